Context: an optimization exercise on an open-source flow, tuned for small area, a short achievable clock period and few clock cycles per item. The choices shown serve that exercise and are no tape-out recipe. RTL that was checked went through simulation tests only; none was proved equivalent to the original. Order is by start time. A run may have started before the one above it ended, and the first run may already hold edits. The series may have gaps, and a smaller design here may also do less where the tests do not look. Only the layout flow was run in runs 4 to 6, 12, 13 and 15 to 17; the RTL was not checked for function there. Power is estimated from default activity; no workload was simulated.

==> flow/config.mk <==
export PLATFORM = sky130hd
export DESIGN_NAME = rgb_hue_shifter
export DESIGN_NICKNAME = rgb_hue_shifter
export VERILOG_FILES = /design/flow/design.v
export SDC_FILE = /design/flow/constraint.sdc
export NUM_CORES = 4
export LEC_CHECK = 0
export CAP_MARGIN = 20
export CORE_MARGIN = 2
export CORE_UTILIZATION = 40
export SLEW_MARGIN = 20
==> flow/constraint.sdc <==
create_clock -name core_clock -period 10.0 [get_ports {clk}]
set_input_delay 2.0000 -clock core_clock [delete_from_list [all_inputs] [get_ports {clk}]]
set_output_delay 2.0000 -clock core_clock [all_outputs]
set_load 0.01 [all_outputs]
==> flow/design.v <==
`timescale 1ns / 1ps
package hsh_pkg;
  localparam int CB     = 8;
  localparam int HB     = 16;
  localparam int HQ_W   = HB + 1;
  localparam int HN_W   = HQ_W + 12;
  localparam int HD_W   = 12;
  localparam int SN_W   = 2 * CB + 2;
  localparam int SD_W   = CB + 1;
  localparam int NUM_W  = 11;
  localparam logic REG_HUE_OFFSET = 1'b0;
  typedef enum logic [1:0] {
    MAX_R,
    MAX_G,
    MAX_B
  } max_sel_t;
  typedef enum logic [2:0] {
    SEC_0,
    SEC_1,
    SEC_2,
    SEC_3,
    SEC_4,
    SEC_5
  } sector_t;
  typedef struct packed {
    logic [HN_W-1:0] hn;
    logic [HD_W-1:0] hd;
    logic [SN_W-1:0] sn;
    logic [SD_W-1:0] sd;
    logic [CB-1:0]   val;
  } div_in_t;
  typedef struct packed {
    logic [HB-1:0] hue;
    logic [CB-1:0] sat;
    logic [CB-1:0] val;
  } hsv_t;
  typedef struct packed {
    logic [CB-1:0] red;
    logic [CB-1:0] green;
    logic [CB-1:0] blue;
    logic [HB-1:0] hue;
    logic [CB-1:0] sat;
    logic [CB-1:0] val;
  } pix_t;
endpackage
`timescale 1ns / 1ps
module hsh_hsv_front (
  input  logic                  clk,
  input  logic                  rst_n,
  input  logic                  en,
  input  logic                  in_valid,
  input  logic [7:0]            red,
  input  logic [7:0]            green,
  input  logic [7:0]            blue,
  output logic                  out_valid,
  output hsh_pkg::div_in_t      div_in
);
  hsh_pkg::max_sel_t          maxsel;
  logic [7:0]                 vmax;
  logic [7:0]                 vmin;
  logic [7:0]                 delta;
  logic [hsh_pkg::NUM_W-1:0]  six_d;
  logic [hsh_pkg::NUM_W-1:0]  num;
  logic [15:0]                d255;
  logic                       valid_r;
  hsh_pkg::div_in_t           div_in_r;
  hsh_pkg::div_in_t           div_in_nxt;
  always_comb begin
    if (red >= green && red >= blue) begin
      maxsel = hsh_pkg::MAX_R;
      vmax   = red;
    end else if (green >= blue) begin
      maxsel = hsh_pkg::MAX_G;
      vmax   = green;
    end else begin
      maxsel = hsh_pkg::MAX_B;
      vmax   = blue;
    end
    vmin = (red < green) ? red : green;
    if (blue < vmin) begin
      vmin = blue;
    end
  end
  assign delta = vmax - vmin;
  assign six_d = {1'b0, delta, 2'b00} + {2'b00, delta, 1'b0};
  always_comb begin
    unique case (maxsel)
      hsh_pkg::MAX_R: begin
        if (green >= blue) begin
          num = {3'b000, green} - {3'b000, blue};
        end else begin
          num = {3'b000, green} + six_d - {3'b000, blue};
        end
      end
      hsh_pkg::MAX_G: num = {3'b000, blue} + {2'b00, delta, 1'b0} - {3'b000, red};
      default:        num = {3'b000, red} + {1'b0, delta, 2'b00} - {3'b000, green};
    endcase
  end
  assign d255 = {delta, 8'h00} - {8'h00, delta};
  always_comb begin
    div_in_nxt.hn  = {1'b0, num, {hsh_pkg::HQ_W{1'b0}}}
                     + {{(hsh_pkg::HN_W - hsh_pkg::NUM_W){1'b0}}, six_d};
    div_in_nxt.hd  = (delta == 8'd0) ? hsh_pkg::HD_W'(12) : {six_d, 1'b0};
    div_in_nxt.sn  = {1'b0, d255, 1'b0} + {10'd0, vmax};
    div_in_nxt.sd  = (vmax == 8'd0) ? hsh_pkg::SD_W'(2) : {vmax, 1'b0};
    div_in_nxt.val = vmax;
  end
  always_ff @(posedge clk) begin
    if (!rst_n) begin
      valid_r <= 1'b0;
    end else if (en) begin
      valid_r <= in_valid;
    end
  end
  always_ff @(posedge clk) begin
    if (en) begin
      div_in_r <= div_in_nxt;
    end
  end
  assign out_valid = valid_r;
  assign div_in    = div_in_r;
endmodule
`timescale 1ns / 1ps
module hsh_div_pipe (
  input  logic              clk,
  input  logic              rst_n,
  input  logic              en,
  input  logic              in_valid,
  input  hsh_pkg::div_in_t  div_in,
  output logic              out_valid,
  output hsh_pkg::hsv_t     hsv
);
  localparam int NS  = hsh_pkg::HQ_W;
  localparam int HW  = hsh_pkg::HN_W + hsh_pkg::HQ_W;
  localparam int SW  = hsh_pkg::SN_W + hsh_pkg::HQ_W;
  logic                       vld_r  [NS];
  logic [hsh_pkg::HN_W-1:0]   hrem_r [NS];
  logic [hsh_pkg::HD_W-1:0]   hden_r [NS];
  logic [hsh_pkg::HQ_W-1:0]   hq_r   [NS];
  logic [hsh_pkg::SN_W-1:0]   srem_r [NS];
  logic [hsh_pkg::SD_W-1:0]   sden_r [NS];
  logic [hsh_pkg::HQ_W-1:0]   sq_r   [NS];
  logic [hsh_pkg::CB-1:0]     val_r  [NS];
  for (genvar i = 0; i < NS; i++) begin : g_stage
    localparam int K = NS - 1 - i;
    logic                     vld_in;
    logic [hsh_pkg::HN_W-1:0] hrem_in;
    logic [hsh_pkg::HD_W-1:0] hden_in;
    logic [hsh_pkg::HQ_W-1:0] hq_in;
    logic [hsh_pkg::SN_W-1:0] srem_in;
    logic [hsh_pkg::SD_W-1:0] sden_in;
    logic [hsh_pkg::HQ_W-1:0] sq_in;
    logic [hsh_pkg::CB-1:0]   val_in;
    logic [HW-1:0]            hsh;
    logic [SW-1:0]            ssh;
    logic                     hge;
    logic                     sge;
    logic [hsh_pkg::HQ_W-1:0] hq_nxt;
    logic [hsh_pkg::HQ_W-1:0] sq_nxt;
    if (i == 0) begin : g_first
      assign vld_in  = in_valid;
      assign hrem_in = div_in.hn;
      assign hden_in = div_in.hd;
      assign hq_in   = '0;
      assign srem_in = div_in.sn;
      assign sden_in = div_in.sd;
      assign sq_in   = '0;
      assign val_in  = div_in.val;
    end else begin : g_next
      assign vld_in  = vld_r[i-1];
      assign hrem_in = hrem_r[i-1];
      assign hden_in = hden_r[i-1];
      assign hq_in   = hq_r[i-1];
      assign srem_in = srem_r[i-1];
      assign sden_in = sden_r[i-1];
      assign sq_in   = sq_r[i-1];
      assign val_in  = val_r[i-1];
    end
    assign hsh = {{(HW - hsh_pkg::HD_W){1'b0}}, hden_in} << K;
    assign ssh = {{(SW - hsh_pkg::SD_W){1'b0}}, sden_in} << K;
    assign hge = {{hsh_pkg::HQ_W{1'b0}}, hrem_in} >= hsh;
    assign sge = {{hsh_pkg::HQ_W{1'b0}}, srem_in} >= ssh;
    always_comb begin
      hq_nxt    = hq_in;
      hq_nxt[K] = hge;
      sq_nxt    = sq_in;
      sq_nxt[K] = sge;
    end
    always_ff @(posedge clk) begin
      if (!rst_n) begin
        vld_r[i] <= 1'b0;
      end else if (en) begin
        vld_r[i] <= vld_in;
      end
    end
    always_ff @(posedge clk) begin
      if (en) begin
        hrem_r[i] <= hge ? hrem_in - hsh[hsh_pkg::HN_W-1:0] : hrem_in;
        srem_r[i] <= sge ? srem_in - ssh[hsh_pkg::SN_W-1:0] : srem_in;
        hden_r[i] <= hden_in;
        sden_r[i] <= sden_in;
        hq_r[i]   <= hq_nxt;
        sq_r[i]   <= sq_nxt;
        val_r[i]  <= val_in;
      end
    end
  end
  assign out_valid = vld_r[NS-1];
  assign hsv.hue   = hq_r[NS-1][hsh_pkg::HB-1:0];
  assign hsv.sat   = sq_r[NS-1][hsh_pkg::CB-1:0];
  assign hsv.val   = val_r[NS-1];
endmodule
`timescale 1ns / 1ps
module hsh_hsv_back (
  input  logic                  clk,
  input  logic                  rst_n,
  input  logic                  en,
  input  logic                  in_valid,
  input  hsh_pkg::hsv_t         hsv,
  input  logic [15:0]           hue_offset,
  output logic                  out_valid,
  output hsh_pkg::pix_t         pix
);
  logic [15:0]       h2;
  logic [18:0]       scaled;
  logic              v1_r;
  hsh_pkg::hsv_t     hsv1_r;
  hsh_pkg::sector_t  sec1_r;
  logic [16:0]       t1_r;
  logic [16:0]       t1_nxt;
  logic [15:0]       vs1_r;
  assign h2     = hsv.hue + hue_offset;
  assign scaled = {3'b000, h2} * 19'd6;
  assign t1_nxt = scaled[16] ? (17'h10000 - {1'b0, scaled[15:0]})
                             : {1'b0, scaled[15:0]};
  always_ff @(posedge clk) begin
    if (en) begin
      hsv1_r <= hsv;
      sec1_r <= hsh_pkg::sector_t'(scaled[18:16]);
      t1_r   <= t1_nxt;
      vs1_r  <= hsv.val * hsv.sat;
    end
  end
  logic              v2_r;
  hsh_pkg::hsv_t     hsv2_r;
  hsh_pkg::sector_t  sec2_r;
  logic [32:0]       p2_r;
  logic [15:0]       m2_r;
  always_ff @(posedge clk) begin
    if (en) begin
      hsv2_r <= hsv1_r;
      sec2_r <= sec1_r;
      p2_r   <= {17'd0, vs1_r} * {16'd0, t1_r};
      m2_r   <= {hsv1_r.val, 8'h00} - {8'h00, hsv1_r.val} - vs1_r;
    end
  end
  logic              v3_r;
  hsh_pkg::hsv_t     hsv3_r;
  hsh_pkg::sector_t  sec3_r;
  logic [33:0]       xsum;
  logic [16:0]       wx3_r;
  logic [16:0]       wm3_r;
  assign xsum = {2'b00, m2_r, 16'h0000} + {1'b0, p2_r} + 34'h7F8000;
  always_ff @(posedge clk) begin
    if (en) begin
      hsv3_r <= hsv2_r;
      sec3_r <= sec2_r;
      wx3_r  <= xsum[32:16];
      wm3_r  <= {1'b0, m2_r} + 17'd127;
    end
  end
  logic              v4_r;
  hsh_pkg::hsv_t     hsv4_r;
  hsh_pkg::sector_t  sec4_r;
  logic [16:0]       wx4_r;
  logic [16:0]       wm4_r;
  logic [25:0]       px;
  logic [25:0]       pm;
  logic [8:0]        qx4_r;
  logic [8:0]        qm4_r;
  assign px = {9'd0, wx3_r} * 26'd257;
  assign pm = {9'd0, wm3_r} * 26'd257;
  always_ff @(posedge clk) begin
    if (en) begin
      hsv4_r <= hsv3_r;
      sec4_r <= sec3_r;
      wx4_r  <= wx3_r;
      wm4_r  <= wm3_r;
      qx4_r  <= px[24:16];
      qm4_r  <= pm[24:16];
    end
  end
  logic [16:0]       rx;
  logic [16:0]       rm;
  logic [8:0]        qx;
  logic [8:0]        qm;
  logic [7:0]        xv;
  logic [7:0]        mv;
  logic [7:0]        cv;
  logic              v5_r;
  hsh_pkg::pix_t     pix_r;
  hsh_pkg::pix_t     pix_nxt;
  assign rx = wx4_r - ({qx4_r, 8'h00} - {8'h00, qx4_r});
  assign rm = wm4_r - ({qm4_r, 8'h00} - {8'h00, qm4_r});
  assign qx = (rx >= 17'd255) ? qx4_r + 9'd1 : qx4_r;
  assign qm = (rm >= 17'd255) ? qm4_r + 9'd1 : qm4_r;
  assign xv = qx[8] ? 8'hFF : qx[7:0];
  assign mv = qm[8] ? 8'hFF : qm[7:0];
  assign cv = hsv4_r.val;
  always_comb begin
    pix_nxt.hue = hsv4_r.hue;
    pix_nxt.sat = hsv4_r.sat;
    pix_nxt.val = hsv4_r.val;
    unique case (sec4_r)
      hsh_pkg::SEC_0: begin
        pix_nxt.red = cv; pix_nxt.green = xv; pix_nxt.blue = mv;
      end
      hsh_pkg::SEC_1: begin
        pix_nxt.red = xv; pix_nxt.green = cv; pix_nxt.blue = mv;
      end
      hsh_pkg::SEC_2: begin
        pix_nxt.red = mv; pix_nxt.green = cv; pix_nxt.blue = xv;
      end
      hsh_pkg::SEC_3: begin
        pix_nxt.red = mv; pix_nxt.green = xv; pix_nxt.blue = cv;
      end
      hsh_pkg::SEC_4: begin
        pix_nxt.red = xv; pix_nxt.green = mv; pix_nxt.blue = cv;
      end
      default: begin
        pix_nxt.red = cv; pix_nxt.green = mv; pix_nxt.blue = xv;
      end
    endcase
  end
  always_ff @(posedge clk) begin
    if (en) begin
      pix_r <= pix_nxt;
    end
  end
  always_ff @(posedge clk) begin
    if (!rst_n) begin
      v1_r <= 1'b0;
      v2_r <= 1'b0;
      v3_r <= 1'b0;
      v4_r <= 1'b0;
      v5_r <= 1'b0;
    end else if (en) begin
      v1_r <= in_valid;
      v2_r <= v1_r;
      v3_r <= v2_r;
      v4_r <= v3_r;
      v5_r <= v4_r;
    end
  end
  assign out_valid = v5_r;
  assign pix       = pix_r;
endmodule
`timescale 1ns / 1ps
module rgb_hue_shifter (
  input  logic        clk,
  input  logic        rst_n,
  input  logic        in_tvalid,
  output logic        in_tready,
  input  logic [23:0] in_tdata,    
  output logic        out_tvalid,
  input  logic        out_tready,
  output logic [55:0] out_tdata,   
  input  logic        cfg_psel,
  input  logic        cfg_penable,
  input  logic        cfg_pwrite,
  input  logic [2:0]  cfg_paddr,
  input  logic [31:0] cfg_pwdata,
  output logic [31:0] cfg_prdata,
  output logic        cfg_pready
);
  logic              en;
  logic              cfg_wr;
  logic [15:0]       hue_offset_r;
  logic [15:0]       hue_offset_nxt;
  logic              f_valid;
  hsh_pkg::div_in_t  f_div;
  logic              d_valid;
  hsh_pkg::hsv_t     d_hsv;
  hsh_pkg::pix_t     pix;
  assign en        = !out_tvalid || out_tready;
  assign in_tready = en;
  assign cfg_pready = 1'b1;
  assign cfg_wr     = cfg_psel && cfg_penable && cfg_pwrite
                      && (cfg_paddr[2] == hsh_pkg::REG_HUE_OFFSET);
  assign hue_offset_nxt = cfg_wr ? cfg_pwdata[15:0] : hue_offset_r;
  always_ff @(posedge clk) begin
    if (!rst_n) begin
      hue_offset_r <= 16'h0000;
    end else begin
      hue_offset_r <= hue_offset_nxt;
    end
  end
  assign cfg_prdata = (cfg_paddr[2] == hsh_pkg::REG_HUE_OFFSET) ? {16'h0000, hue_offset_r}
                                                                 : 32'h0000_0000;
  hsh_hsv_front u_front (
    .clk       (clk),
    .rst_n     (rst_n),
    .en        (en),
    .in_valid  (in_tvalid),
    .red       (in_tdata[7:0]),
    .green     (in_tdata[15:8]),
    .blue      (in_tdata[23:16]),
    .out_valid (f_valid),
    .div_in    (f_div)
  );
  hsh_div_pipe u_div (
    .clk       (clk),
    .rst_n     (rst_n),
    .en        (en),
    .in_valid  (f_valid),
    .div_in    (f_div),
    .out_valid (d_valid),
    .hsv       (d_hsv)
  );
  hsh_hsv_back u_back (
    .clk        (clk),
    .rst_n      (rst_n),
    .en         (en),
    .in_valid   (d_valid),
    .hsv        (d_hsv),
    .hue_offset (hue_offset_r),
    .out_valid  (out_tvalid),
    .pix        (pix)
  );
  assign out_tdata = {pix.val, pix.sat, pix.hue, pix.blue, pix.green, pix.red};
endmodule
==> flow/run.sh <==
#!/bin/bash
# synth_recipe.tcl (not shown) runs the flow's synth.tcl, then flattens the netlist and writes it again
# the make line also repeats each setting of config.mk as NAME=value (left out here)
make -C /OpenROAD-flow-scripts/flow DESIGN_CONFIG=/design/flow/config.mk WORK_HOME=/design/flow/orfs CLKGATE_MAP_FILE= SYNTH_SCRIPT=/design/flow/synth_recipe.tcl finish
==> results of run 1 <==
[registers in the layout (all words and copies together), names as in the netlist, 36 cells and up]
name              count
u_div.sq_r           36
u_back.pix_r         56
u_div.srem_r        277
u_div.val_r         131
u_div.sden_r        128
u_div.hden_r        160
u_front.div_in_r     64
u_div.hq_r          136
u_div.hrem_r        421
[cell usage in the layout, fill, tap and decap left out, drive strengths merged, types with 48 or more instances in the layout]
cell type,Yosys,final
nand2,652,652
o21ai,329,329
nor2b,122,122
and2,140,140
nand2b,77,77
clkdlybuf4s50,0,120
nand3,93,93
a21oi,305,305
a21boi,131,131
nand4,71,71
nor2,411,411
o31ai,58,58
nor3,141,141
nor4,98,98
clkbuf,121,226
xnor2,299,299
fa,288,288
a21o,130,130
buf,24,160
inv,953,963
xor2,183,183
clkinv,4,75
edfxtp,1701,1701
ha,716,716
mux2,48,48
[layer usage]
layer | up-vias | global-route usage | wire, um
li1 | 27963 | - | -
met1 | 27501 | 0.190 | 80100
met2 | 965 | 0.272 | 91100
met3 | 306 | 0.0224 | 6970
met4 | 0 | 0.0529 | 5570
met5 | - | 0 | 0
[cell families (layout without fill, tap and decap cells)]
logic type / after synthesis / in the layout / share of synthesized area
adders and majority gates: 1006 / 1006 / 0.157
DFF: 1740 / 1740 / 0.552
buffers and inverters: 1102 / 1577 / 0.0448
and+or+nand+nor: 2039 / 2039 / 0.108
other: 2 / 17 / 0.0000799
AOI/OAI and AO/OA: 1220 / 1220 / 0.0830
muxes: 93 / 93 / 0.0105
xor gates and xnor gates: 483 / 483 / 0.0452
[metrics by stage]
step                utilization  cell area, sq um  std cells
finish                    0.455            106000      11307
global route              0.455            106000      11307
CTS                       0.455            106000      11307
detailed placement        0.428             99800      10967
global placement          0.428             99800      10967
floorplan                     -             94100       7700
[worst max path at each step]
stage / startpoint / end / slack [ns] / cells past startpoint
after floorplan: in_tdata[13] / u_front.div_in_r[31] / 0.58 / 32
after global placement: in_tdata[13] / u_front.div_in_r[74] / -0.38 / 36
after detailed placement: in_tdata[13] / u_front.div_in_r[74] / -0.38 / 36
after CTS: in_tdata[13] / u_front.div_in_r[73] / 0.48 / 36
after global routing: in_tdata[13] / u_front.div_in_r[74] / 0.08 / 36
final: in_tdata[13] / u_front.div_in_r[73] / 0.59 / 36
[timing repair]
action,4_1_cts,5_1_grt
setup buffers,0,0
setup endpoints to repair,0,2
gates resized for setup,0,1
hold buffers,0,0
[layout make-up]
| type | count | share of cell area |
|---|---|---|
| multi-input cells | 4858 | 0.358 |
| inverters | 957 | 0.0339 |
| clock buffers | 226 | 0.0453 |
| repair buffers | 280 | 0.0229 |
| well taps | 3132 | 0.0369 |
| flip-flops and latches | 1740 | 0.489 |
| clock inverters | 114 | 0.0139 |
==> results.ini, run 1 <==
[yosys]
synth_most_common_cell = edfxtp_1
avgSynthCellArea_sq_um = 12.2
ys_top_cells_by_area = edfxtp_1 54%, ha_1 9.5%, fa_1 6.1%, inv_1 3.8%, xnor2_1 2.8%
synth_cell_type_count = 95
synth_edf_count = 1701
synth_area_leader_cell = edfxtp_1
ys_ff_latch = 1740
ys.flop_type = edfxtp_1
yosys.area.top_type_share = 0.543
syn_inst = 7685
ys_async_sr_fraction = 0
ys_warn_count = 12
synthTopCellsByCount = 1701 x edfxtp_1, 951 x inv_1, 716 x ha_1
ys_seq_area_frac = 0.552
synth_area_sq_um = 94000

[clock_network]
cts_tree = built
root_buffer = clkbuf_16
h-tree-depth = 4
path_clk_slew_ns = 0.06
cts_inserted_buffers = 184
cts_sinks = 1740
clock_latency_ns = 0.82
clk_path_buf_depth = 3

[critical_path]
crit_path_end_kind = flop
r2r_slack_ns = 2.38
crit_buf_inv = 6
crit_required_ns = 10.54
critPathTopFamily = compound AO/OA/AOI/OAI gates
cp_slowest_stage_delay_ns = 0.48
crit_type = in2reg
arrival_ns = 9.95
cp-start-kind = input port
critPathMaxFanout = 7
reg2reg_to = u_back.p2_r[27]
r2r_start = u_back.vs1_r[2]
cpMostUsedCell = ha_1
critPathSlowestCell = clkdlybuf4s50_1
r2r_cells = 22

[hold_path]
worstHoldStart = u_div.hq_r[8][15]
hold_path_class = reg2reg
holdPathEnd = u_div.hq_r[9][15]
whs_path_depth = 0

[global_route]
grt_max_degree = 162
grt-ovfl-total = 0
grt_pass1_vias = 57666
antenna_found_initial = 1
grt_usage = 0.153
grt_pass1_wl_um = 296000

[route]
detail_route.wl_per_cell_um = 16.2
drc = 0
via_per_inst = 5.02
drtIter0Drc = 3159
dr.pass1.iters = 5
routed_wl_um = 184000
ant_nets = 0
vias = 56735

[final_layout]
num_antenna_cells = 0
multiInputGateArea_sq_um = 38000
syn_to_final_growth_pct = 12.9
regArea_sq_um = 51900
nFillCells = 20895
nets = 9091
drive_gt1_frac = 0.0663

[placed_design]
place_ws_ns = -0.380
dp_hpwl_um = 135000
gp_congestion = 0.879
place.port_buffers = 121

[floorplan]
io_pins = 157
die-area_sq_um = 239000
die_y_um = 489
rows = 177
core_sq_um = 233000
floorplan.initialDensity = 0.403
die_w_um = 489

[sta]
report.final.slew_viol_count = 0
period_needed_ns = 9.41
setup_viol = 0
slew_headroom = 0.252
whs_ns = 0.359
grt_setup_unrepaired = false
fin_skew_ns = 0.0596
period_share = 0.941
worst_slack_ns = 0.589
hold_viol = 0
finalSetupTns_ns = 0
clock.fmax_ghz = 0.106
worst_pin_slew_ns = 1.12

[run]
maxCapViolCount = 0

[run_status]
run_status = timing/DRC/antenna clean

Testbench counts, summed over its fixed seeds: cycles 32,952, items 32,768.
Power of run 1 is not shown: default switching activity piles up to over one toggle a cycle in this logic, so the estimate is an artifact.
==> inputs of run 2 (changes only) <==
==> flow/design.v (replaced) <==
`timescale 1ns / 1ps
package hsh_pkg;
  localparam int CB = 8;
  localparam int HB = 16;
endpackage
`timescale 1ns / 1ps
module rgb_hue_shifter (
  input  logic        clk,
  input  logic        rst_n,
  input  logic        in_tvalid,
  output logic        in_tready,
  input  logic [23:0] in_tdata,    
  output logic        out_tvalid,
  input  logic        out_tready,
  output logic [55:0] out_tdata,   
  input  logic        cfg_psel,
  input  logic        cfg_penable,
  input  logic        cfg_pwrite,
  input  logic [2:0]  cfg_paddr,
  input  logic [31:0] cfg_pwdata,
  output logic [31:0] cfg_prdata,
  output logic        cfg_pready
);
  logic rst_q;
  logic irst;
  logic vrst;
  always_ff @(posedge clk) rst_q <= rst_n;
  assign irst = !rst_q;
  assign vrst = !rst_n || !rst_q;
  logic [15:0] off_r;
  logic [17:0] off3_r;
  logic [15:0] rd_r;
  always_ff @(posedge clk) begin
    if (!rst_n) begin
      off_r <= 16'h0000;
    end else if (cfg_psel && cfg_penable && cfg_pwrite && !cfg_paddr[2]) begin
      off_r <= cfg_pwdata[15:0];
    end
  end
  always_ff @(posedge clk) off3_r <= {2'b00, off_r} + {1'b0, off_r, 1'b0};
  always_ff @(posedge clk) rd_r <= cfg_paddr[2] ? 16'h0000 : off_r;
  assign cfg_prdata = {16'h0000, rd_r};
  assign cfg_pready = 1'b1;
  logic en_r;
  assign in_tready = en_r;
  logic       s0_v;
  logic [7:0] s0_r, s0_g, s0_b;
  logic       s0_rg, s0_rb, s0_gb;
  always_ff @(posedge clk) begin
    if (irst)      s0_v <= 1'b0;
    else if (en_r) s0_v <= in_tvalid;
  end
  always_ff @(posedge clk) begin
    if (en_r) begin
      s0_r  <= in_tdata[7:0];
      s0_g  <= in_tdata[15:8];
      s0_b  <= in_tdata[23:16];
      s0_rg <= in_tdata[7:0] >= in_tdata[15:8];
      s0_rb <= in_tdata[7:0] >= in_tdata[23:16];
      s0_gb <= in_tdata[15:8] >= in_tdata[23:16];
    end
  end
  logic       max_r, max_g;
  logic [7:0] v1n, mn1n, ea1n, eb1n;
  logic [7:0] d1n;
  logic [8:0] e1n;
  logic [1:0] j1n;
  assign max_r = s0_rg && s0_rb;
  assign max_g = !max_r && s0_gb;
  always_comb begin
    if (max_r) begin
      v1n  = s0_r;
      mn1n = s0_gb ? s0_b : s0_g;
      ea1n = s0_g;
      eb1n = s0_b;
      j1n  = s0_gb ? 2'd0 : 2'd3;
    end else if (max_g) begin
      v1n  = s0_g;
      mn1n = s0_rb ? s0_b : s0_r;
      ea1n = s0_b;
      eb1n = s0_r;
      j1n  = 2'd1;
    end else begin
      v1n  = s0_b;
      mn1n = s0_rg ? s0_g : s0_r;
      ea1n = s0_r;
      eb1n = s0_g;
      j1n  = 2'd2;
    end
  end
  assign d1n = v1n - mn1n;
  assign e1n = {1'b0, ea1n} - {1'b0, eb1n};
  logic       s1_v;
  logic [7:0] s1_vv, s1_d;
  logic [8:0] s1_e;
  logic [1:0] s1_j;
  always_ff @(posedge clk) begin
    if (irst)      s1_v <= 1'b0;
    else if (en_r) s1_v <= s0_v;
  end
  always_ff @(posedge clk) begin
    if (en_r) begin
      s1_vv <= v1n;
      s1_d  <= d1n;
      s1_e  <= e1n;
      s1_j  <= j1n;
    end
  end
  logic [9:0]  d3_2n;
  logic [9:0]  m2n;
  logic [10:0] p0_2n;
  logic [7:0]  negd, sr0;
  logic [9:0]  sx0;
  assign d3_2n = {2'b00, s1_d} + {1'b0, s1_d, 1'b0};
  assign m2n   = (s1_j == 2'd0 || s1_j == 2'd3) ? d3_2n : {2'b00, s1_d};
  assign p0_2n = (s1_j == 2'd0 || s1_j == 2'd1)
               ? {{2{s1_e[8]}}, s1_e} - {1'b0, m2n}
               : {{2{s1_e[8]}}, s1_e} + {1'b0, m2n};
  assign negd = 8'd0 - s1_d;
  assign sr0  = (s1_d == 8'd0) ? 8'd0 : ~negd;
  assign sx0  = {1'b0, sr0, negd[7]} - {2'b00, s1_vv};
  function automatic [8:0] sat_nr(input [8:0] r, input b, input [7:0] v);
    reg [9:0] x;
    reg [9:0] rs;
    begin
      x  = {r, b};
      rs = r[8] ? x + {2'b00, v} : x - {2'b00, v};
      sat_nr = rs[8:0];
    end
  endfunction
  function automatic [10:0] nr_step(input [10:0] p, input [9:0] dv);
    reg [11:0] p2;
    reg [11:0] rs;
    begin
      p2 = {p, 1'b0};
      rs = p[10] ? p2 + {2'b00, dv} : p2 - {2'b00, dv};
      nr_step = rs[10:0];
    end
  endfunction
  localparam int NST = 8;    
  logic        dv_v  [NST+1];
  logic [7:0]  dv_vv [NST+1];
  logic [9:0]  dv_d3 [NST+1];
  logic [10:0] dv_p  [NST+1];
  logic [16:0] dv_hq [NST+1];
  logic [8:0]  dv_sr [NST+1];
  logic [6:0]  dv_sl [NST+1];
  logic [8:0]  dv_sq [NST+1];
  logic [7:0]  dv_s  [NST+1];
  logic [11:0] dv_pa [NST+1];
  logic [11:0] dv_pb [NST+1];
  logic [15:0] dv_pp [NST+1];
  logic [7:0]  dv_mq [NST+1];
  always_ff @(posedge clk) begin
    if (irst)      dv_v[0] <= 1'b0;
    else if (en_r) dv_v[0] <= s1_v;
  end
  always_ff @(posedge clk) begin
    if (en_r) begin
      dv_vv[0] <= s1_vv;
      dv_d3[0] <= d3_2n;
      dv_p[0]  <= p0_2n;
      dv_hq[0] <= {16'd0, !p0_2n[10]};
      dv_sr[0] <= sx0[8:0];
      dv_sl[0] <= negd[6:0];
      dv_sq[0] <= {8'd0, !sx0[9]};
    end
  end
  for (genvar k = 1; k <= NST; k++) begin : g_div
    logic [10:0] pa, pb;
    assign pa = nr_step(dv_p[k-1], dv_d3[k-1]);
    assign pb = nr_step(pa, dv_d3[k-1]);
    always_ff @(posedge clk) begin
      if (irst)      dv_v[k] <= 1'b0;
      else if (en_r) dv_v[k] <= dv_v[k-1];
    end
    always_ff @(posedge clk) begin
      if (en_r) begin
        dv_vv[k] <= dv_vv[k-1];
        dv_d3[k] <= dv_d3[k-1];
        dv_p[k]  <= pb;
        dv_hq[k] <= {dv_hq[k-1][14:0], !pa[10], !pb[10]};
      end
    end
    if (k <= 4) begin : g_sat
      logic [8:0] sa, sb;
      assign sa = sat_nr(dv_sr[k-1], dv_sl[k-1][6], dv_vv[k-1]);
      assign sb = sat_nr(sa, dv_sl[k-1][5], dv_vv[k-1]);
      always_ff @(posedge clk) begin
        if (en_r) begin
          dv_sr[k] <= sb;
          dv_sl[k] <= {dv_sl[k-1][4:0], 2'b00};
          dv_sq[k] <= {dv_sq[k-1][6:0], !sa[8], !sb[8]};
        end
      end
    end else if (k == 5) begin : g_s
      always_ff @(posedge clk) begin
        if (en_r) dv_s[k] <= dv_sq[k-1][8:1] + {7'd0, dv_sq[k-1][0]};
      end
    end else if (k == 6) begin : g_pab
      always_ff @(posedge clk) begin
        if (en_r) begin
          dv_s[k]  <= dv_s[k-1];
          dv_pa[k] <= dv_vv[k-1] * dv_s[k-1][3:0];
          dv_pb[k] <= dv_vv[k-1] * dv_s[k-1][7:4];
        end
      end
    end else if (k == 7) begin : g_p
      always_ff @(posedge clk) begin
        if (en_r) begin
          dv_s[k]  <= dv_s[k-1];
          dv_pp[k] <= {4'd0, dv_pa[k-1]} + {dv_pb[k-1], 4'd0};
        end
      end
    end else begin : g_mq
      logic [16:0] t;
      logic [24:0] u;
      assign t = {1'b0, dv_pp[k-1]} + 17'd128;
      assign u = {t, 8'd0} + {8'd0, t};
      always_ff @(posedge clk) begin
        if (en_r) begin
          dv_s[k]  <= dv_s[k-1];
          dv_pp[k] <= dv_pp[k-1];
          dv_mq[k] <= u[23:16];
        end
      end
    end
  end
  logic [15:0] hq, h_b1n;
  logic        q0;
  logic [18:0] x_b1n;
  logic [3:0]  t4, t4m6;
  logic [2:0]  sec_b1n;
  logic [14:0] g_b1n;
  assign hq     = dv_hq[NST][16:1];
  assign q0     = dv_hq[NST][0];
  assign h_b1n  = hq + {15'd0, q0};
  assign x_b1n  = {2'b00, hq, 1'b0} + {3'b000, hq} + {1'b0, off3_r} + {17'd0, q0, q0};
  assign t4     = x_b1n[18:15];
  assign t4m6   = t4 - 4'd6;
  assign sec_b1n = (t4 >= 4'd6) ? t4m6[2:0] : t4[2:0];
  assign g_b1n  = sec_b1n[0] ? x_b1n[14:0] : ~x_b1n[14:0];
  logic        b1_v;
  logic [15:0] b1_h, b1_p;
  logic [14:0] b1_g;
  logic [2:0]  b1_sec;
  logic [7:0]  b1_vv, b1_s, b1_mv;
  always_ff @(posedge clk) begin
    if (irst)      b1_v <= 1'b0;
    else if (en_r) b1_v <= dv_v[NST];
  end
  always_ff @(posedge clk) begin
    if (en_r) begin
      b1_h   <= h_b1n;
      b1_p   <= dv_pp[NST];
      b1_g   <= g_b1n;
      b1_sec <= sec_b1n;
      b1_vv  <= dv_vv[NST];
      b1_s   <= dv_s[NST];
      b1_mv  <= dv_vv[NST] - dv_mq[NST];
    end
  end
  localparam logic [24:0] RC = 25'd16383 + 25'd4161536;    
  logic [22:0] a_b2n;
  logic [24:0] bb_b2n;
  assign a_b2n  = b1_p * b1_g[14:8];
  assign bb_b2n = b1_p * b1_g[7:0] + (b1_sec[0] ? 25'd0 : {9'd0, b1_p}) + RC;
  logic        b2_v;
  logic [22:0] b2_a;
  logic [16:0] b2_b;
  logic [15:0] b2_h;
  logic [2:0]  b2_sec;
  logic [7:0]  b2_vv, b2_s, b2_mv;
  always_ff @(posedge clk) begin
    if (irst)      b2_v <= 1'b0;
    else if (en_r) b2_v <= b1_v;
  end
  always_ff @(posedge clk) begin
    if (en_r) begin
      b2_a   <= a_b2n;
      b2_b   <= bb_b2n[24:8];
      b2_h   <= b1_h;
      b2_sec <= b1_sec;
      b2_vv  <= b1_vv;
      b2_s   <= b1_s;
      b2_mv  <= b1_mv;
    end
  end
  logic [22:0] w_b3n;
  assign w_b3n = b2_a + {6'd0, b2_b};
  logic        b3_v;
  logic [15:0] b3_y;
  logic [15:0] b3_h;
  logic [2:0]  b3_sec;
  logic [7:0]  b3_vv, b3_s, b3_mv;
  always_ff @(posedge clk) begin
    if (irst)      b3_v <= 1'b0;
    else if (en_r) b3_v <= b2_v;
  end
  always_ff @(posedge clk) begin
    if (en_r) begin
      b3_y   <= w_b3n[22:7];
      b3_h   <= b2_h;
      b3_sec <= b2_sec;
      b3_vv  <= b2_vv;
      b3_s   <= b2_s;
      b3_mv  <= b2_mv;
    end
  end
  logic [24:0] xs;
  logic [7:0]  xv, cv, mv;
  logic [7:0]  ro, go, bo;
  logic [55:0] res;
  assign xs = {1'b0, b3_vv, 16'd65278} - {1'b0, b3_y, 8'd0} - {9'd0, b3_y};
  assign xv = xs[23:16];
  assign cv = b3_vv;
  assign mv = b3_mv;
  always_comb begin
    unique case (b3_sec)
      3'd0: begin ro = cv; go = xv; bo = mv; end
      3'd1: begin ro = xv; go = cv; bo = mv; end
      3'd2: begin ro = mv; go = cv; bo = xv; end
      3'd3: begin ro = mv; go = xv; bo = cv; end
      3'd4: begin ro = xv; go = mv; bo = cv; end
      default: begin ro = cv; go = mv; bo = xv; end
    endcase
  end
  assign res = {b3_vv, b3_s, b3_h, bo, go, ro};
  logic        o_v, k_v;
  logic [55:0] o_d, k_d;
  logic        push, pop, o_hold;
  logic        o_v_n, k_v_n;
  assign push   = en_r && b3_v;
  assign pop    = o_v && out_tready;
  assign o_hold = o_v && !pop;
  assign o_v_n  = o_hold || k_v || push;
  assign k_v_n  = k_v ? o_hold : (o_hold && push);
  always_ff @(posedge clk) begin
    if (vrst) begin
      o_v  <= 1'b0;
      k_v  <= 1'b0;
      en_r <= 1'b0;
    end else begin
      o_v  <= o_v_n;
      k_v  <= k_v_n;
      en_r <= !(o_v_n && k_v_n);
    end
  end
  always_ff @(posedge clk) begin
    if (!o_hold) o_d <= k_v ? k_d : res;
    if (en_r)    k_d <= res;
  end
  assign out_tvalid = o_v;
  assign out_tdata  = o_d;
endmodule
==> results.ini, run 2 <==
[run_status]
run_status = timing/DRC/antenna clean

[route]
routed_wl_um = 116000
drc = 0
via_per_inst = 4.99
detail_route.wl_per_cell_um = 14.9
drtIter0Drc = 1708
maxUsedRoutingLayer = met4
met2_length_um = 60700
wl_met1_um = 49900
dr.pass1.iters = 6
vias = 38935
ant_nets = 0
wl_met3_um = 3440

[final_layout]
final_cell_mix = 862 x edfxtp_1, 688 x ha_1, 654 x inv_1
final_common_cell = edfxtp_1
syn_to_final_growth_pct = 11.3
nets = 6675
regArea_sq_um = 27300
num_antenna_cells = 0
largestRegisters = dv_hq: 81 flops, dv_p: 81 flops, dv_d3: 76 flops
drive_gt1_frac = 0.0519
fin_cells = 7808
nFillCells = 14193
multiInputGateArea_sq_um = 32100
fin_area_sq_um = 69300

[yosys]
synth_most_common_cell = edfxtp_1
ys_seq_area_frac = 0.437
ys_top_cells_by_area = edfxtp_1 42%, ha_1 14%, fa_1 7.9%, xnor2_1 4.5%, inv_1 3.9%
synth_area_sq_um = 62300
ys_ff_latch = 930
synthTopCellsByCount = 862 x edfxtp_1, 689 x ha_1, 655 x inv_1
ys_async_sr_fraction = 0
syn_inst = 5539
synth_area_leader_cell = edfxtp_1
ys_warn_count = 14
ys.flop_type = edfxtp_1
synth_edf_count = 862
avgSynthCellArea_sq_um = 11.2
synth_cell_type_count = 84
yosys.area.top_type_share = 0.416

[global_route]
grt_usage = 0.147
antenna_found_initial = 2
grt_pass1_wl_um = 193000
grt-ovfl-total = 0
grt_max_degree = 167
grt_pass1_vias = 39910

[critical_path]
crit_type = reg2reg
critPathSlowestCell = edfxtp_1
crit_path_end_kind = flop
reg2reg_to = b2_b[16]
arrival_ns = 6.84
path_cells = nand2_1 > fa_1 > inv_1 > fa_1 > fa_1 > fa_1 > inv_1 > fa_1 > inv_1 > ha_1 > a21o_1 > a21o_1 > a21oi_1 > o21ai_1 > o41a_4 > a31oi_4 > a21oi_2 > a311o_1 > a21oi_2 > xnor2_1
r2r_cells = 20
cp_slowest_stage_delay_ns = 0.87
r2r_start = b1_p[5]
cp-start-kind = flop
r2r_slack_ns = 3.66
critPathMaxFanout = 16
cp-startpoint = b1_p[5]
cpMostUsedCell = fa_1
endpoint = b2_b[16]
crit_required_ns = 10.50

[clock_network]
clk_path_buf_depth = 3
cts_sinks = 930
root_buffer = clkbuf_16
path_clk_slew_ns = 0.06
cts_tree = built
cts-resized-gates = 0
clock_latency_ns = 0.76
h-tree-depth = 3
cts_setup_buffers = 0
cts_inserted_buffers = 105
cts_hold_buf = 0

[floorplan]
rows = 144
core_sq_um = 154000
io_pins = 157
die-area_sq_um = 159000
die_y_um = 399
floorplan.initialDensity = 0.403
die_w_um = 399

[sta]
grt_setup_unrepaired = false
clock.fmax_ghz = 0.158
worst_pin_slew_ns = 1.07
report.final.slew_viol_count = 0
finalSetupTns_ns = 0
period_needed_ns = 6.34
fin_skew_ns = 0.0702
setup_viol = 0
slew_headroom = 0.283
worst_slack_ns = 3.66
period_share = 0.634
hold_viol = 0

[placed_design]
placed_cells = 7612
gp_congestion = 0.842
placed_cell_area_sq_um = 65800
place_ws_ns = 3.64
place.port_buffers = 121
dp_hpwl_um = 87700

[run]
maxCapViolCount = 0

[hold_path]
hold_path_class = reg2reg

[run 2: worst min path at each step]
stage	from	endpoint	slack, ns	cells after the start
final	b2_mv[2]	b3_mv[2]	0.38	0
after global routing	b2_mv[2]	b3_mv[2]	0.40	0
after CTS	b2_mv[2]	b3_mv[2]	0.39	0
after detailed placement	dv_pp[8][13]	b1_p[13]	0.40	0
after global placement	b1_mv[4]	b2_mv[4]	0.40	0
after floorplan	off_r[0]	off3_r[0]	0.36	0
[run 2: area by class of cell]
type / instances / area share
Inverter: 657 / 0.0356
Clock inverter: 72 / 0.0120
Tap cell: 2044 / 0.0369
Clock buffer: 124 / 0.0395
Sequential cell: 930 / 0.393
Timing Repair Buffer: 145 / 0.0205
Multi-Input combinational cell: 3836 / 0.462
[run 2: kinds of logic (layout without fill, tap and decap cells)]
group | count (synthesis) | in the layout | share of synthesized area
other | 2 | 17 | 0.000121
and+or+nand+nor | 1155 | 1155 | 0.0884
muxes | 182 | 182 | 0.0304
DFF | 930 | 930 | 0.437
adders and majority gates | 934 | 934 | 0.217
xor gates and xnor gates | 459 | 459 | 0.0648
buffers and inverters | 788 | 998 | 0.0490
AOI/OAI and AO/OA | 1089 | 1089 | 0.113
[run 2: layer usage]
layer  global-route usage  vias up
met5                    0        -
met4               0.0413        0
met3               0.0216      166
met2                0.276      485
met1                0.173    18815
li1                     -    19469
[run 2: metrics by stage]
stage,utilization,hold WS (ns)
2_1_floorplan,-,0.364
3_3_place_gp,0.426,0.400
3_5_place_dp,0.426,0.405
4_1_cts,0.449,0.387
5_1_grt,0.449,0.400
6_report,0.449,0.384
[run 2: worst max-delay path: cells and delay by family, from the launching register on]
family	cells	cell delay [ns]
adder cells (fa/ha/maj)	6	2.84
AND/OR/NAND/NOR	1	0.14
AO/OA/AOI/OAI	9	2.00
flip-flops	1	0.87
XOR/XNOR	1	0.07
buffers and inverters	3	0.15
Testbench counts for the RTL of run 2, summed over its fixed seeds: cycles 32,888, items 32,768.
Power of run 2 is not shown: the default activity estimate is doubtful for this run.
==> inputs of run 3 (changes only) <==
--- a/flow/config.mk
+++ b/flow/config.mk
@@ -8,4 +8,6 @@
 export CAP_MARGIN = 20
 export CORE_MARGIN = 2
 export CORE_UTILIZATION = 40
+export SETUP_SLACK_MARGIN = 5
 export SLEW_MARGIN = 20
+export TNS_END_PERCENT = 100
==> results.ini, run 3 <==
[clock_network]
cts_sinks = 930
h-tree-depth = 3
root_buffer = clkbuf_16
cts_hold_buf = 0
clock_latency_ns = 0.75
path_clk_slew_ns = 0.06
clk_path_buf_depth = 3
cts_tree = built
cts_inserted_buffers = 103

[critical_path]
crit_buf_inv = 5
cp_slowest_stage_delay_ns = 0.57
critPathTopFamily = adder cells
crit_type = reg2reg
cpMostUsedCell = fa_1
arrival_ns = 5.97
cp-start-kind = flop
critPathSlowestCell = fa_1
critPathMaxFanout = 3
crit_path_end_kind = flop
crit_required_ns = 10.43
path_cells = buf_6 > and2_1 > fa_2 > fa_1 > fa_1 > fa_1 > inv_1 > fa_1 > inv_1 > ha_4 > a21o_1 > a21oi_2 > o21ai_2 > o41a_4 > buf_6 > buf_6 > a31oi_4 > o21ai_2 > o21ai_1 > nand2b_1 > xor2_1

[sta]
worst_pin_slew_ns = 1.16
report.final.slew_viol_count = 0
finalSetupTns_ns = 0
hold_viol = 0
period_share = 0.554
fin_skew_ns = 0.0772
grt_setup_unrepaired = true
slew_headroom = 0.227
period_needed_ns = 5.54
worst_slack_ns = 4.46
setup_viol = 0
clock.fmax_ghz = 0.180

[route]
vias = 39740
drc = 0
via_per_inst = 4.99
dr.pass1.iters = 6
drtIter0Drc = 1957
detail_route.wl_per_cell_um = 15.1
routed_wl_um = 120000
ant_nets = 0

[global_route]
antenna_found_initial = 4
grt_pass1_wl_um = 197000
grt_usage = 0.150
grt_max_degree = 159
grt_pass1_vias = 40503
grt-ovfl-total = 0

[yosys]
ys_top_cells_by_area = edfxtp_1 42%, ha_1 14%, fa_1 7.9%, xnor2_1 4.5%, inv_1 3.9%
synth_cell_type_count = 84
ys.flop_type = edfxtp_1
synth_most_common_cell = edfxtp_1
ys_async_sr_fraction = 0
avgSynthCellArea_sq_um = 11.2
synth_area_sq_um = 62300
ys_ff_latch = 930
synthTopCellsByCount = 862 x edfxtp_1, 689 x ha_1, 655 x inv_1
synth_edf_count = 862
ys_seq_area_frac = 0.437
synth_area_leader_cell = edfxtp_1
yosys.area.top_type_share = 0.416
ys_warn_count = 14
syn_inst = 5539

[final_layout]
final_util = 0.463
nFillCells = 13902
final_common_cell = edfxtp_1
largestRegisters = dv_hq: 81 flops, dv_p: 81 flops, dv_d3: 76 flops
final_cell_mix = 862 x edfxtp_1, 670 x ha_1, 637 x inv_1
num_antenna_cells = 0
fin_cells = 7965
multiInputGateArea_sq_um = 32800
syn_to_final_growth_pct = 14.7
regArea_sq_um = 27300
nets = 6832
drive_gt1_frac = 0.0974

[placed_design]
place_ws_ns = 3.90
gp_congestion = 0.838
place.port_buffers = 121
placed_cells = 7615
dp_hpwl_um = 88100

[run_status]
run_status = timing/DRC/antenna clean

[run]
maxCapViolCount = 0

[floorplan]
core_sq_um = 154000
rows = 144
io_pins = 157
floorplan.initialDensity = 0.403
die-area_sq_um = 159000
die_y_um = 399
die_w_um = 399

[hold_path]
hold_path_class = reg2reg

[run 3: cell count changes in the layout (fill, tap and decap cells not counted), moves of 9 or more]
| cell | before | now |
|---|---|---|
| o21ai_0 | 210 | 189 |
| fa_1 | 245 | 230 |
| a21oi_1 | 327 | 311 |
| inv_2 | 3 | 20 |
| ha_4 | 0 | 17 |
| a21oi_2 | 2 | 14 |
| nor2_1 | 298 | 289 |
| buf_6 | 1 | 22 |
| o21ai_2 | 0 | 13 |
| buf_4 | 21 | 151 |
| inv_1 | 654 | 637 |
| ha_1 | 688 | 670 |
| fa_2 | 0 | 15 |
[run 3: path summary, 6_finish.rpt]
| check | start | to | slack [ns] | depth (start not counted) |
|---|---|---|---|---|
| max | b1_p[2] | b2_b[9] | 4.46 | 21 |
| min | dv_hq[3][0] | dv_hq[4][2] | 0.39 | 0 |
| max reg2reg | b1_p[2] | b2_b[9] | 4.46 | 21 |
| min reg2reg | dv_hq[3][0] | dv_hq[4][2] | 0.39 | 0 |
[run 3: metrics by stage]
| stage | hold slack [ns] | instance area (sq um) |
|---|---|---|
| CTS | 0.386 | 70800 |
| global placement | 0.400 | 65800 |
| detailed placement | 0.405 | 65800 |
| global route | 0.394 | 71400 |
| floorplan | 0.364 | 62500 |
| finish | 0.388 | 71400 |
[run 3: layout make-up]
class,instances,area share
inverter,657,0.0345
multi-input combinational,3836,0.459
tap,2044,0.0358
clock inverter,63,0.0115
sequential,930,0.381
clock buffer,131,0.0384
timing repair buffer,304,0.0389
[run 3: layer usage]
layer  GRT usage  up-vias  routed length [um]
met3      0.0235      230                3940
met5           0        -                  20
met2       0.283      544               62700
met4      0.0474        2                3420
li1            -    19808                   -
met1       0.173    19156               50100
[run 3: cells by family (layout without fill, tap and decap cells)]
kind of cell    after synthesis  count (layout)  share of synthesized area
compound gates             1089            1089                      0.113
xor+xnor                    459             459                     0.0648
fa+ha+maj                   934             934                      0.217
buf+inv                     788            1155                     0.0490
flops                       930             930                      0.437
mux                         182             182                     0.0304
other cells                   2              17                   0.000121
simple gates               1155            1155                     0.0884
[run 3: worst reg2reg max path: stages (launching register included)]
cell and delay, ns:
edfxtp_1 0.49, buf_6 0.17, and2_1 0.16, fa_2 0.39
fa_1 0.57, fa_1 0.43, fa_1 0.49, inv_1 0.05
fa_1 0.50, inv_1 0.06, ha_4 0.22, a21o_1 0.18
a21oi_2 0.14, o21ai_2 0.08, o41a_4 0.40, buf_6 0.13
buf_6 0.11, a31oi_4 0.16, o21ai_2 0.11, o21ai_1 0.15
nand2b_1 0.08, xor2_1 0.15
[run 3: repair_timing]
item | CTS | global route
resized for setup | 97 | 98
pin swaps | 58 | 102
endpoints found under the setup margin | 33 | 31
setup buffers | 118 | 37
cloned | 1 | 0
Power of run 3 is not shown: the default activity estimate is doubtful for this run.
==> inputs of run 4 (changes only) <==
--- a/flow/design.v
+++ b/flow/design.v
@@ -42,10 +42,15 @@
   assign cfg_prdata = {16'h0000, rd_r};
   assign cfg_pready = 1'b1;
   logic en_r;
-  assign in_tready = en_r;
+  logic rdy_r;
+  assign in_tready = rdy_r;
   logic       s0_v;
   logic [7:0] s0_r, s0_g, s0_b;
-  logic       s0_rg, s0_rb, s0_gb;
+  logic       s0_rg, s0_rb, s0_gb, s0_mr, s0_mg;
+  logic       i_rg, i_rb, i_gb;
+  assign i_rg = in_tdata[7:0] >= in_tdata[15:8];
+  assign i_rb = in_tdata[7:0] >= in_tdata[23:16];
+  assign i_gb = in_tdata[15:8] >= in_tdata[23:16];
   always_ff @(posedge clk) begin
     if (irst)      s0_v <= 1'b0;
     else if (en_r) s0_v <= in_tvalid;
@@ -55,9 +60,11 @@
       s0_r  <= in_tdata[7:0];
       s0_g  <= in_tdata[15:8];
       s0_b  <= in_tdata[23:16];
-      s0_rg <= in_tdata[7:0] >= in_tdata[15:8];
-      s0_rb <= in_tdata[7:0] >= in_tdata[23:16];
-      s0_gb <= in_tdata[15:8] >= in_tdata[23:16];
+      s0_rg <= i_rg;
+      s0_rb <= i_rb;
+      s0_gb <= i_gb;
+      s0_mr <= i_rg && i_rb;
+      s0_mg <= !(i_rg && i_rb) && i_gb;
     end
   end
   logic       max_r, max_g;
@@ -65,8 +72,8 @@
   logic [7:0] d1n;
   logic [8:0] e1n;
   logic [1:0] j1n;
-  assign max_r = s0_rg && s0_rb;
-  assign max_g = !max_r && s0_gb;
+  assign max_r = s0_mr;
+  assign max_g = s0_mg;
   always_comb begin
     if (max_r) begin
       v1n  = s0_r;
@@ -120,12 +127,10 @@
   assign sr0  = (s1_d == 8'd0) ? 8'd0 : ~negd;
   assign sx0  = {1'b0, sr0, negd[7]} - {2'b00, s1_vv};
   function automatic [8:0] sat_nr(input [8:0] r, input b, input [7:0] v);
-    reg [9:0] x;
-    reg [9:0] rs;
+    reg [10:0] rs;
     begin
-      x  = {r, b};
-      rs = r[8] ? x + {2'b00, v} : x - {2'b00, v};
-      sat_nr = rs[8:0];
+      rs = {r, b, !r[8]} + ({2'b00, v, 1'b0} ^ {11{!r[8]}});
+      sat_nr = rs[9:1];
     end
   endfunction
   function automatic [10:0] nr_step(input [10:0] p, input [9:0] dv);
@@ -242,6 +247,7 @@
   assign g_b1n  = sec_b1n[0] ? x_b1n[14:0] : ~x_b1n[14:0];
   logic        b1_v;
   logic [15:0] b1_h, b1_p;
+  logic [17:0] b1_p3;
   logic [14:0] b1_g;
   logic [2:0]  b1_sec;
   logic [7:0]  b1_vv, b1_s, b1_mv;
@@ -253,6 +259,7 @@
     if (en_r) begin
       b1_h   <= h_b1n;
       b1_p   <= dv_pp[NST];
+      b1_p3  <= {2'b00, dv_pp[NST]} + {1'b0, dv_pp[NST], 1'b0};
       b1_g   <= g_b1n;
       b1_sec <= sec_b1n;
       b1_vv  <= dv_vv[NST];
@@ -260,14 +267,48 @@
       b1_mv  <= dv_vv[NST] - dv_mq[NST];
     end
   end
-  localparam logic [24:0] RC = 25'd16383 + 25'd4161536;    
-  logic [22:0] a_b2n;
-  logic [24:0] bb_b2n;
-  assign a_b2n  = b1_p * b1_g[14:8];
-  assign bb_b2n = b1_p * b1_g[7:0] + (b1_sec[0] ? 25'd0 : {9'd0, b1_p}) + RC;
+  localparam logic [30:0] RC = 31'd16383 + 31'd4161536;
+  function automatic [17:0] r4row(input [1:0] dg, input [15:0] p, input [17:0] p3);
+    begin
+      case (dg)
+        2'd0:    r4row = 18'd0;
+        2'd1:    r4row = {2'b00, p};
+        2'd2:    r4row = {1'b0, p, 1'b0};
+        default: r4row = p3;
+      endcase
+    end
+  endfunction
+  function automatic [61:0] csa(input [30:0] x, input [30:0] y, input [30:0] z);
+    reg [30:0] sm, cy;
+    begin
+      sm  = x ^ y ^ z;
+      cy  = (x & y) | (x & z) | (y & z);
+      csa = {cy[29:0], 1'b0, sm};
+    end
+  endfunction
+  logic [2:0]  dg0;
+  logic [17:0] rw0;
+  logic [30:0] pr [9];
+  logic [61:0] c1a, c1b, c1c, c2a, c2b, c3a;
+  assign dg0 = {1'b0, b1_g[1:0]} + {2'b00, !b1_sec[0]};
+  assign rw0 = (dg0 == 3'd4) ? {b1_p, 2'b00} : r4row(dg0[1:0], b1_p, b1_p3);
+  assign pr[0] = {13'd0, rw0};
+  logic [15:0] g16;
+  assign g16 = {1'b0, b1_g};
+  for (genvar i = 1; i < 8; i++) begin : g_rows
+    logic [17:0] rw;
+    assign rw    = r4row(g16[2*i+1:2*i], b1_p, b1_p3);
+    assign pr[i] = {13'd0, rw} << (2 * i);
+  end
+  assign pr[8] = RC;
+  assign c1a = csa(pr[0], pr[1], pr[2]);
+  assign c1b = csa(pr[3], pr[4], pr[5]);
+  assign c1c = csa(pr[6], pr[7], pr[8]);
+  assign c2a = csa(c1a[30:0], c1a[61:31], c1b[30:0]);
+  assign c2b = csa(c1b[61:31], c1c[30:0], c1c[61:31]);
+  assign c3a = csa(c2a[30:0], c2a[61:31], c2b[30:0]);
   logic        b2_v;
-  logic [22:0] b2_a;
-  logic [16:0] b2_b;
+  logic [30:0] b2_ws, b2_wc, b2_wd;
   logic [15:0] b2_h;
   logic [2:0]  b2_sec;
   logic [7:0]  b2_vv, b2_s, b2_mv;
@@ -277,8 +318,9 @@
   end
   always_ff @(posedge clk) begin
     if (en_r) begin
-      b2_a   <= a_b2n;
-      b2_b   <= bb_b2n[24:8];
+      b2_ws  <= c3a[30:0];
+      b2_wc  <= c3a[61:31];
+      b2_wd  <= c2b[61:31];
       b2_h   <= b1_h;
       b2_sec <= b1_sec;
       b2_vv  <= b1_vv;
@@ -286,8 +328,8 @@
       b2_mv  <= b1_mv;
     end
   end
-  logic [22:0] w_b3n;
-  assign w_b3n = b2_a + {6'd0, b2_b};
+  logic [30:0] w_b3n;
+  assign w_b3n = b2_ws + b2_wc + b2_wd;
   logic        b3_v;
   logic [15:0] b3_y;
   logic [15:0] b3_h;
@@ -299,7 +341,7 @@
   end
   always_ff @(posedge clk) begin
     if (en_r) begin
-      b3_y   <= w_b3n[22:7];
+      b3_y   <= w_b3n[30:15];
       b3_h   <= b2_h;
       b3_sec <= b2_sec;
       b3_vv  <= b2_vv;
@@ -337,13 +379,15 @@
   assign k_v_n  = k_v ? o_hold : (o_hold && push);
   always_ff @(posedge clk) begin
     if (vrst) begin
-      o_v  <= 1'b0;
-      k_v  <= 1'b0;
-      en_r <= 1'b0;
+      o_v   <= 1'b0;
+      k_v   <= 1'b0;
+      en_r  <= 1'b0;
+      rdy_r <= 1'b0;
     end else begin
-      o_v  <= o_v_n;
-      k_v  <= k_v_n;
-      en_r <= !(o_v_n && k_v_n);
+      o_v   <= o_v_n;
+      k_v   <= k_v_n;
+      en_r  <= !(o_v_n && k_v_n);
+      rdy_r <= !(o_hold && (k_v || push));
     end
   end
   always_ff @(posedge clk) begin
--- a/flow/config.mk
+++ b/flow/config.mk
@@ -8,6 +8,4 @@
 export CAP_MARGIN = 20
 export CORE_MARGIN = 2
 export CORE_UTILIZATION = 40
-export SETUP_SLACK_MARGIN = 5
 export SLEW_MARGIN = 20
-export TNS_END_PERCENT = 100
==> results.ini, run 4 <==
[critical_path]
critPathSlowestCell = edfxtp_1
crit_type = reg2reg
cp_slowest_stage_delay_ns = 0.62
r2r_cells = 15
r2r_start = dv_sr[1][8]
path_cells = xnor2_1 > ha_1 > a21oi_1 > nor4b_1 > a211oi_1 > a211oi_2 > buf_4 > xor2_1 > ha_1 > and3_1 > a211o_1 > a21oi_2 > o221ai_2 > a21oi_2 > xnor2_1
cp-startpoint = dv_sr[1][8]
crit_path_end_kind = flop
arrival_ns = 5.07
crit_required_ns = 10.47
cp-start-kind = flop
critPathMaxFanout = 11

[hold_path]
whs_path_depth = 0
hold_path_class = reg2reg
worstHoldStart = b2_h[9]

[route]
vias = 39971
drc = 0
drtIter0Drc = 2129
dr.pass1.iters = 6
detail_route.wl_per_cell_um = 16.0
routed_wl_um = 123000
via_per_inst = 5.18
ant_nets = 0

[global_route]
grt.busiest_layer = met2
grt_max_degree = 185
grt_pass1_wl_um = 203000
antenna_found_initial = 1
met1_usage = 0.185
grt_usage = 0.151
met2_usage = 0.271
grt_pass1_vias = 40331
grt-ovfl-total = 0
use_met3 = 0.0231

[sta]
slew_headroom = 0.242
period_needed_ns = 4.60
clock.fmax_ghz = 0.218
worst_pin_slew_ns = 1.14
finalSetupTns_ns = 0
fin_skew_ns = 0.0664
period_share = 0.460
grt_setup_unrepaired = false
hold_viol = 0
report.final.slew_viol_count = 0
worst_slack_ns = 5.40
setup_viol = 0

[floorplan]
die-area_sq_um = 161000
core_sq_um = 157000
die_y_um = 402
io_pins = 157
floorplan.initialDensity = 0.404
rows = 145
die_w_um = 402

[clock_network]
root_buffer = clkbuf_16
h-tree-depth = 3
cts_setup_buffers = 0
cts_hold_buf = 0
cts_sinks = 989
cts_tree = built
clock_latency_ns = 0.74
clk_path_buf_depth = 3
cts-resized-gates = 0
path_clk_slew_ns = 0.06
cts_inserted_buffers = 112

[yosys]
synth_cell_type_count = 107
synth_edf_count = 920
ys_top_cells_by_area = edfxtp_1 44%, ha_1 13%, fa_1 4.9%, xnor2_1 4.4%, inv_1 2.9%
synth_area_sq_um = 63300
synth_most_common_cell = edfxtp_1
ys_ff_latch = 989
ys_warn_count = 15
synth_area_leader_cell = edfxtp_1
synthTopCellsByCount = 920 x edfxtp_1, 651 x ha_1, 490 x inv_1
ys_async_sr_fraction = 0
yosys.area.top_type_share = 0.437
syn_inst = 5464
ys.flop_type = edfxtp_1
avgSynthCellArea_sq_um = 11.6
ys_seq_area_frac = 0.458

[final_layout]
nets = 6438
largestRegisters = dv_hq: 81 flops, dv_p: 81 flops, dv_d3: 78 flops
syn_to_final_growth_pct = 11.3
final_cell_mix = 920 x edfxtp_1, 651 x ha_1, 490 x inv_1
final_common_cell = edfxtp_1
drive_gt1_frac = 0.0774

[run]
maxCapViolCount = 0

[placed_design]
place_ws_ns = 5.33
place.port_buffers = 121
dp_hpwl_um = 90600
gp_congestion = 0.853

[run_status]
run_status = timing/DRC/antenna clean

run 4: final timing paths:
| check | end | slack (ns) |
|---|---|---|
| worst max-delay path | dv_sq[2][0] | 5.40 |
| worst min-delay path | b3_h[9] | 0.36 |
| worst max register to register | dv_sq[2][0] | 5.40 |
| worst min register to register | b3_h[9] | 0.36 |
run 4: area by class of cell:
class                   count  area, sq um
well taps                2058         2570
flip-flops and latches    989        29000
inverters                 494         1850
clock inverters            79          932
fillers                 14310        86100
multi-input cells        3824        31700
repair buffers            144         1430
diodes                      1         2.50
clock buffers             130         2920
run 4: critical path, delay by kind of cell (launching register included):
kind | cells | cell delay [ns]
buffers and inverters | 1 | 0.29
and+or+nand+nor | 2 | 0.58
AOI/OAI and AO/OA | 7 | 1.74
DFF | 1 | 0.62
xor gates and xnor gates | 3 | 0.48
adders and majority gates | 2 | 0.66
run 4: per-layer routing:
layer  share of wire  vias up
met2            0.51      664
li1                -    19871
met3           0.037      225
met1            0.43    19211
met5               0        -
met4           0.025        0
run 4: stage by stage:
step                      std cells   util  instance area [sq um]  hold WS, ns
after floorplan                5479      -                  63300        0.364
after global placement         7508  0.425                  66500        0.400
after detailed placement       7509  0.425                  66600        0.405
after CTS                      7718  0.450                  70400        0.373
after global routing           7718  0.450                  70400        0.372
final                          7719  0.450                  70400        0.361
run 4: logic make-up (layout without fill, tap and decap cells):
family,Yosys count,after routing,share of synthesized area
AO/OA/AOI/OAI,1166,1166,0.125
AND/OR/NAND/NOR,1077,1077,0.0822
adder cells (fa/ha/maj),807,807,0.178
XOR/XNOR,464,464,0.0649
other,2,18,0.000119
flip-flops,989,989,0.458
multiplexers,293,293,0.0495
buffers and inverters,666,847,0.0419
Power of run 4 is not shown: the default activity estimate is doubtful for this run.
==> inputs of run 5 (changes only) <==
--- a/flow/config.mk
+++ b/flow/config.mk
@@ -5,6 +5,7 @@
 export SDC_FILE = /design/flow/constraint.sdc
 export NUM_CORES = 4
 export LEC_CHECK = 0
+export ABC_AREA = 1
 export CAP_MARGIN = 20
 export CORE_MARGIN = 2
 export CORE_UTILIZATION = 40
==> results.ini, run 5 <==
[yosys]
synthTopCellsByCount = 1515 x nand2_1, 1011 x inv_1, 920 x edfxtp_1
yosys.area.top_type_share = 0.413
synth_area_leader_cell = edfxtp_1
ys_warn_count = 15
ys_top_cells_by_area = edfxtp_1 41%, ha_1 12%, nand2_1 8.5%, inv_1 5.7%, fa_1 4.7%
synth_cell_type_count = 64
syn_inst = 7211
ys_ff_latch = 989
avgSynthCellArea_sq_um = 9.27
synth_area_sq_um = 66900
synth_most_common_cell = nand2_1
ys.flop_type = edfxtp_1
ys_async_sr_fraction = 0
ys_seq_area_frac = 0.434
synth_edf_count = 920

[critical_path]
critPathTopFamily = adder cells
critPathMaxFanout = 25
critPathSlowestCell = ha_1
cp-start-kind = flop
cp_slowest_stage_delay_ns = 0.80
crit_type = reg2reg
crit_buf_inv = 2
arrival_ns = 5.35
crit_path_end_kind = flop
cpMostUsedCell = fa_1
crit_required_ns = 10.44
path_cells = ha_1 > ha_1 > inv_1 > nand3_1 > nor2_1 > a221oi_1 > fa_1 > fa_1 > inv_1 > fa_1

[clock_network]
root_buffer = clkbuf_16
cts_tree = built
cts_sinks = 989
path_clk_slew_ns = 0.06
cts_inserted_buffers = 109
clock_latency_ns = 0.74
cts_setup_buffers = 0
h-tree-depth = 3
cts-resized-gates = 0
cts_hold_buf = 0
clk_path_buf_depth = 3

[floorplan]
rows = 150
core_sq_um = 167000
io_pins = 157
die_y_um = 413
floorplan.initialDensity = 0.401
die_w_um = 413
die-area_sq_um = 170000

[final_layout]
largestRegisters = dv_hq: 81 flops, dv_p: 81 flops, dv_d3: 78 flops
final_cell_mix = 1515 x nand2_1, 1010 x inv_1, 920 x edfxtp_1
nets = 8190
syn_to_final_growth_pct = 10.6
num_antenna_cells = 0
drive_gt1_frac = 0.0435
final_common_cell = nand2_1

[global_route]
antenna_found_initial = 2
grt_usage = 0.184
grt-ovfl-total = 0
grt_max_degree = 159
grt_pass1_wl_um = 254000
grt_pass1_vias = 47488

[sta]
period_needed_ns = 4.92
hold_viol = 0
whs_ns = 0.388
clock.fmax_ghz = 0.203
setup_viol = 0
grt_setup_unrepaired = false
period_share = 0.492
fin_skew_ns = 0.0500
report.final.slew_viol_count = 0
worst_pin_slew_ns = 0.957
worst_slack_ns = 5.08
slew_headroom = 0.362
finalSetupTns_ns = 0

[route]
via_per_inst = 5.10
vias = 49057
ant_nets = 0
drc = 0
detail_route.wl_per_cell_um = 16.6
dr.pass1.iters = 6
drtIter0Drc = 3560
routed_wl_um = 159000

[placed_design]
place_ws_ns = 5.25
dp_hpwl_um = 123000
place.port_buffers = 121
gp_congestion = 0.979

[run]
maxCapViolCount = 0

[hold_path]
hold_path_class = reg2reg

[run_status]
run_status = timing/DRC/antenna clean

## run 5: cell types whose count changed after synthesis, moves of 135 or more
cell     previous run  this run
xnor2_1           315       101
nand3_1            73       303
nand2_1           296      1515
mux2i_1           135         0
o21ai_0           181       356
mux2_2            157         0
a21oi_1           295       518
inv_1             490      1011
xor2_1            145       324
## run 5: worst paths after layout
| kind | from | depth (start not counted) | endpoint | slack (ns) |
|---|---|---|---|---|
| hold reg to reg | dv_hq[2][1] | 0 | dv_hq[3][3] | 0.39 |
| setup / recovery | b1_g[0] | 10 | b2_ws[16] | 5.08 |
| setup reg to reg | b1_g[0] | 10 | b2_ws[16] | 5.08 |
| hold / removal | dv_hq[2][1] | 0 | dv_hq[3][3] | 0.39 |
## run 5: metal layers
metal | up-vias | track usage | wire (um)
li1 | 24607 | - | -
met1 | 23139 | 0.242 | 71800
met2 | 1052 | 0.313 | 75900
met3 | 259 | 0.0232 | 6250
met4 | 0 | 0.0653 | 5480
met5 | - | 0 | 0
## run 5: stage by stage
step            util  std cells  instance area (sq um)
2_1_floorplan      -       7226                  66900
3_3_place_gp   0.421       9410                  70200
3_5_place_dp   0.421       9410                  70200
4_1_cts        0.444       9614                  73900
5_1_grt        0.444       9614                  73900
6_report       0.444       9614                  73900
## run 5: final cells by class
type,count,area [sq um]
Clock buffer,139,2970
Clock inverter,65,762
Fill cell,15992,92700
Inverter,1047,3930
Multi-Input combinational cell,5032,33100
Sequential cell,989,29000
Tap cell,2204,2760
Timing Repair Buffer,138,1380
## run 5: cells by family after synthesis
| group | after synthesis | synth area share |
|---|---|---|
| AO/OA/AOI/OAI | 1306 | 0.113 |
| XOR/XNOR | 438 | 0.0588 |
| adder cells (fa/ha/maj) | 807 | 0.169 |
| buffers and inverters | 1205 | 0.0712 |
| flip-flops | 989 | 0.434 |
| other | 2 | 0.000112 |
| AND/OR/NAND/NOR | 2464 | 0.154 |
Power of run 5 is not shown: the default activity estimate is doubtful for this run.
==> inputs of run 6 (changes only) <==
--- a/flow/design.v
+++ b/flow/design.v
@@ -46,7 +46,7 @@
   assign in_tready = rdy_r;
   logic       s0_v;
   logic [7:0] s0_r, s0_g, s0_b;
-  logic       s0_rg, s0_rb, s0_gb, s0_mr, s0_mg;
+  logic       s0_rg, s0_rb, s0_gb;
   logic       i_rg, i_rb, i_gb;
   assign i_rg = in_tdata[7:0] >= in_tdata[15:8];
   assign i_rb = in_tdata[7:0] >= in_tdata[23:16];
@@ -63,8 +63,6 @@
       s0_rg <= i_rg;
       s0_rb <= i_rb;
       s0_gb <= i_gb;
-      s0_mr <= i_rg && i_rb;
-      s0_mg <= !(i_rg && i_rb) && i_gb;
     end
   end
   logic       max_r, max_g;
@@ -72,8 +70,8 @@
   logic [7:0] d1n;
   logic [8:0] e1n;
   logic [1:0] j1n;
-  assign max_r = s0_mr;
-  assign max_g = s0_mg;
+  assign max_r = s0_rg && s0_rb;
+  assign max_g = !max_r && s0_gb;
   always_comb begin
     if (max_r) begin
       v1n  = s0_r;
@@ -123,32 +121,34 @@
   assign p0_2n = (s1_j == 2'd0 || s1_j == 2'd1)
                ? {{2{s1_e[8]}}, s1_e} - {1'b0, m2n}
                : {{2{s1_e[8]}}, s1_e} + {1'b0, m2n};
+  logic [9:0]  e2d_2n, r0_2n;
+  assign e2d_2n = {s1_e[8], s1_e} + {1'b0, s1_d, 1'b0};
+  assign r0_2n  = !p0_2n[10] ? p0_2n[9:0]
+                : (s1_j == 2'd0) ? {1'b0, s1_e} : e2d_2n;
   assign negd = 8'd0 - s1_d;
   assign sr0  = (s1_d == 8'd0) ? 8'd0 : ~negd;
   assign sx0  = {1'b0, sr0, negd[7]} - {2'b00, s1_vv};
-  function automatic [8:0] sat_nr(input [8:0] r, input b, input [7:0] v);
-    reg [10:0] rs;
+  function automatic [8:0] sat_rs(input [7:0] r, input b, input [7:0] v);
+    reg [9:0] t;
     begin
-      rs = {r, b, !r[8]} + ({2'b00, v, 1'b0} ^ {11{!r[8]}});
-      sat_nr = rs[9:1];
+      t = {1'b0, r, b} - {2'b00, v};
+      sat_rs = t[9] ? {1'b0, r[6:0], b} : {1'b1, t[7:0]};
     end
   endfunction
-  function automatic [10:0] nr_step(input [10:0] p, input [9:0] dv);
-    reg [11:0] p2;
-    reg [11:0] rs;
+  function automatic [10:0] hue_rs(input [9:0] r, input [9:0] dv);
+    reg [11:0] t;
     begin
-      p2 = {p, 1'b0};
-      rs = p[10] ? p2 + {2'b00, dv} : p2 - {2'b00, dv};
-      nr_step = rs[10:0];
+      t = {1'b0, r, 1'b0} - {2'b00, dv};
+      hue_rs = t[11] ? {1'b0, r[8:0], 1'b0} : {1'b1, t[9:0]};
     end
   endfunction
   localparam int NST = 8;    
   logic        dv_v  [NST+1];
   logic [7:0]  dv_vv [NST+1];
   logic [9:0]  dv_d3 [NST+1];
-  logic [10:0] dv_p  [NST+1];
+  logic [9:0]  dv_p  [NST+1];
   logic [16:0] dv_hq [NST+1];
-  logic [8:0]  dv_sr [NST+1];
+  logic [7:0]  dv_sr [NST+1];
   logic [6:0]  dv_sl [NST+1];
   logic [8:0]  dv_sq [NST+1];
   logic [7:0]  dv_s  [NST+1];
@@ -164,17 +164,17 @@
     if (en_r) begin
       dv_vv[0] <= s1_vv;
       dv_d3[0] <= d3_2n;
-      dv_p[0]  <= p0_2n;
+      dv_p[0]  <= r0_2n;
       dv_hq[0] <= {16'd0, !p0_2n[10]};
-      dv_sr[0] <= sx0[8:0];
+      dv_sr[0] <= sx0[9] ? {sr0[6:0], negd[7]} : sx0[7:0];
       dv_sl[0] <= negd[6:0];
       dv_sq[0] <= {8'd0, !sx0[9]};
     end
   end
   for (genvar k = 1; k <= NST; k++) begin : g_div
     logic [10:0] pa, pb;
-    assign pa = nr_step(dv_p[k-1], dv_d3[k-1]);
-    assign pb = nr_step(pa, dv_d3[k-1]);
+    assign pa = hue_rs(dv_p[k-1], dv_d3[k-1]);
+    assign pb = hue_rs(pa[9:0], dv_d3[k-1]);
     always_ff @(posedge clk) begin
       if (irst)      dv_v[k] <= 1'b0;
       else if (en_r) dv_v[k] <= dv_v[k-1];
@@ -183,19 +183,19 @@
       if (en_r) begin
         dv_vv[k] <= dv_vv[k-1];
         dv_d3[k] <= dv_d3[k-1];
-        dv_p[k]  <= pb;
-        dv_hq[k] <= {dv_hq[k-1][14:0], !pa[10], !pb[10]};
+        dv_p[k]  <= pb[9:0];
+        dv_hq[k] <= {dv_hq[k-1][14:0], pa[10], pb[10]};
       end
     end
     if (k <= 4) begin : g_sat
       logic [8:0] sa, sb;
-      assign sa = sat_nr(dv_sr[k-1], dv_sl[k-1][6], dv_vv[k-1]);
-      assign sb = sat_nr(sa, dv_sl[k-1][5], dv_vv[k-1]);
+      assign sa = sat_rs(dv_sr[k-1], dv_sl[k-1][6], dv_vv[k-1]);
+      assign sb = sat_rs(sa[7:0], dv_sl[k-1][5], dv_vv[k-1]);
       always_ff @(posedge clk) begin
         if (en_r) begin
-          dv_sr[k] <= sb;
+          dv_sr[k] <= sb[7:0];
           dv_sl[k] <= {dv_sl[k-1][4:0], 2'b00};
-          dv_sq[k] <= {dv_sq[k-1][6:0], !sa[8], !sb[8]};
+          dv_sq[k] <= {dv_sq[k-1][6:0], sa[8], sb[8]};
         end
       end
     end else if (k == 5) begin : g_s
==> results.ini, run 6 <==
[sta]
fin_skew_ns = 0.0626
slew_headroom = 0.330
clock.fmax_ghz = 0.205
finalSetupTns_ns = 0
report.final.slew_viol_count = 0
worst_pin_slew_ns = 1.01
setup_viol = 0
grt_setup_unrepaired = false
hold_viol = 0
period_needed_ns = 4.89
period_share = 0.489

[yosys]
synthTopCellsByCount = 1092 x nand2_1, 913 x edfxtp_1, 892 x inv_1
yosys.area.top_type_share = 0.455
ys_seq_area_frac = 0.478
avgSynthCellArea_sq_um = 9.83
synth_area_leader_cell = edfxtp_1
ys_top_cells_by_area = edfxtp_1 46%, ha_1 11%, nand2_1 6.8%, inv_1 5.6%, fa_1 5.2%
ys_warn_count = 15
syn_inst = 6127
ys_async_sr_fraction = 0
ys_ff_latch = 982
synth_edf_count = 913
synth_area_sq_um = 60300
synth_most_common_cell = nand2_1
synth_cell_type_count = 59
ys.flop_type = edfxtp_1

[final_layout]
final_cell_mix = 1092 x nand2_1, 913 x edfxtp_1, 890 x inv_1
num_antenna_cells = 0
final_common_cell = nand2_1
nets = 6975
regMostFlops = dv_hq
largest_reg_flops = 81
syn_to_final_growth_pct = 11.3
fin_cells = 8336
largestRegisters = dv_hq: 81 flops, dv_d3: 80 flops, dv_p: 80 flops
drive_gt1_frac = 0.0503

[global_route]
grt_pass1_wl_um = 214000
grt_max_degree = 182
antenna_found_initial = 0
grt_pass1_vias = 40849
grt-ovfl-total = 0
grt_usage = 0.173

[power]
vdd_drop_max_v = 0.000165
p_leak_nw = 28.9
p_per_area_nw_per_um2 = 290
total_power_w = 0.0195

[hold_path]
hold_path_class = reg2reg
worstHoldStart = b2_vv[5]

[route]
detail_route.wl_per_cell_um = 16.1
ant_nets = 0
dr.pass1.iters = 6
vias = 41924
drc = 0
via_per_inst = 5.03
routed_wl_um = 134000
drtIter0Drc = 2738

[floorplan]
io_pins = 157
rows = 142
floorplan.initialDensity = 0.402
die_w_um = 392
core_sq_um = 150000
die_y_um = 392
die-area_sq_um = 154000

[clock_network]
clock_latency_ns = 0.73
cts_sinks = 982
root_buffer = clkbuf_16
path_clk_slew_ns = 0.06
cts_hold_buf = 0
cts-resized-gates = 0
cts_inserted_buffers = 107
cts_tree = built
clk_path_buf_depth = 3
cts_setup_buffers = 0
h-tree-depth = 3

[critical_path]
cp-start-kind = flop
crit_path_end_kind = flop
crit_type = reg2reg
arrival_ns = 5.31
critPathMaxFanout = 27
r2r_start = b1_sec[0]
cp-startpoint = b1_sec[0]
crit_required_ns = 10.42

[placed_design]
dp_hpwl_um = 102000
gp_congestion = 0.912
placed_cells = 8138
place.port_buffers = 121

[run_status]
run_status = timing/DRC/antenna clean

[run]
maxCapViolCount = 0

-- run 6: cells by family (layout without fill, tap and decap cells) --
logic type,Yosys count,after routing,share of synthesized area
xor gates and xnor gates,310,310,0.0451
DFF,982,982,0.478
AOI/OAI and AO/OA,1219,1219,0.115
other,2,17,0.000125
adders and majority gates,678,678,0.160
muxes,1,1,0.000187
and+or+nand+nor,1871,1871,0.132
buffers and inverters,1064,1242,0.0695
-- run 6: layout make-up --
type                       count  area [sq um]
sequential                   982         28800
tap                         2016          2520
timing repair buffer         137          1380
multi-input combinational   4096         27300
fill                       13977         82700
clock inverter                71           803
inverter                     907          3410
clock buffer                 127          2800
-- run 6: critical path: stages, from the launching register on --
cell,delay (ns)
edfxtp_1,0.35
inv_1,0.11
ha_1,0.20
ha_1,0.90
inv_1,0.29
nand3_1,0.61
inv_1,0.17
nand2_1,0.09
o21ai_0,0.13
fa_1,0.56
inv_1,0.09
fa_1,0.54
inv_1,0.06
fa_1,0.47
-- run 6: metal layers --
| metal | up-vias | global-route usage | wire length, um |
|---|---|---|---|
| met5 | - | 0 | 0 |
| met4 | 0 | 0.0668 | 4680 |
| li1 | 21131 | - | - |
| met3 | 272 | 0.0206 | 5500 |
| met2 | 907 | 0.300 | 65100 |
| met1 | 19614 | 0.220 | 58600 |
-- run 6: metrics by stage --
stage | area [sq um] | util | setup WS [ns] | hold slack (ns)
floorplan | 60300 | - | 2.62 | 0.355
finish | 67000 | 0.448 | 5.11 | 0.380
global placement | 63400 | 0.424 | 5.27 | 0.400
CTS | 67000 | 0.448 | 5.20 | 0.375
detailed placement | 63400 | 0.424 | 5.23 | 0.405
global route | 67000 | 0.448 | 4.86 | 0.385
-- run 6: worst paths after layout --
kind,endpoint,slack (ns),cells after the start
max,b2_ws[15],5.11,13
min,b3_vv[5],0.38,0
max reg2reg,b2_ws[15],5.11,13
min reg2reg,b3_vv[5],0.38,0
-- run 6: report_power, final --
part           switching (W)  leakage, nW  internal, W  total, W
Clock                0.00169         1.74      0.00229   0.00397
Sequential          0.000394         9.20      0.00564   0.00603
Combinational        0.00588         18.0      0.00358   0.00946
==> inputs of run 7 (changes only) <==
--- a/flow/design.v
+++ b/flow/design.v
@@ -41,29 +41,39 @@
   always_ff @(posedge clk) rd_r <= cfg_paddr[2] ? 16'h0000 : off_r;
   assign cfg_prdata = {16'h0000, rd_r};
   assign cfg_pready = 1'b1;
-  logic en_r;
+  logic en;
+  logic o_v;
   logic rdy_r;
+  assign en        = !o_v || out_tready;
   assign in_tready = rdy_r;
   logic       s0_v;
   logic [7:0] s0_r, s0_g, s0_b;
   logic       s0_rg, s0_rb, s0_gb;
   logic       i_rg, i_rb, i_gb;
+  logic       sk_v;
+  logic [26:0] sk_d, in_x;
+  logic       acc;
   assign i_rg = in_tdata[7:0] >= in_tdata[15:8];
   assign i_rb = in_tdata[7:0] >= in_tdata[23:16];
   assign i_gb = in_tdata[15:8] >= in_tdata[23:16];
+  assign in_x = {i_gb, i_rb, i_rg, in_tdata};
+  assign acc  = in_tvalid && rdy_r;
   always_ff @(posedge clk) begin
-    if (irst)      s0_v <= 1'b0;
-    else if (en_r) s0_v <= in_tvalid;
+    if (vrst) begin
+      sk_v  <= 1'b0;
+      rdy_r <= 1'b0;
+    end else begin
+      sk_v  <= !en && (sk_v || acc);
+      rdy_r <= en || !(sk_v || acc);
+    end
   end
   always_ff @(posedge clk) begin
-    if (en_r) begin
-      s0_r  <= in_tdata[7:0];
-      s0_g  <= in_tdata[15:8];
-      s0_b  <= in_tdata[23:16];
-      s0_rg <= i_rg;
-      s0_rb <= i_rb;
-      s0_gb <= i_gb;
-    end
+    if (irst)    s0_v <= 1'b0;
+    else if (en) s0_v <= sk_v || acc;
+  end
+  always_ff @(posedge clk) begin
+    if (!sk_v) sk_d <= in_x;
+    if (en) {s0_gb, s0_rb, s0_rg, s0_b, s0_g, s0_r} <= sk_v ? sk_d : in_x;
   end
   logic       max_r, max_g;
   logic [7:0] v1n, mn1n, ea1n, eb1n;
@@ -99,32 +109,32 @@
   logic [7:0] s1_vv, s1_d;
   logic [8:0] s1_e;
   logic [1:0] s1_j;
+  logic       s1_t;
   always_ff @(posedge clk) begin
     if (irst)      s1_v <= 1'b0;
-    else if (en_r) s1_v <= s0_v;
+    else if (en) s1_v <= s0_v;
   end
   always_ff @(posedge clk) begin
-    if (en_r) begin
+    if (en) begin
       s1_vv <= v1n;
       s1_d  <= d1n;
       s1_e  <= e1n;
       s1_j  <= j1n;
+      s1_t  <= s0_g == s0_b;
     end
   end
   logic [9:0]  d3_2n;
-  logic [9:0]  m2n;
-  logic [10:0] p0_2n;
+  logic [9:0]  r0s_2n, r0_2n;
+  logic        q16_2n;
   logic [7:0]  negd, sr0;
   logic [9:0]  sx0;
   assign d3_2n = {2'b00, s1_d} + {1'b0, s1_d, 1'b0};
-  assign m2n   = (s1_j == 2'd0 || s1_j == 2'd3) ? d3_2n : {2'b00, s1_d};
-  assign p0_2n = (s1_j == 2'd0 || s1_j == 2'd1)
-               ? {{2{s1_e[8]}}, s1_e} - {1'b0, m2n}
-               : {{2{s1_e[8]}}, s1_e} + {1'b0, m2n};
-  logic [9:0]  e2d_2n, r0_2n;
-  assign e2d_2n = {s1_e[8], s1_e} + {1'b0, s1_d, 1'b0};
-  assign r0_2n  = !p0_2n[10] ? p0_2n[9:0]
-                : (s1_j == 2'd0) ? {1'b0, s1_e} : e2d_2n;
+  assign r0s_2n = {s1_e[8], s1_e}
+                + ((s1_j == 2'd2 || s1_j == 2'd3) ? {2'b00, s1_d} : 10'd0)
+                + ((s1_j == 2'd1 || s1_j == 2'd3) ? {1'b0, s1_d, 1'b0} : 10'd0);
+  assign r0_2n  = (s1_j == 2'd1 && s1_t) ? 10'd0 : r0s_2n;
+  assign q16_2n = (s1_j == 2'd0) ? (s1_d == 8'd0)
+                : (s1_j == 2'd1) ? s1_t : 1'b1;
   assign negd = 8'd0 - s1_d;
   assign sr0  = (s1_d == 8'd0) ? 8'd0 : ~negd;
   assign sx0  = {1'b0, sr0, negd[7]} - {2'b00, s1_vv};
@@ -158,14 +168,14 @@
   logic [7:0]  dv_mq [NST+1];
   always_ff @(posedge clk) begin
     if (irst)      dv_v[0] <= 1'b0;
-    else if (en_r) dv_v[0] <= s1_v;
+    else if (en) dv_v[0] <= s1_v;
   end
   always_ff @(posedge clk) begin
-    if (en_r) begin
+    if (en) begin
       dv_vv[0] <= s1_vv;
       dv_d3[0] <= d3_2n;
       dv_p[0]  <= r0_2n;
-      dv_hq[0] <= {16'd0, !p0_2n[10]};
+      dv_hq[0] <= {16'd0, q16_2n};
       dv_sr[0] <= sx0[9] ? {sr0[6:0], negd[7]} : sx0[7:0];
       dv_sl[0] <= negd[6:0];
       dv_sq[0] <= {8'd0, !sx0[9]};
@@ -177,10 +187,10 @@
     assign pb = hue_rs(pa[9:0], dv_d3[k-1]);
     always_ff @(posedge clk) begin
       if (irst)      dv_v[k] <= 1'b0;
-      else if (en_r) dv_v[k] <= dv_v[k-1];
+      else if (en) dv_v[k] <= dv_v[k-1];
     end
     always_ff @(posedge clk) begin
-      if (en_r) begin
+      if (en) begin
         dv_vv[k] <= dv_vv[k-1];
         dv_d3[k] <= dv_d3[k-1];
         dv_p[k]  <= pb[9:0];
@@ -192,7 +202,7 @@
       assign sa = sat_rs(dv_sr[k-1], dv_sl[k-1][6], dv_vv[k-1]);
       assign sb = sat_rs(sa[7:0], dv_sl[k-1][5], dv_vv[k-1]);
       always_ff @(posedge clk) begin
-        if (en_r) begin
+        if (en) begin
           dv_sr[k] <= sb[7:0];
           dv_sl[k] <= {dv_sl[k-1][4:0], 2'b00};
           dv_sq[k] <= {dv_sq[k-1][6:0], sa[8], sb[8]};
@@ -200,11 +210,11 @@
       end
     end else if (k == 5) begin : g_s
       always_ff @(posedge clk) begin
-        if (en_r) dv_s[k] <= dv_sq[k-1][8:1] + {7'd0, dv_sq[k-1][0]};
+        if (en) dv_s[k] <= dv_sq[k-1][8:1] + {7'd0, dv_sq[k-1][0]};
       end
     end else if (k == 6) begin : g_pab
       always_ff @(posedge clk) begin
-        if (en_r) begin
+        if (en) begin
           dv_s[k]  <= dv_s[k-1];
           dv_pa[k] <= dv_vv[k-1] * dv_s[k-1][3:0];
           dv_pb[k] <= dv_vv[k-1] * dv_s[k-1][7:4];
@@ -212,7 +222,7 @@
       end
     end else if (k == 7) begin : g_p
       always_ff @(posedge clk) begin
-        if (en_r) begin
+        if (en) begin
           dv_s[k]  <= dv_s[k-1];
           dv_pp[k] <= {4'd0, dv_pa[k-1]} + {dv_pb[k-1], 4'd0};
         end
@@ -223,7 +233,7 @@
       assign t = {1'b0, dv_pp[k-1]} + 17'd128;
       assign u = {t, 8'd0} + {8'd0, t};
       always_ff @(posedge clk) begin
-        if (en_r) begin
+        if (en) begin
           dv_s[k]  <= dv_s[k-1];
           dv_pp[k] <= dv_pp[k-1];
           dv_mq[k] <= u[23:16];
@@ -253,10 +263,10 @@
   logic [7:0]  b1_vv, b1_s, b1_mv;
   always_ff @(posedge clk) begin
     if (irst)      b1_v <= 1'b0;
-    else if (en_r) b1_v <= dv_v[NST];
+    else if (en) b1_v <= dv_v[NST];
   end
   always_ff @(posedge clk) begin
-    if (en_r) begin
+    if (en) begin
       b1_h   <= h_b1n;
       b1_p   <= dv_pp[NST];
       b1_p3  <= {2'b00, dv_pp[NST]} + {1'b0, dv_pp[NST], 1'b0};
@@ -314,10 +324,10 @@
   logic [7:0]  b2_vv, b2_s, b2_mv;
   always_ff @(posedge clk) begin
     if (irst)      b2_v <= 1'b0;
-    else if (en_r) b2_v <= b1_v;
+    else if (en) b2_v <= b1_v;
   end
   always_ff @(posedge clk) begin
-    if (en_r) begin
+    if (en) begin
       b2_ws  <= c3a[30:0];
       b2_wc  <= c3a[61:31];
       b2_wd  <= c2b[61:31];
@@ -337,10 +347,10 @@
   logic [7:0]  b3_vv, b3_s, b3_mv;
   always_ff @(posedge clk) begin
     if (irst)      b3_v <= 1'b0;
-    else if (en_r) b3_v <= b2_v;
+    else if (en) b3_v <= b2_v;
   end
   always_ff @(posedge clk) begin
-    if (en_r) begin
+    if (en) begin
       b3_y   <= w_b3n[30:15];
       b3_h   <= b2_h;
       b3_sec <= b2_sec;
@@ -368,31 +378,13 @@
     endcase
   end
   assign res = {b3_vv, b3_s, b3_h, bo, go, ro};
-  logic        o_v, k_v;
-  logic [55:0] o_d, k_d;
-  logic        push, pop, o_hold;
-  logic        o_v_n, k_v_n;
-  assign push   = en_r && b3_v;
-  assign pop    = o_v && out_tready;
-  assign o_hold = o_v && !pop;
-  assign o_v_n  = o_hold || k_v || push;
-  assign k_v_n  = k_v ? o_hold : (o_hold && push);
+  logic [55:0] o_d;
   always_ff @(posedge clk) begin
-    if (vrst) begin
-      o_v   <= 1'b0;
-      k_v   <= 1'b0;
-      en_r  <= 1'b0;
-      rdy_r <= 1'b0;
-    end else begin
-      o_v   <= o_v_n;
-      k_v   <= k_v_n;
-      en_r  <= !(o_v_n && k_v_n);
-      rdy_r <= !(o_hold && (k_v || push));
-    end
+    if (vrst)    o_v <= 1'b0;
+    else if (en) o_v <= b3_v;
   end
   always_ff @(posedge clk) begin
-    if (!o_hold) o_d <= k_v ? k_d : res;
-    if (en_r)    k_d <= res;
+    if (en) o_d <= res;
   end
   assign out_tvalid = o_v;
   assign out_tdata  = o_d;
==> flow/flow/run.sh (new file) <==
#!/bin/bash
set -euo pipefail
bash standard.sh SETUP_SLACK_MARGIN=6.5 TNS_END_PERCENT=100 finish > standard.log 2>&1
==> flow/standard.sh (new file) <==
#!/bin/bash
# synth_recipe.tcl (not shown) runs the flow's synth.tcl, then flattens the netlist and writes it again
# the make line also repeats each setting of config.mk as NAME=value (left out here)
make -C /OpenROAD-flow-scripts/flow DESIGN_CONFIG=/design/flow/config.mk WORK_HOME=/design/flow/orfs CLKGATE_MAP_FILE= SYNTH_SCRIPT=/design/flow/synth_recipe.tcl "${@:-finish}"
removed: flow/run.sh
==> results.ini, run 7 <==
[floorplan]
io_pins = 157
die_y_um = 394
floorplan.initialDensity = 0.402
core_sq_um = 152000
die-area_sq_um = 155000
rows = 143
die_w_um = 394

[sta]
worst_pin_slew_ns = 0.827
report.final.slew_viol_count = 0
clock.fmax_ghz = 0.284
slew_headroom = 0.449
period_needed_ns = 3.52
setup_viol = 0
grt_setup_unrepaired = true
finalSetupTns_ns = 0
fin_skew_ns = 0.0591
whs_ns = 0.362
period_share = 0.352
hold_viol = 0
worst_slack_ns = 6.48

[critical_path]
cp-startpoint = b1_g[0]
crit_path_end_kind = flop
crit_required_ns = 10.46
reg2reg_to = b2_ws[16]
critPathMaxFanout = 14
arrival_ns = 3.98
r2r_cells = 10
cp-start-kind = flop
r2r_slack_ns = 6.48
crit_type = reg2reg
r2r_start = b1_g[0]

[final_layout]
final_common_cell = nand2_1
largest_reg_flops = 81
largestRegisters = dv_hq: 81 flops, dv_d3: 80 flops, dv_p: 80 flops
regMostFlops = dv_hq
drive_gt1_frac = 0.0861
nets = 7609
final_cell_mix = 1486 x nand2_1, 1018 x inv_1, 858 x edfxtp_1
fin_area_sq_um = 69900
num_antenna_cells = 0
syn_to_final_growth_pct = 14.8

[global_route]
grt_pass1_vias = 44419
grt_max_degree = 137
grt-ovfl-total = 0
antenna_found_initial = 0
grt_pass1_wl_um = 237000
grt_usage = 0.188

[route]
drc = 0
drtIter0Drc = 3036
via_per_inst = 5.09
dr.pass1.iters = 6
detail_route.wl_per_cell_um = 16.7
routed_wl_um = 150000
vias = 45799
ant_nets = 0

[yosys]
synth_area_leader_cell = edfxtp_1
yosys.area.top_type_share = 0.423
synthTopCellsByCount = 1512 x nand2_1, 1048 x inv_1, 858 x edfxtp_1
synth-compound-area-share = 0.0948
ys_top_cells_by_area = edfxtp_1 42%, ha_1 11%, nand2_1 9.3%, inv_1 6.5%, fa_1 5.3%
avgSynthCellArea_sq_um = 9.22
ys_seq_area_frac = 0.454
ys_async_sr_fraction = 0
synth-xor-area-share = 0.0329
synth_area_sq_um = 60900
synth_most_common_cell = nand2_1
ys_ff_latch = 953
synth.area.mux_share = 0
ys.flop_type = edfxtp_1
synth_comb_area_leader = simple AND/OR/NAND/NOR gates
synthSimpleGateAreaFrac = 0.181
ys_warn_count = 15
syn_inst = 6603
synth_cell_type_count = 54
synthAdderAreaFrac = 0.159
synth_edf_count = 858

[hold_path]
holdPathEnd = dv_sq[4][4]
whs_path_depth = 0
hold_path_class = reg2reg
worstHoldStart = dv_sq[3][2]

[clock_network]
path_clk_slew_ns = 0.06
cts_tree = built
root_buffer = clkbuf_16
cts_hold_buf = 0
clk_path_buf_depth = 3
cts_sinks = 953
h-tree-depth = 3
clock_latency_ns = 0.74
cts_inserted_buffers = 106

[placed_design]
placed_cell_area_sq_um = 64100
place.port_buffers = 121
gp_congestion = 0.969
dp_hpwl_um = 112000
place_ws_ns = 4.91

[run]
maxCapViolCount = 0

[run_status]
run_status = timing/DRC/antenna clean

## run 7: cell types whose count changed after synthesis, moves of 29 or more
cell      previous run  this run
nand4_1             67       205
xnor2_1            116        86
inv_1              892      1048
nand3_1            205       290
a21oi_1            545       438
nand2_1           1092      1512
nor2_1             394       355
o21ai_0            328       293
xor2_1             194       143
nand3b_1             5        34
edfxtp_1           913       858
## run 7: area by class of cell
type	instances	area, sq um
fill	14351	81700
inverter	1080	4130
sequential	953	27700
clock buffer	125	2740
timing repair buffer	264	2380
clock inverter	75	821
timing repair inverter	4	33.8
multi-input combinational	4459	29600
tap	2030	2540
## run 7: critical path: stages, from the launching register on
cell and delay, ns:
edfxtp_1 0.42, ha_4 0.19, ha_4 0.25, nand2_4 0.22, clkinvlp_4 0.17, buf_4 0.18
a221oi_2 0.26, fa_1 0.50, fa_1 0.55, inv_1 0.06, fa_1 0.46
## run 7: what timing repair did
item,in CTS,in global routing
setup buffers,50,80
resized for setup,160,181
endpoints found under the setup margin,819,394
endpoints found under the hold margin,0,0
pin swaps,20,41
gates cloned,2,18
## run 7: worst max-delay path by stage
| stage | end | slack, ns | cells past startpoint |
|---|---|---|---|
| after detailed placement | o_d[5] | 4.91 | 5 |
| after CTS | s1_d[7] | 6.44 | 12 |
| after global placement | b3_y[14] | 4.95 | 5 |
| after global routing | b2_ws[16] | 6.36 | 11 |
| final | b2_ws[16] | 6.48 | 10 |
| after floorplan | b1_g[0] | 5.33 | 3 |
## run 7: logic make-up (layout without fill, tap and decap cells)
group,after synthesis,count (layout)
DFF,953,953
buffers and inverters,1222,1548
and+or+nand+nor,2519,2535
xor gates and xnor gates,229,229
other,2,17
AOI/OAI and AO/OA,1003,1003
adders and majority gates,675,675
## run 7: routing by layer
layer / share of wire / track usage / up-vias
met5: 0 / 0 / -
met4: 0.031 / 0.0600 / 0
met3: 0.041 / 0.0241 / 285
met2: 0.49 / 0.328 / 1044
met1: 0.44 / 0.242 / 21568
li1: - / - / 22902
## run 7: metrics by stage
stage / std cells / utilization
2_1_floorplan: 6618 / -
3_3_place_gp: 8640 / 0.423
3_5_place_dp: 8640 / 0.423
4_1_cts: 8892 / 0.451
5_1_grt: 8990 / 0.461
6_report: 8990 / 0.461
Testbench counts for the RTL of run 7, summed over its fixed seeds: cycles 32,888, items 32,768.
Power of run 7 is not shown: default switching activity piles up to over one toggle a cycle in this logic, so the estimate is an artifact.
==> inputs of run 8 (changes only) <==
--- a/flow/config.mk
+++ b/flow/config.mk
@@ -9,4 +9,6 @@
 export CAP_MARGIN = 20
 export CORE_MARGIN = 2
 export CORE_UTILIZATION = 40
+export CTS_CLUSTER_DIAMETER = 60
+export CTS_CLUSTER_SIZE = 30
 export SLEW_MARGIN = 20
==> results.ini, run 8 <==
[yosys]
synth_area_leader_cell = edfxtp_1
synth_most_common_cell = nand2_1
synth_area_sq_um = 60900
ys_warn_count = 15
ys_async_sr_fraction = 0
synth_edf_count = 858
ys_top_cells_by_area = edfxtp_1 42%, ha_1 11%, nand2_1 9.3%, inv_1 6.5%, fa_1 5.3%
synth_cell_type_count = 54
ys_seq_area_frac = 0.454
ys.flop_type = edfxtp_1
synthTopCellsByCount = 1512 x nand2_1, 1048 x inv_1, 858 x edfxtp_1
syn_inst = 6603
yosys.area.top_type_share = 0.423
avgSynthCellArea_sq_um = 9.22
ys_ff_latch = 953

[critical_path]
cpMostUsedCell = fa_1
r2r_slack_ns = 6.53
path_cells = ha_4 > ha_4 > inv_2 > nor2_4 > buf_12 > nand2_1 > o221ai_2 > a21oi_2 > fa_1 > fa_1 > inv_2 > fa_1
critPathTopFamily = adder cells
crit_buf_inv = 3
reg2reg_to = b2_ws[13]
critPathSlowestCell = fa_1
crit_type = reg2reg
crit_path_end_kind = flop
critPathMaxFanout = 7
cp_slowest_stage_delay_ns = 0.61
crit_required_ns = 10.48
cp-start-kind = flop
cp-startpoint = b1_g[0]
r2r_cells = 12
r2r_start = b1_g[0]
arrival_ns = 3.95

[floorplan]
die_y_um = 394
core_sq_um = 152000
die_w_um = 394
die-area_sq_um = 155000
floorplan.initialDensity = 0.402
rows = 143
io_pins = 157

[sta]
setup_viol = 0
clock.fmax_ghz = 0.288
slew_headroom = 0.454
grt_setup_unrepaired = true
period_share = 0.347
report.final.slew_viol_count = 0
fin_skew_ns = 0.0509
finalSetupTns_ns = 0
hold_viol = 0
period_needed_ns = 3.47
worst_pin_slew_ns = 0.819

[clock_network]
cts_hold_buf = 0
cts_tree = built
path_clk_slew_ns = 0.08
root_buffer = clkbuf_16
clk_path_buf_depth = 3
h-tree-depth = 3
clock_latency_ns = 0.74
cts_inserted_buffers = 96
cts_sinks = 953

[final_layout]
regMostFlops = dv_hq
final_util = 0.462
syn_to_final_growth_pct = 15.0
nets = 7601
num_antenna_cells = 0
largestRegisters = dv_hq: 81 flops, dv_d3: 80 flops, dv_p: 80 flops
final_common_cell = nand2_1
final_cell_mix = 1482 x nand2_1, 1020 x inv_1, 858 x edfxtp_1
nFillCells = 14286
largest_reg_flops = 81
drive_gt1_frac = 0.0896

[route]
detail_route.wl_per_cell_um = 16.6
drc = 0
ant_nets = 0
routed_wl_um = 149000
via_per_inst = 5.10
vias = 45749
drtIter0Drc = 2933
dr.pass1.iters = 6

[hold_path]
holdPathEnd = b3_h[9]
hold_path_class = reg2reg
whs_path_depth = 0
worstHoldStart = b2_h[9]

[placed_design]
place.port_buffers = 121
dp_hpwl_um = 112000
gp_congestion = 0.969

[global_route]
antenna_found_initial = 0
grt_pass1_wl_um = 236000
grt-ovfl-total = 0
grt_max_degree = 137
grt_pass1_vias = 44253
grt_usage = 0.187

[run_status]
run_status = timing/DRC/antenna clean

[run]
maxCapViolCount = 0

==> run 8: cell count changes in the layout (fill, tap and decap cells not counted), sizes merged <==
cell | before | now
bufinv | 11 | 4
clkinv | 56 | 37
inv | 1074 | 1108
nand3 | 322 | 324
buf | 143 | 141
clkbuf | 125 | 99
nor2 | 368 | 369
dlygate4sd2 | 72 | 71
clkdlybuf4s15 | 2 | 3
==> run 8: final cells by class <==
| cell class | count | area (sq um) | share of cell area |
|---|---|---|---|
| multi-input combinational | 4462 | 29700 | 0.424 |
| sequential | 953 | 27700 | 0.395 |
| inverter | 1080 | 4120 | 0.0588 |
| tap | 2030 | 2540 | 0.0363 |
| clock buffer | 99 | 2480 | 0.0354 |
| timing repair buffer | 262 | 2330 | 0.0333 |
| clock inverter | 82 | 1120 | 0.0160 |
| timing repair inverter | 5 | 41.3 | 0.000590 |
==> run 8: kinds of logic after synthesis <==
| kind of cell | after synthesis | synth area share |
|---|---|---|
| compound gates | 1003 | 0.0948 |
| xor+xnor | 229 | 0.0329 |
| buf+inv | 1222 | 0.0780 |
| simple gates | 2519 | 0.181 |
| fa+ha+maj | 675 | 0.159 |
| flops | 953 | 0.454 |
| other cells | 2 | 0.000123 |
==> run 8: worst max path at each step <==
stage          cells past startpoint    endpoint  slack [ns]
5_1_grt                           19  dv_p[1][4]        6.44
4_1_cts                           19  dv_p[5][8]        6.50
3_3_place_gp                       5    b3_y[14]        4.95
3_5_place_dp                       5      o_d[5]        4.91
2_1_floorplan                      3     b1_g[0]        5.33
6_report                          12   b2_ws[13]        6.53
==> run 8: timing repair <==
action,in CTS,in global routing
gates cloned,2,22
hold endpoints to repair,0,0
setup buffers,40,88
gates resized for setup,162,186
endpoints found under the setup margin,820,333
pin swaps,12,41
==> run 8: per-layer routing <==
layer | track usage | share of wire | vias up
li1 | - | - | 22906
met1 | 0.241 | 0.44 | 21514
met2 | 0.327 | 0.49 | 1052
met3 | 0.0253 | 0.043 | 277
met4 | 0.0569 | 0.030 | 0
met5 | 0 | 0 | -
==> run 8: worst register-to-register path: stages (launching register included) <==
cell      delay, ns
edfxtp_1       0.41
ha_4           0.19
ha_4           0.34
inv_2          0.09
nor2_4         0.17
buf_12         0.15
nand2_1        0.06
o221ai_2       0.09
a21oi_2        0.07
fa_1           0.54
fa_1           0.61
inv_2          0.07
fa_1           0.47
==> run 8: through the flow <==
| stage | cells | hold WS (ns) | setup WS [ns] | area, sq um |
|---|---|---|---|---|
| after floorplan | 6618 | 0.355 | 5.33 | 61000 |
| after global placement | 8640 | 0.401 | 4.95 | 64100 |
| after detailed placement | 8640 | 0.405 | 4.91 | 64100 |
| after CTS | 8863 | 0.386 | 6.50 | 68300 |
| after global routing | 8973 | 0.386 | 6.44 | 70000 |
| final | 8973 | 0.388 | 6.53 | 70000 |
Power of run 8 is left out for the same reason.
==> inputs of run 9 (changes only) <==
--- a/flow/config.mk
+++ b/flow/config.mk
@@ -9,6 +9,6 @@
 export CAP_MARGIN = 20
 export CORE_MARGIN = 2
 export CORE_UTILIZATION = 40
-export CTS_CLUSTER_DIAMETER = 60
-export CTS_CLUSTER_SIZE = 30
+export CTS_CLUSTER_DIAMETER = 100
+export CTS_CLUSTER_SIZE = 20
 export SLEW_MARGIN = 20
==> results.ini, run 9 <==
[sta]
grt_setup_unrepaired = true
worst_slack_ns = 6.46
slew_headroom = 0.453
period_needed_ns = 3.54
hold_viol = 0
report.final.slew_viol_count = 0
clock.fmax_ghz = 0.282
setup_viol = 0
fin_skew_ns = 0.0438
worst_pin_slew_ns = 0.820
period_share = 0.354
finalSetupTns_ns = 0

[floorplan]
die-area_sq_um = 155000
die_y_um = 394
floorplan.initialDensity = 0.402
rows = 143
io_pins = 157
core_sq_um = 152000
die_w_um = 394

[critical_path]
critPathTopFamily = adder cells
crit_cells = 14
crit_path_end_kind = flop
cp-start-kind = flop
arrival_ns = 3.98
crit_required_ns = 10.43
endpoint = b2_ws[9]
cpMostUsedCell = fa_1
r2r_cells = 14
crit_type = reg2reg
crit_buf_inv = 5
critPathMaxFanout = 5
r2r_start = b1_g[0]
path_cells = ha_4 > ha_4 > inv_4 > nor2_4 > buf_6 > inv_2 > o22ai_1 > a21oi_1 > o21ai_0 > fa_1 > inv_1 > fa_1 > inv_1 > fa_1
reg2reg_to = b2_ws[9]
r2r_slack_ns = 6.46
cp-startpoint = b1_g[0]
cp_slowest_stage_delay_ns = 0.59
critPathSlowestCell = fa_1

[route]
ant_nets = 0
via_per_inst = 5.11
vias = 45371
detail_route.wl_per_cell_um = 16.8
routed_wl_um = 149000
dr.pass1.iters = 8
drc = 0
drtIter0Drc = 3059

[global_route]
grt_pass1_wl_um = 235000
grt_usage = 0.186
antenna_found_initial = 0
grt_pass1_vias = 43886
grt-ovfl-total = 0
grt_max_degree = 137

[yosys]
synth_most_common_cell = nand2_1
ys.flop_type = edfxtp_1
synth_edf_count = 858
synth_cell_type_count = 54
avgSynthCellArea_sq_um = 9.22
ys_top_cells_by_area = edfxtp_1 42%, ha_1 11%, nand2_1 9.3%, inv_1 6.5%, fa_1 5.3%
ys_seq_area_frac = 0.454
ys_warn_count = 15
yosys.area.top_type_share = 0.423
ys_ff_latch = 953
synth_area_sq_um = 60900
synth_area_leader_cell = edfxtp_1
ys_async_sr_fraction = 0
syn_inst = 6603
synthTopCellsByCount = 1512 x nand2_1, 1048 x inv_1, 858 x edfxtp_1

[final_layout]
largestRegisters = dv_hq: 81 flops, dv_d3: 80 flops, dv_p: 80 flops
nets = 7554
regMostFlops = dv_hq
num_antenna_cells = 0
syn_to_final_growth_pct = 11.8
final_common_cell = nand2_1
fin_area_sq_um = 68000
final_cell_mix = 1486 x nand2_1, 1020 x inv_1, 858 x edfxtp_1
largest_reg_flops = 81
drive_gt1_frac = 0.0726

[placed_design]
place.port_buffers = 121
place_ws_ns = 4.91
dp_hpwl_um = 112000
gp_congestion = 0.969
placed_cell_area_sq_um = 64100

[run_status]
run_status = timing/DRC/antenna clean

[clock_network]
clk_path_buf_depth = 3
h-tree-depth = 2
clock_latency_ns = 0.73
path_clk_slew_ns = 0.09
cts_hold_buf = 0
cts_inserted_buffers = 57
cts_tree = built
cts_sinks = 953
root_buffer = clkbuf_16

[run]
maxCapViolCount = 0

[hold_path]
hold_path_class = reg2reg
whs_path_depth = 0

-- run 9: cell counts after synthesis --
Identical to the previous run, type by type.
-- run 9: timing repair --
item | 4_1_cts | 5_1_grt
resized for setup | 163 | 173
pin swaps | 14 | 42
gates cloned | 2 | 18
setup buffers | 41 | 83
setup endpoints to repair | 821 | 435
-- run 9: per-layer routing --
| metal | vias up | wire (um) | GRT usage |
|---|---|---|---|
| li1 | 22721 | - | - |
| met1 | 21431 | 66600 | 0.242 |
| met2 | 981 | 72700 | 0.328 |
| met3 | 238 | 5610 | 0.0180 |
| met4 | 0 | 3870 | 0.0494 |
| met5 | - | 0 | 0 |
-- run 9: area by class of cell --
| class | instances | area [sq um] |
|---|---|---|
| Sequential cell | 953 | 27700 |
| Fill cell | 14509 | 83500 |
| Timing Repair Buffer | 258 | 2350 |
| Timing Repair inverter | 4 | 33.8 |
| Tap cell | 2030 | 2540 |
| Multi-Input combinational cell | 4459 | 29600 |
| Clock inverter | 16 | 195 |
| Clock buffer | 77 | 1530 |
| Inverter | 1080 | 4130 |
-- run 9: metrics by stage --
| step | cells | hold WS (ns) | util |
|---|---|---|---|
| 3_5_place_dp | 8640 | 0.405 | 0.423 |
| 6_report | 8877 | 0.401 | 0.449 |
| 2_1_floorplan | 6618 | 0.355 | - |
| 5_1_grt | 8877 | 0.407 | 0.449 |
| 3_3_place_gp | 8640 | 0.401 | 0.423 |
| 4_1_cts | 8776 | 0.389 | 0.439 |
-- run 9: logic make-up after synthesis --
group | share of synthesized area
AO/OA/AOI/OAI | 0.0948
XOR/XNOR | 0.0329
other | 0.000123
buffers and inverters | 0.0780
flip-flops | 0.454
adder cells (fa/ha/maj) | 0.159
AND/OR/NAND/NOR | 0.181
-- run 9: how the worst min path moves through the flow --
stage | slack [ns] | to | from
floorplan | 0.36 | off3_r[0] | off_r[0]
global route | 0.41 | dv_vv[7][0] | dv_vv[6][0]
detailed placement | 0.40 | b3_h[11] | b2_h[11]
CTS | 0.39 | dv_vv[8][3] | dv_vv[7][3]
global placement | 0.40 | b3_h[15] | b2_h[15]
finish | 0.40 | b3_h[12] | b2_h[12]
Power of run 9 is left out for the same reason.
==> inputs of run 10 (changes only) <==
--- a/flow/config.mk
+++ b/flow/config.mk
@@ -10,5 +10,5 @@
 export CORE_MARGIN = 2
 export CORE_UTILIZATION = 40
 export CTS_CLUSTER_DIAMETER = 100
-export CTS_CLUSTER_SIZE = 20
+export CTS_CLUSTER_SIZE = 30
 export SLEW_MARGIN = 20
==> results.ini, run 10 <==
[run_status]
run_status = timing/DRC/antenna clean

[placed_design]
place.port_buffers = 121
gp_congestion = 0.969
place_ws_ns = 4.91
dp_hpwl_um = 112000

[sta]
period_needed_ns = 3.45
finalSetupTns_ns = 0
hold_viol = 0
worst_slack_ns = 6.55
slew_headroom = 0.440
period_share = 0.345
worst_pin_slew_ns = 0.840
fin_skew_ns = 0.0424
grt_setup_unrepaired = true
setup_viol = 0
clock.fmax_ghz = 0.290
report.final.slew_viol_count = 0

[floorplan]
die_y_um = 394
floorplan.initialDensity = 0.402
rows = 143
io_pins = 157
die_w_um = 394
core_sq_um = 152000
die-area_sq_um = 155000

[global_route]
grt_pass1_vias = 43659
grt_pass1_wl_um = 235000
antenna_found_initial = 0
grt_usage = 0.185
grt-ovfl-total = 0
grt_max_degree = 137

[critical_path]
cp-start-kind = flop
r2r_cells = 11
reg2reg_to = b2_ws[13]
crit_required_ns = 10.43
critPathMaxFanout = 7
crit_type = reg2reg
r2r_slack_ns = 6.55
arrival_ns = 3.88
crit_path_end_kind = flop
r2r_start = b1_g[0]

[clock_network]
cts_tree = built
clock_latency_ns = 0.71
cts_sinks = 953
root_buffer = clkbuf_16
path_clk_slew_ns = 0.12
cts_inserted_buffers = 45
h-tree-depth = 2
clk_path_buf_depth = 3

[yosys]
ys_warn_count = 15
synthTopCellsByCount = 1512 x nand2_1, 1048 x inv_1, 858 x edfxtp_1
synth_area_leader_cell = edfxtp_1
ys.flop_type = edfxtp_1
yosys.area.top_type_share = 0.423
avgSynthCellArea_sq_um = 9.22
synth_area_sq_um = 60900
ys_top_cells_by_area = edfxtp_1 42%, ha_1 11%, nand2_1 9.3%, inv_1 6.5%, fa_1 5.3%
synth_most_common_cell = nand2_1
synth_edf_count = 858
ys_ff_latch = 953
synth_cell_type_count = 54
ys_async_sr_fraction = 0
syn_inst = 6603
ys_seq_area_frac = 0.454

[route]
wl_met3_um = 5370
wl_met1_um = 66600
vias = 45180
routed_wl_um = 149000
drc = 0
drtIter0Drc = 3132
met2_length_um = 72900
maxUsedRoutingLayer = met4
via_per_inst = 5.09
ant_nets = 0
dr.pass1.iters = 6
detail_route.wl_per_cell_um = 16.8

[hold_path]
hold_path_class = reg2reg
worstHoldStart = dv_sq[3][2]
holdPathEnd = dv_sq[4][4]
whs_path_depth = 0

[final_layout]
final_util = 0.448
drive_gt1_frac = 0.0743
nFillCells = 14490
largest_reg_flops = 81
final_cell_mix = 1485 x nand2_1, 1020 x inv_1, 858 x edfxtp_1
final_common_cell = nand2_1
regMostFlops = dv_hq
num_antenna_cells = 0
syn_to_final_growth_pct = 11.6
nets = 7548
largestRegisters = dv_hq: 81 flops, dv_d3: 80 flops, dv_p: 80 flops

[run]
maxCapViolCount = 0

-- run 10: layout make-up --
type                       count  area (sq um)  share of cell area
multi-input combinational   4461         29600               0.436
inverter                    1080          4120              0.0607
timing repair buffer         262          2360              0.0347
tap                         2030          2540              0.0374
sequential                   953         27700               0.407
clock buffer                  52          1180              0.0174
clock inverter                27           445             0.00655
timing repair inverter         4          33.8            0.000497
-- run 10: routing by layer --
layer | vias up | global-route usage
li1 | 22706 | -
met1 | 21344 | 0.243
met2 | 927 | 0.328
met3 | 203 | 0.0165
met4 | 0 | 0.0487
met5 | - | 0
-- run 10: metrics by stage --
step / instances / hold WS [ns] / instance area, sq um
final: 8869 / 0.403 / 68000
after global routing: 8869 / 0.415 / 68000
after CTS: 8768 / 0.407 / 66400
after detailed placement: 8640 / 0.405 / 64100
after global placement: 8640 / 0.401 / 64100
after floorplan: 6618 / 0.355 / 61000
-- run 10: critical path: stages, from the launching register on --
cell and delay [ns]:
edfxtp_1 0.43, ha_4 0.19, ha_4 0.32, buf_4 0.13, nor2_4 0.04, inv_4 0.12, o221ai_1 0.11, a21oi_1 0.20
fa_1 0.48, fa_1 0.62, inv_1 0.09, fa_1 0.47
-- run 10: kinds of logic (layout without fill, tap and decap cells) --
| kind of cell | count (synthesis) | in the layout | synth area share |
|---|---|---|---|
| buffers and inverters | 1222 | 1425 | 0.0780 |
| other | 2 | 17 | 0.000123 |
| adders and majority gates | 675 | 675 | 0.159 |
| AOI/OAI and AO/OA | 1003 | 1003 | 0.0948 |
| xor gates and xnor gates | 229 | 229 | 0.0329 |
| DFF | 953 | 953 | 0.454 |
| and+or+nand+nor | 2519 | 2537 | 0.181 |
-- run 10: worst max-delay path by stage --
stage | cells after the start | start | end | slack, ns
after floorplan | 3 | out_tready | b1_g[0] | 5.33
after global placement | 5 | out_tready | b3_y[14] | 4.95
after detailed placement | 5 | out_tready | o_d[5] | 4.91
after CTS | 6 | out_tready | dv_hq[8][0] | 6.48
after global routing | 19 | dv_d3[2][2] | dv_p[3][3] | 6.45
final | 11 | b1_g[0] | b2_ws[13] | 6.55
-- run 10: timing repair --
item | 4_1_cts | 5_1_grt
hold buffers | 0 | 0
pin swaps | 17 | 41
cloned | 2 | 20
setup endpoints to repair | 820 | 430
gates resized for setup | 166 | 173
setup buffers | 47 | 81
Power of run 10 is left out for the same reason.
==> inputs of run 11 (changes only) <==
==> flow/flow/run.sh (replaced) <==
#!/bin/bash
set -euo pipefail
bash standard.sh SETUP_SLACK_MARGIN=6.7 TNS_END_PERCENT=100 finish > standard.log 2>&1
==> results.ini, run 11 <==
[clock_network]
path_clk_slew_ns = 0.11
cts_hold_buf = 0
cts_inserted_buffers = 46
cts_sinks = 953
clk_path_buf_depth = 3
clock_latency_ns = 0.70
root_buffer = clkbuf_16
h-tree-depth = 2
cts_tree = built

[global_route]
grt_max_degree = 174
antenna_found_initial = 0
grt_pass1_wl_um = 239000
grt_pass1_vias = 44726
grt-ovfl-total = 0
grt_usage = 0.188

[sta]
grt_setup_unrepaired = true
finalSetupTns_ns = 0
period_needed_ns = 3.47
report.final.slew_viol_count = 0
slew_headroom = 0.364
worst_pin_slew_ns = 0.954
period_share = 0.347
fin_skew_ns = 0.0559
hold_viol = 0
setup_viol = 0
clock.fmax_ghz = 0.288

[critical_path]
cp_slowest_stage_delay_ns = 0.58
critPathMaxFanout = 8
cp-start-kind = flop
crit_type = reg2reg
critPathSlowestCell = fa_1
cpMostUsedCell = fa_1
crit_path_end_kind = flop
path_cells = ha_4 > ha_4 > inv_4 > nand3_4 > clkinvlp_4 > buf_4 > a21oi_4 > fa_1 > fa_1 > inv_2 > fa_1
arrival_ns = 3.92
crit_required_ns = 10.45

[yosys]
synth_most_common_cell = nand2_1
ys_seq_area_frac = 0.454
ys_async_sr_fraction = 0
synth_edf_count = 858
syn_inst = 6603
synth_cell_type_count = 54
avgSynthCellArea_sq_um = 9.22
ys.flop_type = edfxtp_1
ys_ff_latch = 953
ys_top_cells_by_area = edfxtp_1 42%, ha_1 11%, nand2_1 9.3%, inv_1 6.5%, fa_1 5.3%
ys_warn_count = 15
synth_area_leader_cell = edfxtp_1
synth_area_sq_um = 60900
synthTopCellsByCount = 1512 x nand2_1, 1048 x inv_1, 858 x edfxtp_1
yosys.area.top_type_share = 0.423

[final_layout]
nFillCells = 14175
regMostFlops = dv_hq
drive_gt1_frac = 0.147
largestRegisters = dv_hq: 81 flops, dv_d3: 80 flops, dv_p: 80 flops
final_cell_mix = 1430 x nand2_1, 964 x inv_1, 858 x edfxtp_1
syn_to_final_growth_pct = 16.7
num_antenna_cells = 0
largest_reg_flops = 81
final_common_cell = nand2_1
nets = 7734

[placed_design]
gp_congestion = 0.971
place.port_buffers = 121
dp_hpwl_um = 112000

[floorplan]
io_pins = 157
rows = 143
core_sq_um = 152000
floorplan.initialDensity = 0.402
die-area_sq_um = 155000
die_w_um = 394
die_y_um = 394

[route]
routed_wl_um = 155000
drtIter0Drc = 3147
ant_nets = 0
drc = 0
dr.pass1.iters = 8
via_per_inst = 5.14
detail_route.wl_per_cell_um = 17.1
vias = 46553

[hold_path]
hold_path_class = reg2reg

[run]
maxCapViolCount = 0

[run_status]
run_status = timing/DRC/antenna clean

run 11: cell counts after synthesis:
No cell type changed its count.
run 11: timing repair:
item / CTS / global route
pin swaps: 66 / 121
resized for setup: 545 / 365
gates cloned: 17 / 16
setup buffers: 134 / 172
endpoints found under the setup margin: 1029 / 527
run 11: worst paths after layout:
| check | from | to | cells after the start | slack [ns] |
|---|---|---|---|---|
| hold reg to reg | b2_s[6] | b3_s[6] | 0 | 0.39 |
| setup reg to reg | b1_g[0] | b2_ws[15] | 11 | 6.53 |
| setup / recovery | b1_g[0] | b2_ws[15] | 11 | 6.53 |
| hold / removal | b2_s[6] | b3_s[6] | 0 | 0.39 |
run 11: layout make-up:
| class | instances | area (sq um) | share of cell area |
|---|---|---|---|
| clock buffer | 52 | 1190 | 0.0168 |
| clock inverter | 29 | 445 | 0.00627 |
| inverter | 1080 | 4130 | 0.0581 |
| multi-input combinational | 4465 | 31400 | 0.441 |
| sequential | 953 | 27700 | 0.389 |
| tap | 2030 | 2540 | 0.0357 |
| timing repair buffer | 443 | 3660 | 0.0515 |
| timing repair inverter | 4 | 47.5 | 0.000669 |
run 11: cells by family after synthesis:
logic type               Yosys count  synth area share
flip-flops                       953             0.454
adder cells (fa/ha/maj)          675             0.159
buffers and inverters           1222            0.0780
other                              2          0.000123
XOR/XNOR                         229            0.0329
AO/OA/AOI/OAI                   1003            0.0948
AND/OR/NAND/NOR                 2519             0.181
run 11: metrics by stage:
| stage | cells | utilization | worst slack, ns | hold slack, ns | cell area (sq um) |
|---|---|---|---|---|---|
| floorplan | 6618 | - | 5.33 | 0.355 | 61000 |
| global placement | 8636 | 0.423 | 4.54 | 0.402 | 64100 |
| detailed placement | 8636 | 0.423 | 4.49 | 0.405 | 64100 |
| CTS | 8868 | 0.446 | 6.56 | 0.395 | 67600 |
| global route | 9056 | 0.469 | 6.45 | 0.390 | 71100 |
| finish | 9056 | 0.469 | 6.53 | 0.390 | 71100 |
run 11: critical path: cells and delay by family, from the launching register on:
family          cells  cell delay (ns)
compound gates      1             0.13
fa+ha+maj           5             2.00
buf+inv             4             0.56
flops               1             0.44
simple gates        1             0.10
run 11: routing by layer:
layer  up-vias  wire length, um  global-route usage  share of wire
met5         -                0                   0              0
met4         0             4650              0.0539          0.030
met3       276             6140              0.0186          0.040
met2      1087            77300               0.338           0.50
met1     22103            67100               0.240           0.43
li1      23087                -                   -              -
Power of run 11 is left out for the same reason.
==> inputs of run 12 (changes only) <==
--- a/flow/design.v
+++ b/flow/design.v
@@ -255,10 +255,13 @@
   assign t4m6   = t4 - 4'd6;
   assign sec_b1n = (t4 >= 4'd6) ? t4m6[2:0] : t4[2:0];
   assign g_b1n  = sec_b1n[0] ? x_b1n[14:0] : ~x_b1n[14:0];
+  logic [2:0]  dg0_b1n;
+  assign dg0_b1n = {1'b0, g_b1n[1:0]} + {2'b00, !sec_b1n[0]};
   logic        b1_v;
   logic [15:0] b1_h, b1_p;
   logic [17:0] b1_p3;
   logic [14:0] b1_g;
+  logic [2:0]  b1_dg0;
   logic [2:0]  b1_sec;
   logic [7:0]  b1_vv, b1_s, b1_mv;
   always_ff @(posedge clk) begin
@@ -271,6 +274,7 @@
       b1_p   <= dv_pp[NST];
       b1_p3  <= {2'b00, dv_pp[NST]} + {1'b0, dv_pp[NST], 1'b0};
       b1_g   <= g_b1n;
+      b1_dg0 <= dg0_b1n;
       b1_sec <= sec_b1n;
       b1_vv  <= dv_vv[NST];
       b1_s   <= dv_s[NST];
@@ -296,12 +300,10 @@
       csa = {cy[29:0], 1'b0, sm};
     end
   endfunction
-  logic [2:0]  dg0;
   logic [17:0] rw0;
   logic [30:0] pr [9];
   logic [61:0] c1a, c1b, c1c, c2a, c2b, c3a;
-  assign dg0 = {1'b0, b1_g[1:0]} + {2'b00, !b1_sec[0]};
-  assign rw0 = (dg0 == 3'd4) ? {b1_p, 2'b00} : r4row(dg0[1:0], b1_p, b1_p3);
+  assign rw0 = (b1_dg0 == 3'd4) ? {b1_p, 2'b00} : r4row(b1_dg0[1:0], b1_p, b1_p3);
   assign pr[0] = {13'd0, rw0};
   logic [15:0] g16;
   assign g16 = {1'b0, b1_g};
==> flow/flow/run.sh (replaced) <==
#!/bin/bash
set -euo pipefail
bash standard.sh SETUP_SLACK_MARGIN=6.8 TNS_END_PERCENT=100 finish > standard.log 2>&1
==> results.ini, run 12 <==
[final_layout]
final_cell_mix = 1410 x nand2_1, 959 x inv_1, 859 x edfxtp_1
largest_reg_flops = 81
largestRegisters = dv_hq: 81 flops, dv_d3: 80 flops, dv_p: 80 flops
final_common_cell = nand2_1
regMostFlops = dv_hq
syn_to_final_growth_pct = 19.7
regArea_sq_um = 27700
fin_cells = 9264
drive_gt1_frac = 0.178
num_antenna_cells = 0
nets = 7942
nFillCells = 14158
multiInputGateArea_sq_um = 32000

[clock_network]
cts_inserted_buffers = 45
clock_latency_ns = 0.69
path_clk_slew_ns = 0.11
root_buffer = clkbuf_16
h-tree-depth = 2
cts_tree = built
cts_sinks = 954
cts_hold_buf = 0
clk_path_buf_depth = 3

[yosys]
ys_warn_count = 15
synth_area_leader_cell = edfxtp_1
avgSynthCellArea_sq_um = 9.16
yosys.area.top_type_share = 0.422
synth_most_common_cell = nand2_1
ys_seq_area_frac = 0.453
syn_inst = 6665
synth_cell_type_count = 59
ys_top_cells_by_area = edfxtp_1 42%, ha_1 10%, nand2_1 9.5%, inv_1 6.6%, fa_1 5.3%
ys_ff_latch = 954
synthTopCellsByCount = 1542 x nand2_1, 1071 x inv_1, 859 x edfxtp_1
synth_area_sq_um = 61100
ys_async_sr_fraction = 0
ys.flop_type = edfxtp_1
synth_edf_count = 859

[sta]
period_needed_ns = 3.30
grt_setup_unrepaired = true
fin_skew_ns = 0.0523
report.final.slew_viol_count = 0
finalSetupTns_ns = 0
period_share = 0.330
slew_headroom = 0.446
worst_pin_slew_ns = 0.829
clock.fmax_ghz = 0.303
setup_viol = 0
hold_viol = 0

[critical_path]
crit_type = reg2out
arrival_ns = 1.30
cp_slowest_stage_delay_ns = 0.45
cp-start-kind = flop
path_cells = buf_2
critPathSlowestCell = edfxtp_1
crit_path_end_kind = primary output
critPathMaxFanout = 1
crit_buf_inv = 1
crit_required_ns = 8.00
critPathTopFamily = flip-flops

[hold_path]
hold_path_class = reg2reg

[global_route]
grt_usage = 0.192
grt_max_degree = 130
antenna_found_initial = 2
grt-ovfl-total = 0
grt_pass1_vias = 45825
grt_pass1_wl_um = 243000

[floorplan]
floorplan.initialDensity = 0.403
core_sq_um = 152000
io_pins = 157
die_y_um = 395
rows = 143
die-area_sq_um = 156000
die_w_um = 395

[route]
drtIter0Drc = 3372
ant_nets = 0
routed_wl_um = 159000
via_per_inst = 5.14
vias = 47654
drc = 0
detail_route.wl_per_cell_um = 17.1
dr.pass1.iters = 7

[run]
maxCapViolCount = 0

[placed_design]
dp_hpwl_um = 112000
place.port_buffers = 121
placed_cells = 8693
gp_congestion = 0.957

[run_status]
run_status = timing/DRC/antenna clean

==> run 12: through the flow <==
stage	setup WS, ns	hold slack [ns]	instance area, sq um	utilization
floorplan	5.33	0.355	61200	-
global placement	4.82	0.400	64300	0.424
detailed placement	4.77	0.405	64300	0.424
CTS	6.64	0.382	68700	0.453
global route	6.65	0.388	73100	0.482
finish	6.70	0.391	73100	0.482
==> run 12: cells by family after synthesis <==
| kind of cell | share of synthesized area |
|---|---|
| and+or+nand+nor | 0.184 |
| DFF | 0.453 |
| other | 0.000123 |
| xor gates and xnor gates | 0.0321 |
| buffers and inverters | 0.0790 |
| adders and majority gates | 0.158 |
| AOI/OAI and AO/OA | 0.0940 |
==> run 12: path summary, 6_finish.rpt <==
check              start       endpoint  slack, ns  cells after the start
max              o_d[24]  out_tdata[24]       6.70                      1
min          dv_vv[6][0]    dv_vv[7][0]       0.39                      0
max reg2reg      b1_g[4]      b2_ws[13]       6.82                     10
min reg2reg  dv_vv[6][0]    dv_vv[7][0]       0.39                      0
==> run 12: layout make-up <==
cell class,instances,share of cell area
clock buffer,53,0.0161
timing repair inverter,8,0.00130
multi-input combinational,4512,0.438
timing repair buffer,592,0.0674
tap,2030,0.0347
clock inverter,25,0.00515
inverter,1090,0.0576
sequential,954,0.379
==> run 12: what timing repair did <==
item / CTS / global route
setup endpoints to repair: 1144 / 410
resized for setup: 634 / 470
setup buffers: 171 / 283
cloned: 30 / 9
pin swaps: 56 / 189
hold endpoints to repair: 0 / 0
==> run 12: metal layers <==
layer	vias up	track usage	part of all wire
met5	-	0	0
met4	0	0.0632	0.034
met3	312	0.0226	0.044
met2	1170	0.338	0.49
met1	22598	0.245	0.43
li1	23574	-	-
Power of run 12 is left out for the same reason.
==> inputs of run 13 (changes only) <==
==> flow/flow/run.sh (replaced) <==
#!/bin/bash
set -euo pipefail
bash standard.sh SETUP_SLACK_MARGIN=6.5 TNS_END_PERCENT=100 finish > standard.log 2>&1
==> results.ini, run 13 <==
[route]
ant_nets = 0
drc = 0
met2_length_um = 72500
dr.pass1.iters = 7
routed_wl_um = 151000
wl_met3_um = 6930
maxUsedRoutingLayer = met4
drtIter0Drc = 3388
wl_met1_um = 66700
detail_route.wl_per_cell_um = 16.9
vias = 45866
via_per_inst = 5.14

[final_layout]
regMostFlops = dv_hq
num_antenna_cells = 0
final_common_cell = nand2_1
drive_gt1_frac = 0.0732
largest_reg_flops = 81
largestRegisters = dv_hq: 81 flops, dv_d3: 80 flops, dv_p: 80 flops
final_cell_mix = 1512 x nand2_1, 1044 x inv_1, 859 x edfxtp_1
syn_to_final_growth_pct = 11.8
nets = 7608

[critical_path]
path_cells = inv_1 > o21ai_0 > o221ai_1 > fa_1 > fa_1 > inv_1 > fa_1
critPathMaxFanout = 11
cp-start-kind = flop
crit_required_ns = 10.42
crit_type = reg2reg
crit_path_end_kind = flop
critPathSlowestCell = edfxtp_1
cp_slowest_stage_delay_ns = 0.78
arrival_ns = 3.85
cpMostUsedCell = fa_1

[global_route]
grt_pass1_vias = 43952
grt-ovfl-total = 0
antenna_found_initial = 4
grt_usage = 0.186
grt_pass1_wl_um = 236000
grt_max_degree = 188

[sta]
period_share = 0.343
grt_setup_unrepaired = true
report.final.slew_viol_count = 0
hold_viol = 0
worst_pin_slew_ns = 0.906
finalSetupTns_ns = 0
clock.fmax_ghz = 0.291
fin_skew_ns = 0.0599
slew_headroom = 0.396
period_needed_ns = 3.43
setup_viol = 0

[floorplan]
die_w_um = 395
rows = 143
core_sq_um = 152000
die-area_sq_um = 156000
io_pins = 157
die_y_um = 395
floorplan.initialDensity = 0.403

[run_status]
run_status = timing/DRC/antenna clean

[yosys]
ys_top_cells_by_area = edfxtp_1 42%, ha_1 10%, nand2_1 9.5%, inv_1 6.6%, fa_1 5.3%
synth-compound-area-share = 0.0940
ys_async_sr_fraction = 0
synth_cell_type_count = 59
synth.area.mux_share = 0
synth-xor-area-share = 0.0321
ys_seq_area_frac = 0.453
yosys.area.top_type_share = 0.422
synth_most_common_cell = nand2_1
synthTopCellsByCount = 1542 x nand2_1, 1071 x inv_1, 859 x edfxtp_1
ys_ff_latch = 954
syn_inst = 6665
synth_area_sq_um = 61100
synthAdderAreaFrac = 0.158
ys.flop_type = edfxtp_1
avgSynthCellArea_sq_um = 9.16
synth_area_leader_cell = edfxtp_1
ys_warn_count = 15
synthSimpleGateAreaFrac = 0.184
synth_comb_area_leader = simple AND/OR/NAND/NOR gates
synth_edf_count = 859

[placed_design]
place.port_buffers = 121
dp_hpwl_um = 112000
gp_congestion = 0.970

[clock_network]
path_clk_slew_ns = 0.12
root_buffer = clkbuf_16
h-tree-depth = 2
clk_path_buf_depth = 3
clock_latency_ns = 0.70
cts_tree = built
cts_inserted_buffers = 47
cts_sinks = 954

[hold_path]
hold_path_class = reg2reg

[run]
maxCapViolCount = 0

==> run 13: changes by cell type in the layout (fill, tap and decap cells not counted), moves of 65 or more <==
cell	delta
dlygate4sd2_1	+71
inv_1	+85
nand2_2	-76
buf_4	-291
ha_1	+78
nand2_1	+102
ha_4	-84
inv_2	-65
==> run 13: cells by family after synthesis <==
family          Yosys count
simple gates           2573
buf+inv                1239
other cells               2
fa+ha+maj               673
flops                   954
xor+xnor                224
compound gates         1000
==> run 13: metrics by stage <==
step | worst slack (ns) | hold slack [ns] | cells | util | area (sq um)
6_report | 6.57 | 0.389 | 8930 | 0.450 | 68300
5_1_grt | 6.44 | 0.409 | 8930 | 0.450 | 68300
4_1_cts | 6.50 | 0.394 | 8821 | 0.438 | 66500
3_5_place_dp | 4.93 | 0.405 | 8690 | 0.424 | 64300
3_3_place_gp | 4.96 | 0.401 | 8690 | 0.424 | 64300
2_1_floorplan | 5.33 | 0.355 | 6680 | - | 61200
==> run 13: worst paths after layout <==
check	startpoint	to	slack (ns)	cells after the start
hold reg to reg	dv_sq[2][1]	dv_sq[3][3]	0.39	0
hold / removal	dv_sq[2][1]	dv_sq[3][3]	0.39	0
setup reg to reg	b1_p[8]	b2_ws[14]	6.57	7
setup / recovery	b1_p[8]	b2_ws[14]	6.57	7
==> run 13: what timing repair did <==
item,4_1_cts,5_1_grt
setup endpoints to repair,950,498
pin swaps,10,34
hold buffers,0,0
gates resized for setup,143,200
setup buffers,47,88
cloned,4,21
==> run 13: per-layer routing <==
metal,GRT usage,vias up
met5,0,-
li1,-,22883
met4,0.0553,0
met3,0.0214,260
met2,0.321,1072
met1,0.245,21651
==> run 13: layout make-up <==
type | count | area [sq um]
clock inverter | 25 | 373
sequential | 954 | 27700
inverter | 1090 | 4150
tap | 2030 | 2540
clock buffer | 55 | 1210
timing repair inverter | 4 | 36.3
multi-input combinational | 4505 | 29900
fill | 14703 | 83500
timing repair buffer | 267 | 2380
==> run 13: worst max-delay path: cells and delay by family (launching register included) <==
family / cells / cell delay [ns]
adder cells (fa/ha/maj): 3 / 1.58
buffers and inverters: 2 / 0.36
AO/OA/AOI/OAI: 2 / 0.45
flip-flops: 1 / 0.78
Power of run 13 is left out for the same reason.
==> inputs of run 14 (changes only) <==
--- a/flow/design.v
+++ b/flow/design.v
@@ -109,7 +109,6 @@
   logic [7:0] s1_vv, s1_d;
   logic [8:0] s1_e;
   logic [1:0] s1_j;
-  logic       s1_t;
   always_ff @(posedge clk) begin
     if (irst)      s1_v <= 1'b0;
     else if (en) s1_v <= s0_v;
@@ -120,21 +119,27 @@
       s1_d  <= d1n;
       s1_e  <= e1n;
       s1_j  <= j1n;
-      s1_t  <= s0_g == s0_b;
     end
   end
-  logic [9:0]  d3_2n;
-  logic [9:0]  r0s_2n, r0_2n;
-  logic        q16_2n;
+  logic        eneg, etie, dz;
+  logic [8:0]  de_2n;
+  logic [7:0]  hr0_2n, hd_2n;
+  logic [2:0]  nb_2n, n_2n, n3_2n;
+  logic [1:0]  m0_2n;
+  logic        qt_2n;
   logic [7:0]  negd, sr0;
   logic [9:0]  sx0;
-  assign d3_2n = {2'b00, s1_d} + {1'b0, s1_d, 1'b0};
-  assign r0s_2n = {s1_e[8], s1_e}
-                + ((s1_j == 2'd2 || s1_j == 2'd3) ? {2'b00, s1_d} : 10'd0)
-                + ((s1_j == 2'd1 || s1_j == 2'd3) ? {1'b0, s1_d, 1'b0} : 10'd0);
-  assign r0_2n  = (s1_j == 2'd1 && s1_t) ? 10'd0 : r0s_2n;
-  assign q16_2n = (s1_j == 2'd0) ? (s1_d == 8'd0)
-                : (s1_j == 2'd1) ? s1_t : 1'b1;
+  assign dz     = s1_d == 8'd0;
+  assign eneg   = s1_e[8];
+  assign etie   = !eneg && !dz && (s1_e[7:0] == s1_d);
+  assign de_2n  = {1'b0, s1_d} + s1_e;
+  assign hr0_2n = eneg ? de_2n[7:0] : (etie ? 8'd0 : s1_e[7:0]);
+  assign hd_2n  = dz ? 8'd1 : s1_d;
+  assign nb_2n  = {s1_j, 1'b0};
+  assign n_2n   = eneg ? nb_2n - 3'd1 : nb_2n + {2'b00, etie};
+  assign qt_2n  = n_2n >= 3'd3;
+  assign n3_2n  = n_2n - 3'd3;
+  assign m0_2n  = qt_2n ? n3_2n[1:0] : n_2n[1:0];
   assign negd = 8'd0 - s1_d;
   assign sr0  = (s1_d == 8'd0) ? 8'd0 : ~negd;
   assign sx0  = {1'b0, sr0, negd[7]} - {2'b00, s1_vv};
@@ -145,18 +150,27 @@
       sat_rs = t[9] ? {1'b0, r[6:0], b} : {1'b1, t[7:0]};
     end
   endfunction
-  function automatic [10:0] hue_rs(input [9:0] r, input [9:0] dv);
-    reg [11:0] t;
+  function automatic [8:0] hue_rs(input [7:0] r, input [7:0] dv);
+    reg [9:0] t;
     begin
       t = {1'b0, r, 1'b0} - {2'b00, dv};
-      hue_rs = t[11] ? {1'b0, r[8:0], 1'b0} : {1'b1, t[9:0]};
+      hue_rs = t[9] ? {1'b0, r[6:0], 1'b0} : {1'b1, t[7:0]};
+    end
+  endfunction
+  function automatic [2:0] div3(input [1:0] m, input b);
+    reg [2:0] y, z;
+    begin
+      y = {m, b};
+      z = y - 3'd3;
+      div3 = (y >= 3'd3) ? {1'b1, z[1:0]} : {1'b0, y[1:0]};
     end
   endfunction
   localparam int NST = 8;    
   logic        dv_v  [NST+1];
   logic [7:0]  dv_vv [NST+1];
-  logic [9:0]  dv_d3 [NST+1];
-  logic [9:0]  dv_p  [NST+1];
+  logic [7:0]  dv_hd [NST+1];
+  logic [7:0]  dv_p  [NST+1];
+  logic [1:0]  dv_m  [NST+1];
   logic [16:0] dv_hq [NST+1];
   logic [7:0]  dv_sr [NST+1];
   logic [6:0]  dv_sl [NST+1];
@@ -173,18 +187,22 @@
   always_ff @(posedge clk) begin
     if (en) begin
       dv_vv[0] <= s1_vv;
-      dv_d3[0] <= d3_2n;
-      dv_p[0]  <= r0_2n;
-      dv_hq[0] <= {16'd0, q16_2n};
+      dv_hd[0] <= hd_2n;
+      dv_p[0]  <= hr0_2n;
+      dv_m[0]  <= m0_2n;
+      dv_hq[0] <= {16'd0, qt_2n};
       dv_sr[0] <= sx0[9] ? {sr0[6:0], negd[7]} : sx0[7:0];
       dv_sl[0] <= negd[6:0];
       dv_sq[0] <= {8'd0, !sx0[9]};
     end
   end
   for (genvar k = 1; k <= NST; k++) begin : g_div
-    logic [10:0] pa, pb;
-    assign pa = hue_rs(dv_p[k-1], dv_d3[k-1]);
-    assign pb = hue_rs(pa[9:0], dv_d3[k-1]);
+    logic [8:0] pa, pb;
+    logic [2:0] ma, mb;
+    assign pa = hue_rs(dv_p[k-1], dv_hd[k-1]);
+    assign pb = hue_rs(pa[7:0], dv_hd[k-1]);
+    assign ma = div3(dv_m[k-1], pa[8]);
+    assign mb = div3(ma[1:0], pb[8]);
     always_ff @(posedge clk) begin
       if (irst)      dv_v[k] <= 1'b0;
       else if (en) dv_v[k] <= dv_v[k-1];
@@ -192,9 +210,10 @@
     always_ff @(posedge clk) begin
       if (en) begin
         dv_vv[k] <= dv_vv[k-1];
-        dv_d3[k] <= dv_d3[k-1];
-        dv_p[k]  <= pb[9:0];
-        dv_hq[k] <= {dv_hq[k-1][14:0], pa[10], pb[10]};
+        dv_hd[k] <= dv_hd[k-1];
+        dv_p[k]  <= pb[7:0];
+        dv_m[k]  <= mb[1:0];
+        dv_hq[k] <= {dv_hq[k-1][14:0], ma[2], mb[2]};
       end
     end
     if (k <= 4) begin : g_sat
==> results.ini, run 14 <==
[run_status]
run_status = timing/DRC/antenna clean

[final_layout]
final_common_cell = nand2_1
nets = 6819
largestRegisters = dv_hq: 81 flops, dv_vv: 72 flops
drive_gt1_frac = 0.108
final_cell_mix = 1072 x nand2_1, 849 x edfxtp_1, 846 x inv_1
regArea_sq_um = 27400
largest_reg_flops = 81
nFillCells = 13300
multiInputGateArea_sq_um = 26900
regMostFlops = dv_hq
syn_to_final_growth_pct = 13.4
num_antenna_cells = 0

[placed_design]
place.port_buffers = 121
gp_congestion = 0.922
dp_hpwl_um = 95500

[yosys]
synth_most_common_cell = nand2_1
ys_top_cells_by_area = edfxtp_1 45%, ha_1 10%, nand2_1 7.4%, inv_1 5.9%, fa_1 5.4%
synthTopCellsByCount = 1124 x nand2_1, 897 x inv_1, 849 x edfxtp_1
avgSynthCellArea_sq_um = 9.74
yosys.area.top_type_share = 0.446
ys_ff_latch = 944
synth_area_leader_cell = edfxtp_1
ys.flop_type = edfxtp_1
ys_seq_area_frac = 0.480
synth_edf_count = 849
syn_inst = 5866
ys_warn_count = 16
synth_area_sq_um = 57100
ys_async_sr_fraction = 0
synth_cell_type_count = 58

[floorplan]
floorplan.initialDensity = 0.403
die_w_um = 382
core_sq_um = 142000
die-area_sq_um = 146000
io_pins = 157
rows = 138
die_y_um = 382

[global_route]
grt_pass1_wl_um = 206000
grt_max_degree = 91
grt-ovfl-total = 0
grt_pass1_vias = 39447
antenna_found_initial = 2
grt_usage = 0.173

[clock_network]
clk_path_buf_depth = 3
h-tree-depth = 2
cts_sinks = 944
cts_inserted_buffers = 46
path_clk_slew_ns = 0.11
clock_latency_ns = 0.67
root_buffer = clkbuf_16
cts_tree = built

[sta]
whs_ns = 0.412
slew_headroom = 0.453
setup_viol = 0
grt_setup_unrepaired = true
fin_skew_ns = 0.0388
period_needed_ns = 3.43
worst_pin_slew_ns = 0.817
report.final.slew_viol_count = 0
hold_viol = 0
clock.fmax_ghz = 0.292
period_share = 0.343
finalSetupTns_ns = 0

[critical_path]
path_cells = ha_4 > nand2_2 > inv_1 > nand2_1 > nand2_2 > nand2_2 > nand3_4 > clkinvlp_4 > nand2_2 > nand2_2 > ha_4 > a21oi_2 > nand2_2 > nand4_1 > nand2_1 > nand2_2 > nand3_4 > ha_2 > a21oi_4 > nand2_2 > nand2_1 > nand2_1
crit_path_end_kind = flop
arrival_ns = 3.85
cp_slowest_stage_delay_ns = 0.47
crit_buf_inv = 2
critPathTopFamily = simple AND/OR/NAND/NOR gates
critPathSlowestCell = edfxtp_1
cpMostUsedCell = nand2_2
crit_type = reg2reg
crit_required_ns = 10.42
critPathMaxFanout = 6
cp-start-kind = flop

[route]
drc = 0
routed_wl_um = 131000
drtIter0Drc = 2746
detail_route.wl_per_cell_um = 16.2
ant_nets = 0
vias = 40456
dr.pass1.iters = 5
via_per_inst = 5.03

[run]
maxCapViolCount = 0

[hold_path]
hold_path_class = reg2reg

==> run 14: final cells by class <==
type,count,area share
flip-flops and latches,944,0.423
multi-input cells,3872,0.416
inverters,930,0.0554
repair buffers,323,0.0437
well taps,1890,0.0365
clock buffers,52,0.0184
clock inverters,28,0.00649
repair inverters,5,0.000638
==> run 14: worst paths after layout <==
kind / from / endpoint / slack [ns] / cells after the start
max reg2reg: dv_p[1][2] / dv_m[2][1] / 6.57 / 22
min reg2reg: dv_s[7][0] / dv_s[8][0] / 0.41 / 0
min: dv_s[7][0] / dv_s[8][0] / 0.41 / 0
max: dv_p[1][2] / dv_m[2][1] / 6.57 / 22
==> run 14: per-stage QoR <==
step / cell area [sq um] / worst slack, ns / utilization / std cells
floorplan: 57200 / 5.36 / - / 5881
global placement: 60200 / 4.95 / 0.425 / 7765
detailed placement: 60200 / 4.88 / 0.425 / 7765
CTS: 62800 / 6.50 / 0.444 / 7915
global route: 64800 / 6.38 / 0.457 / 8044
finish: 64800 / 6.57 / 0.457 / 8044
==> run 14: cells by family after synthesis <==
logic type	count (synthesis)	synth area share
AND/OR/NAND/NOR	1918	0.144
buffers and inverters	1070	0.0735
AO/OA/AOI/OAI	1056	0.106
flip-flops	944	0.480
adder cells (fa/ha/maj)	631	0.158
XOR/XNOR	244	0.0375
other	2	0.000131
multiplexers	1	0.000197
==> run 14: what timing repair did <==
action | in CTS | in global routing
pin swaps | 21 | 83
gates resized for setup | 176 | 216
setup buffers | 64 | 121
endpoints found under the setup margin | 848 | 554
hold buffers | 0 | 0
gates cloned | 6 | 8
==> run 14: worst reg2reg max path: stages (launching register included) <==
cell,delay [ns]
edfxtp_1,0.47
ha_4,0.32
nand2_2,0.08
inv_1,0.06
nand2_1,0.07
nand2_2,0.08
nand2_2,0.09
nand3_4,0.11
clkinvlp_4,0.23
nand2_2,0.14
nand2_2,0.08
ha_4,0.24
a21oi_2,0.15
nand2_2,0.09
nand4_1,0.07
nand2_1,0.08
nand2_2,0.10
nand3_4,0.10
ha_2,0.22
a21oi_4,0.15
nand2_2,0.07
nand2_1,0.06
nand2_1,0.09
==> run 14: layer usage <==
layer / track usage / routed length (um)
met3: 0.0163 / 4290
met2: 0.311 / 65700
met1: 0.218 / 56600
met5: 0 / 12
met4: 0.0532 / 4060
Testbench counts for the RTL of run 14, summed over its fixed seeds: cycles 32,888, items 32,768.
Power of run 14 is left out for the same reason.
==> inputs of run 15 (changes only) <==
--- a/flow/design.v
+++ b/flow/design.v
@@ -179,7 +179,6 @@
   logic [11:0] dv_pa [NST+1];
   logic [11:0] dv_pb [NST+1];
   logic [15:0] dv_pp [NST+1];
-  logic [7:0]  dv_mq [NST+1];
   always_ff @(posedge clk) begin
     if (irst)      dv_v[0] <= 1'b0;
     else if (en) dv_v[0] <= s1_v;
@@ -231,7 +230,11 @@
       always_ff @(posedge clk) begin
         if (en) dv_s[k] <= dv_sq[k-1][8:1] + {7'd0, dv_sq[k-1][0]};
       end
-    end else if (k == 6) begin : g_pab
+    end else if (k == 6) begin : g_s2
+      always_ff @(posedge clk) begin
+        if (en) dv_s[k] <= dv_s[k-1];
+      end
+    end else if (k == 7) begin : g_pab
       always_ff @(posedge clk) begin
         if (en) begin
           dv_s[k]  <= dv_s[k-1];
@@ -239,25 +242,13 @@
           dv_pb[k] <= dv_vv[k-1] * dv_s[k-1][7:4];
         end
       end
-    end else if (k == 7) begin : g_p
+    end else begin : g_p
       always_ff @(posedge clk) begin
         if (en) begin
           dv_s[k]  <= dv_s[k-1];
           dv_pp[k] <= {4'd0, dv_pa[k-1]} + {dv_pb[k-1], 4'd0};
         end
       end
-    end else begin : g_mq
-      logic [16:0] t;
-      logic [24:0] u;
-      assign t = {1'b0, dv_pp[k-1]} + 17'd128;
-      assign u = {t, 8'd0} + {8'd0, t};
-      always_ff @(posedge clk) begin
-        if (en) begin
-          dv_s[k]  <= dv_s[k-1];
-          dv_pp[k] <= dv_pp[k-1];
-          dv_mq[k] <= u[23:16];
-        end
-      end
     end
   end
   logic [15:0] hq, h_b1n;
@@ -282,7 +273,11 @@
   logic [14:0] b1_g;
   logic [2:0]  b1_dg0;
   logic [2:0]  b1_sec;
-  logic [7:0]  b1_vv, b1_s, b1_mv;
+  logic [7:0]  b1_vv, b1_s, b1_mq;
+  logic [16:0] pt_b1n;
+  logic [24:0] pu_b1n;
+  assign pt_b1n = {1'b0, dv_pp[NST]} + 17'd128;
+  assign pu_b1n = {pt_b1n, 8'd0} + {8'd0, pt_b1n};
   always_ff @(posedge clk) begin
     if (irst)      b1_v <= 1'b0;
     else if (en) b1_v <= dv_v[NST];
@@ -297,7 +292,7 @@
       b1_sec <= sec_b1n;
       b1_vv  <= dv_vv[NST];
       b1_s   <= dv_s[NST];
-      b1_mv  <= dv_vv[NST] - dv_mq[NST];
+      b1_mq  <= pu_b1n[23:16];
     end
   end
   localparam logic [30:0] RC = 31'd16383 + 31'd4161536;
@@ -356,7 +351,7 @@
       b2_sec <= b1_sec;
       b2_vv  <= b1_vv;
       b2_s   <= b1_s;
-      b2_mv  <= b1_mv;
+      b2_mv  <= b1_vv - b1_mq;
     end
   end
   logic [30:0] w_b3n;
==> results.ini, run 15 <==
[sta]
period_needed_ns = 3.47
period_share = 0.347
report.final.slew_viol_count = 0
clock.fmax_ghz = 0.288
setup_viol = 0
worst_pin_slew_ns = 0.875
finalSetupTns_ns = 0
fin_skew_ns = 0.0404
slew_headroom = 0.417
hold_viol = 0
grt_setup_unrepaired = true

[yosys]
ys_async_sr_fraction = 0
ys_warn_count = 15
synthTopCellsByCount = 1126 x nand2_1, 861 x inv_1, 825 x edfxtp_1
yosys.area.top_type_share = 0.441
synth_area_leader_cell = edfxtp_1
synth_cell_type_count = 61
avgSynthCellArea_sq_um = 9.70
ys_top_cells_by_area = edfxtp_1 44%, ha_1 11%, nand2_1 7.5%, inv_1 5.8%, fa_1 5.5%
synth_most_common_cell = nand2_1
ys_seq_area_frac = 0.475
synth_area_sq_um = 56200
syn_inst = 5791
synth_edf_count = 825
ys_ff_latch = 920
ys.flop_type = edfxtp_1

[critical_path]
crit_path_end_kind = flop
cp-start-kind = flop
cp_slowest_stage_delay_ns = 0.75
arrival_ns = 3.89
crit_required_ns = 10.42
cp-startpoint = b1_p[4]
path_cells = inv_1 > o21ai_0 > o221ai_1 > fa_1 > inv_1 > fa_1 > inv_1 > fa_1 > inv_1
critPathSlowestCell = edfxtp_1
critPathMaxFanout = 9
crit_type = reg2reg
cpMostUsedCell = inv_1
r2r_start = b1_p[4]

[final_layout]
regArea_sq_um = 26700
final_common_cell = nand2_1
regMostFlops = dv_hq
nets = 6729
largestRegisters = dv_hq: 81 flops, dv_vv: 72 flops
syn_to_final_growth_pct = 13.1
final_cell_mix = 1080 x nand2_1, 825 x edfxtp_1, 819 x inv_1
nFillCells = 13187
drive_gt1_frac = 0.101
largest_reg_flops = 81
multiInputGateArea_sq_um = 26700

[clock_network]
clock_latency_ns = 0.67
path_clk_slew_ns = 0.11
h-tree-depth = 2
cts_hold_buf = 0
clk_path_buf_depth = 3
cts_sinks = 920
root_buffer = clkbuf_16
cts_tree = built
cts_inserted_buffers = 44

[floorplan]
die_y_um = 379
core_sq_um = 140000
io_pins = 157
die_w_um = 379
die-area_sq_um = 143000
floorplan.initialDensity = 0.403
rows = 137

[placed_design]
dp_hpwl_um = 94300
gp_congestion = 0.941
place.port_buffers = 121

[route]
vias = 40094
ant_nets = 0
dr.pass1.iters = 7
detail_route.wl_per_cell_um = 16.1
drc = 0
via_per_inst = 5.05
routed_wl_um = 128000
drtIter0Drc = 2652

[global_route]
grt_pass1_wl_um = 201000
grt_pass1_vias = 38878
antenna_found_initial = 0
grt-ovfl-total = 0
grt_usage = 0.174
grt_max_degree = 137

[hold_path]
worstHoldStart = b1_s[3]
hold_path_class = reg2reg

[run]
maxCapViolCount = 0

[run_status]
run_status = timing/DRC/antenna clean

[run 15: path summary, 6_finish.rpt]
check,to,slack [ns],depth (start not counted)
worst max-delay path,b2_ws[9],6.53,9
worst min-delay path,b2_s[3],0.41,0
worst max register to register,b2_ws[9],6.53,9
worst min register to register,b2_s[3],0.41,0
[run 15: final cells by class]
| type | instances | area share |
|---|---|---|
| diodes | 1 | 0.0000394 |
| clock buffers | 54 | 0.0189 |
| clock inverters | 22 | 0.00489 |
| inverters | 888 | 0.0538 |
| multi-input cells | 3859 | 0.421 |
| flip-flops and latches | 920 | 0.420 |
| well taps | 1876 | 0.0370 |
| repair buffers | 313 | 0.0437 |
| repair inverters | 6 | 0.000768 |
[run 15: per-layer routing]
layer  global-route usage  part of all wire  vias up
li1                     -                 -    20110
met5                    0                 0        -
met2                0.306              0.49      812
met4               0.0639             0.037        0
met3               0.0199             0.035      249
met1                0.219              0.44    18923
[run 15: cell families (layout without fill, tap and decap cells)]
family,after synthesis,count (layout),synth area share
simple gates,1909,1911,0.145
compound gates,1051,1051,0.108
buf+inv,1029,1283,0.0720
flops,920,920,0.475
fa+ha+maj,631,631,0.161
xor+xnor,247,247,0.0385
other cells,2,18,0.000134
mux,2,2,0.000401
[run 15: critical path: cells and delay by family (launching register included)]
family                     cells  cell delay, ns
adders and majority gates      3            1.58
DFF                            1            0.75
buffers and inverters          4            0.50
AOI/OAI and AO/OA              2            0.40
[run 15: repair_timing]
| item | CTS | global route |
|---|---|---|
| resized for setup | 170 | 213 |
| setup buffers | 47 | 128 |
| pin swaps | 17 | 88 |
| gates cloned | 4 | 7 |
| endpoints found under the setup margin | 728 | 289 |
[run 15: metrics by stage]
stage               std cells  hold WS, ns   util  worst slack [ns]  cell area [sq um]
finish                   7939        0.409  0.455              6.53              63500
detailed placement       7676        0.405  0.425              4.28              59200
floorplan                5806        0.355      -              5.41              56300
global route             7938        0.417  0.455              6.41              63500
CTS                      7803        0.410  0.441              6.50              61500
global placement         7676        0.401  0.425              4.32              59200
Power of run 15 is left out for the same reason.
==> inputs of run 16 (changes only) <==
--- a/flow/config.mk
+++ b/flow/config.mk
@@ -11,4 +11,5 @@
 export CORE_UTILIZATION = 40
 export CTS_CLUSTER_DIAMETER = 100
 export CTS_CLUSTER_SIZE = 30
+export PLACE_DENSITY = 0.75
 export SLEW_MARGIN = 20
==> results.ini, run 16 <==
[yosys]
avgSynthCellArea_sq_um = 9.70
ys_async_sr_fraction = 0
synth_most_common_cell = nand2_1
ys_top_cells_by_area = edfxtp_1 44%, ha_1 11%, nand2_1 7.5%, inv_1 5.8%, fa_1 5.5%
synth_area_leader_cell = edfxtp_1
ys.flop_type = edfxtp_1
ys_ff_latch = 920
synth_area_sq_um = 56200
ys_warn_count = 15
synth_edf_count = 825
synthTopCellsByCount = 1126 x nand2_1, 861 x inv_1, 825 x edfxtp_1
synth_cell_type_count = 61
syn_inst = 5791
yosys.area.top_type_share = 0.441
ys_seq_area_frac = 0.475

[sta]
clock.fmax_ghz = 0.283
worst_pin_slew_ns = 0.833
worst_slack_ns = 6.46
period_needed_ns = 3.54
finalSetupTns_ns = 0
grt_setup_unrepaired = true
period_share = 0.354
report.final.slew_viol_count = 0
slew_headroom = 0.445
hold_viol = 0
setup_viol = 0
fin_skew_ns = 0.0425

[final_layout]
final_common_cell = nand2_1
regMostFlops = dv_hq
fin_area_sq_um = 63200
syn_to_final_growth_pct = 12.4
largest_reg_flops = 81
drive_gt1_frac = 0.0953
nets = 6715
final_cell_mix = 1093 x nand2_1, 825 x edfxtp_1, 820 x inv_1
largestRegisters = dv_hq: 81 flops, dv_vv: 72 flops
final_util = 0.453

[floorplan]
die_y_um = 379
rows = 137
floorplan.initialDensity = 0.403
core_sq_um = 140000
die-area_sq_um = 143000
io_pins = 157
die_w_um = 379

[critical_path]
critPathMaxFanout = 135
cp-start-kind = input port
path_cells = clkdlybuf4s50_1 > nor2_4 > buf_12 > clkinv_16 > buf_16 > bufbuf_16
crit_buf_inv = 5
critPathTopFamily = buffers and inverters
critPathSlowestCell = clkdlybuf4s50_1
arrival_ns = 3.96
cp_slowest_stage_delay_ns = 0.44
crit_type = in2reg
crit_required_ns = 10.42
crit_path_end_kind = flop

[clock_network]
root_buffer = clkbuf_16
cts_sinks = 920
cts_inserted_buffers = 41
cts_tree = built
clock_latency_ns = 0.68
clk_path_buf_depth = 3
h-tree-depth = 2
path_clk_slew_ns = 0.10

[route]
dr.pass1.iters = 8
drtIter0Drc = 3070
vias = 40786
routed_wl_um = 129000
ant_nets = 1
via_per_inst = 5.15
drc = 0
detail_route.wl_per_cell_um = 16.2

[placed_design]
gp_congestion = 0.938
place_ws_ns = 4.68
placed_cell_area_sq_um = 59200
place.port_buffers = 121
dp_hpwl_um = 92700

[global_route]
grt_pass1_wl_um = 199000
grt_usage = 0.170
grt_pass1_vias = 39310
grt_max_degree = 153
grt-ovfl-total = 0
antenna_found_initial = 0

[run_status]
run_status = complete, but fails checks
so.violations = antenna rules

[hold_path]
hold_path_class = reg2reg

[run]
maxCapViolCount = 0

run 16: worst register-to-register path: stages, from the launching register on:
cell and delay [ns]:
edfxtp_1 0.78, inv_1 0.34, o21ai_0 0.28, o221ai_1 0.19
fa_1 0.53, fa_1 0.50, inv_1 0.08, fa_1 0.47
run 16: timing repair:
item,in CTS,in global routing
setup buffers,40,124
gates resized for setup,163,194
hold buffers,0,0
pin swaps,14,75
setup endpoints to repair,739,376
gates cloned,3,12
run 16: final timing paths:
kind                            slack [ns]  startpoint        end  cells after the start
worst max-delay path                  6.46  out_tready    b1_s[6]                      6
worst min register to register        0.39    off_r[0]  off3_r[0]                      0
worst min-delay path                  0.39    off_r[0]  off3_r[0]                      0
worst max register to register        6.56     b1_p[3]  b2_ws[12]                      7
run 16: layout make-up:
cell class                 count  area [sq um]
antenna                        5          12.5
clock buffer                  50          1080
clock inverter                20           249
fill                       12761         76400
inverter                     888          3420
multi-input combinational   3860         26600
sequential                   920         26700
tap                         1876          2350
timing repair buffer         300          2700
timing repair inverter         7          53.8
run 16: stage by stage:
stage / cells / hold WS [ns]
detailed placement: 7672 / 0.373
floorplan: 5806 / 0.355
CTS: 7785 / 0.386
global placement: 7672 / 0.374
global route: 7921 / 0.394
finish: 7926 / 0.387
run 16: kinds of logic after synthesis:
family          Yosys count  synth area share
other cells               2          0.000134
fa+ha+maj               631             0.161
mux                       2          0.000401
compound gates         1051             0.108
simple gates           1909             0.145
buf+inv                1029            0.0720
flops                   920             0.475
xor+xnor                247            0.0385
run 16: layer usage:
layer	share of wire	GRT usage	wire length, um
met1	0.41	0.207	53000
met2	0.50	0.308	64400
met3	0.049	0.0233	6310
met4	0.037	0.0595	4810
met5	0	0	0
Power of run 16 is left out for the same reason.
==> inputs of run 17 (changes only) <==
--- a/flow/config.mk
+++ b/flow/config.mk
@@ -8,7 +8,7 @@
 export ABC_AREA = 1
 export CAP_MARGIN = 20
 export CORE_MARGIN = 2
-export CORE_UTILIZATION = 40
+export CORE_UTILIZATION = 60
 export CTS_CLUSTER_DIAMETER = 100
 export CTS_CLUSTER_SIZE = 30
 export PLACE_DENSITY = 0.75
==> results.ini, run 17 <==
[route]
dr.pass1.iters = 5
ant_nets = 0
drc = 0
drtIter0Drc = 2922
vias = 40690
routed_wl_um = 125000
detail_route.wl_per_cell_um = 17.1
via_per_inst = 5.60

[clock_network]
clk_path_buf_depth = 3
root_buffer = clkbuf_16
cts_sinks = 920
cts_tree = built
path_clk_slew_ns = 0.12
clock_latency_ns = 0.62
h-tree-depth = 2
cts_hold_buf = 0
cts_inserted_buffers = 40

[placed_design]
dp_hpwl_um = 89700
gp_congestion = 0.976
placed_cell_area_sq_um = 58400
place.port_buffers = 121

[critical_path]
r2r_start = dv_p[3][1]
r2r_cells = 21
reg2reg_to = dv_hq[4][0]
cp_slowest_stage_delay_ns = 0.50
crit_required_ns = 10.28
crit_path_end_kind = flop
critPathSlowestCell = clkdlybuf4s50_1
r2r_slack_ns = 6.57
critPathMaxFanout = 102
path_cells = clkdlybuf4s50_1 > nor2_4 > buf_12 > clkinv_16 > buf_16 > clkbuf_8
cp-start-kind = input port
arrival_ns = 3.80
crit_type = in2reg

[hold_path]
holdPathEnd = off3_r[0]
whs_path_depth = 0
worstHoldStart = off_r[0]
hold_path_class = reg2reg

[global_route]
grt-ovfl-total = 0
grt_pass1_vias = 39407
grt_max_degree = 103
antenna_found_initial = 1
grt_pass1_wl_um = 197000
grt_usage = 0.253

[yosys]
syn_inst = 5791
ys_ff_latch = 920
ys_warn_count = 15
ys.flop_type = edfxtp_1
synth_most_common_cell = nand2_1
synth_edf_count = 825
synth_cell_type_count = 61
ys_async_sr_fraction = 0
avgSynthCellArea_sq_um = 9.70
synth_area_leader_cell = edfxtp_1
ys_seq_area_frac = 0.475
synthTopCellsByCount = 1126 x nand2_1, 861 x inv_1, 825 x edfxtp_1
synth_area_sq_um = 56200
yosys.area.top_type_share = 0.441
ys_top_cells_by_area = edfxtp_1 44%, ha_1 11%, nand2_1 7.5%, inv_1 5.8%, fa_1 5.5%

[sta]
grt_setup_unrepaired = true
finalSetupTns_ns = 0
slew_headroom = 0.420
report.final.slew_viol_count = 0
period_share = 0.353
setup_viol = 0
clock.fmax_ghz = 0.284
hold_viol = 0
worst_pin_slew_ns = 0.870
period_needed_ns = 3.53
fin_skew_ns = 0.0257
whs_ns = 0.409

[final_layout]
final_cell_mix = 1096 x nand2_1, 827 x inv_1, 825 x edfxtp_1
fin_area_sq_um = 62000
nets = 6693
final_common_cell = nand2_1
num_antenna_cells = 0
largestRegisters = dv_hq: 81 flops, dv_vv: 72 flops
drive_gt1_frac = 0.0869
largest_reg_flops = 81
final_util = 0.667
syn_to_final_growth_pct = 10.4
regMostFlops = dv_hq

[floorplan]
core_sq_um = 93000
die_w_um = 310
floorplan.initialDensity = 0.604
rows = 112
io_pins = 157
die_y_um = 310
die-area_sq_um = 96100

[run]
maxCapViolCount = 0

[run_status]
run_status = timing/DRC/antenna clean

## run 17: cell counts after synthesis
Identical to the previous run, type by type.
## run 17: routing by layer
metal	global-route usage	vias up	routed length, um
met4	0.0808	0	4120
met1	0.319	19285	51400
met3	0.0288	254	6170
li1	-	20012	-
met5	0	-	0
met2	0.456	1139	63000
## run 17: how the worst max path moves through the flow
| stage | slack [ns] | cells after the start | from | end |
|---|---|---|---|---|
| final | 6.47 | 6 | out_tready | b2_s[2] |
| after global routing | 6.36 | 21 | dv_p[3][1] | dv_hq[4][0] |
| after CTS | 6.41 | 11 | s0_rg | s1_e[8] |
| after detailed placement | 4.87 | 5 | out_tready | o_d[31] |
| after global placement | 4.92 | 5 | out_tready | b1_h[5] |
| after floorplan | 5.41 | 3 | out_tready | b1_dg0[0] |
## run 17: final cells by class
type,instances,area (sq um)
Fill cell,7314,31000
Multi-Input combinational cell,3858,26500
Clock inverter,13,150
Clock buffer,50,1060
Sequential cell,920,26700
Tap cell,1254,1570
Timing Repair Buffer,280,2600
Timing Repair inverter,8,57.6
Inverter,888,3410
## run 17: repair_timing
action	CTS	global route
gates resized for setup	137	178
setup buffers	34	110
pin swaps	13	65
endpoints found under the setup margin	806	326
cloned	7	9
## run 17: cell families (layout without fill, tap and decap cells)
group,after synthesis,in the layout,synth area share
AOI/OAI and AO/OA,1051,1051,0.108
xor gates and xnor gates,247,247,0.0385
adders and majority gates,631,631,0.161
buffers and inverters,1029,1239,0.0720
DFF,920,920,0.475
muxes,2,2,0.000401
other,2,17,0.000134
and+or+nand+nor,1909,1910,0.145
## run 17: per-stage QoR
step,std cells,worst slack [ns]
global placement,7048,4.92
detailed placement,7048,4.87
global route,7271,6.36
CTS,7152,6.41
floorplan,5806,5.41
finish,7271,6.47
## run 17: critical path, delay by kind of cell
family	cells	cell delay, ns
AND/OR/NAND/NOR	1	0.06
buffers and inverters	5	1.59
Power of run 17 is left out for the same reason.
==> inputs of run 18 (changes only) <==
--- a/flow/design.v
+++ b/flow/design.v
@@ -268,7 +268,7 @@
   logic [2:0]  dg0_b1n;
   assign dg0_b1n = {1'b0, g_b1n[1:0]} + {2'b00, !sec_b1n[0]};
   logic        b1_v;
-  logic [15:0] b1_h, b1_p;
+  logic [15:0] b1_h, b1_p, b1_pn;
   logic [17:0] b1_p3;
   logic [14:0] b1_g;
   logic [2:0]  b1_dg0;
@@ -286,6 +286,7 @@
     if (en) begin
       b1_h   <= h_b1n;
       b1_p   <= dv_pp[NST];
+      b1_pn  <= ~dv_pp[NST];
       b1_p3  <= {2'b00, dv_pp[NST]} + {1'b0, dv_pp[NST], 1'b0};
       b1_g   <= g_b1n;
       b1_dg0 <= dg0_b1n;
@@ -323,7 +324,7 @@
   assign g16 = {1'b0, b1_g};
   for (genvar i = 1; i < 8; i++) begin : g_rows
     logic [17:0] rw;
-    assign rw    = r4row(g16[2*i+1:2*i], b1_p, b1_p3);
+    assign rw    = r4row(g16[2*i+1:2*i], (i < 4) ? b1_p : ~b1_pn, b1_p3);
     assign pr[i] = {13'd0, rw} << (2 * i);
   end
   assign pr[8] = RC;
--- a/flow/config.mk
+++ b/flow/config.mk
@@ -8,8 +8,7 @@
 export ABC_AREA = 1
 export CAP_MARGIN = 20
 export CORE_MARGIN = 2
-export CORE_UTILIZATION = 60
+export CORE_UTILIZATION = 40
 export CTS_CLUSTER_DIAMETER = 100
 export CTS_CLUSTER_SIZE = 30
-export PLACE_DENSITY = 0.75
 export SLEW_MARGIN = 20
==> results.ini, run 18 <==
[yosys]
ys_warn_count = 15
synth-compound-area-share = 0.106
synthAdderAreaFrac = 0.159
ys_ff_latch = 936
synth_most_common_cell = nand2_1
avgSynthCellArea_sq_um = 9.79
yosys.area.top_type_share = 0.444
ys_async_sr_fraction = 0
synth_area_leader_cell = edfxtp_1
ys_top_cells_by_area = edfxtp_1 44%, ha_1 10%, nand2_1 7.2%, inv_1 5.8%, fa_1 5.4%
synthSimpleGateAreaFrac = 0.146
synth_cell_type_count = 67
syn_inst = 5812
ys_seq_area_frac = 0.477
synth.area.mux_share = 0.000396
synthTopCellsByCount = 1091 x nand2_1, 884 x inv_1, 841 x edfxtp_1
synth_edf_count = 841
synth_area_sq_um = 56900
ys.flop_type = edfxtp_1
synth_comb_area_leader = adder cells
synth-xor-area-share = 0.0383

[clock_network]
path_clk_slew_ns = 0.10
clk_path_buf_depth = 3
root_buffer = clkbuf_16
clock_latency_ns = 0.69
cts_inserted_buffers = 45
h-tree-depth = 2
cts_sinks = 936
cts_tree = built

[final_layout]
nets = 6762
regMostFlops = dv_hq
final_common_cell = nand2_1
largest_reg_flops = 81
syn_to_final_growth_pct = 12.7
num_antenna_cells = 0
multiInputGateArea_sq_um = 26800
final_cell_mix = 1054 x nand2_1, 841 x edfxtp_1, 837 x inv_1
regArea_sq_um = 27200
final_util = 0.454
nFillCells = 13260
largestRegisters = dv_hq: 81 flops, dv_vv: 72 flops
drive_gt1_frac = 0.104

[route]
drc = 0
via_per_inst = 5.02
drtIter0Drc = 2527
detail_route.wl_per_cell_um = 16.2
routed_wl_um = 129000
dr.pass1.iters = 6
ant_nets = 0
vias = 40093

[placed_design]
gp_congestion = 0.961
place.port_buffers = 121
dp_hpwl_um = 97600

[floorplan]
die_w_um = 381
die-area_sq_um = 145000
core_sq_um = 141000
die_y_um = 381
rows = 138
io_pins = 157
floorplan.initialDensity = 0.402

[sta]
slew_headroom = 0.289
period_share = 0.345
hold_viol = 0
setup_viol = 0
period_needed_ns = 3.45
grt_setup_unrepaired = true
fin_skew_ns = 0.0507
finalSetupTns_ns = 0
report.final.slew_viol_count = 0
clock.fmax_ghz = 0.290
worst_pin_slew_ns = 1.07
whs_ns = 0.407

[critical_path]
arrival_ns = 3.74
crit_path_end_kind = flop
crit_required_ns = 10.29
critPathMaxFanout = 169
crit_type = in2reg
cp-start-kind = input port

[global_route]
antenna_found_initial = 0
grt_pass1_wl_um = 204000
grt_max_degree = 170
grt-ovfl-total = 0
grt_usage = 0.172
grt_pass1_vias = 38878

[hold_path]
hold_path_class = reg2reg

[run_status]
run_status = timing/DRC/antenna clean

[run]
maxCapViolCount = 0

-- run 18: cell families after synthesis --
logic type | count (synthesis)
compound gates | 1041
xor+xnor | 249
fa+ha+maj | 631
buf+inv | 1041
flops | 936
mux | 2
other cells | 2
simple gates | 1910
-- run 18: worst paths after layout --
check	start	to	slack [ns]	depth (start not counted)
worst max-delay path	out_tready	b2_ws[16]	6.55	5
worst min-delay path	dv_s[7][0]	dv_s[8][0]	0.41	0
worst max register to register	b1_g[7]	b2_ws[15]	6.58	8
worst min register to register	dv_s[7][0]	dv_s[8][0]	0.41	0
-- run 18: routing by layer --
metal / part of all wire / GRT usage / up-vias
met4: 0.032 / 0.0558 / 0
met5: 0 / 0 / -
li1: - / - / 20189
met1: 0.43 / 0.216 / 18986
met3: 0.032 / 0.0165 / 216
met2: 0.50 / 0.311 / 702
-- run 18: final cells by class --
| type | count | area share |
|---|---|---|
| clock inverter | 21 | 0.00560 |
| multi-input combinational | 3851 | 0.417 |
| timing repair inverter | 8 | 0.000936 |
| clock buffer | 54 | 0.0189 |
| tap | 1890 | 0.0369 |
| timing repair buffer | 311 | 0.0418 |
| sequential | 936 | 0.423 |
| inverter | 912 | 0.0550 |
-- run 18: metrics by stage --
step                worst slack, ns  cell area, sq um  cells
global route                   6.40             64100   7983
finish                         6.55             64100   7983
floorplan                      5.38             57000   5827
detailed placement             5.00             60000   7721
global placement               5.02             60000   7721
CTS                            6.50             62300   7854
-- run 18: worst max-delay path: stages --
cell             delay, ns
clkdlybuf4s50_1       0.50
nor2_4                0.06
buf_12                0.14
clkinv_16             0.12
buf_12                0.50
-- run 18: timing repair --
item                                    CTS  global route
hold buffers                              0             0
pin swaps                                13            70
cloned                                    2             7
endpoints found under the hold margin     0             0
resized for setup                       167           185
endpoints found under the setup margin  706           298
setup buffers                            56           122
Testbench counts for the RTL of run 18, summed over its fixed seeds: cycles 32,888, items 32,768.
Power of run 18 is left out for the same reason.

## afterwards: timing with drivers on the ports
In the flow no input, the clock included, has a driving cell. The finished layouts below were timed again as built, in two steps. Step 1, drivers: a clkbuf_16 drives clk and a buf_2 each remaining input, both assumed. Step 2 also shifts input and output timing later by t, the mid clock arrival at the registers, as if the neighbouring blocks saw the same clock. Three values: ideal, step 1, step 2; two values: the first two.
run | t (ns) | setup WS [ns] | slew at the worst register clock pin (ns) | pins driven straight from the clock port
run 1 | 0.883 | 0.589 / 0.645 / -0.239 | 0.07 / 0.07 | 1
run 2 | 0.798 | 3.657 / 3.657 / 3.657 | 0.07 / 0.07 | 1
run 3 | 0.781 | 4.457 / 4.457 / 4.457 | 0.07 / 0.07 | 1
run 4 | 0.794 | 5.403 / 5.403 / 5.373 | 0.07 / 0.07 | 1
run 5 | 0.794 | 5.084 / 5.084 / 5.084 | 0.07 / 0.07 | 1
run 6 | 0.774 | 5.111 / 5.111 / 5.111 | 0.07 / 0.07 | 1
run 7 | 0.790 | 6.478 / 6.478 / 5.823 | 0.08 / 0.08 | 1
run 8 | 0.793 | 6.532 / 6.517 / 5.817 | 0.08 / 0.08 | 1
run 9 | 0.786 | 6.455 / 6.455 / 5.835 | 0.09 / 0.09 | 1
run 10 | 0.771 | 6.550 / 6.531 / 5.860 | 0.12 / 0.12 | 1
run 11 | 0.758 | 6.528 / 6.528 / 6.092 | 0.12 / 0.12 | 1
run 12 | 0.747 | 6.698 / 6.621 / 6.100 | 0.12 / 0.12 | 1
run 13 | 0.746 | 6.565 / 6.551 / 5.893 | 0.12 / 0.12 | 1
run 14 | 0.730 | 6.570 / 6.560 / 5.936 | 0.12 / 0.12 | 1
run 15 | 0.728 | 6.526 / 6.507 / 5.926 | 0.12 / 0.12 | 1
run 16 | 0.732 | 6.463 / 6.501 / 5.784 | 0.11 / 0.11 | 1
run 17 | 0.670 | 6.475 / 6.480 / 5.848 | 0.12 / 0.12 | 1
run 18 | 0.740 | 6.551 / 6.490 / 5.860 | 0.11 / 0.11 | 1
Met with ideal ports but missed after step 2: setup timing in run 1. For run 1, which loses most, drivers alone change the setup slack by +0.056 ns; drivers and shift together by -0.828 ns.
